Source: an optimization exercise on an open RTL-to-GDS flow (aim: small area and a short achievable clock period). Production flows keep margins and buffers that such runs may drop.
At most, simulation tests tie the RTL to the original design; equivalence was not proved.
Runs are listed by start time; runs that overlapped did not see each other's results, and the first one shown may already differ from the original design.
The series may have gaps, and a smaller design here may also do less where the tests do not look.
The RTL of run 2 was laid out without a check of its function.
Power and IR drop assume default switching activity.

===== design.v =====
`timescale 1ns/10ps
module fetch_unit (
  input  logic        clk,
  input  logic        rst,
  input  logic        step,
  input  logic        take_branch,
  input  logic [31:0] branch_offset,
  output logic [5:0]  pc
);
  logic [5:0] pc_inc;
  assign pc_inc = take_branch ? branch_offset[7:2] : 6'd1;
  always_ff @(posedge clk) begin
    if (rst) begin
      pc <= '0;
    end else if (step) begin
      pc <= pc + pc_inc;
    end
  end
endmodule
`timescale 1ns/10ps
module register_bank (
  input  logic        clk,
  input  logic        write_en,
  input  logic [4:0]  rs1,
  input  logic [4:0]  rs2,
  input  logic [4:0]  rd,
  input  logic [4:0]  mon_addr,
  input  logic [31:0] write_data,
  output logic [31:0] rs1_data,
  output logic [31:0] rs2_data,
  output logic [31:0] mon_data
);
  logic [31:0] regs [32];
  always_ff @(posedge clk) begin
    if (write_en && rd != '0) begin
      regs[rd] <= write_data;
    end
  end
  assign rs1_data = (rs1 == '0) ? '0 : regs[rs1];
  assign rs2_data = (rs2 == '0) ? '0 : regs[rs2];
  assign mon_data = (mon_addr == '0) ? '0 : regs[mon_addr];
endmodule
`timescale 1ns/10ps
module decode_unit (
  input  logic        clk,
  input  logic        step,
  input  logic [31:0] inst,
  input  logic [31:0] alu_result,
  input  logic [31:0] load_data,
  input  logic [4:0]  mon_addr,
  output logic [31:0] mon_reg_data,
  output logic [31:0] rs1_data,
  output logic [31:0] rs2_data,
  output logic [31:0] ctrl_imm,
  output logic [3:0]  alu_sel,
  output logic        alu_src,
  output logic        is_branch,
  output logic [2:0]  funct3,
  output logic        mem_read,
  output logic        mem_write,
  output logic [31:0] imm_out
);
  localparam REG_COUNT  = 32;
  localparam DMEM_WORDS = 32;
  localparam IMEM_WORDS = 64;
  localparam REG_AW     = 5;
  localparam DMEM_AW    = 5;
  localparam IMEM_AW    = 6;
  localparam MON_AW     = REG_AW + 1;
  localparam [6:0] OP_REG    = 7'b0110011;
  localparam [6:0] OP_IMM    = 7'b0010011;
  localparam [6:0] OP_LOAD   = 7'b0000011;
  localparam [6:0] OP_STORE  = 7'b0100011;
  localparam [6:0] OP_BRANCH = 7'b1100011;
  localparam [3:0] ALU_ADD  = 4'd0;
  localparam [3:0] ALU_SUB  = 4'd1;
  localparam [3:0] ALU_SLL  = 4'd2;
  localparam [3:0] ALU_SLT  = 4'd3;
  localparam [3:0] ALU_SLTU = 4'd4;
  localparam [3:0] ALU_XOR  = 4'd5;
  localparam [3:0] ALU_SRL  = 4'd6;
  localparam [3:0] ALU_SRA  = 4'd7;
  localparam [3:0] ALU_OR   = 4'd8;
  localparam [3:0] ALU_AND  = 4'd9;
  logic [6:0]  opcode;
  logic [4:0]  rs1;
  logic [4:0]  rs2;
  logic [4:0]  rd;
  logic        reg_write;
  logic [31:0] imm;
  logic [31:0] write_data;
  assign opcode = inst[6:0];
  assign rd     = inst[11:7];
  assign rs1    = inst[19:15];
  assign rs2    = inst[24:20];
  assign funct3 = inst[14:12];
  function automatic logic [3:0] alu_map(input logic [2:0] f3, input logic alt,
                                         input logic is_reg);
    case (f3)
      3'd0:    alu_map = (is_reg && alt) ? ALU_SUB : ALU_ADD;
      3'd1:    alu_map = ALU_SLL;
      3'd2:    alu_map = ALU_SLT;
      3'd3:    alu_map = ALU_SLTU;
      3'd4:    alu_map = ALU_XOR;
      3'd5:    alu_map = alt ? ALU_SRA : ALU_SRL;
      3'd6:    alu_map = ALU_OR;
      default: alu_map = ALU_AND;
    endcase
  endfunction
  always_comb begin
    imm       = '0;
    reg_write = 1'b0;
    alu_sel   = ALU_ADD;
    alu_src   = 1'b0;
    is_branch = 1'b0;
    mem_read  = 1'b0;
    mem_write = 1'b0;
    case (opcode)
      OP_REG: begin
        reg_write = 1'b1;
        alu_sel   = alu_map(inst[14:12], inst[30], 1'b1);
      end
      OP_IMM: begin
        reg_write = 1'b1;
        alu_src   = 1'b1;
        alu_sel   = alu_map(inst[14:12], inst[30], 1'b0);
        imm       = {{20{inst[31]}}, inst[31:20]};
      end
      OP_LOAD: begin
        reg_write = 1'b1;
        alu_src   = 1'b1;
        mem_read  = 1'b1;
        imm       = {{20{inst[31]}}, inst[31:20]};
      end
      OP_STORE: begin
        alu_src   = 1'b1;
        mem_write = 1'b1;
        imm       = {{20{inst[31]}}, inst[31:25], inst[11:7]};
      end
      OP_BRANCH: begin
        is_branch = 1'b1;
        alu_sel   = ALU_SUB;
        imm = {{19{inst[31]}}, inst[31], inst[7], inst[30:25], inst[11:8], 1'b0};
      end
      default: begin
        reg_write = 1'b0;
      end
    endcase
  end
  assign ctrl_imm   = imm;
  assign imm_out    = imm;
  assign write_data = mem_read ? load_data : alu_result;
  register_bank u_regs (
    .clk        (clk),
    .write_en   (step && reg_write),
    .rs1        (rs1),
    .rs2        (rs2),
    .rd         (rd),
    .mon_addr   (mon_addr),
    .write_data (write_data),
    .rs1_data   (rs1_data),
    .rs2_data   (rs2_data),
    .mon_data   (mon_reg_data)
  );
endmodule
`timescale 1ns/10ps
module execute_unit (
  input  logic [31:0] rs1_data,
  input  logic [31:0] rs2_data,
  input  logic [31:0] imm,
  input  logic [3:0]  alu_sel,
  input  logic        alu_src,
  input  logic        is_branch,
  input  logic [2:0]  funct3,
  output logic [31:0] alu_result,
  output logic        take_branch
);
  localparam REG_COUNT  = 32;
  localparam DMEM_WORDS = 32;
  localparam IMEM_WORDS = 64;
  localparam REG_AW     = 5;
  localparam DMEM_AW    = 5;
  localparam IMEM_AW    = 6;
  localparam MON_AW     = REG_AW + 1;
  localparam [6:0] OP_REG    = 7'b0110011;
  localparam [6:0] OP_IMM    = 7'b0010011;
  localparam [6:0] OP_LOAD   = 7'b0000011;
  localparam [6:0] OP_STORE  = 7'b0100011;
  localparam [6:0] OP_BRANCH = 7'b1100011;
  localparam [3:0] ALU_ADD  = 4'd0;
  localparam [3:0] ALU_SUB  = 4'd1;
  localparam [3:0] ALU_SLL  = 4'd2;
  localparam [3:0] ALU_SLT  = 4'd3;
  localparam [3:0] ALU_SLTU = 4'd4;
  localparam [3:0] ALU_XOR  = 4'd5;
  localparam [3:0] ALU_SRL  = 4'd6;
  localparam [3:0] ALU_SRA  = 4'd7;
  localparam [3:0] ALU_OR   = 4'd8;
  localparam [3:0] ALU_AND  = 4'd9;
  logic [31:0] op_a;
  logic [31:0] op_b;
  logic [4:0]  shamt;
  logic        lt_signed;
  logic        lt_unsigned;
  logic        equal;
  assign op_a  = rs1_data;
  assign op_b  = alu_src ? imm : rs2_data;
  assign shamt = op_b[4:0];
  always_comb begin
    case (alu_sel)
      ALU_ADD:  alu_result = op_a + op_b;
      ALU_SUB:  alu_result = op_a - op_b;
      ALU_SLL:  alu_result = op_a << shamt;
      ALU_SLT:  alu_result = {31'b0, $signed(op_a) < $signed(op_b)};
      ALU_SLTU: alu_result = {31'b0, op_a < op_b};
      ALU_XOR:  alu_result = op_a ^ op_b;
      ALU_SRL:  alu_result = op_a >> shamt;
      ALU_SRA:  alu_result = $signed(op_a) >>> shamt;
      ALU_OR:   alu_result = op_a | op_b;
      ALU_AND:  alu_result = op_a & op_b;
      default:  alu_result = '0;
    endcase
  end
  assign equal       = rs1_data == rs2_data;
  assign lt_signed   = $signed(rs1_data) < $signed(rs2_data);
  assign lt_unsigned = rs1_data < rs2_data;
  always_comb begin
    take_branch = 1'b0;
    if (is_branch) begin
      case (funct3)
        3'b000:  take_branch = equal;
        3'b001:  take_branch = !equal;
        3'b100:  take_branch = lt_signed;
        3'b101:  take_branch = !lt_signed;
        3'b110:  take_branch = lt_unsigned;
        3'b111:  take_branch = !lt_unsigned;
        default: take_branch = 1'b0;
      endcase
    end
  end
endmodule
`timescale 1ns/10ps
module data_memory (
  input  logic        clk,
  input  logic        step,
  input  logic [31:0] rs2_data,
  input  logic        mem_read,
  input  logic        mem_write,
  input  logic [31:0] alu_result,
  output logic [31:0] load_data,
  input  logic [4:0]  mon_addr,
  output logic [31:0] mon_data
);
  logic [31:0] mem [32];
  logic [4:0]  word_idx;
  assign word_idx = alu_result[6:2];
  always_ff @(posedge clk) begin
    if (step && mem_write) begin
      mem[word_idx] <= rs2_data;
    end
  end
  assign load_data = mem_read ? mem[word_idx] : '0;
  assign mon_data  = mem[mon_addr];
endmodule
`timescale 1ns/10ps
module monitor_port (
  input  logic        clk,
  input  logic        rst,
  input  logic        wb_cyc,
  input  logic        wb_stb,
  input  logic [5:0]  wb_adr,
  input  logic [31:0] reg_data,
  input  logic [31:0] mem_data,
  output logic [4:0]  reg_addr,
  output logic [4:0]  mem_addr,
  output logic [31:0] wb_dat,
  output logic        wb_ack
);
  logic sel_mem;
  assign sel_mem  = wb_adr[5];
  assign reg_addr = wb_adr[4:0];
  assign mem_addr = wb_adr[4:0];
  always_ff @(posedge clk) begin
    if (rst) begin
      wb_ack <= 1'b0;
    end else begin
      wb_ack <= wb_cyc && wb_stb && !wb_ack;
    end
  end
  always_ff @(posedge clk) begin
    wb_dat <= sel_mem ? mem_data : reg_data;
  end
endmodule
`timescale 1ns/10ps
module rv_step_core (
  input  logic        clk,
  input  logic        rst,
  input  logic        step,
  output logic [5:0]  imem_addr,
  input  logic [31:0] imem_data,
  input  logic        wb_cyc,
  input  logic        wb_stb,
  input  logic [5:0]  wb_adr,
  output logic [31:0] wb_dat,
  output logic        wb_ack
);
  logic [31:0] alu_result;
  logic [31:0] load_data;
  logic [31:0] imm_out;
  logic        take_branch;
  logic [4:0]  mon_reg_addr;
  logic [4:0]  mon_mem_addr;
  logic [31:0] mon_reg_data;
  logic [31:0] mon_mem_data;
  logic [31:0] rs1_data;
  logic [31:0] rs2_data;
  logic [31:0] ctrl_imm;
  logic [3:0]  alu_sel;
  logic        alu_src;
  logic        is_branch;
  logic [2:0]  funct3;
  logic        mem_read;
  logic        mem_write;
  fetch_unit u_fetch (
    .clk           (clk),
    .rst           (rst),
    .step          (step),
    .take_branch   (take_branch),
    .branch_offset (imm_out),
    .pc            (imem_addr)
  );
  decode_unit u_decode (
    .clk          (clk),
    .step         (step),
    .inst         (imem_data),
    .alu_result   (alu_result),
    .load_data    (load_data),
    .mon_addr     (mon_reg_addr),
    .mon_reg_data (mon_reg_data),
    .rs1_data     (rs1_data),
    .rs2_data     (rs2_data),
    .ctrl_imm     (ctrl_imm),
    .alu_sel      (alu_sel),
    .alu_src      (alu_src),
    .is_branch    (is_branch),
    .funct3       (funct3),
    .mem_read     (mem_read),
    .mem_write    (mem_write),
    .imm_out      (imm_out)
  );
  execute_unit u_execute (
    .rs1_data    (rs1_data),
    .rs2_data    (rs2_data),
    .imm         (ctrl_imm),
    .alu_sel     (alu_sel),
    .alu_src     (alu_src),
    .is_branch   (is_branch),
    .funct3      (funct3),
    .alu_result  (alu_result),
    .take_branch (take_branch)
  );
  data_memory u_dmem (
    .clk        (clk),
    .step       (step),
    .rs2_data   (rs2_data),
    .mem_read   (mem_read),
    .mem_write  (mem_write),
    .alu_result (alu_result),
    .load_data  (load_data),
    .mon_addr   (mon_mem_addr),
    .mon_data   (mon_mem_data)
  );
  monitor_port u_monitor (
    .clk      (clk),
    .rst      (rst),
    .wb_cyc   (wb_cyc),
    .wb_stb   (wb_stb),
    .wb_adr   (wb_adr),
    .reg_data (mon_reg_data),
    .mem_data (mon_mem_data),
    .reg_addr (mon_reg_addr),
    .mem_addr (mon_mem_addr),
    .wb_dat   (wb_dat),
    .wb_ack   (wb_ack)
  );
endmodule

===== run.sh =====
#!/bin/bash
# synth_recipe.tcl (not shown) runs the flow's synth.tcl, then flattens the netlist and writes it again
# the make line also repeats each setting of config.mk as NAME=value (left out here)
make -C /OpenROAD-flow-scripts/flow DESIGN_CONFIG=/design/flow/config.mk WORK_HOME=/design/flow/orfs CLKGATE_MAP_FILE= SYNTH_SCRIPT=/design/flow/synth_recipe.tcl finish

===== constraint.sdc =====
create_clock -name core_clock -period 10.0 [get_ports {clk}]
set_input_delay 2.0000 -clock core_clock [delete_from_list [all_inputs] [get_ports {clk}]]
set_output_delay 2.0000 -clock core_clock [all_outputs]
set_load 0.01 [all_outputs]

===== config.mk =====
export PLATFORM = sky130hd
export DESIGN_NAME = rv_step_core
export DESIGN_NICKNAME = rv_step_core
export VERILOG_FILES = /design/flow/design.v
export SDC_FILE = /design/flow/constraint.sdc
export NUM_CORES = 4
export LEC_CHECK = 0
export CAP_MARGIN = 20
export CORE_MARGIN = 2
export CORE_UTILIZATION = 40
export SLEW_MARGIN = 20

==> metrics.csv, run 1 <==
metric,value,unit
Worst R2R End,u_decode.u_regs.regs[31][25],
post-route minimum period,9350,ps
register area share after synthesis,0.539,
initial antenna violation count,33,
DRC violations left,0,
final RePlAce weighted congestion,0.991,
root buffer cell,clkbuf_16,
H-tree depth reported by CTS,4,
share of layout cells above drive strength 1,0.230,
Worst Path Required,10740,ps
met3 routed WL,65.3,mm
prevailing post-synth register cell,edfxtp_1,
Final setup viols,0,
synth cell count leaders,"edfxtp_1 (2048), mux2i_1 (854), mux4_2 (777)",
R2R setup slack,2220,ps
io pins,82,
Max clock buf depth,4,
Leak,45.2,nW
# port buffers,81,
Clk pwr share,0.319,
"Power, Total",26.7,mW
sw power,8.96,mW
final worst slack,647,ps
CTS buffer count,229,
Final Net Count,8826,
Post-Route Skew,88.2,ps
hold_buf cts,0,
M1 WL,181,mm
Power Density,202,nW/um^2
Area contributors post-synth,"edfxtp_1 (53%), mux4_2 (15%), mux2i_1 (7.4%), a21oi_1 (2.5%), nand2_1 (2.2%)",
run status,timing/DRC/antenna clean,
RSZ-0062 raised after global routing,false,
highest metal used,met5,
TritonRoute pass-1 iters,6,
WHS Path Cells,1,
Layout area overhead,14.2,%
dpl ws,64.2,ps
count of pins over their slew limit,0,
total gr overflow,0,
DP Wirelength,312,mm
setup TNS,0,ps
CP endpoint kind,register,
CP Launch Point,imem_data[15],
worst slew pin tran,1230,ps
pin count of the biggest net entering global routing,122,
CTS resizes,0,
Hold Path Class,register to register,
worst hold start,u_monitor.wb_ack,
crit share post-route,0.935,
sequential power share,0.389,
CTS tree,built,
R2R Path Start,u_decode.u_regs.regs[24][0],
Die W,541,um
clock slew seen by the registers of the worst setup and hold paths,60,ps
Pint,17.7,mW
WHS,418,ps
via count,88300,
type of origin of the critical path,input pin,
Yosys top cell area share,0.532,
synthesized area per cell,13.7,um^2
post-CTS setup buffers,0,
WHS Endpoint,u_monitor.wb_ack,
synth warn,6,
Worst EP arrival,10090,ps
clk sink count,2087,
async set or reset register ratio after synthesis,0,
max frequency,107,MHz
max cap viols,0,
Final Hold Fails,0,
Logic pwr share,0.292,
die area,293000,um^2
Initial Util,0.402,
post-route ant nets,0,
Die Span Y,541,um
post-synthesis instance total,8434,
post-DR wirelength/cell,38.9,um
critical path type,input pin to register,
DR vias/cell,6.99,
Total GRT Usage,0.325,
"Distinct cells, synth",116,
switch share,0.335,
"Clk Latency, worst-skew pair",930,ps
Peak VDD IR,0.167,mV
Synth Cell Area,116000,um^2
R2R depth,16,
DR WL met2,213,mm
"count leader, synth",edfxtp_1,
num rows,197,
relative slew slack,0.179,
core box area,288000,um^2
CP max FO,44,
Routed Wire Length,491,mm
vias in the first global route,83979,
Yosys top cell by area,edfxtp_1,
Post-synth EDFFs,2048,
first-pass GRT wire length,670,mm
drt initial violations,15184,
"FF+latch count, synth",2087,
## cells in the final DEF, fill, tap and decap left out, types with 35 or more instances in the layout
master / n
mux4_2: 777
mux2_2: 161
buf_12: 106
and3_1: 40
nand2_1: 685
mux2i_1: 854
a21o_1: 51
nor4_1: 36
clkinv_1: 52
ha_1: 134
o21ai_0: 299
nor2_4: 65
nand4_1: 64
clkbuf_16: 235
clkdlybuf4s50_1: 67
nand2b_1: 50
a221oi_1: 35
nor3_1: 134
a21oi_1: 567
a22oi_1: 61
o22a_1: 36
a31oi_1: 51
inv_1: 140
a211oi_1: 37
clkbuf_1: 36
dfxtp_1: 39
nand3_1: 201
clkinv_2: 44
buf_4: 445
o22ai_1: 266
o221ai_1: 159
edfxtp_1: 2048
nor2_1: 288
## cells by family (layout without fill, tap and decap cells)
| family | after synthesis | in the layout | share of synthesized area |
|---|---|---|---|
| AOI/OAI and AO/OA | 1853 | 1853 | 0.104 |
| xor gates and xnor gates | 19 | 19 | 0.00144 |
| adders and majority gates | 137 | 137 | 0.0150 |
| buffers and inverters | 841 | 1203 | 0.0317 |
| DFF | 2087 | 2087 | 0.539 |
| muxes | 1797 | 1797 | 0.242 |
| other | 1 | 48 | 0.0000325 |
| and+or+nand+nor | 1699 | 1699 | 0.0670 |
## area by class of cell
cell class / instances / area, um^2
Sequential cell: 2087 / 62300
Clock buffer: 271 / 6020
Multi-Input combinational cell: 5537 / 50600
Fill cell: 24935 / 156000
Clock inverter: 141 / 1340
Antenna cell: 16 / 40.0
Timing Repair Buffer: 635 / 6400
Inverter: 156 / 588
Tap cell: 3781 / 4730
## worst max-delay path by stage
| stage | to | slack [ps] | depth (start not counted) |
|---|---|---|---|
| 2_1_floorplan | u_decode.u_regs.regs[0][0] | 80 | 25 |
| 3_3_place_gp | u_decode.u_regs.regs[26][25] | -400 | 25 |
| 3_5_place_dp | u_decode.u_regs.regs[11][31] | 60 | 26 |
| 4_1_cts | u_decode.u_regs.regs[11][31] | 970 | 26 |
| 5_1_grt | u_decode.u_regs.regs[20][31] | 520 | 26 |
| 6_report | u_decode.u_regs.regs[8][31] | 650 | 26 |
## sequential cells by signal, indices dropped and copies added (netlist names)
signal                cells
u_decode.u_regs.regs   1024
u_monitor.wb_ack          1
u_dmem.mem             1024
u_fetch.pc                6
u_monitor.wb_dat         32
## through the flow
stage,util,instance area [um^2],instances
after global placement,0.432,124000,12186
after detailed placement,0.433,125000,12193
final,0.459,132000,12624
after floorplan,-,116000,8465
after global routing,0.459,132000,12611
after CTS,0.459,132000,12605
## routing by layer
layer  track usage  up-vias
li1              -    34566
met1         0.434    45246
met2         0.483     7121
met3        0.0873     1347
met4         0.177       20
met5             0        -
## power groups by stage
stage          Clock, mW  Combinational (mW)  Sequential (mW)
5_1_grt             8.87                8.01             10.4
2_1_floorplan          0                3.99             10.6
3_5_place_dp           0                7.54             10.6
6_report            8.52                7.79             10.4
3_3_place_gp           0                7.50             10.6
4_1_cts             8.56                7.56             10.4
## worst max-delay path, stage by stage
cell and delay [ps]:
buf_8 430, buf_12 320, buf_12 320, mux4_2 590, a22oi_1 250, nand4_1 310, nand3_1 410, buf_4 330
inv_1 160, ha_1 430, o21bai_1 270, o41ai_1 110, o21ba_2 340, a31oi_1 130, buf_4 220, o21ai_0 360
a31oi_1 250, a2111oi_0 710, nor3_1 190, o311ai_0 480, xor2_1 180, nand2_1 70, a21oi_1 350, buf_4 250
a31o_2 250, buf_12 220
==> run 2, diff against run 1 <==
==> design.v (replaced) <==
`timescale 1ns/10ps
module fetch_unit (
  input  logic        clk,
  input  logic        rst,
  input  logic        step,
  input  logic        taken,
  input  logic [31:0] inst,
  output logic [5:0]  pc
);
  logic [5:0] seq_pc, tgt_pc, off;
  assign off = {inst[27:25], inst[11:9]};
  assign pc  = taken ? tgt_pc : seq_pc;
  always_ff @(posedge clk) begin
    tgt_pc <= taken ? tgt_pc + off : seq_pc + off;
    if (rst) begin
      seq_pc <= '0;
    end else if (step) begin
      seq_pc <= taken ? tgt_pc + 6'd1 : seq_pc + 6'd1;
    end else begin
      seq_pc <= pc;
    end
  end
endmodule
`timescale 1ns/10ps
module register_bank (
  input  logic        clk,
  input  logic        write_en,
  input  logic [4:0]  rd,
  input  logic [31:0] wdata,
  input  logic [31:0] bval,
  input  logic [4:0]  rs1,
  input  logic        byp1,
  output logic [31:0] rs1_val,
  input  logic [4:0]  rs2,
  input  logic        byp2,
  input  logic        use_rs2,
  input  logic [31:0] imm,
  output logic [31:0] op_b,
  input  logic        mon_en,
  input  logic [4:0]  mon_addr,
  input  logic        mon_byp,
  output logic [31:0] mon_data
);
  logic [31:0] regs [1:31];
  always_ff @(posedge clk) begin
    for (int i = 1; i < 32; i++) begin
      if (write_en && rd == 5'(i)) regs[i] <= wdata;
    end
  end
  always_comb begin
    rs1_val  = {32{byp1}} & bval;
    op_b     = ({32{byp2 && use_rs2}} & bval) | ({32{!use_rs2}} & imm);
    mon_data = {32{mon_byp}} & bval;
    for (int i = 1; i < 32; i++) begin
      rs1_val  = rs1_val  | ({32{rs1 == 5'(i) && !byp1}} & regs[i]);
      op_b     = op_b     | ({32{rs2 == 5'(i) && !byp2 && use_rs2}} & regs[i]);
      mon_data = mon_data | ({32{mon_en && mon_addr == 5'(i) && !mon_byp}} & regs[i]);
    end
  end
endmodule
`timescale 1ns/10ps
module decode_unit (
  input  logic        clk,
  input  logic        rst,
  input  logic        step,
  input  logic [31:0] inst,
  input  logic [31:0] rs1_val,
  input  logic [31:0] op_b,
  output logic [31:0] pa,
  output logic [31:0] pb,
  output logic [4:0]  pidx,
  output logic [4:0]  prd,
  output logic [9:0]  psel,
  output logic        pwr,
  output logic        pld,
  output logic        pst,
  output logic [5:0]  pbr,
  output logic [1:0]  peq,
  output logic [1:0]  pltu,
  output logic        plts
);
  localparam [6:0] OP_REG    = 7'b0110011;
  localparam [6:0] OP_IMM    = 7'b0010011;
  localparam [6:0] OP_LOAD   = 7'b0000011;
  localparam [6:0] OP_STORE  = 7'b0100011;
  localparam [6:0] OP_BRANCH = 7'b1100011;
  localparam S_ADD = 0, S_SUB = 1, S_SLL = 2, S_SLT = 3, S_SLTU = 4,
             S_XOR = 5, S_SRL = 6, S_SRA = 7, S_OR = 8, S_AND = 9;
  logic [6:0]  opcode;
  logic [2:0]  f3;
  logic [4:0]  rd;
  logic        is_reg, is_imm, is_load, is_store, is_branch;
  logic [9:0]  sel;
  logic [6:0]  imm_lo;
  logic [4:0]  mem_idx;
  assign imm_lo  = inst[5] ? {inst[26:25], inst[11:7]} : inst[26:20];
  assign mem_idx = 5'((rs1_val[6:0] + imm_lo) >> 2);
  assign opcode    = inst[6:0];
  assign f3        = inst[14:12];
  assign rd        = inst[11:7];
  assign is_reg    = opcode == OP_REG;
  assign is_imm    = opcode == OP_IMM;
  assign is_load   = opcode == OP_LOAD;
  assign is_store  = opcode == OP_STORE;
  assign is_branch = opcode == OP_BRANCH;
  always_comb begin
    sel = '0;
    case (f3)
      3'd0:    sel[(inst[30] && inst[5]) ? S_SUB : S_ADD] = 1'b1;
      3'd1:    sel[S_SLL]  = 1'b1;
      3'd2:    sel[S_SLT]  = 1'b1;
      3'd3:    sel[S_SLTU] = 1'b1;
      3'd4:    sel[S_XOR]  = 1'b1;
      3'd5:    sel[inst[30] ? S_SRA : S_SRL] = 1'b1;
      3'd6:    sel[S_OR]   = 1'b1;
      default: sel[S_AND]  = 1'b1;
    endcase
  end
  logic [31:0] beq, blt;
  logic [7:0]  geq, gltu;
  logic        glts;
  logic [3:0]  heq, hltu;
  logic        hlts;
  assign beq = ~(rs1_val ^ op_b);
  assign blt = ~rs1_val & op_b;
  always_comb begin
    for (int g = 0; g < 8; g++) begin
      geq[g]  = &beq[4*g +: 4];
      gltu[g] = blt[4*g+3]
             || (beq[4*g+3] && blt[4*g+2])
             || (beq[4*g+3] && beq[4*g+2] && blt[4*g+1])
             || (beq[4*g+3] && beq[4*g+2] && beq[4*g+1] && blt[4*g]);
    end
    glts = (rs1_val[31] && !op_b[31])
        || (beq[31] && blt[30])
        || (beq[31] && beq[30] && blt[29])
        || (beq[31] && beq[30] && beq[29] && blt[28]);
  end
  always_comb begin
    for (int h = 0; h < 4; h++) begin
      heq[h]  = geq[2*h+1] && geq[2*h];
      hltu[h] = gltu[2*h+1] || (geq[2*h+1] && gltu[2*h]);
    end
    hlts = glts || (geq[7] && gltu[6]);
  end
  logic [5:0] brk;
  always_comb begin
    brk = '0;
    case (f3)
      3'd0:    brk[0] = 1'b1;
      3'd1:    brk[1] = 1'b1;
      3'd4:    brk[2] = 1'b1;
      3'd5:    brk[3] = 1'b1;
      3'd6:    brk[4] = 1'b1;
      3'd7:    brk[5] = 1'b1;
      default: brk = '0;
    endcase
  end
  always_ff @(posedge clk) begin
    for (int q = 0; q < 2; q++) begin
      peq[q]  <= heq[2*q+1] && heq[2*q];
      pltu[q] <= hltu[2*q+1] || (heq[2*q+1] && hltu[2*q]);
    end
    plts <= hlts || (heq[3] && hltu[2]);
    pa   <= rs1_val;
    pb   <= op_b;
    pidx <= mem_idx;
    prd  <= rd;
    psel <= sel & {10{!is_load}};
    pwr  <= step && (is_reg || is_imm || is_load) && rd != 5'd0;
    pld  <= is_load;
    pst  <= step && is_store;
    pbr  <= brk & {6{step && is_branch && !rst}};
  end
endmodule
`timescale 1ns/10ps
module execute_unit (
  input  logic [31:0] a,
  input  logic [31:0] b,
  input  logic [9:0]  sel,
  input  logic [5:0]  br,
  input  logic [1:0]  geq,
  input  logic [1:0]  gltu,
  input  logic        glts,
  output logic [31:0] alu_res,
  output logic        taken
);
  localparam S_ADD = 0, S_SUB = 1, S_SLL = 2, S_SLT = 3, S_SLTU = 4,
             S_XOR = 5, S_SRL = 6, S_SRA = 7, S_OR = 8, S_AND = 9;
  logic        lt, ltu, eq;
  logic [31:0] bx, sum, sll, srl;
  assign eq  = geq[1] && geq[0];
  assign ltu = gltu[1] || (geq[1] && gltu[0]);
  assign lt  = glts    || (geq[1] && gltu[0]);
  assign bx = b ^ {32{sel[S_SUB]}};
  always_comb begin
    logic [31:0] g, p, gn, pn;
    g = a & bx;
    p = a ^ bx;
    g[0] = g[0] | (p[0] & sel[S_SUB]);
    for (int d = 1; d < 32; d = d * 2) begin
      gn = g;
      pn = p;
      for (int i = d; i < 32; i++) begin
        gn[i] = g[i] | (p[i] & g[i-d]);
        pn[i] = p[i] & p[i-d];
      end
      g = gn;
      p = pn;
    end
    sum = (a ^ bx) ^ {g[30:0], sel[S_SUB]};
  end
  logic [31:0] sh_in, sh_out;
  logic        sh_fill;
  always_comb begin
    for (int i = 0; i < 32; i++) sh_in[i] = sel[S_SLL] ? a[31-i] : a[i];
  end
  assign sh_fill = sel[S_SRA] && a[31];
  assign sh_out  = 32'($signed({sh_fill, sh_in}) >>> b[4:0]);
  always_comb begin
    for (int i = 0; i < 32; i++) sll[i] = sh_out[31-i];
  end
  assign srl = sh_out;
  assign alu_res = ({32{sel[S_ADD] | sel[S_SUB]}} & sum)
                 | ({32{sel[S_SLL]}}  & sll)
                 | ({32{sel[S_SLT]}}  & {31'b0, lt})
                 | ({32{sel[S_SLTU]}} & {31'b0, ltu})
                 | ({32{sel[S_XOR]}}  & (a ^ b))
                 | ({32{sel[S_SRL] | sel[S_SRA]}} & srl)
                 | ({32{sel[S_OR]}}   & (a | b))
                 | ({32{sel[S_AND]}}  & (a & b));
  assign taken = (br[0] && eq) || (br[1] && !eq) || (br[2] && lt) || (br[3] && !lt)
              || (br[4] && ltu) || (br[5] && !ltu);
endmodule
`timescale 1ns/10ps
module data_memory (
  input  logic        clk,
  input  logic        write_en,
  input  logic [4:0]  idx,
  input  logic [31:0] wdata,
  output logic [31:0] rdata,
  input  logic        mon_en,
  input  logic [4:0]  mon_addr,
  input  logic        mon_byp,
  input  logic [31:0] bval,
  output logic [31:0] mon_data
);
  logic [31:0] mem [32];
  always_ff @(posedge clk) begin
    for (int i = 0; i < 32; i++) begin
      if (write_en && idx == 5'(i)) mem[i] <= wdata;
    end
  end
  always_comb begin
    rdata    = '0;
    mon_data = {32{mon_byp}} & bval;
    for (int i = 0; i < 32; i++) begin
      rdata    = rdata    | ({32{idx == 5'(i)}} & mem[i]);
      mon_data = mon_data | ({32{mon_en && mon_addr == 5'(i) && !mon_byp}} & mem[i]);
    end
  end
endmodule
`timescale 1ns/10ps
module monitor_port (
  input  logic        clk,
  input  logic        rst,
  input  logic        wb_cyc,
  input  logic        wb_stb,
  input  logic [31:0] reg_data,
  input  logic [31:0] mem_data,
  output logic [31:0] wb_dat,
  output logic        wb_ack
);
  always_ff @(posedge clk) begin
    if (rst) begin
      wb_ack <= 1'b0;
    end else begin
      wb_ack <= wb_cyc && wb_stb && !wb_ack;
    end
    wb_dat <= reg_data | mem_data;
  end
endmodule
`timescale 1ns/10ps
module rv_step_core (
  input  logic        clk,
  input  logic        rst,
  input  logic        step,
  output logic [5:0]  imem_addr,
  input  logic [31:0] imem_data,
  input  logic        wb_cyc,
  input  logic        wb_stb,
  input  logic [5:0]  wb_adr,
  output logic [31:0] wb_dat,
  output logic        wb_ack
);
  logic [31:0] pa, pb;
  logic [4:0]  prd;
  logic [9:0]  psel;
  logic        pwr, pld, pst;
  logic [5:0]  pbr;
  logic [1:0]  peq, pltu;
  logic        plts;
  logic [4:0]  rs1, rs2;
  logic [31:0] rs1_val, op_b;
  logic [31:0] alu_res, ld_data, result;
  logic [4:0]  mem_idx;
  logic        taken;
  logic [31:0] mon_reg, mon_mem;
  assign rs1 = imem_data[19:15];
  assign rs2 = imem_data[24:20];
  decode_unit u_decode (
    .clk     (clk),
    .rst     (rst),
    .step    (step),
    .inst    (imem_data),
    .rs1_val (rs1_val),
    .op_b    (op_b),
    .pa      (pa),
    .pb      (pb),
    .pidx    (mem_idx),
    .prd     (prd),
    .psel    (psel),
    .pwr     (pwr),
    .pld     (pld),
    .pst     (pst),
    .pbr     (pbr),
    .peq     (peq),
    .pltu    (pltu),
    .plts    (plts)
  );
  execute_unit u_execute (
    .a       (pa),
    .b       (pb),
    .sel     (psel),
    .br      (pbr),
    .geq     (peq),
    .gltu    (pltu),
    .glts    (plts),
    .alu_res (alu_res),
    .taken   (taken)
  );
  assign result  = ({32{pld}} & ld_data) | alu_res;
  register_bank u_regs (
    .clk      (clk),
    .write_en (pwr),
    .rd       (prd),
    .wdata    (result),
    .bval     (result),
    .rs1      (rs1),
    .byp1     (pwr && prd == rs1),
    .rs1_val  (rs1_val),
    .rs2      (rs2),
    .byp2     (pwr && prd == rs2),
    .use_rs2  (imem_data[5]),
    .imm      ({{20{imem_data[31]}}, imem_data[31:20]}),
    .op_b     (op_b),
    .mon_en   (!wb_adr[5]),
    .mon_addr (wb_adr[4:0]),
    .mon_byp  (!wb_adr[5] && pwr && prd == wb_adr[4:0]),
    .mon_data (mon_reg)
  );
  data_memory u_dmem (
    .clk      (clk),
    .write_en (pst),
    .idx      (mem_idx),
    .wdata    (pb),
    .rdata    (ld_data),
    .mon_en   (wb_adr[5]),
    .mon_addr (wb_adr[4:0]),
    .mon_byp  (wb_adr[5] && pst && mem_idx == wb_adr[4:0]),
    .bval     (pb),
    .mon_data (mon_mem)
  );
  fetch_unit u_fetch (
    .clk    (clk),
    .rst    (rst),
    .step   (step),
    .taken  (taken),
    .inst   (imem_data),
    .pc     (imem_addr)
  );
  monitor_port u_monitor (
    .clk      (clk),
    .rst      (rst),
    .wb_cyc   (wb_cyc),
    .wb_stb   (wb_stb),
    .reg_data (mon_reg),
    .mem_data (mon_mem),
    .wb_dat   (wb_dat),
    .wb_ack   (wb_ack)
  );
endmodule
==> flow/run.sh (new file) <==
#!/bin/bash
# Layout flow: the standard flow (standard synthesis unchanged) with
#  - the port buffers made from sky130_fd_sc_hd__buf_4 instead of the default
#    choice (a delay buffer), and
#  - timing repair allowed to change a cell's footprint, so that such cells
#    can be replaced.
# Each make run writes its full output to a log here; ORFS's own per-step logs
# are under orfs/logs.
set -euo pipefail
bash standard.sh \
  "BUFFER_PORTS_ARGS=-buffer_cell sky130_fd_sc_hd__buf_4" \
  "MATCH_CELL_FOOTPRINT=0" \
  finish > standard_finish.log 2>&1
==> standard.sh (new file) <==
#!/bin/bash
# synth_recipe.tcl (not shown) runs the flow's synth.tcl, then flattens the netlist and writes it again
# the make line also repeats each setting of config.mk as NAME=value (left out here)
make -C /OpenROAD-flow-scripts/flow DESIGN_CONFIG=/design/flow/config.mk WORK_HOME=/design/flow/orfs CLKGATE_MAP_FILE= SYNTH_SCRIPT=/design/flow/synth_recipe.tcl "${@:-finish}"
--- a/config.mk
+++ b/config.mk
@@ -9,3 +9,6 @@
 export CORE_MARGIN = 2
 export CORE_UTILIZATION = 40
+export CTS_BUF_LIST = sky130_fd_sc_hd__clkbuf_8
+export SETUP_SLACK_MARGIN = 5
 export SLEW_MARGIN = 20
+export TNS_END_PERCENT = 0
removed: run.sh
==> run 2 against run 1 <==
The run now fails in 5_1_grt. Synthesized area is 11% lower. Synthesized cell count is 4.7% lower.
==> metrics.csv, run 2 <==
metric,value,unit,change
# port buffers,81,,unchanged
async set or reset register ratio after synthesis,0,,unchanged
largest family of logic cells by synthesized area,compound AO/OA/AOI/OAI gates,,
num rows,185,,-6.1%
Die Span Y,510,um,-5.8%
"Distinct cells, synth",95,,-18%
run status,aborted with a tool error,,
Compound-Gate Fraction of Synth Area,0.227,,+0.123
H-tree depth reported by CTS,5,,+1
Area contributors post-synth,"edfxtp_1 (59%), a22oi_1 (13%), dfxtp_1 (2.8%), a221oi_1 (2.3%), a22o_1 (2.1%)",,
final RePlAce weighted congestion,1.24,,+25%
Die W,510,um,-5.8%
CTS buffer count,380,,+66%
register area share after synthesis,0.619,,+0.0803
prevailing post-synth register cell,edfxtp_1,,
synth warn,8,,+2
total gr overflow,14,,
adder-cell share of the synthesized area,0.0173,,+0.00223
Total GRT Usage,0.741,,
pin count of the biggest net entering global routing,69,,
root buffer cell,clkbuf_8,,
First Err,[ERROR GRT-0116] Global routing finished with congestion. Check the congestion regions in the DRC Viewer.,,
dpl ws,2120,ps,+2060 ps
area share of xor/xnor cells in the synthesized design,0.00676,,+0.00532
Post-Place Cells,11391,,-6.6%
post-synthesis instance total,8035,,-4.7%
Initial Util,0.402,,+0.000747
"FF+latch count, synth",2159,,+3.4%
vias in the first global route,107228,,
Yosys top cell by area,edfxtp_1,,
simple-gate area share of the yosys netlist,0.0845,,+0.0175
multiplexer area fraction after synthesis,0.0179,,-0.224
first-pass GRT wire length,1230,mm,
io pins,82,,unchanged
Yosys top cell area share,0.591,,+0.0591
Max clock buf depth,4,,unchanged
Synth Cell Area,102000,um^2,-11%
clk sink count,2159,,+3.4%
DP Wirelength,604,mm,+94%
"count leader, synth",edfxtp_1,,
Stop stage,5_1_grt,,
Post-synth EDFFs,2016,,-1.6%
synth cell count leaders,"edfxtp_1 (2016), a22oi_1 (1831), nand2_1 (510)",,
synthesized area per cell,12.7,um^2,-7.0%
run 2: worst max path at each step:
stage | startpoint | endpoint | slack, ps | cells after the start
CTS | u_decode.psel[1] | u_decode.pltu[1] | 4460 | 26
detailed placement | imem_data[24] | u_decode.pltu[1] | 2120 | 24
global placement | imem_data[24] | u_decode.pltu[1] | 1950 | 24
floorplan | imem_data[22] | u_decode.pltu[0] | 4460 | 24
run 2: layer usage:
layer  GRT overflow  global-route usage
met5              1               0.310
met4              8               0.701
met3              0               0.623
met2              5               0.872
met1              0               0.759
run 2: power groups by stage:
stage,Sequential [mW],Combinational (mW),Clock [mW]
after detailed placement,10.8,4.31,0
after floorplan,10.7,1.90,0
after global placement,10.8,4.34,0
after CTS,10.6,4.58,8.53
run 2: logic make-up after synthesis:
group | count (synthesis)
AOI/OAI and AO/OA | 3035
DFF | 2159
and+or+nand+nor | 1753
buffers and inverters | 736
adders and majority gates | 140
muxes | 133
xor gates and xnor gates | 79
run 2: repair_timing:
action                                  in CTS
gates resized for setup                    255
setup buffers                              131
pin swaps                                   92
endpoints found under the setup margin     626
gates cloned                                 5
hold buffers                                 0
hold endpoints to repair                     0
run 2: metrics by stage:
step	total power, mW	utilization	instance area, um^2
global placement	15.1	0.437	111000
CTS	23.7	0.476	121000
floorplan	12.6	-	103000
detailed placement	15.1	0.437	111000
==> run 3, diff against run 2 <==
--- a/design.v
+++ b/design.v
@@ -28,19 +28,16 @@
   input  logic [4:0]  rd,
   input  logic [31:0] wdata,
-  input  logic [31:0] bval,
   input  logic [4:0]  rs1,
-  input  logic        byp1,
-  output logic [31:0] rs1_val,
   input  logic [4:0]  rs2,
-  input  logic        byp2,
-  input  logic        use_rs2,
-  input  logic [31:0] imm,
-  output logic [31:0] op_b,
-  input  logic        mon_en,
   input  logic [4:0]  mon_addr,
-  input  logic        mon_byp,
+  output logic [31:0] rs1_data,
+  output logic [31:0] rs2_data,
   output logic [31:0] mon_data
 );
-  logic [31:0] regs [1:31];
+  logic [31:0] regs [32];
+  logic [1023:0] flat;
+  always_comb begin
+    for (int i = 0; i < 32; i++) flat[32*i +: 32] = regs[i];
+  end
   always_ff @(posedge clk) begin
     for (int i = 1; i < 32; i++) begin
@@ -48,13 +45,24 @@
     end
   end
+  assign regs[0] = '0;
+  read_mux32 u_rd1 (.w(flat), .a(rs1), .y(rs1_data));
+  read_mux32 u_rd2 (.w(flat), .a(rs2), .y(rs2_data));
+  read_mux32 u_rd3 (.w(flat), .a(mon_addr), .y(mon_data));
+endmodule
+module read_mux32 (
+  input  logic [1023:0] w,
+  input  logic [4:0]    a,
+  output logic [31:0]   y
+);
+  logic [511:0] l1;
+  logic [255:0] l2;
+  logic [127:0] l3;
+  logic [63:0]  l4;
   always_comb begin
-    rs1_val  = {32{byp1}} & bval;
-    op_b     = ({32{byp2 && use_rs2}} & bval) | ({32{!use_rs2}} & imm);
-    mon_data = {32{mon_byp}} & bval;
-    for (int i = 1; i < 32; i++) begin
-      rs1_val  = rs1_val  | ({32{rs1 == 5'(i) && !byp1}} & regs[i]);
-      op_b     = op_b     | ({32{rs2 == 5'(i) && !byp2 && use_rs2}} & regs[i]);
-      mon_data = mon_data | ({32{mon_en && mon_addr == 5'(i) && !mon_byp}} & regs[i]);
-    end
+    for (int i = 0; i < 16; i++) l1[32*i +: 32] = a[0] ? w[64*i+32 +: 32] : w[64*i +: 32];
+    for (int i = 0; i < 8; i++)  l2[32*i +: 32] = a[1] ? l1[64*i+32 +: 32] : l1[64*i +: 32];
+    for (int i = 0; i < 4; i++)  l3[32*i +: 32] = a[2] ? l2[64*i+32 +: 32] : l2[64*i +: 32];
+    for (int i = 0; i < 2; i++)  l4[32*i +: 32] = a[3] ? l3[64*i+32 +: 32] : l3[64*i +: 32];
+    y = a[4] ? l4[63:32] : l4[31:0];
   end
 endmodule
@@ -66,5 +74,5 @@
   input  logic [31:0] inst,
   input  logic [31:0] rs1_val,
-  input  logic [31:0] op_b,
+  input  logic [31:0] rs2_val,
   output logic [31:0] pa,
   output logic [31:0] pb,
@@ -76,6 +84,6 @@
   output logic        pst,
   output logic [5:0]  pbr,
-  output logic [1:0]  peq,
-  output logic [1:0]  pltu,
+  output logic [3:0]  peq,
+  output logic [3:0]  pltu,
   output logic        plts
 );
@@ -91,4 +99,5 @@
   logic [4:0]  rd;
   logic        is_reg, is_imm, is_load, is_store, is_branch;
+  logic [31:0] op_b;
   logic [9:0]  sel;
   logic [6:0]  imm_lo;
@@ -104,4 +113,5 @@
   assign is_store  = opcode == OP_STORE;
   assign is_branch = opcode == OP_BRANCH;
+  assign op_b = inst[5] ? rs2_val : {{20{inst[31]}}, inst[31:20]};
   always_comb begin
     sel = '0;
@@ -158,9 +168,7 @@
   end
   always_ff @(posedge clk) begin
-    for (int q = 0; q < 2; q++) begin
-      peq[q]  <= heq[2*q+1] && heq[2*q];
-      pltu[q] <= hltu[2*q+1] || (heq[2*q+1] && hltu[2*q]);
-    end
-    plts <= hlts || (heq[3] && hltu[2]);
+    peq  <= heq;
+    pltu <= hltu;
+    plts <= hlts;
     pa   <= rs1_val;
     pb   <= op_b;
@@ -180,6 +188,6 @@
   input  logic [9:0]  sel,
   input  logic [5:0]  br,
-  input  logic [1:0]  geq,
-  input  logic [1:0]  gltu,
+  input  logic [3:0]  geq,
+  input  logic [3:0]  gltu,
   input  logic        glts,
   output logic [31:0] alu_res,
@@ -190,7 +198,9 @@
   logic        lt, ltu, eq;
   logic [31:0] bx, sum, sll, srl;
-  assign eq  = geq[1] && geq[0];
-  assign ltu = gltu[1] || (geq[1] && gltu[0]);
-  assign lt  = glts    || (geq[1] && gltu[0]);
+  logic        low_lt;    
+  assign low_lt = gltu[2] || (geq[2] && gltu[1]) || (geq[2] && geq[1] && gltu[0]);
+  assign eq     = &geq;
+  assign ltu    = gltu[3] || (geq[3] && low_lt);
+  assign lt     = glts    || (geq[3] && low_lt);
   assign bx = b ^ {32{sel[S_SUB]}};
   always_comb begin
@@ -240,11 +250,12 @@
   input  logic [31:0] wdata,
   output logic [31:0] rdata,
-  input  logic        mon_en,
   input  logic [4:0]  mon_addr,
-  input  logic        mon_byp,
-  input  logic [31:0] bval,
   output logic [31:0] mon_data
 );
   logic [31:0] mem [32];
+  logic [1023:0] flat;
+  always_comb begin
+    for (int i = 0; i < 32; i++) flat[32*i +: 32] = mem[i];
+  end
   always_ff @(posedge clk) begin
     for (int i = 0; i < 32; i++) begin
@@ -252,12 +263,6 @@
     end
   end
-  always_comb begin
-    rdata    = '0;
-    mon_data = {32{mon_byp}} & bval;
-    for (int i = 0; i < 32; i++) begin
-      rdata    = rdata    | ({32{idx == 5'(i)}} & mem[i]);
-      mon_data = mon_data | ({32{mon_en && mon_addr == 5'(i) && !mon_byp}} & mem[i]);
-    end
-  end
+  read_mux32 u_rd1 (.w(flat), .a(idx), .y(rdata));
+  read_mux32 u_rd2 (.w(flat), .a(mon_addr), .y(mon_data));
 endmodule
 `timescale 1ns/10ps
@@ -267,6 +272,11 @@
   input  logic        wb_cyc,
   input  logic        wb_stb,
+  input  logic [5:0]  wb_adr,
   input  logic [31:0] reg_data,
   input  logic [31:0] mem_data,
+  input  logic        reg_hit,
+  input  logic [31:0] reg_pend,
+  input  logic        mem_hit,
+  input  logic [31:0] mem_pend,
   output logic [31:0] wb_dat,
   output logic        wb_ack
@@ -278,5 +288,9 @@
       wb_ack <= wb_cyc && wb_stb && !wb_ack;
     end
-    wb_dat <= reg_data | mem_data;
+    if (wb_adr[5]) begin
+      wb_dat <= mem_hit ? mem_pend : mem_data;
+    end else begin
+      wb_dat <= reg_hit ? reg_pend : reg_data;
+    end
   end
 endmodule
@@ -299,8 +313,9 @@
   logic        pwr, pld, pst;
   logic [5:0]  pbr;
-  logic [1:0]  peq, pltu;
+  logic [3:0]  peq, pltu;
   logic        plts;
   logic [4:0]  rs1, rs2;
-  logic [31:0] rs1_val, op_b;
+  logic [31:0] rf_rs1, rf_rs2;
+  logic [31:0] rs1_val, rs2_val;
   logic [31:0] alu_res, ld_data, result;
   logic [4:0]  mem_idx;
@@ -315,5 +330,5 @@
     .inst    (imem_data),
     .rs1_val (rs1_val),
-    .op_b    (op_b),
+    .rs2_val (rs2_val),
     .pa      (pa),
     .pb      (pb),
@@ -341,4 +356,6 @@
   );
   assign result  = ({32{pld}} & ld_data) | alu_res;
+  assign rs1_val = (pwr && prd == rs1) ? result : rf_rs1;
+  assign rs2_val = (pwr && prd == rs2) ? result : rf_rs2;
   register_bank u_regs (
     .clk      (clk),
@@ -346,16 +363,9 @@
     .rd       (prd),
     .wdata    (result),
-    .bval     (result),
     .rs1      (rs1),
-    .byp1     (pwr && prd == rs1),
-    .rs1_val  (rs1_val),
     .rs2      (rs2),
-    .byp2     (pwr && prd == rs2),
-    .use_rs2  (imem_data[5]),
-    .imm      ({{20{imem_data[31]}}, imem_data[31:20]}),
-    .op_b     (op_b),
-    .mon_en   (!wb_adr[5]),
     .mon_addr (wb_adr[4:0]),
-    .mon_byp  (!wb_adr[5] && pwr && prd == wb_adr[4:0]),
+    .rs1_data (rf_rs1),
+    .rs2_data (rf_rs2),
     .mon_data (mon_reg)
   );
@@ -366,8 +376,5 @@
     .wdata    (pb),
     .rdata    (ld_data),
-    .mon_en   (wb_adr[5]),
     .mon_addr (wb_adr[4:0]),
-    .mon_byp  (wb_adr[5] && pst && mem_idx == wb_adr[4:0]),
-    .bval     (pb),
     .mon_data (mon_mem)
   );
@@ -385,6 +392,11 @@
     .wb_cyc   (wb_cyc),
     .wb_stb   (wb_stb),
+    .wb_adr   (wb_adr),
     .reg_data (mon_reg),
     .mem_data (mon_mem),
+    .reg_hit  (pwr && prd == wb_adr[4:0]),
+    .reg_pend (result),
+    .mem_hit  (pst && mem_idx == wb_adr[4:0]),
+    .mem_pend (pb),
     .wb_dat   (wb_dat),
     .wb_ack   (wb_ack)
--- a/config.mk
+++ b/config.mk
@@ -9,5 +9,4 @@
 export CORE_MARGIN = 2
 export CORE_UTILIZATION = 40
-export CTS_BUF_LIST = sky130_fd_sc_hd__clkbuf_8
 export SETUP_SLACK_MARGIN = 5
 export SLEW_MARGIN = 20
==> run 3 against run 2 <==
Now clean on timing, DRC and antenna. Synthesized area up 11%. Synthesized cell count down 23%.
==> metrics.csv, run 3 <==
metric,value,unit,change
Power Density,190,nW/um^2,
post-synthesis instance total,6163,,-23%
register area share after synthesis,0.557,,-0.0622
CTS tree,built,,
Final Net Count,6423,,
# port buffers,81,,unchanged
first-pass GRT wire length,549,mm,
"Distinct cells, synth",82,,-14%
max reg flops,1024,,
run status,timing/DRC/antenna clean,,
Post-synth EDFFs,2016,,unchanged
H-tree depth reported by CTS,4,,-1
"Clk Latency, worst-skew pair",930,ps,
Final setup viols,0,,
Largest regs,"u_dmem.mem: 1024 flops, u_regs.regs: 992 flops",,
Yosys top cell area share,0.531,,-0.0600
simple-gate area share of the yosys netlist,0.0227,,-0.0617
share of layout cells above drive strength 1,0.388,,
count of pins over their slew limit,0,,
Worst Path Required,10810,ps,
pin count of the biggest net entering global routing,113,,
Area contributors post-synth,"edfxtp_1 (53%), mux4_2 (30%), dfxtp_1 (2.6%), mux2i_1 (2.2%), ha_1 (1.6%)",,
num rows,195,,+5.4%
Initial Util,0.403,,+0.000516
"FF+latch count, synth",2163,,+0.19%
initial antenna violation count,14,,
Leak,41.6,nW,
Routed Wire Length,400,mm,
worst slew pin tran,1180,ps,
final RePlAce weighted congestion,0.959,,-23%
total gr overflow,0,,
relative slew slack,0.213,,
core box area,283000,um^2,
root buffer cell,clkbuf_16,,
post-route minimum period,5200,ps,
async set or reset register ratio after synthesis,0,,unchanged
TritonRoute pass-1 iters,6,,
synth warn,10,,+2
die area,289000,um^2,
largest family of logic cells by synthesized area,multiplexers,,
Post-Route Skew,65.8,ps,
DRC violations left,0,,
"commonest non-fill, non-tap cell in the layout",edfxtp_1,,
synth cell count leaders,"edfxtp_1 (2016), mux4_2 (1518), clkbuf_1 (290)",,
Layout area overhead,12.8,%,
CTS buffer count,228,,-40%
synthesized area per cell,18.5,um^2,+45%
RSZ-0062 raised after global routing,true,,
multiplexer area fraction after synthesis,0.334,,+0.317
Final Hold Fails,0,,
post-DR wirelength/cell,39.3,um,
clock slew seen by the registers of the worst setup and hold paths,60,ps,
type of origin of the critical path,input pin,,
setup TNS,0,ps,
Compound-Gate Fraction of Synth Area,0.0398,,-0.187
Pint,17.4,mW,
DP Wirelength,233,mm,-61%
Peak VDD IR,0.155,mV,
Die W,538,um,+5.5%
via count,69467,,
most frequent cells in the layout,"edfxtp_1 (2016), mux4_2 (1518), buf_4 (264)",,
Synth Cell Area,114000,um^2,+11%
CP endpoint kind,register,,
Max clock buf depth,4,,unchanged
drt initial violations,10156,,
CP max FO,64,,
max frequency,192,MHz,
Die Span Y,538,um,+5.5%
Worst EP arrival,6010,ps,
vias in the first global route,68612,,
Hold Path Class,register to register,,
Clk pwr share,0.346,,
Total GRT Usage,0.272,,
crit share post-route,0.520,,
Logic pwr share,0.225,,
dpl ws,3060,ps,+932 ps
critical path type,input pin to register,,
register with the most flip-flops,u_dmem.mem,,
"count leader, synth",edfxtp_1,,
prevailing post-synth register cell,edfxtp_1,,
sequential power share,0.429,,
DR vias/cell,6.83,,
adder-cell share of the synthesized area,0.0159,,-0.00131
io pins,82,,unchanged
sw power,6.98,mW,
post-route ant nets,0,,
switch share,0.286,,
final worst slack,4800,ps,
clk sink count,2163,,+0.19%
area share of xor/xnor cells in the synthesized design,0.00692,,+0.000159
Yosys top cell by area,edfxtp_1,,
max cap viols,0,,
run 3: cell count changes after synthesis, sizes merged, moves of 144 or more:
cell	change
a221oi	-225
a22o	-193
a22oi	-1808
clkbuf	-204
mux2i	+188
mux4	+1482
nand2	-361
nand4	-264
nor2	-144
run 3: cells by family (layout without fill, tap and decap cells):
logic type | after synthesis | in the layout
flip-flops | 2163 | 2163
multiplexers | 1894 | 1894
AO/OA/AOI/OAI | 665 | 665
buffers and inverters | 652 | 913
AND/OR/NAND/NOR | 555 | 555
adder cells (fa/ha/maj) | 144 | 144
XOR/XNOR | 90 | 90
other | 0 | 8
run 3: power groups by stage:
stage                     Sequential, mW  Combinational [mW]  Clock [mW]
final                               10.5                5.48        8.43
after global routing                10.5                5.72        8.86
after global placement              10.7                5.03           0
after CTS                           10.4                5.32        8.53
after floorplan                     10.6                3.35           0
after detailed placement            10.7                5.06           0
run 3: repair_timing:
item,in CTS,in global routing
pin swaps,4,2
setup buffers,15,18
hold endpoints to repair,0,0
gates resized for setup,106,68
hold buffers,0,0
cloned,10,13
setup endpoints to repair,416,56
run 3: path summary, 6_finish.rpt:
kind                                       start               end  slack [ps]  cells past startpoint
worst max-delay path               imem_data[16]     u_decode.plts        4800                     12
worst min-delay path            u_monitor.wb_ack  u_monitor.wb_ack         420                      1
worst max register to register    u_decode.pb[8]     u_decode.plts        4860                     17
worst min register to register  u_monitor.wb_ack  u_monitor.wb_ack         420                      1
run 3: metrics by stage:
stage	cell area, um^2	std cells	hold slack (ps)	util	total power, mW
after global routing	129000	10173	437	0.454	25.0
after global placement	120000	9693	409	0.423	15.7
after floorplan	114000	6163	468	-	13.9
final	129000	10175	421	0.454	24.4
after detailed placement	120000	9693	416	0.423	15.8
after CTS	128000	10136	424	0.452	24.3
run 3: layout make-up:
class	count	area, um^2
Fill cell	23745	154000
Sequential cell	2163	63500
Multi-Input combinational cell	3348	48600
Clock buffer	288	6040
Tap cell	3743	4680
Timing Repair Buffer	362	3910
Clock inverter	130	1220
Inverter	132	503
Antenna cell	8	20.0
Timing Repair inverter	1	5.00
run 3: worst max-delay path: stages:
cell	delay [ps]
buf_16	320
buf_6	520
mux2_2	410
a22o_1	180
mux4_2	470
mux2i_1	480
mux2_2	270
ha_1	320
a21o_1	190
a21oi_1	140
o21ai_1	190
or2_2	340
run 3: metal layers:
metal  track usage  part of all wire  up-vias
li1              -                 -    26719
met1         0.362              0.37    37338
met2         0.433              0.47     4510
met3        0.0612              0.10      886
met4         0.114             0.049       14
met5             0           0.00021        -
==> run 4, diff against run 3 <==
--- a/design.v
+++ b/design.v
@@ -84,6 +84,6 @@
   output logic        pst,
   output logic [5:0]  pbr,
-  output logic [3:0]  peq,
-  output logic [3:0]  pltu,
+  output logic [1:0]  peq,
+  output logic [1:0]  pltu,
   output logic        plts
 );
@@ -168,9 +168,11 @@
   end
   always_ff @(posedge clk) begin
-    peq  <= heq;
-    pltu <= hltu;
-    plts <= hlts;
+    for (int q = 0; q < 2; q++) begin
+      peq[q]  <= heq[2*q+1] && heq[2*q];
+      pltu[q] <= hltu[2*q+1] || (heq[2*q+1] && hltu[2*q]);
+    end
+    plts <= hlts || (heq[3] && hltu[2]);
     pa   <= rs1_val;
-    pb   <= op_b;
+    pb   <= op_b ^ {32{is_reg && f3 == 3'd0 && inst[30]}};
     pidx <= mem_idx;
     prd  <= rd;
@@ -188,6 +190,6 @@
   input  logic [9:0]  sel,
   input  logic [5:0]  br,
-  input  logic [3:0]  geq,
-  input  logic [3:0]  gltu,
+  input  logic [1:0]  geq,
+  input  logic [1:0]  gltu,
   input  logic        glts,
   output logic [31:0] alu_res,
@@ -198,10 +200,8 @@
   logic        lt, ltu, eq;
   logic [31:0] bx, sum, sll, srl;
-  logic        low_lt;    
-  assign low_lt = gltu[2] || (geq[2] && gltu[1]) || (geq[2] && geq[1] && gltu[0]);
-  assign eq     = &geq;
-  assign ltu    = gltu[3] || (geq[3] && low_lt);
-  assign lt     = glts    || (geq[3] && low_lt);
-  assign bx = b ^ {32{sel[S_SUB]}};
+  assign eq  = geq[1] && geq[0];
+  assign ltu = gltu[1] || (geq[1] && gltu[0]);
+  assign lt  = glts    || (geq[1] && gltu[0]);
+  assign bx = b;
   always_comb begin
     logic [31:0] g, p, gn, pn;
@@ -313,5 +313,5 @@
   logic        pwr, pld, pst;
   logic [5:0]  pbr;
-  logic [3:0]  peq, pltu;
+  logic [1:0]  peq, pltu;
   logic        plts;
   logic [4:0]  rs1, rs2;
==> run 4 against run 3 <==
Still clean on timing, DRC and antenna. Clock-buffer cell count rose by 12. Hold slack got worse by 1.0 ps. First-iteration DRC count increased by 2.2%. Power grew 3.0%. Clock power rose by 5.2%. Wire length grew 2.7%. Die area is 0.60% lower. Sequential cell count shrank 4. Final area increased by 1.1%. Critical path type unchanged. Highest routed layer unchanged.
==> metrics.csv, run 4 <==
metric,value,unit,change
num rows,195,,unchanged
"count leader, synth",edfxtp_1,,
final RePlAce weighted congestion,0.984,,+2.6%
critical path type,input pin to register,,
capture point of the worst path,u_monitor.wb_dat[27],,
vias in the first global route,69510,,+1.3%
Area contributors post-synth,"edfxtp_1 (53%), mux4_2 (30%), dfxtp_1 (2.5%), mux2i_1 (1.8%), ha_1 (1.2%)",,
R2R depth,16,,-1
Worst Path Required,10690,ps,-120 ps
DR vias/cell,6.84,,+0.21%
Routed Wire Length,411,mm,+2.7%
max reg flops,1024,,unchanged
root buffer cell,clkbuf_16,,
setup TNS,0,ps,unchanged
R2R Path Start,u_decode.pidx[0],,
R2R setup slack,4800,ps,-60 ps
worst path cell trace,buf_8 > buf_4 > buf_4 > mux4_2 > mux4_2 > mux2i_1 > nor2_1 > a211oi_1 > a21oi_2,,
CTS tree,built,,
Total GRT Usage,0.281,,+0.00847
CP endpoint kind,register,,
"FF+latch count, synth",2159,,-0.18%
Peak VDD IR,0.149,mV,-3.7%
Critical-path top delay cell,mux2i_1,,
io pins,82,,unchanged
die area,287000,um^2,-0.60%
Final Hold Fails,0,,unchanged
run status,timing/DRC/antenna clean,,
Post-synth EDFFs,2016,,unchanged
clock slew seen by the registers of the worst setup and hold paths,70,ps,about the same
Final setup viols,0,,unchanged
post-synthesis instance total,6213,,+0.81%
drt initial violations,10383,,+2.2%
count of pins over their slew limit,0,,unchanged
synthesized area per cell,18.2,um^2,-1.4%
crit share post-route,0.522,,+0.00202
Layout area overhead,14.7,%,
synth warn,10,,unchanged
Largest regs,"u_dmem.mem: 1024 flops, u_regs.regs: 992 flops",,
worst slew pin tran,1170,ps,-9.36 ps
# port buffers,81,,unchanged
DP Wirelength,234,mm,+0.51%
post-route minimum period,5220,ps,+20.2 ps
relative slew slack,0.219,,+0.00625
post-DR wirelength/cell,39.8,um,+1.3%
Leak,42.2,nW,+1.5%
CTS buffer count,239,,+4.8%
final worst slack,4780,ps,-20.2 ps
Die W,536,um,-0.30%
Util after Layout,0.461,,+0.00625
dpl ws,2880,ps,-182 ps
Hold Path Class,register to register,,
"Power, Total",25.1,mW,+3.0%
hold_buf cts,0,,unchanged
register area share after synthesis,0.560,,+0.00266
CP max FO,36,,-44%
first-pass GRT wire length,564,mm,+2.6%
max cap viols,0,,unchanged
Final Net Count,6517,,+1.5%
Die Span Y,536,um,-0.30%
type of origin of the critical path,input pin,,
RSZ-0062 raised after global routing,true,,
post-route ant nets,0,,unchanged
synth cell count leaders,"edfxtp_1 (2016), mux4_2 (1504), clkbuf_1 (347)",,
via count,70600,,+1.6%
core box area,282000,um^2,-0.26%
TritonRoute pass-1 iters,8,,+2
"commonest non-fill, non-tap cell in the layout",edfxtp_1,,
clk sink count,2159,,-0.18%
most frequent cells in the layout,"edfxtp_1 (2016), mux4_2 (1504), buf_4 (289)",,
H-tree depth reported by CTS,4,,unchanged
WHS,420,ps,-1.02 ps
Synth Cell Area,113000,um^2,-0.60%
Worst R2R End,u_decode.peq[0],,
"Distinct cells, synth",80,,-2.4%
Worst EP arrival,5910,ps,-100 ps
"Clk Latency, worst-skew pair",920,ps,about the same
share of layout cells above drive strength 1,0.400,,+0.0116
CP Launch Point,wb_adr[1],,
pin count of the biggest net entering global routing,116,,+2.7%
Yosys top cell area share,0.534,,+0.00322
prevailing post-synth register cell,edfxtp_1,,
CP max stage delay,640,ps,+120 ps
max frequency,192,MHz,-0.39%
initial antenna violation count,14,,unchanged
DRC violations left,0,,unchanged
Post-Route Skew,29.4,ps,-36.4 ps
Power Density,193,nW/um^2,+1.8%
Max clock buf depth,4,,unchanged
async set or reset register ratio after synthesis,0,,unchanged
total gr overflow,0,,unchanged
register with the most flip-flops,u_dmem.mem,,
Initial Util,0.402,,-0.00139
Yosys top cell by area,edfxtp_1,,
==> run 4: layout make-up <==
cell class	count	area [um^2]
multi-input cells	3393	48300
repair buffers	440	5220
clock inverters	138	1390
inverters	130	528
flip-flops and latches	2159	63500
clock buffers	300	6360
diodes	16	40.0
fillers	23761	152000
well taps	3743	4680
==> run 4: logic make-up (layout without fill, tap and decap cells) <==
family | Yosys count | in the layout | share of synthesized area
xor gates and xnor gates | 70 | 70 | 0.00541
DFF | 2159 | 2159 | 0.560
other | 0 | 16 | 0
muxes | 1841 | 1841 | 0.332
adders and majority gates | 111 | 111 | 0.0125
buffers and inverters | 661 | 1008 | 0.0231
and+or+nand+nor | 657 | 657 | 0.0260
AOI/OAI and AO/OA | 714 | 714 | 0.0412
==> run 4: stage by stage <==
stage / cells / area, um^2
after floorplan: 6213 / 114000
after detailed placement: 9738 / 119000
after CTS: 10245 / 129000
after global routing: 10314 / 130000
final: 10319 / 130000
after global placement: 9737 / 119000
==> run 4: how the worst min path moves through the flow <==
stage / from / to / cells after the start
CTS: u_monitor.wb_ack / u_monitor.wb_ack / 1
global placement: u_monitor.wb_ack / u_monitor.wb_ack / 1
global route: u_monitor.wb_ack / u_monitor.wb_ack / 1
detailed placement: u_monitor.wb_ack / u_monitor.wb_ack / 1
floorplan: u_monitor.wb_ack / u_monitor.wb_ack / 1
finish: u_monitor.wb_ack / u_monitor.wb_ack / 1
==> run 4: layer usage <==
layer,part of all wire,vias to the layer above,wire [um],track usage
li1,-,27018,-,-
met1,0.37,38028,152000,0.373
met2,0.47,4610,195000,0.448
met3,0.11,930,43800,0.0620
met4,0.048,14,19800,0.115
met5,0.00019,-,78,0
==> run 4: what timing repair did <==
action,4_1_cts,5_1_grt
pin swaps,10,18
cloned,31,14
resized for setup,151,125
endpoints found under the setup margin,180,38
setup buffers,38,43
==> run 4: critical path, delay by kind of cell <==
family / cells / cell delay [ps]
and+or+nand+nor: 1 / 110
AOI/OAI and AO/OA: 2 / 630
muxes: 3 / 1560
buffers and inverters: 3 / 1500
==> run 4: where the power goes <==
part,leakage [nW],switching [mW],internal (mW)
clock,3.78,3.75,5.11
combinational,19.0,3.31,2.48
sequential,19.4,0.155,10.3
total,42.2,7.22,17.9
==> run 5, diff against run 4 <==
--- a/design.v
+++ b/design.v
@@ -84,6 +84,6 @@
   output logic        pst,
   output logic [5:0]  pbr,
-  output logic [1:0]  peq,
-  output logic [1:0]  pltu,
+  output logic [3:0]  peq,
+  output logic [3:0]  pltu,
   output logic        plts
 );
@@ -168,9 +168,7 @@
   end
   always_ff @(posedge clk) begin
-    for (int q = 0; q < 2; q++) begin
-      peq[q]  <= heq[2*q+1] && heq[2*q];
-      pltu[q] <= hltu[2*q+1] || (heq[2*q+1] && hltu[2*q]);
-    end
-    plts <= hlts || (heq[3] && hltu[2]);
+    peq  <= heq;
+    pltu <= hltu;
+    plts <= hlts;
     pa   <= rs1_val;
     pb   <= op_b ^ {32{is_reg && f3 == 3'd0 && inst[30]}};
@@ -190,6 +188,6 @@
   input  logic [9:0]  sel,
   input  logic [5:0]  br,
-  input  logic [1:0]  geq,
-  input  logic [1:0]  gltu,
+  input  logic [3:0]  geq,
+  input  logic [3:0]  gltu,
   input  logic        glts,
   output logic [31:0] alu_res,
@@ -200,7 +198,9 @@
   logic        lt, ltu, eq;
   logic [31:0] bx, sum, sll, srl;
-  assign eq  = geq[1] && geq[0];
-  assign ltu = gltu[1] || (geq[1] && gltu[0]);
-  assign lt  = glts    || (geq[1] && gltu[0]);
+  logic        low_lt;    
+  assign low_lt = gltu[2] || (geq[2] && gltu[1]) || (geq[2] && geq[1] && gltu[0]);
+  assign eq     = &geq;
+  assign ltu    = gltu[3] || (geq[3] && low_lt);
+  assign lt     = glts    || (geq[3] && low_lt);
   assign bx = b;
   always_comb begin
@@ -313,5 +313,5 @@
   logic        pwr, pld, pst;
   logic [5:0]  pbr;
-  logic [1:0]  peq, pltu;
+  logic [3:0]  peq, pltu;
   logic        plts;
   logic [4:0]  rs1, rs2;
--- a/config.mk
+++ b/config.mk
@@ -8,5 +8,6 @@
 export CAP_MARGIN = 20
 export CORE_MARGIN = 2
-export CORE_UTILIZATION = 40
+export CORE_UTILIZATION = 55
+export PLACE_DENSITY = 0.65
 export SETUP_SLACK_MARGIN = 5
 export SLEW_MARGIN = 20
==> run 5 against run 4 <==
Still clean on timing, DRC and antenna. Hold slack better by 5.9 ps. Critical path type unchanged. Register-to-register slack better by 100 ps. Fmax down 2.8%. Utilization up 16 points.
==> metrics.csv, run 5 <==
metric,value,unit,change
CTS tree,built,,
async set or reset register ratio after synthesis,0,,unchanged
Synth Cell Area,113000,um^2,about the same
H-tree depth reported by CTS,4,,unchanged
DRC violations left,0,,unchanged
"Distinct cells, synth",85,,+6.3%
Area after DPL,118000,um^2,-1.2%
area share of xor/xnor cells in the synthesized design,0.00440,,-0.00101
vias in the first global route,68167,,-1.9%
max frequency,186,MHz,-2.8%
clock slew seen by the registers of the worst setup and hold paths,60,ps,about the same
Layout area overhead,11.6,%,
Compound-Gate Fraction of Synth Area,0.0433,,+0.00209
TritonRoute pass-1 iters,8,,unchanged
"count leader, synth",edfxtp_1,,
Post-synth EDFFs,2016,,unchanged
Yosys top cell by area,edfxtp_1,,
initial antenna violation count,18,,+4
type of origin of the critical path,input pin,,
drt initial violations,12090,,+16%
fillcell total,14305,,-40%
post-route design area,126000,um^2,-2.7%
DP Wirelength,226,mm,-3.4%
Final Hold Fails,0,,unchanged
Worst EP arrival,6080,ps,+170 ps
Final Net Count,6419,,-1.5%
hold_buf cts,0,,unchanged
num rows,166,,-15%
CP endpoint kind,register,,
CP max FO,85,,+140%
adder-cell share of the synthesized area,0.0125,,about the same
post-DR wirelength/cell,42.1,um,+5.6%
prevailing post-synth register cell,edfxtp_1,,
"commonest non-fill, non-tap cell in the layout",edfxtp_1,,
share of layout cells above drive strength 1,0.381,,-0.0183
Worst Path Required,10710,ps,+20 ps
synthesized area per cell,18.2,um^2,about the same
final std cells w/o fill,9153,,-11%
most frequent cells in the layout,"edfxtp_1 (2016), mux4_2 (1505), buf_4 (260)",,
max reg flops,1024,,unchanged
io pins,82,,unchanged
DR vias/cell,7.71,,+13%
synth warn,10,,unchanged
Max clock buf depth,3,,-1
worst slew pin tran,1150,ps,-19.2 ps
post-synthesis instance total,6213,,unchanged
post-route ant nets,0,,unchanged
die area,209000,um^2,-27%
Largest regs,"u_dmem.mem: 1024 flops, u_regs.regs: 992 flops",,
Final setup viols,0,,unchanged
register area share after synthesis,0.561,,+0.00104
Yosys top cell area share,0.535,,about the same
critical path type,input pin to register,,
largest family of logic cells by synthesized area,multiplexers,,
core box area,205000,um^2,-27%
final RePlAce weighted congestion,0.955,,-2.9%
relative slew slack,0.212,,-0.00725
multiplexer area fraction after synthesis,0.330,,-0.00197
pin count of the biggest net entering global routing,131,,+13%
register with the most flip-flops,u_dmem.mem,,
Die W,458,um,-15%
Peak VDD IR,0.207,mV,+39%
Power Density,189,nW/um^2,-2.1%
setup TNS,0,ps,unchanged
Post-Route Skew,41.5,ps,+12.1 ps
total gr overflow,0,,unchanged
Post-Place Cells,8684,,-11%
Routed Wire Length,385,mm,-6.4%
"Clk Latency, worst-skew pair",910,ps,about the same
count of pins over their slew limit,0,,unchanged
Hold Path Class,register to register,,
first-pass GRT wire length,530,mm,-5.9%
Initial Util,0.553,,+0.152
"FF+latch count, synth",2163,,+0.19%
# port buffers,81,,unchanged
WHS,426,ps,+5.91 ps
via count,70538,,-0.088%
run status,timing/DRC/antenna clean,,
post-route minimum period,5370,ps,+150 ps
crit share post-route,0.537,,+0.0150
root buffer cell,clkbuf_16,,
Leak,41.2,nW,-2.4%
Die Span Y,458,um,-15%
RSZ-0062 raised after global routing,true,,
Total GRT Usage,0.364,,+0.0833
CTS buffer count,223,,-6.7%
max cap viols,0,,unchanged
simple-gate area share of the yosys netlist,0.0252,,-0.000792
clk sink count,2163,,+0.19%
synth cell count leaders,"edfxtp_1 (2016), mux4_2 (1505), clkbuf_1 (306)",,
Area contributors post-synth,"edfxtp_1 (53%), mux4_2 (30%), dfxtp_1 (2.6%), mux2i_1 (2.0%), ha_1 (1.2%)",,
-- run 5: cell types whose count changed in the layout (fill, tap and decap cells not counted), moves of 12 or more --
cell       change
mux2i_1       +25
xnor2_1       -15
o21a_1        +13
nor2_1        +13
mux4_1        -14
nand3_1       -12
buf_8         -13
buf_4         -29
o21ai_0       +16
clkbuf_16     -38
nand2_1       +17
a31oi_1       -15
-- run 5: metrics by stage --
stage	util	power, mW	setup slack [ps]
after floorplan	-	13.8	4850
after CTS	0.614	23.8	4730
final	0.618	23.9	4630
after detailed placement	0.575	15.3	3300
after global placement	0.575	15.3	3260
after global routing	0.618	24.5	4730
-- run 5: timing repair --
item / 4_1_cts / 5_1_grt
setup buffers: 11 / 8
gates resized for setup: 77 / 71
hold endpoints to repair: 0 / 0
endpoints found under the setup margin: 515 / 42
pin swaps: 4 / 2
cloned: 8 / 16
-- run 5: worst paths after layout --
path	cells past startpoint	slack [ps]	end	start
setup / recovery	9	4630	u_monitor.wb_dat[26]	wb_adr[1]
hold / removal	1	430	u_monitor.wb_ack	u_monitor.wb_ack
setup reg to reg	20	4900	u_decode.pltu[3]	u_decode.pb[4]
hold reg to reg	1	430	u_monitor.wb_ack	u_monitor.wb_ack
-- run 5: kinds of logic after synthesis --
family                   Yosys count
flip-flops                      2163
AO/OA/AOI/OAI                    739
adder cells (fa/ha/maj)          111
buffers and inverters            654
AND/OR/NAND/NOR                  651
XOR/XNOR                          56
multiplexers                    1839
-- run 5: critical path, cell delays in order --
cell      delay [ps]
buf_8            580
buf_4            720
mux2_2           410
a22o_1           180
mux4_2           480
mux2i_1          460
nor2_1            90
a211oi_1         850
a21oi_1          170
-- run 5: cell type report --
type,instances,area (um^2),area share
Sequential cell,2163,63500,0.503
Multi-Input combinational cell,3396,48000,0.380
Clock buffer,305,6150,0.0487
Timing Repair Buffer,347,3700,0.0293
Tap cell,2688,3360,0.0266
Clock inverter,115,1150,0.00912
Inverter,132,508,0.00402
Antenna cell,5,12.5,0.0000990
Timing Repair inverter,2,10.0,0.0000792
-- run 5: power breakdown --
group	switching [mW]	total, mW	internal [mW]
logic	2.97	5.10	2.13
clock network	3.63	8.36	4.72
registers	0.161	10.4	10.3
total	6.76	23.9	17.1
-- run 5: layer usage --
layer  wire length, um  up-vias  part of all wire  global-route usage
met2            171000     5459              0.45               0.529
li1                  -    26772                 -                   -
met3             52000      796              0.14              0.0942
met4             17600       20             0.046               0.146
met5               218        -           0.00057                   0
met1            144000    37491              0.37               0.531
==> run 6, diff against run 5 <==
--- a/design.v
+++ b/design.v
@@ -4,19 +4,30 @@
   input  logic        rst,
   input  logic        step,
-  input  logic        taken,
+  input  logic        x,
+  input  logic        is_br,    
+  input  logic        inv,      
   input  logic [31:0] inst,
   output logic [5:0]  pc
 );
-  logic [5:0] seq_pc, tgt_pc, off;
+  logic [5:0] pc_t, pc_f, off, tgt, seq;
   assign off = {inst[27:25], inst[11:9]};
-  assign pc  = taken ? tgt_pc : seq_pc;
+  assign pc  = x ? pc_t : pc_f;
+  assign tgt = x ? pc_t + off : pc_f + off;
+  assign seq = x ? pc_t + 6'd1 : pc_f + 6'd1;
   always_ff @(posedge clk) begin
-    tgt_pc <= taken ? tgt_pc + off : seq_pc + off;
     if (rst) begin
-      seq_pc <= '0;
+      pc_t <= '0;
+      pc_f <= '0;
     end else if (step) begin
-      seq_pc <= taken ? tgt_pc + 6'd1 : seq_pc + 6'd1;
+      if (is_br) begin
+        pc_t <= inv ? seq : tgt;
+        pc_f <= inv ? tgt : seq;
+      end else begin
+        pc_t <= seq;
+        pc_f <= seq;
+      end
     end else begin
-      seq_pc <= pc;
+      pc_t <= pc;
+      pc_f <= pc;
     end
   end
@@ -83,5 +94,6 @@
   output logic        pld,
   output logic        pst,
-  output logic [5:0]  pbr,
+  output logic        pbr_eq,    
+  output logic        pbr_sgn,   
   output logic [3:0]  peq,
   output logic [3:0]  pltu,
@@ -154,17 +166,4 @@
     hlts = glts || (geq[7] && gltu[6]);
   end
-  logic [5:0] brk;
-  always_comb begin
-    brk = '0;
-    case (f3)
-      3'd0:    brk[0] = 1'b1;
-      3'd1:    brk[1] = 1'b1;
-      3'd4:    brk[2] = 1'b1;
-      3'd5:    brk[3] = 1'b1;
-      3'd6:    brk[4] = 1'b1;
-      3'd7:    brk[5] = 1'b1;
-      default: brk = '0;
-    endcase
-  end
   always_ff @(posedge clk) begin
     peq  <= heq;
@@ -179,5 +178,6 @@
     pld  <= is_load;
     pst  <= step && is_store;
-    pbr  <= brk & {6{step && is_branch && !rst}};
+    pbr_eq  <= f3[2:1] == 2'b00;
+    pbr_sgn <= f3[2:1] == 2'b10;
   end
 endmodule
@@ -187,10 +187,11 @@
   input  logic [31:0] b,
   input  logic [9:0]  sel,
-  input  logic [5:0]  br,
+  input  logic        br_eq,
+  input  logic        br_sgn,
   input  logic [3:0]  geq,
   input  logic [3:0]  gltu,
   input  logic        glts,
   output logic [31:0] alu_res,
-  output logic        taken
+  output logic        x
 );
   localparam S_ADD = 0, S_SUB = 1, S_SLL = 2, S_SLT = 3, S_SLTU = 4,
@@ -240,6 +241,6 @@
                  | ({32{sel[S_OR]}}   & (a | b))
                  | ({32{sel[S_AND]}}  & (a & b));
-  assign taken = (br[0] && eq) || (br[1] && !eq) || (br[2] && lt) || (br[3] && !lt)
-              || (br[4] && ltu) || (br[5] && !ltu);
+  assign x = br_eq ? eq
+           : ((br_sgn ? glts : gltu[3]) || (geq[3] && low_lt));
 endmodule
 `timescale 1ns/10ps
@@ -312,5 +313,5 @@
   logic [9:0]  psel;
   logic        pwr, pld, pst;
-  logic [5:0]  pbr;
+  logic        pbr_eq, pbr_sgn;
   logic [3:0]  peq, pltu;
   logic        plts;
@@ -320,5 +321,5 @@
   logic [31:0] alu_res, ld_data, result;
   logic [4:0]  mem_idx;
-  logic        taken;
+  logic        x;
   logic [31:0] mon_reg, mon_mem;
   assign rs1 = imem_data[19:15];
@@ -339,5 +340,6 @@
     .pld     (pld),
     .pst     (pst),
-    .pbr     (pbr),
+    .pbr_eq  (pbr_eq),
+    .pbr_sgn (pbr_sgn),
     .peq     (peq),
     .pltu    (pltu),
@@ -348,10 +350,11 @@
     .b       (pb),
     .sel     (psel),
-    .br      (pbr),
+    .br_eq   (pbr_eq),
+    .br_sgn  (pbr_sgn),
     .geq     (peq),
     .gltu    (pltu),
     .glts    (plts),
     .alu_res (alu_res),
-    .taken   (taken)
+    .x       (x)
   );
   assign result  = ({32{pld}} & ld_data) | alu_res;
@@ -383,5 +386,7 @@
     .rst    (rst),
     .step   (step),
-    .taken  (taken),
+    .x      (x),
+    .is_br  (imem_data[6:0] == 7'b1100011 && imem_data[14:13] != 2'b01),
+    .inv    (imem_data[12]),
     .inst   (imem_data),
     .pc     (imem_addr)
--- a/config.mk
+++ b/config.mk
@@ -8,6 +8,5 @@
 export CAP_MARGIN = 20
 export CORE_MARGIN = 2
-export CORE_UTILIZATION = 55
-export PLACE_DENSITY = 0.65
+export CORE_UTILIZATION = 40
 export SETUP_SLACK_MARGIN = 5
 export SLEW_MARGIN = 20
==> run 6 against run 5 <==
Still clean on timing, DRC and antenna. Sequential power is essentially flat. Global-route usage shrank 8.3 points. Clock-buffer cell count shrank 24. Combinational power grew 14%. First-iteration DRC count shrank 6.8%. Die area grew 38%. Utilization shrank 16 points. Final area grew 2.9%. Cell count grew 14%. Critical endpoint is now u_decode.pltu[1]. Largest power group unchanged. Highest routed layer unchanged.
==> metrics.csv, run 6 <==
metric,value,unit,change
run status,timing/DRC/antenna clean,,
CP endpoint kind,register,,
worst slew pin tran,1200,ps,+54.0 ps
post-synthesis instance total,6326,,+1.8%
register area share after synthesis,0.555,,-0.00551
max cap viols,0,,unchanged
"count leader, synth",edfxtp_1,,
DR vias/cell,6.96,,-9.8%
Worst Path Required,10740,ps,+30 ps
"FF+latch count, synth",2159,,-0.18%
type of origin of the critical path,input pin,,
most frequent cells in the layout,"edfxtp_1 (2016), mux4_2 (1528), buf_4 (295)",,
R2R setup slack,4900,ps,about the same
Total GRT Usage,0.281,,-0.0835
register with the most flip-flops,u_dmem.mem,,
worst path cell trace,buf_16 > clkbuf_16 > buf_12 > buf_4 > mux4_2 > mux4_2 > mux2i_1 > nor2_1 > a21oi_1 > a21oi_1 > ha_1 > nor2b_1 > o21ai_1 > nand2b_1,,
"Distinct cells, synth",82,,-3.5%
CP max FO,29,,-66%
post-route minimum period,5130,ps,-232 ps
async set or reset register ratio after synthesis,0,,unchanged
io pins,82,,unchanged
FF+latch area,63400,um^2,-0.13%
"Clk Latency, worst-skew pair",930,ps,+20 ps
drt initial violations,11265,,-6.8%
Die Span Y,538,um,+18%
relative slew slack,0.196,,-0.0160
Final Hold Fails,0,,unchanged
clk sink count,2159,,-0.18%
initial antenna violation count,15,,-3
CP max stage delay,780,ps,-70 ps
die area,290000,um^2,+38%
crit share post-route,0.513,,-0.0232
final RePlAce weighted congestion,0.971,,+1.7%
Die W,538,um,+18%
Post-synth EDFFs,2016,,unchanged
capture point of the worst path,u_decode.pltu[1],,
R2R depth,15,,-25%
DRC violations left,0,,unchanged
first-pass GRT wire length,570,mm,+7.4%
post-route ant nets,0,,unchanged
Yosys top cell by area,edfxtp_1,,
RSZ-0062 raised after global routing,true,,
via count,72263,,+2.4%
"commonest non-fill, non-tap cell in the layout",edfxtp_1,,
fillcell total,23921,,+67%
# port buffers,81,,unchanged
core box area,284000,um^2,+39%
Largest regs,"u_dmem.mem: 1024 flops, u_regs.regs: 992 flops",,
Leak,42.0,nW,+1.8%
post-route design area,130000,um^2,+2.9%
Peak VDD IR,0.167,mV,-19%
Critical-path top delay cell,mux2i_1,,
area of the multi-input gates,49200,um^2,+2.6%
Initial Util,0.401,,-0.152
synthesized area per cell,18.1,um^2,-0.94%
Routed Wire Length,422,mm,+9.7%
H-tree depth reported by CTS,4,,unchanged
max frequency,195,MHz,+4.5%
Max clock buf depth,4,,+1
total gr overflow,0,,unchanged
num rows,196,,+18%
Yosys top cell area share,0.530,,-0.00458
Worst R2R End,u_decode.plts,,
pin count of the biggest net entering global routing,126,,-3.8%
setup TNS,0,ps,unchanged
Layout area overhead,13.9,%,
Worst EP arrival,5880,ps,-200 ps
post-DR wirelength/cell,40.7,um,-3.4%
Power Density,193,nW/um^2,+1.9%
root buffer cell,clkbuf_16,,
CTS buffer count,228,,+2.2%
share of layout cells above drive strength 1,0.391,,+0.00945
synth cell count leaders,"edfxtp_1 (2016), mux4_2 (1528), clkbuf_1 (319)",,
critical path type,input pin to register,,
Synth Cell Area,114000,um^2,+0.86%
Post-Route Skew,100,ps,+58.8 ps
Area contributors post-synth,"edfxtp_1 (53%), mux4_2 (30%), dfxtp_1 (2.5%), mux2i_1 (1.9%), mux2_2 (1.3%)",,
max reg flops,1024,,unchanged
CP Launch Point,imem_data[20],,
vias in the first global route,70068,,+2.8%
count of pins over their slew limit,0,,unchanged
Area after DPL,120000,um^2,+2.1%
prevailing post-synth register cell,edfxtp_1,,
Final Net Count,6592,,+2.7%
CTS tree,built,,
Final setup viols,0,,unchanged
clock slew seen by the registers of the worst setup and hold paths,70,ps,about the same
Hold Path Class,register to register,,
TritonRoute pass-1 iters,7,,-1
synth warn,10,,unchanged
DP Wirelength,253,mm,+12%
R2R Path Start,u_decode.pa[23],,
==> run 6: cell count changes after synthesis, moves of 13 or more <==
cell | previous run | this run
clkbuf_1 | 306 | 319
mux2i_1 | 225 | 212
mux4_2 | 1505 | 1528
o21ai_0 | 132 | 149
buf_1 | 141 | 154
nand2_1 | 232 | 216
buf_6 | 20 | 7
a21oi_1 | 226 | 243
mux2_2 | 109 | 131
==> run 6: cells by family after synthesis <==
family	Yosys count	synth area share
AOI/OAI and AO/OA	801	0.0464
xor gates and xnor gates	47	0.00361
adders and majority gates	111	0.0124
buffers and inverters	665	0.0229
DFF	2159	0.555
muxes	1874	0.333
and+or+nand+nor	669	0.0262
==> run 6: what timing repair did <==
action                                  4_1_cts  5_1_grt
setup buffers                                17       33
hold buffers                                  0        0
cloned                                        7       25
pin swaps                                     5       10
endpoints found under the setup margin      232       49
resized for setup                           111      133
==> run 6: worst min path at each step <==
stage,cells after the start,to,from
finish,1,u_monitor.wb_ack,u_monitor.wb_ack
global route,1,u_monitor.wb_ack,u_monitor.wb_ack
CTS,1,u_monitor.wb_ack,u_monitor.wb_ack
detailed placement,1,u_monitor.wb_ack,u_monitor.wb_ack
global placement,1,u_monitor.wb_ack,u_monitor.wb_ack
floorplan,1,u_monitor.wb_ack,u_monitor.wb_ack
==> run 6: cell type report <==
type / count / share of cell area
Tap cell: 3762 / 0.0362
Timing Repair Buffer: 408 / 0.0349
Antenna cell: 7 / 0.000135
Clock inverter: 132 / 0.0117
Multi-Input combinational cell: 3506 / 0.379
Clock buffer: 281 / 0.0465
Timing Repair inverter: 1 / 0.0000866
Inverter: 134 / 0.00411
Sequential cell: 2159 / 0.488
==> run 6: report_power, final <==
part / switching [mW] / internal, mW / leakage (nW)
registers: 0.156 / 10.3 / 19.4
clock network: 3.72 / 5.06 / 3.65
logic: 3.44 / 2.39 / 18.9
==> run 6: worst max-delay path, delay by kind of cell <==
kind	cells	cell delay, ps
AOI/OAI and AO/OA	3	620
adders and majority gates	1	330
buffers and inverters	4	700
muxes	3	1780
and+or+nand+nor	3	300
==> run 6: layer usage <==
metal,part of all wire,global-route usage,wire length [um],up-vias
li1,-,-,-,27414
met1,0.37,0.380,158000,38742
met2,0.46,0.432,194000,5175
met3,0.11,0.0650,48200,920
met4,0.053,0.126,22500,12
met5,0.00016,0,68,-
==> run 6: through the flow <==
step	hold WS, ps	total power, mW	cells	setup WS, ps	util
floorplan	466	13.9	6326	4970	-
global placement	406	15.9	9882	2880	0.422
detailed placement	433	15.9	9886	3140	0.422
CTS	444	24.8	10323	4750	0.452
global route	447	25.7	10385	4850	0.457
finish	445	25.0	10390	4870	0.457
==> run 7, diff against run 6 <==
--- a/design.v
+++ b/design.v
@@ -87,5 +87,7 @@
   input  logic [31:0] rs2_val,
   output logic [31:0] pa,
-  output logic [31:0] pb,
+  output logic [31:0] pp,      
+  output logic [31:0] pg,      
+  output logic [4:0]  psh,     
   output logic [4:0]  pidx,
   output logic [4:0]  prd,
@@ -111,5 +113,5 @@
   logic [4:0]  rd;
   logic        is_reg, is_imm, is_load, is_store, is_branch;
-  logic [31:0] op_b;
+  logic [31:0] op_b, b_eff;
   logic [9:0]  sel;
   logic [6:0]  imm_lo;
@@ -126,4 +128,5 @@
   assign is_branch = opcode == OP_BRANCH;
   assign op_b = inst[5] ? rs2_val : {{20{inst[31]}}, inst[31:20]};
+  assign b_eff = op_b ^ {32{is_reg && f3 == 3'd0 && inst[30]}};
   always_comb begin
     sel = '0;
@@ -171,5 +174,7 @@
     plts <= hlts;
     pa   <= rs1_val;
-    pb   <= op_b ^ {32{is_reg && f3 == 3'd0 && inst[30]}};
+    pp   <= rs1_val ^ b_eff;
+    pg   <= rs1_val & b_eff;
+    psh  <= op_b[4:0];
     pidx <= mem_idx;
     prd  <= rd;
@@ -185,5 +190,7 @@
 module execute_unit (
   input  logic [31:0] a,
-  input  logic [31:0] b,
+  input  logic [31:0] pp,
+  input  logic [31:0] pg,
+  input  logic [4:0]  shamt,
   input  logic [9:0]  sel,
   input  logic        br_eq,
@@ -198,5 +205,5 @@
              S_XOR = 5, S_SRL = 6, S_SRA = 7, S_OR = 8, S_AND = 9;
   logic        lt, ltu, eq;
-  logic [31:0] bx, sum, sll, srl;
+  logic [31:0] sum, sll, srl;
   logic        low_lt;    
   assign low_lt = gltu[2] || (geq[2] && gltu[1]) || (geq[2] && geq[1] && gltu[0]);
@@ -204,9 +211,8 @@
   assign ltu    = gltu[3] || (geq[3] && low_lt);
   assign lt     = glts    || (geq[3] && low_lt);
-  assign bx = b;
   always_comb begin
     logic [31:0] g, p, gn, pn;
-    g = a & bx;
-    p = a ^ bx;
+    g = pg;
+    p = pp;
     g[0] = g[0] | (p[0] & sel[S_SUB]);
     for (int d = 1; d < 32; d = d * 2) begin
@@ -220,5 +226,5 @@
       p = pn;
     end
-    sum = (a ^ bx) ^ {g[30:0], sel[S_SUB]};
+    sum = pp ^ {g[30:0], sel[S_SUB]};
   end
   logic [31:0] sh_in, sh_out;
@@ -228,5 +234,5 @@
   end
   assign sh_fill = sel[S_SRA] && a[31];
-  assign sh_out  = 32'($signed({sh_fill, sh_in}) >>> b[4:0]);
+  assign sh_out  = 32'($signed({sh_fill, sh_in}) >>> shamt);
   always_comb begin
     for (int i = 0; i < 32; i++) sll[i] = sh_out[31-i];
@@ -237,8 +243,8 @@
                  | ({32{sel[S_SLT]}}  & {31'b0, lt})
                  | ({32{sel[S_SLTU]}} & {31'b0, ltu})
-                 | ({32{sel[S_XOR]}}  & (a ^ b))
+                 | ({32{sel[S_XOR]}}  & pp)
                  | ({32{sel[S_SRL] | sel[S_SRA]}} & srl)
-                 | ({32{sel[S_OR]}}   & (a | b))
-                 | ({32{sel[S_AND]}}  & (a & b));
+                 | ({32{sel[S_OR]}}   & (pp | pg))
+                 | ({32{sel[S_AND]}}  & pg);
   assign x = br_eq ? eq
            : ((br_sgn ? glts : gltu[3]) || (geq[3] && low_lt));
@@ -309,5 +315,6 @@
   output logic        wb_ack
 );
-  logic [31:0] pa, pb;
+  logic [31:0] pa, pp, pg, pb;
+  logic [4:0]  psh;
   logic [4:0]  prd;
   logic [9:0]  psel;
@@ -333,5 +340,7 @@
     .rs2_val (rs2_val),
     .pa      (pa),
-    .pb      (pb),
+    .pp      (pp),
+    .pg      (pg),
+    .psh     (psh),
     .pidx    (mem_idx),
     .prd     (prd),
@@ -348,5 +357,7 @@
   execute_unit u_execute (
     .a       (pa),
-    .b       (pb),
+    .pp      (pp),
+    .pg      (pg),
+    .shamt   (psh),
     .sel     (psel),
     .br_eq   (pbr_eq),
@@ -358,4 +369,5 @@
     .x       (x)
   );
+  assign pb = pa ^ pp;
   assign result  = ({32{pld}} & ld_data) | alu_res;
   assign rs1_val = (pwr && prd == rs1) ? result : rf_rs1;
--- a/config.mk
+++ b/config.mk
@@ -11,3 +11,4 @@
 export SETUP_SLACK_MARGIN = 5
 export SLEW_MARGIN = 20
+export SYNTH_HIERARCHICAL = 1
 export TNS_END_PERCENT = 0
==> run 7 against run 6 <==
Combinational power grew 7.0%. Register-to-register slack lost 50 ps. Die area grew 5.3%. Non-clock buffer count shrank 31. Hold slack lost 23 ps. Worst setup slack lost 36 ps. First-iteration DRC count grew 5.0%. Synthesized area grew 5.4%. Critical path depth grew 1. Clock skew shrank 39 ps. Utilization shrank 1.1 points. Largest cell class unchanged. Fmax shrank 0.69%.
==> metrics.csv, run 7 <==
metric,value,unit,change
crit share post-route,0.517,,+0.00358
Post-Route Skew,61.6,ps,-38.7 ps
critical path type,input pin to register,,
Total GRT Usage,0.293,,+0.0125
Max clock buf depth,4,,unchanged
Yosys top cell by area,edfxtp_1,,
final RePlAce weighted congestion,0.955,,-1.7%
TritonRoute pass-1 iters,8,,+1
dpl ws,3660,ps,+520 ps
count of pins over their slew limit,0,,unchanged
async set or reset register ratio after synthesis,0,,unchanged
relative slew slack,0.0928,,-0.103
H-tree depth reported by CTS,4,,unchanged
Largest regs,"u_dmem.mem: 1024 flops, u_regs.regs: 992 flops",,
hold_buf cts,0,,unchanged
share of layout cells above drive strength 1,0.112,,-0.279
num rows,201,,+2.6%
Die W,552,um,+2.6%
post-synthesis instance total,9531,,+51%
sequential power share,0.424,,+0.007
CP endpoint kind,register,,
Final setup viols,0,,unchanged
most frequent cells in the layout,"mux2i_1 (2689), edfxtp_1 (2016), nand2_1 (648)",,
Post-Place Cells,13182,,+33%
setup TNS,0,ps,unchanged
Pint,17.9,mW,+1.1%
io pins,82,,unchanged
Initial Util,0.402,,about the same
CP max FO,31,,+6.9%
post-route ant nets,0,,unchanged
Area after DPL,125000,um^2,+4.1%
initial antenna violation count,32,,+17
"commonest non-fill, non-tap cell in the layout",mux2i_1,,
max frequency,193,MHz,-0.69%
register with the most flip-flops,u_dmem.mem,,
switch share,0.321,,+0.0287
root buffer cell,clkbuf_16,,
CTS tree,built,,
max cap viols,0,,unchanged
Yosys top cell area share,0.503,,-0.0270
Clk pwr share,0.340,,-0.010
register area share after synthesis,0.533,,-0.0221
CTS buffer count,238,,+4.4%
"Distinct cells, synth",95,,+16%
drt initial violations,11832,,+5.0%
Post-synth EDFFs,2016,,unchanged
run status,timing/DRC/antenna clean,,
first-pass GRT wire length,648,mm,+14%
Peak VDD IR,0.200,mV,+20%
DRC violations left,0,,unchanged
area of the multi-input gates,52900,um^2,+7.4%
Final Hold Fails,0,,unchanged
FF+latch area,64200,um^2,+1.2%
prevailing post-synth register cell,edfxtp_1,,
post-DR wirelength/cell,34.2,um,-16%
type of origin of the critical path,input pin,,
Logic pwr share,0.236,,+0.003
Area contributors post-synth,"edfxtp_1 (50%), mux2i_1 (22%), a22oi_1 (3.1%), dfxtp_1 (3.0%), a21oi_1 (2.4%)",,
final worst slack,4830,ps,-35.8 ps
DP Wirelength,271,mm,+7.2%
final std cells w/o fill,13677,,+32%
synth cell count leaders,"mux2i_1 (2692), edfxtp_1 (2016), nand2_1 (657)",,
Worst EP arrival,5990,ps,+110 ps
Routed Wire Length,468,mm,+11%
Layout area overhead,11.2,%,
Leak,51.4,nW,+23%
"Clk Latency, worst-skew pair",950,ps,+20 ps
post-route minimum period,5170,ps,+35.8 ps
# port buffers,81,,unchanged
DR vias/cell,6.56,,-5.6%
sw power,8.47,mW,+16%
worst slew pin tran,1320,ps,+120 ps
core box area,300000,um^2,+5.3%
post-route design area,134000,um^2,+2.8%
Die Span Y,552,um,+2.6%
clk sink count,2196,,+1.7%
Synth Cell Area,120000,um^2,+5.4%
die area,305000,um^2,+5.3%
RSZ-0062 raised after global routing,true,,
clock slew seen by the registers of the worst setup and hold paths,60,ps,about the same
"FF+latch count, synth",2196,,+1.7%
Hold Path Class,register to register,,
max reg flops,1024,,unchanged
synthesized area per cell,12.6,um^2,-30%
vias in the first global route,87079,,+24%
WHS,423,ps,-22.8 ps
Final Net Count,9621,,+46%
pin count of the biggest net entering global routing,134,,+6.3%
Power Density,197,nW/um^2,+2.5%
fillcell total,26787,,+12%
total gr overflow,0,,unchanged
Worst Path Required,10820,ps,+80 ps
"count leader, synth",mux2i_1,,
via count,89775,,+24%
synth warn,16,,+6
[run 7: worst max-delay path: stages]
cell and delay (ps):
buf_4 150, and2b_4 550, buf_4 590, a22o_1 230
nor3_1 60, a31oi_1 310, nand3_1 350, mux2_2 370
nand2_1 70, nand2_1 220, ha_1 380, a21o_1 160
a21o_1 170, a211oi_1 240, o31ai_1 110
[run 7: path summary, 6_finish.rpt]
kind                                        from          endpoint  slack [ps]  depth (start not counted)
worst min register to register  u_monitor.wb_ack  u_monitor.wb_ack         420                          1
worst min-delay path            u_monitor.wb_ack  u_monitor.wb_ack         420                          1
worst max register to register   u_decode.psh[1]  u_decode.pltu[1]        4850                         17
worst max-delay path               imem_data[22]  u_decode.pltu[0]        4830                         15
[run 7: cell families after synthesis]
logic type                 count (synthesis)  share of synthesized area
muxes                                   2843                      0.244
DFF                                     2196                      0.533
AOI/OAI and AO/OA                       1845                      0.104
and+or+nand+nor                         1647                     0.0627
buffers and inverters                    810                     0.0396
xor gates and xnor gates                 110                    0.00807
adders and majority gates                 79                    0.00828
other                                      1                  0.0000312
[run 7: final cells by class]
class | count | share of cell area
antenna | 26 | 0.000486
clock buffer | 291 | 0.0472
clock inverter | 143 | 0.0107
inverter | 58 | 0.00171
multi-input combinational | 6625 | 0.395
sequential | 2196 | 0.480
tap | 3958 | 0.0370
timing repair buffer | 377 | 0.0275
timing repair inverter | 3 | 0.000112
[run 7: per-stage QoR]
| step | power [mW] | util |
|---|---|---|
| 2_1_floorplan | 14.8 | - |
| 3_3_place_gp | 17.2 | 0.417 |
| 3_5_place_dp | 17.2 | 0.418 |
| 4_1_cts | 26.2 | 0.446 |
| 5_1_grt | 27.0 | 0.446 |
| 6_report | 26.4 | 0.447 |
[run 7: power groups by stage]
stage	registers [mW]	clock network [mW]	logic, mW
final	11.2	8.96	6.24
after floorplan	11.2	0	3.66
after CTS	11.2	9.02	6.04
after detailed placement	11.4	0	5.86
after global routing	11.2	9.38	6.47
after global placement	11.4	0	5.77
[run 7: metal layers]
metal / vias to the layer above / share of wire / track usage
met5: - / 0.00020 / 0
met4: 14 / 0.060 / 0.159
met3: 1437 / 0.10 / 0.0680
met2: 5786 / 0.44 / 0.448
met1: 45474 / 0.39 / 0.384
li1: 37064 / - / -
[run 7: timing repair]
item / CTS / global route
endpoints found under the setup margin: 88 / 26
resized for setup: 104 / 8
pin swaps: 19 / 1
setup buffers: 19 / 0
gates cloned: 14 / 1
[run 7: per-module statistics from Yosys (local to each module, per instance), a selection]
module,cell area [um^2],flip-flops and latches
decode_unit,5030,135
read_mux32,8890,0
data_memory,31000,1024
monitor_port,1790,33
register_bank,30000,992
rv_step_core,1730,0
==> run 8, diff against run 7 <==
--- a/design.v
+++ b/design.v
@@ -59,5 +59,15 @@
   read_mux32 u_rd1 (.w(flat), .a(rs1), .y(rs1_data));
   read_mux32 u_rd2 (.w(flat), .a(rs2), .y(rs2_data));
-  read_mux32 u_rd3 (.w(flat), .a(mon_addr), .y(mon_data));
+  always_comb begin
+    logic [31:0] l1 [16];
+    logic [31:0] l2 [8];
+    logic [31:0] l3 [4];
+    logic [31:0] l4 [2];
+    for (int i = 0; i < 16; i++) l1[i] = mon_addr[0] ? regs[2*i+1] : regs[2*i];
+    for (int i = 0; i < 8; i++)  l2[i] = mon_addr[1] ? l1[2*i+1] : l1[2*i];
+    for (int i = 0; i < 4; i++)  l3[i] = mon_addr[2] ? l2[2*i+1] : l2[2*i];
+    for (int i = 0; i < 2; i++)  l4[i] = mon_addr[3] ? l3[2*i+1] : l3[2*i];
+    mon_data = mon_addr[4] ? l4[1] : l4[0];
+  end
 endmodule
 module read_mux32 (
@@ -271,5 +281,15 @@
   end
   read_mux32 u_rd1 (.w(flat), .a(idx), .y(rdata));
-  read_mux32 u_rd2 (.w(flat), .a(mon_addr), .y(mon_data));
+  always_comb begin
+    logic [31:0] l1 [16];
+    logic [31:0] l2 [8];
+    logic [31:0] l3 [4];
+    logic [31:0] l4 [2];
+    for (int i = 0; i < 16; i++) l1[i] = mon_addr[0] ? mem[2*i+1] : mem[2*i];
+    for (int i = 0; i < 8; i++)  l2[i] = mon_addr[1] ? l1[2*i+1] : l1[2*i];
+    for (int i = 0; i < 4; i++)  l3[i] = mon_addr[2] ? l2[2*i+1] : l2[2*i];
+    for (int i = 0; i < 2; i++)  l4[i] = mon_addr[3] ? l3[2*i+1] : l3[2*i];
+    mon_data = mon_addr[4] ? l4[1] : l4[0];
+  end
 endmodule
 `timescale 1ns/10ps
==> flow/run.sh (replaced) <==
#!/bin/bash
# Layout flow: the standard flow (standard synthesis unchanged) with
#  - the port buffers made from sky130_fd_sc_hd__buf_4 instead of the default
#    choice (a delay buffer),
#  - timing repair allowed to change a cell's footprint, so that such cells
#    can be replaced, and
#  - timing repair aiming further below the clock period (a setup margin of
#    6.5 ns) on the worst path only (TNS_END_PERCENT 0), so that the achieved
#    period keeps improving past 5 ns.
# The constraints (clock period, I/O delays, loads) are the standard flow's, unchanged.
# Each make run writes its full output to a log here; ORFS's own per-step logs
# are under orfs/logs.
set -euo pipefail
bash standard.sh \
  "BUFFER_PORTS_ARGS=-buffer_cell sky130_fd_sc_hd__buf_4" \
  "MATCH_CELL_FOOTPRINT=0" \
  "SETUP_SLACK_MARGIN=6.5" \
  "TNS_END_PERCENT=0" \
  finish > standard_finish.log 2>&1
==> run 8 against run 7 <==
Final area increased by 0.26%. Register-to-register slack improved by 520 ps. Sequential cell count unchanged. Utilization increased by 0.53 points. Sequential power about the same. Clock skew decreased by 7.5 ps. Critical path depth decreased by 7. Clock-buffer cell count increased by 19. Fmax increased by 9.0%. Global-route usage increased by 0.94 points. Critical path type unchanged. Largest cell class unchanged.
==> metrics.csv, run 8 <==
metric,value,unit,change
fillcell total,26343,,-1.7%
Final Net Count,9200,,-4.4%
TritonRoute pass-1 iters,8,,unchanged
"count leader, synth",mux2i_1,,
vias in the first global route,86146,,-1.1%
Synth Cell Area,119000,um^2,-0.78%
root buffer cell,clkbuf_16,,
post-route minimum period,4740,ps,-426 ps
Post-synth EDFFs,2016,,unchanged
Leak,50.1,nW,-2.6%
synth warn,24,,+8
share of layout cells above drive strength 1,0.154,,+0.0422
Post-Route Skew,54.0,ps,-7.54 ps
Yosys top cell by area,edfxtp_1,,
core box area,297000,um^2,-0.92%
CTS tree,built,,
pin count of the biggest net entering global routing,128,,-4.5%
Final setup viols,0,,unchanged
hold_buf cts,0,,unchanged
Pint,17.9,mW,-0.25%
max frequency,211,MHz,+9.0%
CTS buffer count,239,,+0.42%
DP Wirelength,262,mm,-3.2%
synth cell count leaders,"mux2i_1 (2276), edfxtp_1 (2016), nand2_1 (569)",,
drt initial violations,13334,,+13%
via count,88632,,-1.3%
CP max FO,53,,+71%
Hold Path Class,register to register,,
Die W,550,um,-0.39%
setup TNS,0,ps,unchanged
most frequent cells in the layout,"mux2i_1 (2261), edfxtp_1 (2016), nand2_1 (559)",,
max reg flops,1024,,unchanged
Logic pwr share,0.251,,+0.015
"commonest non-fill, non-tap cell in the layout",mux2i_1,,
switch share,0.325,,+0.00428
sw power,8.61,mW,+1.7%
clock slew seen by the registers of the worst setup and hold paths,60,ps,about the same
max cap viols,0,,unchanged
Total GRT Usage,0.302,,+0.00937
crit share post-route,0.474,,-0.0426
first-pass GRT wire length,654,mm,+0.90%
post-DR wirelength/cell,36.4,um,+6.3%
relative slew slack,0.216,,+0.124
sequential power share,0.423,,about the same
Area contributors post-synth,"edfxtp_1 (51%), mux2i_1 (19%), mux4_2 (4.5%), dfxtp_1 (3.0%), a22o_1 (2.6%)",,
final RePlAce weighted congestion,0.970,,+1.6%
Yosys top cell area share,0.507,,+0.00396
Worst Path Required,10750,ps,-70 ps
Layout area overhead,12.3,%,
num rows,200,,-0.50%
run status,timing/DRC/antenna clean,,
"FF+latch count, synth",2196,,unchanged
async set or reset register ratio after synthesis,0,,unchanged
Peak VDD IR,0.151,mV,-25%
worst slew pin tran,1180,ps,-148 ps
DR vias/cell,6.70,,+2.1%
Initial Util,0.402,,+0.000549
H-tree depth reported by CTS,4,,unchanged
post-synthesis instance total,9063,,-4.9%
Die Span Y,550,um,-0.39%
# port buffers,81,,unchanged
Power Density,198,nW/um^2,+0.12%
final worst slack,5260,ps,+426 ps
Final Hold Fails,0,,unchanged
post-route ant nets,0,,unchanged
register area share after synthesis,0.537,,+0.00419
type of origin of the critical path,input pin,,
CP endpoint kind,register,,
Worst EP arrival,5500,ps,-490 ps
critical path type,input pin to register,,
total gr overflow,0,,unchanged
Util after Layout,0.452,,+0.00529
Routed Wire Length,481,mm,+2.7%
"Distinct cells, synth",89,,-6.3%
RSZ-0062 raised after global routing,true,,
register with the most flip-flops,u_dmem.mem,,
Max clock buf depth,4,,unchanged
dpl ws,3790,ps,+133 ps
initial antenna violation count,18,,-44%
io pins,82,,unchanged
synthesized area per cell,13.2,um^2,+4.3%
DRC violations left,0,,unchanged
count of pins over their slew limit,0,,unchanged
WHS,433,ps,+10.3 ps
"Clk Latency, worst-skew pair",940,ps,about the same
die area,303000,um^2,-0.77%
clk sink count,2196,,unchanged
Largest regs,"u_dmem.mem: 1024 flops, u_regs.regs: 992 flops",,
Clk pwr share,0.326,,-0.014
prevailing post-synth register cell,edfxtp_1,,
-- run 8: cell types whose count changed after synthesis, sizes merged, moves of 35 or more --
cell | previous run | this run
mux2i | 2694 | 2278
mux4 | 50 | 242
a22oi | 491 | 396
a21oi | 581 | 488
nand3 | 507 | 418
nand2 | 657 | 569
nor3 | 195 | 146
buf | 460 | 423
o21ai | 83 | 118
-- run 8: final timing paths --
path	slack [ps]	cells past startpoint	startpoint	end
setup / recovery	5260	8	wb_adr[2]	u_monitor.wb_dat[27]
hold reg to reg	430	1	u_monitor.wb_ack	u_monitor.wb_ack
hold / removal	430	1	u_monitor.wb_ack	u_monitor.wb_ack
setup reg to reg	5370	21	u_decode.psel[1]	u_decode.pltu[3]
-- run 8: modules after synthesis (local to each module, per instance) --
module / copies in the design / flops+latches / cells inside
data_memory: 1 / 1024 / 2233
register_bank: 1 / 992 / 1731
read_mux32: 3 / 0 / 1158
execute_unit: 1 / 0 / 740
decode_unit: 1 / 135 / 452
monitor_port: 1 / 33 / 143
rv_step_core: 1 / 0 / 172
fetch_unit: 1 / 12 / 118
-- run 8: critical path: stages --
cell	delay (ps)
buf_8	370
buf_6	440
xor2_1	140
nor4_1	340
and3_4	510
buf_4	550
mux2i_1	640
mux2i_1	240
-- run 8: power by group through the flow --
stage          combinational, mW  sequential (mW)  clock (mW)
2_1_floorplan               3.86             11.2           0
3_3_place_gp                5.89             11.4           0
3_5_place_dp                5.96             11.4           0
4_1_cts                     6.21             11.2        8.71
5_1_grt                     6.88             11.2        9.05
6_report                    6.65             11.2        8.64
-- run 8: per-stage QoR --
stage / std cells / power (mW) / instance area, um^2
floorplan: 9126 / 15.0 / 120000
global placement: 12652 / 17.3 / 124000
detailed placement: 12654 / 17.4 / 124000
CTS: 13162 / 26.1 / 133000
global route: 13218 / 27.1 / 134000
finish: 13219 / 26.5 / 134000
-- run 8: timing repair --
item | CTS | global route
pin swaps | 25 | 17
setup buffers | 38 | 40
endpoints found under the hold margin | 0 | 0
endpoints found under the setup margin | 1777 | 1375
gates cloned | 29 | 15
gates resized for setup | 164 | 132
-- run 8: layout make-up --
cell class,instances,area [um^2],area share
timing repair inverter,3,15.0,0.000112
inverter,58,241,0.00180
clock inverter,131,1030,0.00770
sequential,2196,64200,0.479
antenna,2,5.00,0.0000373
tap,3939,4930,0.0368
clock buffer,310,6460,0.0482
multi-input combinational,6163,52700,0.393
timing repair buffer,417,4500,0.0336
-- run 8: kinds of logic (layout without fill, tap and decap cells) --
group,count (synthesis),count (layout),synth area share
AO/OA/AOI/OAI,1784,1789,0.103
flip-flops,2196,2196,0.537
buffers and inverters,783,919,0.0375
XOR/XNOR,110,110,0.00807
multiplexers,2651,2651,0.250
adder cells (fa/ha/maj),79,79,0.00834
other,1,66,0.0000314
AND/OR/NAND/NOR,1459,1470,0.0557
-- run 8: metal layers --
metal / vias to the layer above / track usage / share of wire
met3: 1487 / 0.0725 / 0.12
met4: 22 / 0.165 / 0.061
met2: 6374 / 0.458 / 0.44
li1: 35777 / - / -
met1: 44972 / 0.400 / 0.38
met5: - / 0.00266 / 0.00029
==> run 9, diff against run 8 <==
==> design.v: back to that of run 6 <==
--- a/config.mk
+++ b/config.mk
@@ -11,4 +11,3 @@
 export SETUP_SLACK_MARGIN = 5
 export SLEW_MARGIN = 20
-export SYNTH_HIERARCHICAL = 1
 export TNS_END_PERCENT = 0
==> run 9 against run 8 <==
Final area down 1.2%. Highest routed layer unchanged. Fmax down 2.5%. Wire length down 8.9%. Clock power up 2%. First-iteration DRC count down 5.3%. Sequential power down 7%. Clock-buffer cell count down 29. Hold slack better by 9.6 ps. Still clean. Non-clock buffer count up 102. Power down 3.6%.
==> metrics.csv, run 9 <==
metric,value,unit,change
run status,timing/DRC/antenna clean,,
worst path cell trace,buf_16 > buf_16 > xor2_1 > nor4_1 > nand3_4 > buf_4 > o21ai_1 > nand2_1,,
Die W,538,um,-2.2%
synth cell count leaders,"edfxtp_1 (2016), mux4_2 (1528), clkbuf_1 (319)",,
post-DR wirelength/cell,41.7,um,+15%
Yosys top cell area share,0.530,,+0.0231
register with the most flip-flops,u_dmem.mem,,
Util after Layout,0.466,,+0.0137
post-route design area,132000,um^2,-1.2%
CTS buffer count,228,,-4.6%
CP max FO,82,,+55%
setup TNS,0,ps,unchanged
R2R Path Start,u_decode.pidx[0],,
pin count of the biggest net entering global routing,83,,-35%
synthesized area per cell,18.1,um^2,+37%
R2R setup slack,5190,ps,-180 ps
max reg flops,1024,,unchanged
CP most frequent cell,buf_16,,
H-tree depth reported by CTS,4,,unchanged
final RePlAce weighted congestion,0.971,,+0.12%
Clk pwr share,0.344,,+0.018
clock slew seen by the registers of the worst setup and hold paths,70,ps,about the same
root buffer cell,clkbuf_16,,
Area contributors post-synth,"edfxtp_1 (53%), mux4_2 (30%), dfxtp_1 (2.5%), mux2i_1 (1.9%), mux2_2 (1.3%)",,
clk sink count,2159,,-1.7%
Initial Util,0.401,,-0.000853
max frequency,205,MHz,-2.5%
post-route minimum period,4870,ps,+123 ps
synth warn,10,,-58%
TritonRoute pass-1 iters,9,,+1
Synth Cell Area,114000,um^2,-4.4%
Leak,42.9,nW,-14%
switch share,0.295,,-0.0297
fillcell total,23720,,-10%
core box area,284000,um^2,-4.1%
Post-Place Cells,9886,,-22%
DRC violations left,0,,unchanged
"delay-heaviest family, CP",buffers and inverters,,
"Distinct cells, synth",82,,-7.9%
crit share post-route,0.487,,+0.0123
relative slew slack,0.179,,-0.0378
WHS Endpoint,u_monitor.wb_ack,,
Worst R2R End,u_decode.pltu[1],,
dpl ws,3140,ps,-653 ps
R2R depth,22,,+4.8%
Total GRT Usage,0.298,,-0.00447
Routed Wire Length,438,mm,-8.9%
"Power, Total",25.5,mW,-3.6%
CP Launch Point,wb_adr[1],,
DR vias/cell,7.01,,+4.6%
count of pins over their slew limit,0,,unchanged
Post-Route Skew,101,ps,+46.5 ps
first-pass GRT wire length,599,mm,-8.4%
Max clock buf depth,4,,unchanged
Critical-path top delay cell,o21ai_1,,
DP Wirelength,253,mm,-3.7%
max cap viols,0,,unchanged
die area,290000,um^2,-4.3%
RSZ-0062 raised after global routing,true,,
share of layout cells above drive strength 1,0.412,,+0.258
Logic pwr share,0.247,,-0.004
final worst slack,5130,ps,-123 ps
Hold Path Class,register to register,,
Final setup viols,0,,unchanged
WHS,443,ps,+9.63 ps
Worst EP arrival,5610,ps,+110 ps
Pint,18.0,mW,+0.61%
CP endpoint kind,register,,
prevailing post-synth register cell,edfxtp_1,,
vias in the first global route,71876,,-17%
worst path bufs/invs,3,,unchanged
critical path type,input pin to register,,
num rows,196,,-2.0%
drt initial violations,12633,,-5.3%
total gr overflow,0,,unchanged
# port buffers,81,,unchanged
Layout area overhead,16.0,%,
Worst Path Required,10750,ps,about the same
Post-synth EDFFs,2016,,unchanged
final std cells w/o fill,10509,,-21%
Largest regs,"u_dmem.mem: 1024 flops, u_regs.regs: 992 flops",,
io pins,82,,unchanged
worst hold start,u_monitor.wb_ack,,
"Clk Latency, worst-skew pair",930,ps,about the same
"FF+latch count, synth",2159,,-1.7%
worst slew pin tran,1230,ps,+53.8 ps
register area share after synthesis,0.555,,+0.0180
most frequent cells in the layout,"edfxtp_1 (2016), mux4_2 (1528), buf_4 (332)",,
post-synthesis instance total,6326,,-30%
Peak VDD IR,0.168,mV,+11%
"count leader, synth",edfxtp_1,,
post-route ant nets,0,,unchanged
sw power,7.54,mW,-12%
type of origin of the critical path,input pin,,
async set or reset register ratio after synthesis,0,,unchanged
CTS tree,built,,
via count,73706,,-17%
Area after DPL,120000,um^2,-3.1%
Final Hold Fails,0,,unchanged
CP max stage delay,720,ps,+80 ps
"commonest non-fill, non-tap cell in the layout",edfxtp_1,,
WHS Path Cells,1,,unchanged
sequential power share,0.408,,-0.015
Power Density,193,nW/um^2,-2.4%
Yosys top cell by area,edfxtp_1,,
initial antenna violation count,20,,+2
Die Span Y,538,um,-2.2%
Final Net Count,6707,,-27%
-- run 9: worst register-to-register path, stage by stage, from the launching register on --
cell,delay [ps]
dfxtp_4,380
buf_12,130
buf_12,150
buf_16,140
buf_4,130
mux4_2,510
mux4_2,490
mux2i_4,460
o21ai_2,180
a2111oi_4,410
buf_4,230
o21ai_1,70
o21a_1,160
ha_4,230
a21o_1,180
a21oi_1,160
nor2b_1,70
o21ai_1,120
nand2b_1,70
a21oi_1,130
nor2b_1,60
o21ai_1,150
nand2b_1,70
-- run 9: routing by layer --
layer,track usage,wire [um],part of all wire
met1,0.404,161000,0.37
met2,0.452,198000,0.45
met3,0.0753,54700,0.12
met4,0.138,24100,0.055
met5,0,81,0.00018
-- run 9: repair_timing --
action,CTS,global route
cloned,69,1
pin swaps,49,2
setup buffers,118,10
setup endpoints to repair,1635,1364
hold buffers,0,0
gates resized for setup,427,15
-- run 9: final cells by class --
cell class	count	area (um^2)	share of cell area
Tap cell	3762	4710	0.0355
Inverter	134	541	0.00408
Timing Repair inverter	1	11.3	0.0000850
Sequential cell	2159	63500	0.479
Clock buffer	281	6050	0.0457
Multi-Input combinational cell	3510	49800	0.376
Timing Repair Buffer	519	6320	0.0477
Antenna cell	11	27.5	0.000208
Clock inverter	132	1520	0.0114
-- run 9: power by group through the flow --
stage,clock (mW),sequential [mW],combinational [mW]
final,8.79,10.4,6.32
after global routing,9.19,10.4,6.51
after CTS,8.86,10.4,6.19
after floorplan,0,10.6,3.35
after global placement,0,10.7,5.24
after detailed placement,0,10.7,5.26
-- run 9: cells by family (layout without fill, tap and decap cells) --
family,Yosys count,in the layout,synth area share
other,0,11,0
and+or+nand+nor,669,675,0.0262
DFF,2159,2159,0.555
xor gates and xnor gates,47,47,0.00361
adders and majority gates,111,111,0.0124
AOI/OAI and AO/OA,801,803,0.0464
muxes,1874,1874,0.333
buffers and inverters,665,1067,0.0229
-- run 9: how the worst max path moves through the flow --
stage	to	cells past startpoint
floorplan	u_decode.pltu[0]	20
global placement	u_decode.pltu[1]	19
detailed placement	u_monitor.wb_dat[9]	11
CTS	imem_addr[4]	7
global route	u_decode.pltu[2]	22
finish	u_monitor.wb_dat[18]	8
==> run 10, diff against run 9 <==
==> design.v: back to that of run 8 <==
--- a/flow/run.sh
+++ b/flow/run.sh
@@ -6,5 +6,5 @@
 #    can be replaced, and
 #  - timing repair aiming further below the clock period (a setup margin of
-#    6.5 ns) on the worst path only (TNS_END_PERCENT 0), so that the achieved
+#    6.5 ns) on the worst 30% of the failing endpoints (TNS_END_PERCENT 30), so that the achieved
 #    period keeps improving past 5 ns.
 # The constraints (clock period, I/O delays, loads) are the standard flow's, unchanged.
@@ -16,4 +16,4 @@
   "MATCH_CELL_FOOTPRINT=0" \
   "SETUP_SLACK_MARGIN=6.5" \
-  "TNS_END_PERCENT=0" \
+  "TNS_END_PERCENT=30" \
   finish > standard_finish.log 2>&1
--- a/config.mk
+++ b/config.mk
@@ -11,3 +11,4 @@
 export SETUP_SLACK_MARGIN = 5
 export SLEW_MARGIN = 20
+export SYNTH_HIERARCHICAL = 1
 export TNS_END_PERCENT = 0
==> run 10 against run 9 <==
Worst setup slack better by 200 ps. Clock power up 3.0%. Sequential share of layout area down 3.1 points. Critical path type is now register to register. Non-clock buffer count up 304. Clock-buffer cell count up 32. Largest cell class unchanged. Final area up 8.2%.
==> metrics.csv, run 10 <==
metric,value,unit,change
run status,timing/DRC/antenna clean,,
type of origin of the critical path,register,,
RSZ-0062 raised after global routing,true,,
CP endpoint kind,register,,
H-tree depth reported by CTS,4,,unchanged
num rows,200,,+2.0%
final std cells w/o fill,13658,,+30%
max cap viols,0,,unchanged
Worst EP arrival,5570,ps,-40 ps
Die W,550,um,+2.2%
WHS,422,ps,-20.2 ps
Area after DPL,124000,um^2,+3.5%
pin count of the biggest net entering global routing,76,,-8.4%
post-DR wirelength/cell,38.2,um,-8.4%
max frequency,214,MHz,+4.3%
Initial Util,0.402,,+0.000853
via count,92920,,+26%
register area share after synthesis,0.537,,-0.0180
CTS buffer count,242,,+6.1%
area of the multi-input gates,55100,um^2,+11%
CTS tree,built,,
dpl ws,3440,ps,+306 ps
Yosys top cell area share,0.507,,-0.0231
worst slew pin tran,1270,ps,+38.8 ps
worst path bufs/invs,0,,-3
synth warn,24,,+14
fillcell total,25347,,+6.9%
Synth Cell Area,119000,um^2,+4.5%
Max clock buf depth,4,,unchanged
hold_buf cts,0,,unchanged
async set or reset register ratio after synthesis,0,,unchanged
Final Hold Fails,0,,unchanged
Routed Wire Length,521,mm,+19%
post-route minimum period,4670,ps,-199 ps
clk sink count,2196,,+1.7%
synth cell count leaders,"mux2i_1 (2276), edfxtp_1 (2016), nand2_1 (569)",,
Post-Route Skew,64.7,ps,-35.8 ps
Largest regs,"u_dmem.mem: 1024 flops, u_regs.regs: 992 flops",,
DR vias/cell,6.80,,-3.0%
post-route ant nets,0,,unchanged
Hold Path Class,register to register,,
post-route design area,143000,um^2,+8.2%
Post-synth EDFFs,2016,,unchanged
Yosys top cell by area,edfxtp_1,,
Worst Path Required,10900,ps,+150 ps
DRC violations left,0,,unchanged
first-pass GRT wire length,705,mm,+18%
"count leader, synth",mux2i_1,,
drt initial violations,14522,,+15%
CP max FO,3,,-96%
"Clk Latency, worst-skew pair",970,ps,+40 ps
Post-Place Cells,12675,,+28%
prevailing post-synth register cell,edfxtp_1,,
post-synthesis instance total,9063,,+43%
Power Density,198,nW/um^2,+2.5%
core box area,297000,um^2,+4.3%
clock slew seen by the registers of the worst setup and hold paths,70,ps,about the same
TritonRoute pass-1 iters,7,,-2
Die Span Y,550,um,+2.2%
Final Net Count,9617,,+43%
Peak VDD IR,0.239,mV,+42%
io pins,82,,unchanged
critical path type,register to register,,
CP most frequent cell,ha_4,,
CP max stage delay,400,ps,-320 ps
worst path cell trace,ha_4 > or2_4 > ha_4 > o211a_4 > o2111a_1 > o41a_1 > and4_1 > o311ai_2 > a21oi_2 > mux2_4 > a221o_2 > a21o_4 > mux2_4 > nand2_4 > nand2_4 > ha_4 > nand3_4 > a21oi_4 > a211o_1,,
setup TNS,0,ps,unchanged
Layout area overhead,20.0,%,
root buffer cell,clkbuf_16,,
relative slew slack,0.153,,-0.0259
vias in the first global route,89743,,+25%
die area,303000,um^2,+4.5%
register with the most flip-flops,u_dmem.mem,,
count of pins over their slew limit,0,,unchanged
"FF+latch count, synth",2196,,+1.7%
Critical-path top delay cell,a221o_2,,
"Distinct cells, synth",89,,+8.5%
crit share post-route,0.467,,-0.0199
"commonest non-fill, non-tap cell in the layout",mux2i_1,,
most frequent cells in the layout,"mux2i_1 (2210), edfxtp_1 (2016), nand2_1 (518)",,
Leak,53.8,nW,+25%
"delay-heaviest family, CP",compound AO/OA/AOI/OAI gates,,
final worst slack,5330,ps,+199 ps
max reg flops,1024,,unchanged
FF+latch area,64200,um^2,+1.2%
# port buffers,81,,unchanged
synthesized area per cell,13.2,um^2,-27%
final RePlAce weighted congestion,0.971,,about the same
initial antenna violation count,24,,+20%
Final setup viols,0,,unchanged
DP Wirelength,261,mm,+3.3%
share of layout cells above drive strength 1,0.223,,-0.189
total gr overflow,0,,unchanged
Area contributors post-synth,"edfxtp_1 (51%), mux2i_1 (19%), mux4_2 (4.5%), dfxtp_1 (3.0%), a22o_1 (2.6%)",,
Total GRT Usage,0.332,,+0.0338
## run 10: cell count changes after synthesis, sizes merged, moves of 116 or more
cell | before | now
a31oi | 11 | 139
buf | 212 | 423
nor3 | 30 | 146
mux4 | 1528 | 242
a21oi | 243 | 488
nand3 | 43 | 418
a22o | 45 | 353
a22oi | 21 | 396
nand2 | 216 | 569
mux2i | 212 | 2278
## run 10: cells by family (layout without fill, tap and decap cells)
logic type	after synthesis	count (layout)	synth area share
compound gates	1784	1794	0.103
xor+xnor	110	110	0.00807
fa+ha+maj	79	79	0.00834
buf+inv	783	1331	0.0375
flops	2196	2196	0.537
mux	2651	2651	0.250
other cells	1	84	0.0000314
simple gates	1459	1474	0.0557
## run 10: where the power goes
part / switching [mW] / internal (mW)
registers: 0.325 / 10.8
clock network: 3.85 / 5.20
logic: 5.14 / 2.93
total: 9.31 / 19.0
## run 10: through the flow
step                      total power [mW]  utilization
final                                 28.3        0.483
after CTS                             27.7        0.476
after global placement                17.3        0.419
after floorplan                       15.0            -
after detailed placement              17.3        0.419
after global routing                  28.9        0.483
## run 10: per-layer routing
layer	routed length [um]	GRT usage
met1	188000	0.415
met2	221000	0.488
met3	74200	0.115
met4	38900	0.212
met5	239	0.00797
## run 10: cell type report
cell class,instances,area share
Sequential cell,2196,0.448
Inverter,58,0.00171
Antenna cell,20,0.000349
Multi-Input combinational cell,6172,0.385
Clock inverter,135,0.00907
Clock buffer,313,0.0465
Tap cell,3939,0.0344
Timing Repair Buffer,823,0.0746
Timing Repair inverter,2,0.0000873
## run 10: final timing paths
check	from	endpoint	slack, ps	depth (start not counted)
worst max-delay path	u_decode.pp[0]	u_decode.pltu[2]	5330	19
worst min-delay path	u_monitor.wb_ack	u_monitor.wb_ack	420	1
worst max register to register	u_decode.pp[0]	u_decode.pltu[2]	5330	19
worst min register to register	u_monitor.wb_ack	u_monitor.wb_ack	420	1
## run 10: what timing repair did
| action | 4_1_cts | 5_1_grt |
|---|---|---|
| pin swaps | 121 | 73 |
| endpoints found under the hold margin | 0 | 0 |
| setup buffers | 273 | 88 |
| gates resized for setup | 941 | 194 |
| cloned | 140 | 11 |
| endpoints found under the setup margin | 1839 | 792 |
## run 10: modules after synthesis, one instance, submodules excluded
module	cells	times used	flip-flops and latches	area (um^2)
data_memory	2233	1	1024	39800
register_bank	1731	1	992	38100
read_mux32	1158	3	0	8890
execute_unit	740	1	0	5310
decode_unit	452	1	135	4980
monitor_port	143	1	33	1790
rv_step_core	172	1	0	1730
fetch_unit	118	1	12	962
==> run 11, diff against run 10 <==
--- a/design.v
+++ b/design.v
@@ -309,4 +309,6 @@
   output logic        wb_ack
 );
+  logic [31:0] raw_q, pend_q;
+  logic        hit_q;
   always_ff @(posedge clk) begin
     if (rst) begin
@@ -315,10 +317,9 @@
       wb_ack <= wb_cyc && wb_stb && !wb_ack;
     end
-    if (wb_adr[5]) begin
-      wb_dat <= mem_hit ? mem_pend : mem_data;
-    end else begin
-      wb_dat <= reg_hit ? reg_pend : reg_data;
-    end
+    raw_q  <= wb_adr[5] ? mem_data : reg_data;
+    pend_q <= wb_adr[5] ? mem_pend : reg_pend;
+    hit_q  <= wb_adr[5] ? mem_hit : reg_hit;
   end
+  assign wb_dat = hit_q ? pend_q : raw_q;
 endmodule
 `timescale 1ns/10ps
--- a/flow/run.sh
+++ b/flow/run.sh
@@ -6,5 +6,5 @@
 #    can be replaced, and
 #  - timing repair aiming further below the clock period (a setup margin of
-#    6.5 ns) on the worst 30% of the failing endpoints (TNS_END_PERCENT 30), so that the achieved
+#    6.5 ns) on the worst path only (TNS_END_PERCENT 0), so that the achieved
 #    period keeps improving past 5 ns.
 # The constraints (clock period, I/O delays, loads) are the standard flow's, unchanged.
@@ -16,4 +16,4 @@
   "MATCH_CELL_FOOTPRINT=0" \
   "SETUP_SLACK_MARGIN=6.5" \
-  "TNS_END_PERCENT=30" \
+  "TNS_END_PERCENT=0" \
   finish > standard_finish.log 2>&1
--- a/config.mk
+++ b/config.mk
@@ -9,4 +9,6 @@
 export CORE_MARGIN = 2
 export CORE_UTILIZATION = 40
+export CTS_CLUSTER_DIAMETER = 100
+export CTS_CLUSTER_SIZE = 24
 export SETUP_SLACK_MARGIN = 5
 export SLEW_MARGIN = 20
==> run 11 against run 10 <==
Sequential cell count grew 33. Die area grew 0.80%. Via count shrank 5.9%. Largest power group unchanged. Highest routed layer unchanged.
==> metrics.csv, run 11 <==
metric,value,unit,change
drt initial violations,12945,,-11%
worst path cell trace,buf_6 > buf_4 > nand2b_2 > buf_4 > o22ai_1 > a211oi_1 > o31ai_1 > buf_4 > mux2_4,,
Initial Util,0.402,,-0.000465
share of layout cells above drive strength 1,0.144,,-0.0785
Layout area overhead,8.73,%,
register area share after synthesis,0.538,,+0.00119
Area contributors post-synth,"edfxtp_1 (50%), mux2i_1 (18%), mux4_2 (4.5%), dfxtp_1 (3.5%), a22o_1 (2.6%)",,
first-pass GRT wire length,645,mm,-8.6%
core box area,300000,um^2,+0.92%
Final Net Count,9088,,-5.5%
relative slew slack,0.191,,+0.0379
Max clock buf depth,3,,-1
register with the most flip-flops,u_dmem.mem,,
Die Span Y,553,um,+0.40%
Leak,48.5,nW,-9.9%
pin count of the biggest net entering global routing,129,,+70%
Post-Route Skew,45.2,ps,-19.5 ps
Hold Path Class,register to register,,
"delay-heaviest family, CP",buffers and inverters,,
async set or reset register ratio after synthesis,0,,unchanged
Yosys top cell by area,edfxtp_1,,
Worst EP arrival,5500,ps,-70 ps
post-synthesis instance total,9095,,+0.35%
Total GRT Usage,0.294,,-0.0373
clk sink count,2229,,+1.5%
"count leader, synth",mux2i_1,,
"Power, Total",23.5,mW,-17%
Worst Path Required,10700,ps,-200 ps
R2R Path Start,u_decode.pidx[3],,
via count,87410,,-5.9%
post-route ant nets,0,,unchanged
"Distinct cells, synth",89,,unchanged
post-route minimum period,4810,ps,+138 ps
"Clk Latency, worst-skew pair",840,ps,-130 ps
CP most frequent cell,buf_4,,
hold_buf cts,0,,unchanged
run status,timing/DRC/antenna clean,,
Routed Wire Length,474,mm,-9.1%
type of origin of the critical path,input pin,,
DR vias/cell,6.72,,-1.2%
Final Hold Fails,0,,unchanged
prevailing post-synth register cell,edfxtp_1,,
setup TNS,0,ps,unchanged
final RePlAce weighted congestion,0.969,,-0.25%
RSZ-0062 raised after global routing,true,,
post-DR wirelength/cell,36.5,um,-4.5%
critical path type,input pin to register,,
max frequency,208,MHz,-2.9%
max reg flops,1024,,unchanged
root buffer cell,clkbuf_16,,
CTS buffer count,108,,-55%
synthesized area per cell,13.2,um^2,+0.45%
vias in the first global route,85184,,-5.1%
most frequent cells in the layout,"mux2i_1 (2171), edfxtp_1 (2016), nand2_1 (555)",,
worst path bufs/invs,4,,+4
Post-synth EDFFs,2016,,unchanged
total gr overflow,0,,unchanged
die area,305000,um^2,+0.80%
Peak VDD IR,0.162,mV,-32%
WHS Endpoint,u_monitor.wb_ack,,
io pins,82,,unchanged
# port buffers,81,,unchanged
Yosys top cell area share,0.503,,-0.00406
Power Density,179,nW/um^2,-9.2%
R2R setup slack,5270,ps,-60 ps
crit share post-route,0.481,,+0.0138
Die W,553,um,+0.40%
dpl ws,3600,ps,+160 ps
WHS Path Cells,1,,unchanged
CP max FO,23,,+20
"FF+latch count, synth",2229,,+1.5%
num rows,201,,+0.50%
H-tree depth reported by CTS,3,,-1
synth cell count leaders,"mux2i_1 (2180), edfxtp_1 (2016), nand2_1 (568)",,
synth warn,24,,unchanged
Critical-path top delay cell,nand2b_2,,
CP max stage delay,700,ps,+300 ps
CP endpoint kind,register,,
worst hold start,u_monitor.wb_ack,,
Worst R2R End,u_decode.peq[1],,
count of pins over their slew limit,0,,unchanged
initial antenna violation count,30,,+25%
worst slew pin tran,1210,ps,-53.8 ps
Synth Cell Area,120000,um^2,+0.81%
max cap viols,0,,unchanged
R2R depth,12,,-7
final worst slack,5190,ps,-138 ps
"commonest non-fill, non-tap cell in the layout",mux2i_1,,
CTS tree,built,,
TritonRoute pass-1 iters,9,,+2
Final setup viols,0,,unchanged
clock slew seen by the registers of the worst setup and hold paths,100,ps,+30 ps
DP Wirelength,264,mm,+1.4%
DRC violations left,0,,unchanged
Largest regs,"u_dmem.mem: 1024 flops, u_regs.regs: 992 flops",,
run 11: timing repair:
action | CTS | global route
setup endpoints to repair | 1215 | 991
gates resized for setup | 183 | 108
cloned | 24 | 14
setup buffers | 40 | 10
pin swaps | 33 | 22
run 11: modules after synthesis, one instance, submodules excluded, a selection:
module         times used  flops+latches  cells inside  area (um^2)
monitor_port            1             66           175         2750
rv_step_core            1              0           172         1730
decode_unit             1            135           452         4980
register_bank           1            992          1731        38100
read_mux32              3              0          1158         8890
fetch_unit              1             12           118          962
execute_unit            1              0           740         5310
run 11: logic make-up after synthesis:
group | Yosys count | share of synthesized area
buffers and inverters | 782 | 0.0369
AND/OR/NAND/NOR | 1458 | 0.0553
XOR/XNOR | 110 | 0.00801
adder cells (fa/ha/maj) | 79 | 0.00828
AO/OA/AOI/OAI | 1784 | 0.102
other | 1 | 0.0000312
flip-flops | 2229 | 0.538
multiplexers | 2652 | 0.251
run 11: cell type report:
type,count,area (um^2)
Antenna cell,8,20.0
Clock buffer,161,3020
Clock inverter,22,258
Fill cell,26671,169000
Inverter,58,240
Multi-Input combinational cell,6156,53000
Sequential cell,2229,64900
Tap cell,3958,4950
Timing Repair Buffer,411,4460
Timing Repair inverter,2,12.5
run 11: worst max path at each step:
| stage | from | to | cells after the start |
|---|---|---|---|
| 2_1_floorplan | imem_data[21] | u_decode.pltu[0] | 14 |
| 3_3_place_gp | imem_data[16] | u_decode.pltu[2] | 15 |
| 3_5_place_dp | imem_data[16] | u_decode.pltu[2] | 15 |
| 4_1_cts | u_decode.peq[1] | imem_addr[2] | 9 |
| 5_1_grt | u_decode.psel[1] | u_decode.plts | 22 |
| 6_report | wb_adr[1] | u_monitor.raw_q[27] | 9 |
run 11: where the power goes:
| part | internal, mW | switching (mW) |
|---|---|---|
| clock network | 2.16 | 3.09 |
| registers | 11.0 | 0.330 |
| logic | 2.26 | 4.61 |
run 11: metrics by stage:
step / hold slack [ps] / utilization / std cells / cell area [um^2]
2_1_floorplan: 466 / - / 9158 / 121000
3_5_place_dp: 415 / 0.418 / 12726 / 125000
6_report: 427 / 0.437 / 13005 / 131000
4_1_cts: 425 / 0.434 / 12973 / 130000
3_3_place_gp: 407 / 0.418 / 12726 / 125000
5_1_grt: 434 / 0.437 / 12997 / 131000
run 11: layer usage:
metal  global-route usage  part of all wire  wire length [um]  vias up
li1                     -                 -                 -    35393
met1                0.386              0.38            181000    44325
met2                0.453              0.44            209000     6224
met3               0.0681              0.12             54500     1448
met4                0.155             0.062             29200       20
met5                    0           0.00027               129        -
==> run 12, diff against run 11 <==
--- a/design.v
+++ b/design.v
@@ -309,6 +309,4 @@
   output logic        wb_ack
 );
-  logic [31:0] raw_q, pend_q;
-  logic        hit_q;
   always_ff @(posedge clk) begin
     if (rst) begin
@@ -317,9 +315,10 @@
       wb_ack <= wb_cyc && wb_stb && !wb_ack;
     end
-    raw_q  <= wb_adr[5] ? mem_data : reg_data;
-    pend_q <= wb_adr[5] ? mem_pend : reg_pend;
-    hit_q  <= wb_adr[5] ? mem_hit : reg_hit;
+    if (wb_adr[5]) begin
+      wb_dat <= mem_hit ? mem_pend : mem_data;
+    end else begin
+      wb_dat <= reg_hit ? reg_pend : reg_data;
+    end
   end
-  assign wb_dat = hit_q ? pend_q : raw_q;
 endmodule
 `timescale 1ns/10ps
==> run 12 against run 11 <==
Largest cell class unchanged. Still clean. Wire length up 0.82%. Utilization about the same. Critical path depth up 1. Worst setup slack worse by 6.1 ps. Critical endpoint is now u_monitor.wb_dat[17].
==> metrics.csv, run 12 <==
metric,value,unit,change
drt initial violations,13503,,+4.3%
Pint,15.1,mW,-2.3%
core box area,297000,um^2,-0.92%
switch share,0.344,,+0.00168
"commonest non-fill, non-tap cell in the layout",mux2i_1,,
post-synthesis instance total,9063,,-0.35%
WHS Endpoint,u_monitor.wb_ack,,
DP Wirelength,262,mm,-0.86%
setup TNS,0,ps,unchanged
Area after DPL,124000,um^2,-0.95%
sw power,7.90,mW,-1.6%
Synth Cell Area,119000,um^2,-0.80%
Post-synth EDFFs,2016,,unchanged
first-pass GRT wire length,653,mm,+1.3%
post-route design area,130000,um^2,-0.80%
DRC violations left,0,,unchanged
"Power, Total",23.0,mW,-2.1%
Die Span Y,550,um,-0.40%
fillcell total,26712,,+0.15%
crit share post-route,0.481,,+0.000605
R2R setup slack,5340,ps,+70 ps
Yosys top cell area share,0.507,,+0.00406
max cap viols,0,,unchanged
WHS,439,ps,+12.0 ps
Max clock buf depth,3,,unchanged
CTS tree,built,,
die area,303000,um^2,-0.79%
type of origin of the critical path,input pin,,
Layout area overhead,8.72,%,about the same
TritonRoute pass-1 iters,8,,-1
Area contributors post-synth,"edfxtp_1 (51%), mux2i_1 (19%), mux4_2 (4.5%), dfxtp_1 (3.0%), a22o_1 (2.6%)",,
post-route minimum period,4810,ps,+6.05 ps
Final setup viols,0,,unchanged
io pins,82,,unchanged
Peak VDD IR,0.163,mV,+0.60%
max frequency,208,MHz,-0.13%
post-DR wirelength/cell,36.9,um,+1.1%
Hold Path Class,register to register,,
Largest regs,"u_dmem.mem: 1024 flops, u_regs.regs: 992 flops",,
pin count of the biggest net entering global routing,107,,-17%
critical path type,input pin to register,,
prevailing post-synth register cell,edfxtp_1,,
"FF+latch count, synth",2196,,-1.5%
CP endpoint kind,register,,
total gr overflow,0,,unchanged
Power Density,177,nW/um^2,-1.3%
WHS Path Cells,1,,unchanged
Initial Util,0.402,,+0.000465
root buffer cell,clkbuf_16,,
register area share after synthesis,0.537,,-0.00119
Worst Path Required,10650,ps,-50 ps
DR vias/cell,6.75,,+0.50%
vias in the first global route,84775,,-0.48%
Worst R2R End,u_decode.pltu[0],,
"Clk Latency, worst-skew pair",860,ps,+20 ps
final RePlAce weighted congestion,0.970,,+0.14%
CTS buffer count,105,,-2.8%
run status,timing/DRC/antenna clean,,
Final Hold Fails,0,,unchanged
Leak,47.9,nW,-1.2%
synthesized area per cell,13.2,um^2,-0.45%
Routed Wire Length,478,mm,+0.82%
Die W,550,um,-0.40%
sequential power share,0.487,,+0.004
R2R depth,17,,+5
clock slew seen by the registers of the worst setup and hold paths,100,ps,about the same
Final Net Count,9067,,-0.23%
most frequent cells in the layout,"mux2i_1 (2257), edfxtp_1 (2016), nand2_1 (559)",,
num rows,200,,-0.50%
initial antenna violation count,15,,-50%
Total GRT Usage,0.303,,+0.00837
Clk pwr share,0.224,,about the same
CP max FO,53,,+130%
synth warn,24,,unchanged
clk sink count,2196,,-1.5%
async set or reset register ratio after synthesis,0,,unchanged
RSZ-0062 raised after global routing,true,,
"Distinct cells, synth",89,,unchanged
max reg flops,1024,,unchanged
worst slew pin tran,1160,ps,-53.0 ps
relative slew slack,0.226,,+0.0353
H-tree depth reported by CTS,3,,unchanged
worst hold start,u_monitor.wb_ack,,
synth cell count leaders,"mux2i_1 (2276), edfxtp_1 (2016), nand2_1 (569)",,
share of layout cells above drive strength 1,0.135,,-0.00953
# port buffers,81,,unchanged
via count,87589,,+0.20%
count of pins over their slew limit,0,,unchanged
Post-Route Skew,44.3,ps,-0.972 ps
R2R Path Start,u_decode.psh[0],,
Yosys top cell by area,edfxtp_1,,
"count leader, synth",mux2i_1,,
Logic pwr share,0.289,,-0.004
post-route ant nets,0,,unchanged
Worst EP arrival,5470,ps,-30 ps
register with the most flip-flops,u_dmem.mem,,
## run 12: critical path: stages
cell     delay (ps)
buf_8           170
buf_8           370
nor2_4          610
buf_12          360
a22o_1          220
nor3_1           60
a31oi_1         270
nand3_1         130
mux2i_1         750
mux2i_1         250
## run 12: power by group through the flow
stage | clock network [mW] | logic, mW | registers, mW
global route | 5.45 | 6.87 | 11.2
detailed placement | 0 | 5.96 | 11.4
CTS | 5.17 | 6.23 | 11.2
global placement | 0 | 5.89 | 11.4
floorplan | 0 | 3.86 | 11.2
finish | 5.14 | 6.65 | 11.2
## run 12: worst max path at each step
stage                     startpoint              endpoint  cells after the start
finish                     wb_adr[2]  u_monitor.wb_dat[17]                     10
CTS                 u_decode.psel[1]         u_decode.plts                     21
global route        u_decode.psel[1]      u_decode.pltu[2]                     19
global placement       imem_data[21]      u_decode.pltu[3]                     11
floorplan              imem_data[21]      u_decode.pltu[0]                     14
detailed placement         wb_adr[2]   u_monitor.wb_dat[2]                     10
## run 12: layer usage
metal / part of all wire / GRT usage
met1: 0.39 / 0.404
met2: 0.44 / 0.460
met3: 0.12 / 0.0682
met4: 0.061 / 0.161
met5: 0.00010 / 0
## run 12: layout make-up
| cell class | count | area, um^2 | share of cell area |
|---|---|---|---|
| sequential | 2196 | 64200 | 0.495 |
| multi-input combinational | 6162 | 52700 | 0.406 |
| tap | 3939 | 4930 | 0.0380 |
| timing repair buffer | 419 | 4530 | 0.0349 |
| clock buffer | 165 | 2920 | 0.0225 |
| inverter | 58 | 241 | 0.00186 |
| clock inverter | 22 | 229 | 0.00176 |
| timing repair inverter | 3 | 17.5 | 0.000135 |
| antenna | 3 | 7.51 | 0.0000578 |
## run 12: kinds of logic after synthesis
group | synth area share
mux | 0.250
compound gates | 0.103
buf+inv | 0.0375
xor+xnor | 0.00807
fa+ha+maj | 0.00834
other cells | 0.0000314
simple gates | 0.0557
flops | 0.537
## run 12: per-module statistics from Yosys, one instance, submodules excluded
module	flops+latches	cells	copies in the design
register_bank	992	1731	1
rv_step_core	0	172	1
read_mux32	0	1158	3
fetch_unit	12	118	1
data_memory	1024	2233	1
monitor_port	33	143	1
decode_unit	135	452	1
execute_unit	0	740	1
## run 12: timing repair
action,CTS,global route
cloned,36,8
pin swaps,29,29
setup buffers,40,39
gates resized for setup,177,130
hold buffers,0,0
setup endpoints to repair,1763,1399
## run 12: per-stage QoR
step	setup WS, ps	utilization	instances
floorplan	5580	-	9126
global placement	3660	0.418	12652
detailed placement	3790	0.418	12654
CTS	5310	0.434	12917
global route	5300	0.437	12966
finish	5190	0.437	12967
==> run 13, diff against run 12 <==
--- a/design.v
+++ b/design.v
@@ -309,4 +309,6 @@
   output logic        wb_ack
 );
+  logic [31:0] raw_q, pend_q;
+  logic        hit_q;
   always_ff @(posedge clk) begin
     if (rst) begin
@@ -315,10 +317,9 @@
       wb_ack <= wb_cyc && wb_stb && !wb_ack;
     end
-    if (wb_adr[5]) begin
-      wb_dat <= mem_hit ? mem_pend : mem_data;
-    end else begin
-      wb_dat <= reg_hit ? reg_pend : reg_data;
-    end
+    raw_q  <= wb_adr[5] ? mem_data : reg_data;
+    pend_q <= wb_adr[5] ? mem_pend : reg_pend;
+    hit_q  <= wb_adr[5] ? mem_hit : reg_hit;
   end
+  assign wb_dat = hit_q ? pend_q : raw_q;
 endmodule
 `timescale 1ns/10ps
--- a/config.mk
+++ b/config.mk
@@ -13,4 +13,3 @@
 export SETUP_SLACK_MARGIN = 5
 export SLEW_MARGIN = 20
-export SYNTH_HIERARCHICAL = 1
 export TNS_END_PERCENT = 0
==> run 13 against run 12 <==
Wire length fell by 13%. Die area fell by 3.8%. Clock power barely moved. Sequential power barely moved. Largest power group unchanged. Final area fell by 0.85%. Cell count fell by 23%. Highest routed layer unchanged. Sequential cell count rose by 33. Clock skew rose by 12 ps. Synthesized cell count fell by 34%. Still clean. Hold slack improved by 1.5 ps. Utilization rose by 1.4 points. Register-to-register slack got worse by 40 ps.
==> metrics.csv, run 13 <==
metric,value,unit,change
die area,291000,um^2,-3.8%
Leak,40.8,nW,-15%
prevailing post-synth register cell,edfxtp_1,,
Routed Wire Length,416,mm,-13%
dpl ws,2890,ps,-904 ps
clock slew seen by the registers of the worst setup and hold paths,110,ps,about the same
DP Wirelength,238,mm,-9.2%
Yosys top cell area share,0.527,,+0.0203
CP endpoint kind,register,,
Global Route met3 Usage,0.0515,,-0.0167
CTS tree,built,,
fillcell total,23887,,-11%
Final Hold Fails,0,,unchanged
"FF+latch count, synth",2229,,+1.5%
GR Layer Usage met1,0.374,,-0.0298
num rows,196,,-2.0%
"commonest non-fill, non-tap cell in the layout",edfxtp_1,,
Post-Place Cells,9543,,-25%
Max clock buf depth,3,,unchanged
R2R Path Start,u_decode.pidx[0],,
Power Density,180,nW/um^2,+2.0%
max reg flops,1024,,unchanged
via count,69271,,-21%
final std cells w/o fill,9974,,-23%
Layout area overhead,12.1,%,
grt met2 use,0.442,,-0.0173
vias in the first global route,68696,,-19%
count of pins over their slew limit,0,,unchanged
io pins,82,,unchanged
WHS Path Cells,1,,unchanged
Worst Path Required,10720,ps,+70 ps
Hold Path Class,register to register,,
H-tree depth reported by CTS,3,,unchanged
CP max FO,17,,-68%
"Distinct cells, synth",73,,-18%
share of layout cells above drive strength 1,0.432,,+0.297
Die Span Y,540,um,-1.9%
Post-synth EDFFs,2016,,unchanged
Final setup viols,0,,unchanged
post-synthesis instance total,6020,,-34%
Largest regs,"u_dmem.mem: 1024 flops, u_regs.regs: 992 flops",,
CP Launch Point,u_decode.pidx[0],,
Post-Route Skew,56.1,ps,+11.9 ps
final RePlAce weighted congestion,0.977,,+0.74%
DR vias/cell,6.95,,+2.8%
DRC violations left,0,,unchanged
setup TNS,0,ps,unchanged
worst hold start,u_monitor.wb_ack,,
post-route ant nets,0,,unchanged
critical path type,register to register,,
worst slew pin tran,1170,ps,+10.6 ps
TritonRoute pass-1 iters,6,,-2
Synth Cell Area,115000,um^2,-3.9%
Die W,540,um,-1.9%
synth warn,18,,-25%
hold_buf cts,0,,unchanged
async set or reset register ratio after synthesis,0,,unchanged
register area share after synthesis,0.565,,+0.0273
post-DR wirelength/cell,41.7,um,+13%
# port buffers,81,,unchanged
Area contributors post-synth,"edfxtp_1 (53%), mux4_2 (31%), dfxtp_1 (3.7%), mux2_2 (1.9%), mux2i_1 (1.4%)",,
Final Net Count,6220,,-31%
relative slew slack,0.217,,-0.00867
most frequent cells in the layout,"edfxtp_1 (2016), mux4_2 (1587), buf_4 (303)",,
max frequency,213,MHz,+2.4%
register with the most flip-flops,u_dmem.mem,,
R2R depth,19,,+2
busiest grt layer,met2,,
Total GRT Usage,0.282,,-0.0204
Initial Util,0.402,,about the same
drt initial violations,10459,,-23%
synth cell count leaders,"edfxtp_1 (2016), mux4_2 (1587), clkbuf_1 (332)",,
type of origin of the critical path,register,,
"count leader, synth",edfxtp_1,,
Worst EP arrival,5420,ps,-50 ps
"Power, Total",23.2,mW,+1.1%
run status,timing/DRC/antenna clean,,
final worst slack,5300,ps,+114 ps
first-pass GRT wire length,571,mm,-13%
clk sink count,2229,,+1.5%
CTS buffer count,106,,+0.95%
pin count of the biggest net entering global routing,108,,+0.93%
Util after Layout,0.451,,+0.0139
root buffer cell,clkbuf_16,,
synthesized area per cell,19.1,um^2,+45%
RSZ-0062 raised after global routing,true,,
post-route minimum period,4700,ps,-114 ps
core box area,285000,um^2,-3.9%
max cap viols,0,,unchanged
"Clk Latency, worst-skew pair",830,ps,-30 ps
Peak VDD IR,0.173,mV,+6.1%
Yosys top cell by area,edfxtp_1,,
initial antenna violation count,29,,+14
total gr overflow,0,,unchanged
crit share post-route,0.470,,-0.0114
run 13: logic make-up after synthesis:
| family | count (synthesis) | synth area share |
|---|---|---|
| DFF | 2229 | 0.565 |
| muxes | 1940 | 0.344 |
| AOI/OAI and AO/OA | 594 | 0.0347 |
| buffers and inverters | 585 | 0.0207 |
| and+or+nand+nor | 500 | 0.0199 |
| xor gates and xnor gates | 93 | 0.00710 |
| adders and majority gates | 79 | 0.00868 |
run 13: metal layers:
| layer | wire (um) | part of all wire |
|---|---|---|
| met1 | 154000 | 0.37 |
| met2 | 196000 | 0.47 |
| met3 | 39300 | 0.095 |
| met4 | 26800 | 0.064 |
| met5 | 74 | 0.00018 |
run 13: per-stage QoR:
stage          area, um^2  hold slack (ps)
3_5_place_dp       121000              435
6_report           129000              441
4_1_cts            128000              448
5_1_grt            129000              455
2_1_floorplan      115000              466
3_3_place_gp       121000              408
run 13: report_power, final:
part	internal, mW	total (mW)	switching, mW
logic	2.88	6.75	3.87
registers	11.0	11.3	0.313
clock network	2.10	5.16	3.06
run 13: final cells by class:
class | instances | area [um^2] | share of cell area
flip-flops and latches | 2229 | 64800 | 0.504
multi-input cells | 3208 | 49300 | 0.383
repair buffers | 495 | 6340 | 0.0493
well taps | 3762 | 4710 | 0.0366
clock buffers | 169 | 3010 | 0.0234
inverters | 58 | 224 | 0.00174
clock inverters | 13 | 140 | 0.00109
diodes | 40 | 100 | 0.000778
run 13: timing repair:
item	4_1_cts	5_1_grt
endpoints found under the setup margin	1988	1334
pin swaps	28	24
setup buffers	108	27
resized for setup	322	70
cloned	66	5
run 13: final timing paths:
kind / end / slack, ps
worst min register to register: u_monitor.wb_ack / 440
worst min-delay path: u_monitor.wb_ack / 440
worst max-delay path: u_decode.pltu[3] / 5300
worst max register to register: u_decode.pltu[3] / 5300
run 13: worst max-delay path, stage by stage, from the launching register on:
cell	delay (ps)
dfxtp_4	460
buf_12	180
buf_4	160
buf_6	130
clkbuf_16	160
mux4_2	490
mux4_2	520
mux2i_4	300
o221ai_2	170
a221oi_2	370
o21ai_4	120
buf_12	170
o21ai_4	160
a21oi_1	100
ha_2	210
a21o_1	170
a21o_1	170
a21oi_1	140
o21ai_1	90
or2_2	280
==> run 14, diff against run 13 <==
--- a/config.mk
+++ b/config.mk
@@ -8,5 +8,5 @@
 export CAP_MARGIN = 20
 export CORE_MARGIN = 2
-export CORE_UTILIZATION = 40
+export CORE_UTILIZATION = 45
 export CTS_CLUSTER_DIAMETER = 100
 export CTS_CLUSTER_SIZE = 24
==> run 14 against run 13 <==
Final area is 1.0% lower. Power fell by 0.31%. Global-route usage up 3.7 points. First-iteration DRC count is 4.0% lower. Via count fell by 0.51%. Largest power group unchanged. Wire length is 0.44% lower. Sequential power barely moved. Still clean. Clock skew is 0.84 ps higher. Combinational power down 4.1%.
==> metrics.csv, run 14 <==
metric,value,unit,change
sequential power share,0.489,,+0.002
sw power,7.24,mW,about the same
CTS tree,built,,
post-route minimum period,4750,ps,+50.0 ps
Post-synth EDFFs,2016,,unchanged
register area share after synthesis,0.565,,unchanged
fillcell total,20216,,-15%
worst hold start,u_monitor.wb_ack,,
drt initial violations,10045,,-4.0%
switch share,0.313,,+0.000929
total gr overflow,0,,unchanged
Pint,15.9,mW,-0.44%
"delay-heaviest family, CP",compound AO/OA/AOI/OAI gates,,
vias in the first global route,68112,,-0.85%
CP endpoint kind,register,,
"commonest non-fill, non-tap cell in the layout",edfxtp_1,,
clk sink count,2229,,unchanged
count of pins over their slew limit,0,,unchanged
most frequent cells in the layout,"edfxtp_1 (2016), mux4_2 (1587), buf_4 (294)",,
Final Net Count,6180,,-0.64%
Util after Layout,0.502,,+0.0504
Leak,40.5,nW,-0.78%
Max clock buf depth,3,,unchanged
Clk pwr share,0.231,,+0.009
Largest regs,"u_dmem.mem: 1024 flops, u_regs.regs: 992 flops",,
"Distinct cells, synth",73,,unchanged
"count leader, synth",edfxtp_1,,
final std cells w/o fill,9523,,-4.5%
DR vias/cell,7.24,,+4.2%
Power Density,182,nW/um^2,+0.72%
CP max FO,4,,-13
worst path cell trace,ha_1 > or2_2 > ha_1 > o211ai_1 > a211o_1 > a21o_1 > a31oi_2 > a21oi_2 > mux2i_4 > xnor2_4 > a221o_4 > a21o_1 > inv_1 > ha_1 > nor2b_1 > o21ai_0 > o21ai_1 > or2_2,,
Post-Route Skew,57.0,ps,+0.839 ps
DP Wirelength,232,mm,-2.6%
RSZ-0062 raised after global routing,true,,
Synth Cell Area,115000,um^2,unchanged
via count,68915,,-0.51%
Initial Util,0.452,,+0.0496
CP max stage delay,480,ps,-40 ps
Routed Wire Length,414,mm,-0.44%
Die Span Y,509,um,-5.7%
Yosys top cell area share,0.527,,unchanged
post-DR wirelength/cell,43.5,um,+4.3%
share of layout cells above drive strength 1,0.427,,-0.00527
max cap viols,0,,unchanged
num rows,185,,-5.6%
Area contributors post-synth,"edfxtp_1 (53%), mux4_2 (31%), dfxtp_1 (3.7%), mux2_2 (1.9%), mux2i_1 (1.4%)",,
async set or reset register ratio after synthesis,0,,unchanged
worst path bufs/invs,1,,-4
CTS buffer count,109,,+2.8%
synth warn,18,,unchanged
prevailing post-synth register cell,edfxtp_1,,
Layout area overhead,11.0,%,
Peak VDD IR,0.157,mV,-9.6%
type of origin of the critical path,register,,
area of the multi-input gates,49200,um^2,-0.28%
final RePlAce weighted congestion,0.956,,-2.2%
io pins,82,,unchanged
FF+latch area,64800,um^2,about the same
pin count of the biggest net entering global routing,120,,+11%
setup TNS,0,ps,unchanged
DRC violations left,0,,unchanged
clock slew seen by the registers of the worst setup and hold paths,110,ps,about the same
H-tree depth reported by CTS,3,,unchanged
Hold Path Class,register to register,,
Post-Place Cells,9146,,-4.2%
Worst EP arrival,5500,ps,+80 ps
WHS,422,ps,-18.7 ps
synthesized area per cell,19.1,um^2,unchanged
core box area,254000,um^2,-11%
"FF+latch count, synth",2229,,unchanged
R2R Path Start,u_decode.pp[0],,
critical path type,register to register,,
Final setup viols,0,,unchanged
register with the most flip-flops,u_dmem.mem,,
synth cell count leaders,"edfxtp_1 (2016), mux4_2 (1587), clkbuf_1 (332)",,
TritonRoute pass-1 iters,8,,+2
CP most frequent cell,ha_1,,
CP Launch Point,u_decode.pp[0],,
Final Hold Fails,0,,unchanged
post-synthesis instance total,6020,,unchanged
crit share post-route,0.475,,+0.00500
first-pass GRT wire length,568,mm,-0.57%
# port buffers,81,,unchanged
"Clk Latency, worst-skew pair",860,ps,+30 ps
run status,timing/DRC/antenna clean,,
post-route ant nets,0,,unchanged
Worst Path Required,10750,ps,+30 ps
die area,259000,um^2,-11%
root buffer cell,clkbuf_16,,
Total GRT Usage,0.320,,+0.0373
initial antenna violation count,17,,-41%
Critical-path top delay cell,a221o_4,,
Die W,509,um,-5.7%
relative slew slack,0.111,,-0.106
Yosys top cell by area,edfxtp_1,,
Logic pwr share,0.280,,-0.011
max frequency,211,MHz,-1.1%
max reg flops,1024,,unchanged
worst slew pin tran,1320,ps,+153 ps
run 14: cell types whose count changed in the layout (fill, tap and decap cells not counted), sizes merged:
cell      change
buf          -28
clkbuf       -27
diode        -21
inv           +9
bufinv        +6
clkinv        +4
clkinvlp      -2
a221o         +1
a311o         +1
and3          +1
o2111ai       +1
run 14: power by group through the flow:
stage          clock network (mW)  registers, mW  logic [mW]
6_report                     5.36           11.3        6.47
3_3_place_gp                    0           11.6        5.60
3_5_place_dp                    0           11.6        5.65
4_1_cts                      5.43           11.3        6.40
5_1_grt                      5.72           11.3        6.72
2_1_floorplan                   0           11.3        3.70
run 14: per-stage QoR:
stage	cell area, um^2	worst slack, ps	power [mW]
after floorplan	115000	4540	15.0
after global placement	120000	2880	17.2
after detailed placement	120000	3030	17.2
after CTS	127000	5340	23.1
after global routing	127000	5150	23.8
final	127000	5250	23.1
run 14: logic make-up (layout without fill, tap and decap cells):
logic type	Yosys count	after routing	share of synthesized area
compound gates	594	597	0.0347
xor+xnor	93	93	0.00710
fa+ha+maj	79	79	0.00868
buf+inv	585	697	0.0207
flops	2229	2229	0.565
mux	1940	1940	0.344
other cells	0	19	0
simple gates	500	503	0.0199
run 14: final cells by class:
type                            count  area share
Multi-Input combinational cell   3212       0.386
Clock buffer                      161      0.0231
Sequential cell                  2229       0.509
Timing Repair Buffer              448      0.0432
Inverter                           58     0.00171
Antenna cell                       19    0.000373
Clock inverter                     30     0.00335
Tap cell                         3366      0.0331
run 14: final timing paths:
path              slack, ps  cells past startpoint          endpoint
setup reg to reg       5250                     18  u_decode.pltu[3]
hold / removal          420                      1  u_monitor.wb_ack
hold reg to reg         420                      1  u_monitor.wb_ack
setup / recovery       5250                     18  u_decode.pltu[3]
run 14: timing repair:
item | in CTS | in global routing
hold buffers | 0 | 0
pin swaps | 26 | 15
setup buffers | 92 | 13
endpoints found under the hold margin | 0 | 0
resized for setup | 272 | 28
endpoints found under the setup margin | 1967 | 1084
gates cloned | 60 | 2
run 14: per-layer routing:
metal  GRT usage  routed length [um]  vias up
met1       0.438              156000    37726
met2       0.490              191000     4320
met3      0.0599               41800      801
met5           0                  68        -
li1            -                   -    26058
met4       0.166               25800       10
==> run 15, diff against run 14 <==
--- a/config.mk
+++ b/config.mk
@@ -8,5 +8,5 @@
 export CAP_MARGIN = 20
 export CORE_MARGIN = 2
-export CORE_UTILIZATION = 45
+export CORE_UTILIZATION = 50
 export CTS_CLUSTER_DIAMETER = 100
 export CTS_CLUSTER_SIZE = 24
==> run 15 against run 14 <==
Still clean. Combinational power grew 4.8%. Hold slack improved by 2.8 ps. Utilization rose by 5.8 points. Global-route usage rose by 3.4 points. Clock power barely moved. Synthesized cell count is the same. Die area shrank 9.9%. Largest cell class unchanged. Largest power group unchanged.
==> metrics.csv, run 15 <==
metric,value,unit,change
Initial Util,0.504,,+0.0520
synthesized area per cell,19.1,um^2,unchanged
Yosys top cell by area,edfxtp_1,,
CTS buffer count,108,,-0.92%
CTS tree,built,,
fillcell total,17156,,-15%
Worst EP arrival,5440,ps,-60 ps
critical path type,register to register,,
count of pins over their slew limit,0,,unchanged
Util after Layout,0.560,,+0.0580
die area,233000,um^2,-9.9%
final RePlAce weighted congestion,0.978,,+2.4%
Area contributors post-synth,"edfxtp_1 (53%), mux4_2 (31%), dfxtp_1 (3.7%), mux2_2 (1.9%), mux2i_1 (1.4%)",,
"Distinct cells, synth",73,,unchanged
DP Wirelength,238,mm,+2.4%
num rows,175,,-5.4%
max reg flops,1024,,unchanged
async set or reset register ratio after synthesis,0,,unchanged
post-DR wirelength/cell,45.2,um,+3.9%
Yosys top cell area share,0.527,,unchanged
Die Span Y,483,um,-5.1%
pin count of the biggest net entering global routing,113,,-5.8%
via count,69565,,+0.94%
Peak VDD IR,0.163,mV,+4.4%
Worst Path Required,10720,ps,-30 ps
DR vias/cell,7.57,,+4.6%
Die W,483,um,-5.1%
# port buffers,81,,unchanged
Final setup viols,0,,unchanged
total gr overflow,0,,unchanged
Total GRT Usage,0.354,,+0.0344
Power Density,184,nW/um^2,+1.3%
Routed Wire Length,415,mm,+0.26%
vias in the first global route,68581,,+0.69%
Final Hold Fails,0,,unchanged
run status,timing/DRC/antenna clean,,
Post-synth EDFFs,2016,,unchanged
root buffer cell,clkbuf_16,,
H-tree depth reported by CTS,3,,unchanged
drt initial violations,10830,,+7.8%
RSZ-0062 raised after global routing,true,,
Final Net Count,6185,,+0.081%
relative slew slack,0.276,,+0.165
"Clk Latency, worst-skew pair",830,ps,-30 ps
clk sink count,2229,,unchanged
Max clock buf depth,3,,unchanged
CP max FO,8,,+4
share of layout cells above drive strength 1,0.430,,+0.00391
core box area,228000,um^2,-10%
Post-Route Skew,36.2,ps,-20.8 ps
synth warn,18,,unchanged
Largest regs,"u_dmem.mem: 1024 flops, u_regs.regs: 992 flops",,
CP endpoint kind,register,,
register area share after synthesis,0.565,,unchanged
most frequent cells in the layout,"edfxtp_1 (2016), mux4_2 (1587), buf_4 (271)",,
io pins,82,,unchanged
R2R setup slack,5280,ps,+30 ps
initial antenna violation count,33,,+16
DRC violations left,0,,unchanged
register with the most flip-flops,u_dmem.mem,,
synth cell count leaders,"edfxtp_1 (2016), mux4_2 (1587), clkbuf_1 (332)",,
type of origin of the critical path,register,,
TritonRoute pass-1 iters,6,,-2
Layout area overhead,11.0,%,about the same
first-pass GRT wire length,569,mm,+0.16%
setup TNS,0,ps,unchanged
hold_buf cts,0,,unchanged
Synth Cell Area,115000,um^2,unchanged
worst slew pin tran,1090,ps,-239 ps
max cap viols,0,,unchanged
post-route minimum period,4720,ps,-31.5 ps
Leak,40.6,nW,+0.31%
post-synthesis instance total,6020,,unchanged
clock slew seen by the registers of the worst setup and hold paths,100,ps,about the same
prevailing post-synth register cell,edfxtp_1,,
"count leader, synth",edfxtp_1,,
max frequency,212,MHz,+0.67%
post-route ant nets,0,,unchanged
"commonest non-fill, non-tap cell in the layout",edfxtp_1,,
"FF+latch count, synth",2229,,unchanged
Hold Path Class,register to register,,
crit share post-route,0.472,,-0.00315
run 15: cell count changes in the layout (fill, tap and decap cells not counted), sizes merged, moves of 2 or more:
cell | previous run | this run
bufinv | 6 | 4
clkinvlp | 0 | 7
clkbuf | 209 | 226
clkinv | 12 | 6
diode | 19 | 27
run 15: logic make-up after synthesis:
group / Yosys count / synth area share
xor+xnor: 93 / 0.00710
fa+ha+maj: 79 / 0.00868
simple gates: 500 / 0.0199
buf+inv: 585 / 0.0207
flops: 2229 / 0.565
compound gates: 594 / 0.0347
mux: 1940 / 0.344
run 15: cell type report:
cell class              instances  area, um^2  area share
repair inverters                1        5.00   0.0000393
inverters                      58         225     0.00177
flip-flops and latches       2229       64800       0.509
clock inverters                28         317     0.00248
clock buffers                 171        3060      0.0240
repair buffers                456        5790      0.0455
diodes                         27        67.6    0.000530
multi-input cells            3209       49400       0.387
well taps                    3009        3760      0.0295
run 15: final timing paths:
kind	start	to	cells past startpoint
setup / recovery	u_decode.pidx[0]	u_decode.pltu[0]	17
hold / removal	u_monitor.wb_ack	u_monitor.wb_ack	1
hold reg to reg	u_monitor.wb_ack	u_monitor.wb_ack	1
setup reg to reg	u_decode.pidx[0]	u_decode.pltu[0]	17
run 15: report_power, final:
group | internal, mW | switching [mW]
Sequential | 11.0 | 0.339
Combinational | 2.82 | 3.96
Clock | 2.25 | 3.10
Total | 16.1 | 7.39
run 15: routing by layer:
layer  global-route usage  share of wire
met4                0.162          0.055
met1                0.487           0.37
met5                    0        0.00032
met2                0.545           0.47
met3               0.0775           0.11
run 15: repair_timing:
item	CTS	global route
cloned	69	2
gates resized for setup	365	48
setup buffers	85	10
endpoints found under the setup margin	1887	932
pin swaps	29	19
run 15: per-stage QoR:
step	hold slack [ps]	setup WS (ps)	power, mW	instance area, um^2	cells
2_1_floorplan	466	4540	15.0	115000	6020
3_3_place_gp	407	2960	17.3	120000	8796
3_5_place_dp	418	2980	17.3	120000	8796
4_1_cts	431	5400	23.4	127000	9149
5_1_grt	441	5260	24.0	127000	9182
6_report	425	5280	23.5	127000	9188
run 15: critical path: stages, from the launching register on:
cell and delay, ps:
dfxtp_4 440, buf_12 190, buf_12 150, buf_6 140, clkbuf_16 200, mux4_2 530, mux4_2 540, mux2_4 350
a222oi_1 530, nand4b_1 320, buf_12 230, a21o_1 260, inv_1 90, ha_1 250, a21oi_2 130, nor2b_1 50
o21ai_1 110, nand2b_1 70
==> run 16, diff against run 15 <==
--- a/config.mk
+++ b/config.mk
@@ -8,7 +8,8 @@
 export CAP_MARGIN = 20
 export CORE_MARGIN = 2
-export CORE_UTILIZATION = 50
+export CORE_UTILIZATION = 60
 export CTS_CLUSTER_DIAMETER = 100
 export CTS_CLUSTER_SIZE = 24
+export PLACE_DENSITY = 0.7
 export SETUP_SLACK_MARGIN = 5
 export SLEW_MARGIN = 20
==> run 16 against run 15 <==
Still clean on timing, DRC and antenna. Critical path depth fell by 11. Largest cell class unchanged. First-iteration DRC count increased by 10%. Power down 1.9%. Critical endpoint is now u_monitor.raw_q[24]. Highest routed layer unchanged.
==> metrics.csv, run 16 <==
metric,value,unit,change
clk sink count,2229,,unchanged
initial antenna violation count,21,,-36%
worst slew pin tran,1170,ps,+86.5 ps
CP most frequent cell,mux4_2,,
DP Wirelength,227,mm,-4.3%
most frequent cells in the layout,"edfxtp_1 (2016), mux4_2 (1587), buf_4 (306)",,
pin count of the biggest net entering global routing,132,,+17%
DRC violations left,0,,unchanged
max cap viols,0,,unchanged
Post-synth EDFFs,2016,,unchanged
Die Span Y,441,um,-8.6%
vias in the first global route,68146,,-0.63%
"Distinct cells, synth",73,,unchanged
DR vias/cell,8.10,,+7.0%
Leak,40.6,nW,about the same
final std cells w/o fill,8691,,-5.4%
CP max stage delay,610,ps,+70 ps
CTS tree,built,,
Worst EP arrival,5420,ps,-20 ps
Max clock buf depth,3,,unchanged
"FF+latch count, synth",2229,,unchanged
max frequency,212,MHz,about the same
via count,70380,,+1.2%
setup TNS,0,ps,unchanged
final RePlAce weighted congestion,0.981,,+0.24%
total gr overflow,0,,unchanged
io pins,82,,unchanged
Largest regs,"u_dmem.mem: 1024 flops, u_regs.regs: 992 flops",,
Peak VDD IR,0.207,mV,+26%
synth warn,18,,unchanged
worst path bufs/invs,3,,-3
WHS,434,ps,+9.01 ps
drt initial violations,11937,,+10%
post-DR wirelength/cell,45.5,um,+0.65%
die area,195000,um^2,-17%
Critical-path top delay cell,mux4_2,,
Post-Route Skew,49.6,ps,+13.4 ps
crit share post-route,0.472,,about the same
# port buffers,81,,unchanged
Area contributors post-synth,"edfxtp_1 (53%), mux4_2 (31%), dfxtp_1 (3.7%), mux2_2 (1.9%), mux2i_1 (1.4%)",,
"count leader, synth",edfxtp_1,,
Final setup viols,0,,unchanged
synth cell count leaders,"edfxtp_1 (2016), mux4_2 (1587), clkbuf_1 (332)",,
RSZ-0062 raised after global routing,true,,
TritonRoute pass-1 iters,9,,+3
synthesized area per cell,19.1,um^2,unchanged
async set or reset register ratio after synthesis,0,,unchanged
post-route ant nets,0,,unchanged
Routed Wire Length,395,mm,-4.8%
CP max FO,131,,+123
Total GRT Usage,0.408,,+0.0543
dpl ws,3210,ps,+231 ps
relative slew slack,0.219,,-0.0576
CTS buffer count,105,,-2.8%
H-tree depth reported by CTS,3,,unchanged
clock slew seen by the registers of the worst setup and hold paths,100,ps,about the same
"Clk Latency, worst-skew pair",830,ps,about the same
hold_buf cts,0,,unchanged
"commonest non-fill, non-tap cell in the layout",edfxtp_1,,
Initial Util,0.604,,+0.0995
post-synthesis instance total,6020,,unchanged
Hold Path Class,register to register,,
critical path type,input pin to register,,
Layout area overhead,10.3,%,
first-pass GRT wire length,543,mm,-4.5%
core box area,190000,um^2,-16%
Worst Path Required,10700,ps,-20 ps
worst path cell trace,buf_8 > buf_4 > buf_16 > mux4_2 > mux4_2 > mux4_2,,
Synth Cell Area,115000,um^2,unchanged
run status,timing/DRC/antenna clean,,
"delay-heaviest family, CP",buffers and inverters,,
Final Hold Fails,0,,unchanged
fillcell total,12491,,-27%
register with the most flip-flops,u_dmem.mem,,
CP endpoint kind,register,,
Power Density,182,nW/um^2,-1.2%
Post-Place Cells,8298,,-5.7%
Yosys top cell area share,0.527,,unchanged
final worst slack,5280,ps,-0.0600 ps
Final Net Count,6209,,+0.39%
type of origin of the critical path,input pin,,
register area share after synthesis,0.565,,unchanged
post-route minimum period,4720,ps,+0.0600 ps
max reg flops,1024,,unchanged
Die W,441,um,-8.6%
Yosys top cell by area,edfxtp_1,,
num rows,160,,-8.6%
root buffer cell,clkbuf_16,,
prevailing post-synth register cell,edfxtp_1,,
count of pins over their slew limit,0,,unchanged
share of layout cells above drive strength 1,0.429,,-0.00158
## run 16: area by class of cell
class,instances,area (um^2),area share
Antenna cell,10,25.0,0.000198
Clock buffer,176,2940,0.0232
Clock inverter,14,193,0.00152
Inverter,58,228,0.00180
Multi-Input combinational cell,3211,49300,0.389
Sequential cell,2229,64800,0.512
Tap cell,2511,3140,0.0248
Timing Repair Buffer,481,5950,0.0470
Timing Repair inverter,1,5.00,0.0000395
## run 16: kinds of logic after synthesis
kind of cell               synth area share
AOI/OAI and AO/OA                    0.0347
xor gates and xnor gates            0.00710
adders and majority gates           0.00868
buffers and inverters                0.0207
DFF                                   0.565
muxes                                 0.344
and+or+nand+nor                      0.0199
## run 16: final timing paths
kind                                  startpoint                  end  slack (ps)  cells past startpoint
worst min-delay path            u_monitor.wb_ack     u_monitor.wb_ack         430                      1
worst max register to register  u_decode.pidx[0]     u_decode.pidx[4]        5300                     16
worst min register to register  u_monitor.wb_ack     u_monitor.wb_ack         430                      1
worst max-delay path                   wb_adr[1]  u_monitor.raw_q[24]        5280                      6
## run 16: report_power, final
part,leakage (nW),switching [mW],internal (mW)
Clock,1.50,3.02,2.07
Sequential,20.0,0.288,11.0
Combinational,19.1,3.79,2.87
Total,40.6,7.09,15.9
## run 16: routing by layer
metal,vias up,part of all wire,global-route usage,routed length [um]
met5,-,0.00025,0,100
met4,14,0.072,0.235,28300
met3,995,0.13,0.0946,51700
met2,5796,0.44,0.587,176000
met1,37432,0.35,0.583,140000
li1,26143,-,-,-
## run 16: timing repair
| item | CTS | global route |
|---|---|---|
| setup endpoints to repair | 1838 | 1127 |
| setup buffers | 67 | 60 |
| pin swaps | 14 | 35 |
| resized for setup | 293 | 107 |
| gates cloned | 56 | 10 |
## run 16: metrics by stage
stage / power (mW) / instance area, um^2 / util
finish: 23.0 / 127000 / 0.666
global route: 23.5 / 127000 / 0.666
CTS: 22.7 / 125000 / 0.659
detailed placement: 17.1 / 119000 / 0.626
global placement: 17.1 / 119000 / 0.626
floorplan: 15.0 / 115000 / -

[separate check: timing with driven ports]
The results above use ideal ports. As a check the final layouts listed here were re-extracted and re-timed, cells and wires unchanged. Step 1 assumes that a clkbuf_16 drives the clock port and a buf_2 every other input. Step 2 times the ports against the registers' clock, not the clock port: input delays grow and output delays shrink by t, the midpoint of the rising clock arrivals with the driver on. a / b / c = ideal / step 1 / step 2; a / b = the first two.
run	t, ns	setup slack, ns	clock arrival spread, ns	cell pins on the clock port's net
run 1	0.978	0.647 / 0.694 / -0.284	0.088 / 0.088	1
run 3	0.993	4.804 / 4.805 / 3.812	0.072 / 0.072	1
run 4	1.001	4.784 / 4.671 / 3.670	0.037 / 0.036	1
run 5	0.977	4.634 / 4.673 / 3.696	0.042 / 0.042	1
run 6	0.981	4.866 / 4.733 / 3.752	0.101 / 0.102	1
run 7	1.014	4.830 / 4.734 / 3.721	0.063 / 0.063	1
run 8	1.013	5.256 / 5.182 / 4.169	0.055 / 0.056	1
run 9	0.982	5.132 / 4.967 / 3.985	0.101 / 0.101	1
run 10	1.041	5.332 / 5.277 / 4.335	0.068 / 0.068	1
run 11	0.920	5.194 / 5.255 / 4.335	0.046 / 0.046	1
run 12	0.934	5.188 / 5.126 / 4.192	0.051 / 0.052	1
run 13	0.901	5.301 / 4.946 / 4.045	0.059 / 0.059	1
run 14	0.930	5.251 / 5.053 / 4.123	0.057 / 0.058	1
run 15	0.910	5.283 / 4.811 / 3.901	0.037 / 0.038	1
run 16	0.907	5.283 / 4.863 / 3.956	0.050 / 0.049	1
Met with ideal ports but missed after step 2: setup timing in run 1. The setup slack of run 15, which loses most, moves by -0.472 ns with the drivers and by -1.382 ns with both steps.
